Background: an optimization exercise with open tools, aiming at small area and a short achievable clock period. Do not read the settings as production practice. RTL that was checked went through simulation tests only; none was proved equivalent to the original. Order is by start time. A run may have started before the one above it ended, and the first run may already hold edits. Not every run is shown, and edits may drop behaviour that the tests do not exercise. Function not checked in runs 9, 10 and 22: the RTL went through the layout flow alone.

===== flow/config.mk =====
export PLATFORM = sky130hd
export DESIGN_NAME = depth_to_spectrum_color
export DESIGN_NICKNAME = depth_to_spectrum_color
export VERILOG_FILES = /design/flow/design.v
export SDC_FILE = /design/flow/constraint.sdc
export NUM_CORES = 4
export LEC_CHECK = 0
export CAP_MARGIN = 20
export CORE_MARGIN = 2
export CORE_UTILIZATION = 40
export SLEW_MARGIN = 20

===== flow/constraint.sdc =====
create_clock -name core_clock -period 8.0 [get_ports {i_clk}]
set_input_delay 1.6000 -clock core_clock [delete_from_list [all_inputs] [get_ports {i_clk}]]
set_output_delay 1.6000 -clock core_clock [all_outputs]
set_load 0.01 [all_outputs]

===== flow/design.v =====
package dsc_pkg;
    localparam int TOLERANCE    = 5;
    localparam int Q_BITS       = 19;
    localparam int W_BITS       = 20;
    localparam int FRAC_BITS    = 17;
    localparam int RAMP_BITS    = 17;
    localparam int RAMP_X_BITS  = 23;
    localparam int FADE_X_BITS  = 22;
    localparam int RECIP_BITS   = 28;
    localparam int K_BITS       = 7;
    localparam int CFG_IDX_BITS = 1;
    localparam logic [CFG_IDX_BITS-1:0] CFG_DEPTH_LOW  = CFG_IDX_BITS'(0);
    localparam logic [CFG_IDX_BITS-1:0] CFG_DEPTH_HIGH = CFG_IDX_BITS'(1);
    localparam logic [W_BITS-1:0] NM_350 = W_BITS'(350 * 1024);
    localparam logic [W_BITS-1:0] NM_420 = W_BITS'(420 * 1024);
    localparam logic [W_BITS-1:0] NM_440 = W_BITS'(440 * 1024);
    localparam logic [W_BITS-1:0] NM_490 = W_BITS'(490 * 1024);
    localparam logic [W_BITS-1:0] NM_510 = W_BITS'(510 * 1024);
    localparam logic [W_BITS-1:0] NM_580 = W_BITS'(580 * 1024);
    localparam logic [W_BITS-1:0] NM_645 = W_BITS'(645 * 1024);
    localparam logic [W_BITS-1:0] NM_680 = W_BITS'(680 * 1024);
    localparam logic [W_BITS-1:0] NM_750 = W_BITS'(750 * 1024);
    localparam logic [FRAC_BITS-1:0] FRAC_ONE  = FRAC_BITS'(65536);
    localparam logic [FRAC_BITS-1:0] FADE_BASE = FRAC_BITS'(19661);
    localparam logic [RAMP_BITS-1:0] FADE_SPAN = RAMP_BITS'(45875);
    localparam logic [K_BITS-1:0] K_90 = K_BITS'(90);
    localparam logic [K_BITS-1:0] K_50 = K_BITS'(50);
    localparam logic [K_BITS-1:0] K_20 = K_BITS'(20);
    localparam logic [K_BITS-1:0] K_70 = K_BITS'(70);
    localparam logic [K_BITS-1:0] K_65 = K_BITS'(65);
    localparam logic [RECIP_BITS-1:0] RECIP_90 = RECIP_BITS'((64'd1 << 32) / 64'd90);
    localparam logic [RECIP_BITS-1:0] RECIP_50 = RECIP_BITS'((64'd1 << 32) / 64'd50);
    localparam logic [RECIP_BITS-1:0] RECIP_20 = RECIP_BITS'((64'd1 << 32) / 64'd20);
    localparam logic [RECIP_BITS-1:0] RECIP_70 = RECIP_BITS'((64'd1 << 32) / 64'd70);
    localparam logic [RECIP_BITS-1:0] RECIP_65 = RECIP_BITS'((64'd1 << 32) / 64'd65);
    typedef enum logic [2:0] {
        SEG_VIOLET,
        SEG_BLUE,
        SEG_CYAN,
        SEG_GREEN,
        SEG_YELLOW,
        SEG_RED
    } t_seg;
    typedef struct packed {
        logic frame_end;
        logic in_band;
    } t_pix_ctl;
    typedef struct packed {
        t_seg     seg;
        t_pix_ctl ctl;
    } t_ramp_side;
endpackage
import dsc_pkg::*;
module dsc_div #(
    parameter int DEPTH_BITS = 11
) (
    input  logic                                   i_clk,
    input  logic                                   i_rst_n,
    input  logic                                   i_v,
    input  logic [DEPTH_BITS+dsc_pkg::Q_BITS-1:0]  i_num,
    input  logic [DEPTH_BITS-1:0]                  i_den,
    input  logic [1:0]                             i_ctl,
    output logic                                   o_v,
    output logic [dsc_pkg::Q_BITS-1:0]             o_q,
    output logic [1:0]                             o_ctl
);
    localparam int NW = DEPTH_BITS + Q_BITS;
    logic [NW-1:0]         w_rem [Q_BITS];
    logic [Q_BITS-1:0]     w_q   [Q_BITS+1];
    logic [DEPTH_BITS-1:0] w_den [Q_BITS+1];
    logic [1:0] w_ctl [Q_BITS+1];
    logic                  w_v   [Q_BITS+1];
    assign w_rem[0] = i_num;
    assign w_q[0]   = '0;
    assign w_den[0] = i_den;
    assign w_ctl[0] = i_ctl;
    assign w_v[0]   = i_v;
    for (genvar s = 0; s < Q_BITS; s++) begin : g_stage
        localparam int B = Q_BITS - 1 - s;
        logic [NW-1:0]         n_shifted;
        logic                  n_ge;
        logic [Q_BITS-1:0]     r_q;
        logic [DEPTH_BITS-1:0] r_den;
        logic [1:0] r_ctl;
        logic                  r_v;
        assign n_shifted = NW'(w_den[s]) << B;
        assign n_ge      = w_rem[s] >= n_shifted;
        always_ff @(posedge i_clk) begin
            if (!i_rst_n) begin
                r_v <= 1'b0;
            end else begin
                r_v <= w_v[s];
            end
        end
        always_ff @(posedge i_clk) begin
            r_q   <= w_q[s] | (Q_BITS'(n_ge) << B);
            r_den <= w_den[s];
            r_ctl <= w_ctl[s];
        end
        if (s < Q_BITS - 1) begin : g_rem
            logic [NW-1:0] r_rem;
            always_ff @(posedge i_clk) begin
                r_rem <= n_ge ? (w_rem[s] - n_shifted) : w_rem[s];
            end
            assign w_rem[s+1] = r_rem;
        end
        assign w_q[s+1]   = r_q;
        assign w_den[s+1] = r_den;
        assign w_ctl[s+1] = r_ctl;
        assign w_v[s+1]   = r_v;
    end
    assign o_v   = w_v[Q_BITS];
    assign o_q   = w_q[Q_BITS];
    assign o_ctl = w_ctl[Q_BITS];
endmodule
import dsc_pkg::*;
module dsc_cdiv #(
    parameter int X_BITS    = 23,
    parameter int SIDE_BITS = 1
) (
    input  logic                             i_clk,
    input  logic [X_BITS-1:0]                i_x,
    input  logic [dsc_pkg::K_BITS-1:0]       i_k,
    input  logic [dsc_pkg::RECIP_BITS-1:0]   i_m,
    input  logic [SIDE_BITS-1:0]             i_side,
    output logic [dsc_pkg::RAMP_BITS-1:0]    o_q,
    output logic [SIDE_BITS-1:0]             o_side
);
    localparam int PW = X_BITS + RECIP_BITS;
    logic [PW-1:0]        r_prod;
    logic [X_BITS-1:0]    r_xa;
    logic [K_BITS-1:0]    r_ka;
    logic [SIDE_BITS-1:0] r_sa;
    logic [RAMP_BITS-1:0] n_q0;
    logic [X_BITS-1:0]    r_qk;
    logic [RAMP_BITS-1:0] r_qb;
    logic [X_BITS-1:0]    r_xb;
    logic [K_BITS-1:0]    r_kb;
    logic [SIDE_BITS-1:0] r_sb;
    logic [X_BITS-1:0]    n_rem;
    logic [RAMP_BITS-1:0] r_q;
    logic [SIDE_BITS-1:0] r_sc;
    always_ff @(posedge i_clk) begin
        r_prod <= PW'(i_x) * PW'(i_m);
        r_xa   <= i_x;
        r_ka   <= i_k;
        r_sa   <= i_side;
    end
    assign n_q0 = r_prod[32 +: RAMP_BITS];
    always_ff @(posedge i_clk) begin
        r_qk <= X_BITS'(n_q0) * X_BITS'(r_ka);
        r_qb <= n_q0;
        r_xb <= r_xa;
        r_kb <= r_ka;
        r_sb <= r_sa;
    end
    assign n_rem = r_xb - r_qk;
    always_ff @(posedge i_clk) begin
        r_q  <= (n_rem >= X_BITS'(r_kb)) ? (r_qb + RAMP_BITS'(1)) : r_qb;
        r_sc <= r_sb;
    end
    assign o_q    = r_q;
    assign o_side = r_sc;
endmodule
import dsc_pkg::*;
module depth_to_spectrum_color #(
    parameter int DEPTH_BITS = 11
) (
    input  logic                               i_clk,
    input  logic                               i_rst_n,
    input  logic                               start,
    output logic                               busy,
    input  logic                               i_cfg_we,
    input  logic [dsc_pkg::CFG_IDX_BITS-1:0]   i_cfg_idx,
    input  logic [DEPTH_BITS-1:0]              i_cfg_data,
    input  logic [DEPTH_BITS-1:0]              i_depth_sample,
    input  logic                               i_frame_end_in,
    output logic                               o_valid,
    output logic [7:0]                         o_blue_level,
    output logic [7:0]                         o_green_level,
    output logic [7:0]                         o_red_level,
    output logic                               o_frame_end_out
);
    localparam int NUM_BITS = DEPTH_BITS + 9;
    logic [DEPTH_BITS-1:0] r_depth_low;
    logic [DEPTH_BITS-1:0] r_depth_high;
    assign busy = 1'b0;
    always_ff @(posedge i_clk) begin
        if (!i_rst_n) begin
            r_depth_low  <= DEPTH_BITS'(909);
            r_depth_high <= DEPTH_BITS'(930);
        end else if (i_cfg_we) begin
            case (i_cfg_idx)
                CFG_DEPTH_LOW:  r_depth_low  <= i_cfg_data;
                CFG_DEPTH_HIGH: r_depth_high <= i_cfg_data;
                default: ;
            endcase
        end
    end
    logic [DEPTH_BITS:0]   n_d5;
    logic                  n_in_band;
    logic                  r1_v;
    logic [DEPTH_BITS-1:0] r1_diff;
    logic [DEPTH_BITS-1:0] r1_den;
    logic [1:0]            r1_ctl;
    assign n_d5      = {1'b0, i_depth_sample} + (DEPTH_BITS+1)'(TOLERANCE);
    assign n_in_band = (r_depth_high > r_depth_low)
                    && (n_d5 >= {1'b0, r_depth_low})
                    && (n_d5 <= {1'b0, r_depth_high});
    always_ff @(posedge i_clk) begin
        if (!i_rst_n) begin
            r1_v <= 1'b0;
        end else begin
            r1_v <= start && !busy;
        end
    end
    always_ff @(posedge i_clk) begin
        r1_diff <= DEPTH_BITS'(n_d5 - {1'b0, r_depth_low});
        r1_den  <= r_depth_high - r_depth_low;
        r1_ctl  <= {i_frame_end_in, n_in_band};
    end
    logic                  r2_v;
    logic [NUM_BITS-1:0]   r2_num;
    logic [DEPTH_BITS-1:0] r2_den;
    logic [1:0]            r2_ctl;
    always_ff @(posedge i_clk) begin
        if (!i_rst_n) begin
            r2_v <= 1'b0;
        end else begin
            r2_v <= r1_v;
        end
    end
    always_ff @(posedge i_clk) begin
        r2_num <= NUM_BITS'(r1_diff) * NUM_BITS'(400);
        r2_den <= r1_den;
        r2_ctl <= r1_ctl;
    end
    logic              div_v;
    logic [Q_BITS-1:0] div_q;
    logic [1:0]        div_ctl;
    dsc_div #(
        .DEPTH_BITS(DEPTH_BITS)
    ) u_div (
        .i_clk   (i_clk),
        .i_rst_n (i_rst_n),
        .i_v     (r2_v),
        .i_num   ({r2_num, 10'b0}),
        .i_den   (r2_den),
        .i_ctl   (r2_ctl),
        .o_v     (div_v),
        .o_q     (div_q),
        .o_ctl   (div_ctl)
    );
    logic [W_BITS-1:0]     n_w;
    logic [2:0]            n_seg;
    logic [W_BITS-1:0]     n_num_w;
    logic [K_BITS-1:0]     n_k;
    logic [RECIP_BITS-1:0] n_m;
    logic                  n_fon;
    logic [W_BITS-1:0]     n_t_w;
    assign n_w = NM_350 + W_BITS'(div_q);
    always_comb begin
        if (n_w < NM_440) begin
            n_seg = SEG_VIOLET;
        end else if (n_w < NM_490) begin
            n_seg = SEG_BLUE;
        end else if (n_w < NM_510) begin
            n_seg = SEG_CYAN;
        end else if (n_w < NM_580) begin
            n_seg = SEG_GREEN;
        end else if (n_w < NM_645) begin
            n_seg = SEG_YELLOW;
        end else begin
            n_seg = SEG_RED;
        end
    end
    always_comb begin
        case (n_seg)
            SEG_VIOLET: begin
                n_num_w = NM_440 - n_w;
                n_k     = K_90;
                n_m     = RECIP_90;
            end
            SEG_BLUE: begin
                n_num_w = n_w - NM_440;
                n_k     = K_50;
                n_m     = RECIP_50;
            end
            SEG_CYAN: begin
                n_num_w = NM_510 - n_w;
                n_k     = K_20;
                n_m     = RECIP_20;
            end
            SEG_GREEN: begin
                n_num_w = n_w - NM_510;
                n_k     = K_70;
                n_m     = RECIP_70;
            end
            SEG_YELLOW: begin
                n_num_w = NM_645 - n_w;
                n_k     = K_65;
                n_m     = RECIP_65;
            end
            default: begin
                n_num_w = '0;
                n_k     = K_65;
                n_m     = RECIP_65;
            end
        endcase
    end
    assign n_fon = (n_w < NM_420) || (n_w >= NM_680);
    assign n_t_w = (n_w < NM_420) ? (n_w - NM_350) : (NM_750 - n_w);
    logic                   r3_v;
    logic [RAMP_X_BITS-1:0] r3_x;
    logic [K_BITS-1:0]      r3_k;
    logic [RECIP_BITS-1:0]  r3_m;
    logic [4:0]             r3_side;
    logic                   r3_fon;
    logic [FRAC_BITS-1:0]   r3_t;
    always_ff @(posedge i_clk) begin
        if (!i_rst_n) begin
            r3_v <= 1'b0;
        end else begin
            r3_v <= div_v;
        end
    end
    always_ff @(posedge i_clk) begin
        r3_x    <= {n_num_w[FRAC_BITS-1:0], 6'b0};
        r3_k    <= n_k;
        r3_m    <= n_m;
        r3_side <= {n_seg, div_ctl};
        r3_fon  <= n_fon;
        r3_t    <= n_t_w[FRAC_BITS-1:0];
    end
    logic [32:0]            n_fprod;
    logic                   r4_v;
    logic [RAMP_X_BITS-1:0] r4_x;
    logic [K_BITS-1:0]      r4_k;
    logic [RECIP_BITS-1:0]  r4_m;
    logic [4:0]             r4_side;
    logic                   r4_fon;
    logic [FADE_X_BITS-1:0] r4_fx;
    assign n_fprod = 33'(FADE_SPAN) * 33'(r3_t);
    always_ff @(posedge i_clk) begin
        if (!i_rst_n) begin
            r4_v <= 1'b0;
        end else begin
            r4_v <= r3_v;
        end
    end
    always_ff @(posedge i_clk) begin
        r4_x    <= r3_x;
        r4_k    <= r3_k;
        r4_m    <= r3_m;
        r4_side <= r3_side;
        r4_fon  <= r3_fon;
        r4_fx   <= n_fprod[10 +: FADE_X_BITS];
    end
    logic [RAMP_BITS-1:0] ramp_q;
    logic [4:0]           ramp_side;
    logic [RAMP_BITS-1:0] fade_q;
    logic [0:0]           fade_on;
    logic [2:0]           r_cdv;
    dsc_cdiv #(
        .X_BITS    (RAMP_X_BITS),
        .SIDE_BITS (5)
    ) u_ramp_div (
        .i_clk  (i_clk),
        .i_x    (r4_x),
        .i_k    (r4_k),
        .i_m    (r4_m),
        .i_side (r4_side),
        .o_q    (ramp_q),
        .o_side (ramp_side)
    );
    dsc_cdiv #(
        .X_BITS    (FADE_X_BITS),
        .SIDE_BITS (1)
    ) u_fade_div (
        .i_clk  (i_clk),
        .i_x    (r4_fx),
        .i_k    (K_70),
        .i_m    (RECIP_70),
        .i_side (r4_fon),
        .o_q    (fade_q),
        .o_side (fade_on)
    );
    always_ff @(posedge i_clk) begin
        if (!i_rst_n) begin
            r_cdv <= '0;
        end else begin
            r_cdv <= {r_cdv[1:0], r4_v};
        end
    end
    logic [FRAC_BITS-1:0] n_ramp;
    logic [FRAC_BITS-1:0] n_cr;
    logic [FRAC_BITS-1:0] n_cg;
    logic [FRAC_BITS-1:0] n_cb;
    logic                 r5_v;
    logic [FRAC_BITS-1:0] r5_cr;
    logic [FRAC_BITS-1:0] r5_cg;
    logic [FRAC_BITS-1:0] r5_cb;
    logic [FRAC_BITS-1:0] r5_f;
    logic                 r5_fe;
    assign n_ramp = FRAC_BITS'(ramp_q);
    always_comb begin
        case (ramp_side[4:2])
            SEG_VIOLET: begin
                n_cr = n_ramp;
                n_cg = '0;
                n_cb = FRAC_ONE;
            end
            SEG_BLUE: begin
                n_cr = '0;
                n_cg = n_ramp;
                n_cb = FRAC_ONE;
            end
            SEG_CYAN: begin
                n_cr = '0;
                n_cg = FRAC_ONE;
                n_cb = n_ramp;
            end
            SEG_GREEN: begin
                n_cr = n_ramp;
                n_cg = FRAC_ONE;
                n_cb = '0;
            end
            SEG_YELLOW: begin
                n_cr = FRAC_ONE;
                n_cg = n_ramp;
                n_cb = '0;
            end
            default: begin
                n_cr = FRAC_ONE;
                n_cg = '0;
                n_cb = '0;
            end
        endcase
        if (!ramp_side[0]) begin
            n_cr = '0;
            n_cg = '0;
            n_cb = '0;
        end
    end
    always_ff @(posedge i_clk) begin
        if (!i_rst_n) begin
            r5_v <= 1'b0;
        end else begin
            r5_v <= r_cdv[2];
        end
    end
    always_ff @(posedge i_clk) begin
        r5_cr <= n_cr;
        r5_cg <= n_cg;
        r5_cb <= n_cb;
        r5_f  <= fade_on[0] ? (FADE_BASE + FRAC_BITS'(fade_q)) : FRAC_ONE;
        r5_fe <= ramp_side[1];
    end
    logic [2*FRAC_BITS-1:0] n_pr;
    logic [2*FRAC_BITS-1:0] n_pg;
    logic [2*FRAC_BITS-1:0] n_pb;
    logic                   r6_v;
    logic [FRAC_BITS-1:0]   r6_pr;
    logic [FRAC_BITS-1:0]   r6_pg;
    logic [FRAC_BITS-1:0]   r6_pb;
    logic                   r6_fe;
    assign n_pr = (2*FRAC_BITS)'(r5_cr) * (2*FRAC_BITS)'(r5_f);
    assign n_pg = (2*FRAC_BITS)'(r5_cg) * (2*FRAC_BITS)'(r5_f);
    assign n_pb = (2*FRAC_BITS)'(r5_cb) * (2*FRAC_BITS)'(r5_f);
    always_ff @(posedge i_clk) begin
        if (!i_rst_n) begin
            r6_v <= 1'b0;
        end else begin
            r6_v <= r5_v;
        end
    end
    always_ff @(posedge i_clk) begin
        r6_pr <= n_pr[16 +: FRAC_BITS];
        r6_pg <= n_pg[16 +: FRAC_BITS];
        r6_pb <= n_pb[16 +: FRAC_BITS];
        r6_fe <= r5_fe;
    end
    logic [24:0] n_br;
    logic [24:0] n_bg;
    logic [24:0] n_bb;
    assign n_br = (25'(r6_pr) << 8) - 25'(r6_pr);
    assign n_bg = (25'(r6_pg) << 8) - 25'(r6_pg);
    assign n_bb = (25'(r6_pb) << 8) - 25'(r6_pb);
    always_ff @(posedge i_clk) begin
        if (!i_rst_n) begin
            o_valid <= 1'b0;
        end else begin
            o_valid <= r6_v;
        end
    end
    always_ff @(posedge i_clk) begin
        o_red_level     <= n_br[23:16];
        o_green_level   <= n_bg[23:16];
        o_blue_level    <= n_bb[23:16];
        o_frame_end_out <= r6_fe;
    end
endmodule

===== flow/run.sh =====
#!/bin/bash
# synth_recipe.tcl (not shown) runs the flow's synth.tcl, then flattens the netlist and writes it again
# the make line also repeats each setting of config.mk as NAME=value (left out here)
make -C /OpenROAD-flow-scripts/flow DESIGN_CONFIG=/design/flow/config.mk WORK_HOME=/design/flow/orfs CLKGATE_MAP_FILE= SYNTH_SCRIPT=/design/flow/synth_recipe.tcl finish

==> results of run 1 <==
[sequential cells by signal (all words and copies together), names as in the netlist, 19 cells and up]
signal and flops:
r4_fx 22, u_ramp_div.r_qk 23, u_div.g_stage.r_v 19, u_fade_div.r_xa 21
u_div.g_stage.g_rem.r_rem 379, u_div.g_stage.r_den 198, u_fade_div.r_xb 21, u_fade_div.r_qk 20
u_div.g_stage.r_q 190, u_div.g_stage.r_ctl 38
[logic make-up (layout without fill, tap and decap cells)]
logic type      after synthesis  count (layout)  synth area share
mux                          75              75           0.00758
compound gates             1086            1086            0.0646
buf+inv                    2727            2897            0.0950
simple gates               2893            2893             0.127
fa+ha+maj                  2611            2611             0.397
other cells                   1               3         0.0000347
xor+xnor                    543             543            0.0441
flops                      1427            1427             0.265
[final cells by class]
cell class	count	area (µm²)	area share
antenna	2	5.00	0.0000422
clock buffer	205	4430	0.0374
clock inverter	91	1350	0.0114
inverter	2431	9130	0.0770
multi-input combinational	7209	69100	0.583
sequential	1427	28600	0.241
tap	3552	4440	0.0375
timing repair buffer	170	1450	0.0122
[per-layer routing]
| layer | part of all wire | wire [µm] |
|---|---|---|
| met5 | 0.000051 | 13 |
| met4 | 0.032 | 8160 |
| met3 | 0.042 | 10600 |
| met2 | 0.49 | 126000 |
| met1 | 0.43 | 110000 |
[cell usage in the layout (no fill, tap or decap), types with 24 or more instances in the layout]
cell | netlist | final
inv_1 | 2430 | 2430
dfxtp_1 | 1427 | 1414
fa_1 | 1359 | 1359
nand2_1 | 1276 | 1276
ha_1 | 1252 | 1252
nor2_1 | 443 | 442
and2_1 | 408 | 408
xnor2_1 | 356 | 356
o21ai_0 | 279 | 279
a21oi_1 | 263 | 263
xor2_1 | 187 | 187
clkbuf_16 | 0 | 161
nor3_1 | 133 | 131
nand3_1 | 115 | 115
buf_4 | 2 | 113
a21o_1 | 99 | 99
nor2b_1 | 90 | 89
a21boi_0 | 84 | 84
nand2b_1 | 80 | 80
o21a_1 | 77 | 77
nor4_1 | 73 | 72
and3_1 | 54 | 54
nand4_1 | 54 | 54
o31ai_1 | 53 | 53
mux2_2 | 53 | 53
clkdlybuf4s50_1 | 0 | 53
or3_1 | 47 | 47
o21bai_1 | 28 | 28
o211ai_1 | 27 | 27
a211oi_1 | 26 | 26
clkinv_2 | 0 | 26
a31oi_1 | 24 | 24
clkbuf_8 | 0 | 24
[through the flow]
step | utilization | instance area (µm²)
after floorplan | - | 108000
after global placement | 0.420 | 113000
after detailed placement | 0.420 | 113000
after CTS | 0.442 | 119000
after global routing | 0.442 | 119000
final | 0.442 | 119000
[how the worst min path moves through the flow]
stage | to | start | slack (ns) | cells past startpoint
3_5_place_dp | r2_ctl[0] | r1_ctl[0] | 0.31 | 0
2_1_floorplan | o_frame_end_out | r6_fe | 0.31 | 0
3_3_place_gp | u_div.g_stage[17].r_q[18] | u_div.g_stage[16].r_q[18] | 0.31 | 0
6_report | u_div.g_stage[3].r_q[17] | u_div.g_stage[2].r_q[17] | 0.31 | 0
4_1_cts | u_div.g_stage[3].r_q[17] | u_div.g_stage[2].r_q[17] | 0.29 | 0
5_1_grt | u_div.g_stage[3].r_q[17] | u_div.g_stage[2].r_q[17] | 0.30 | 0
==> summary.txt, run 1 <==
outcome=timing/DRC/antenna clean; Setup Buffers After CTS=0; Final TNS setup=0 ns; largest net degree at the start of global routing=between 50 and 60; fin cells=15,100; CTS buffer count=160; total stage count of the critical path=24; CP arrival=8.14 ns; GR peak layer=met2; number of top-level pins=55; Synth Cell Area=108,000 µm²; min Tclk post-route=7.41 ns; worst reg2reg startpoint=r4_m[21]; Synth cell types=between 80 and 90; core area=268,000 µm²; final net count=14,000; DRT Pass-1 Iters=7; R2R Path End=u_ramp_div.r_prod[48]; maximum clock insertion buffer count=3; worst rel slew slack=0.264; CP Capture Point=u_ramp_div.r_prod[48]; H-tree depth reported by CTS=4; Slew @ Worst Pin=1.08 ns; cells after synthesis=11,400; ys async rst share=0; Clock Skew=0.0417 ns; initial DRC count=3,740; share of cells above drive strength 1=0.0440; vias in the first global route=79,500; Max-Cap Viols=0; Final GP Congestion=0.908; Post-synth EDFFs=0; # port buffers=between 50 and 60; CP Data Required Time=8.72 ns; delay-heaviest family, CP=adder cells; worst setup path startpoint=r4_m[21]; placed insts=14,800; critical-path cell list=buf_4, nand2_1, fa_1, inv_1, fa_1, fa_1, fa_1, fa_1, inv_1, fa_1, inv_1, ha_1, nand4_1, a211oi_1, o211ai_1, a21oi_1, o41ai_1, nand2b_1, a31o_2, o41ai_1, buf_4, nor2_1, a2111oi_0, xnor2_1; Area Growth Syn to Fin=9.82%; Clock Pin Slew Worst Setup and Hold Paths=0.06 ns; Max Freq=135 MHz; Mean Syn Cell Area=roughly 9.5 µm²; Final Hold Fails=0; initial antenna violation count=6; count of pins over their slew limit=0; #FFs+latches synth=1,427; final setup fails=0; most instantiated library cell after synthesis=inv_1; CP max stage delay=about 0.6 ns; R2R cell count=24; DRC Markers=0; final WL=255,000 µm; worst-path maximum fanout=9; Crit. End Element=register; Sinks on Clock Net=1,427; synth cell count leaders=2,430 x inv_1, 1,427 x dfxtp_1, 1,359 x fa_1; final worst setup slack=0.586 ns; post-CTS sizing=0; dpl ws=about 0.58 ns; RSZ-0062 raised after global routing=no; Tightest Hold Check Type=reg2reg; Seq/Total Area, Yosys=0.265; Synth area leader=dfxtp_1; Worst-Skew Late Latency=0.83 ns; predominant post-synthesis flop cell=dfxtp_1; R2R Setup Slk=0.59 ns; synth top area cells=dfxtp_1 26%, fa_1 25%, ha_1 15%, inv_1 8.5%, nand2_1 4.4%; CTS tree=built; Die X=523 µm; CP most frequent cell=fa_1; first-pass GRT wire length=~420,000 µm; Rows=190; Via Count=73,400; Syn. warnings=9; initial cell density of the core=0.402; GRT met3 Usage=0.0243; post-route ant nets=0; via/cell ratio=4.87; final hold slack=0.305 ns; die height=523 µm; met1 usage=0.243; Wirelength per Cell=16.9 µm; total grt overflow=0; post-synth top area share=0.265; post-DP HPWL=209,000 µm; fillers=25,600; Die ar.=274,000 µm²; hold buffers post-CTS=0; period utilization=0.927; critical path class=reg2reg; Root Driver=clkbuf_16; gr usage total=0.191; Bufs and invs on worst path=5; CP max-delay cell=dfxtp_1; met2 Resource Use GR=0.336; Startpoint Class=register
Power of run 1 is not shown: default switching activity piles up to over one toggle a cycle in this logic, so the estimate is an artifact.
==> run 2, diff against run 1 <==
==> flow/design.v (replaced) <==
package dsc_pkg;
    localparam int TOLERANCE    = 5;
    localparam int Q_BITS       = 19;
    localparam int CFG_IDX_BITS = 1;
    localparam logic [CFG_IDX_BITS-1:0] CFG_DEPTH_LOW  = CFG_IDX_BITS'(0);
    localparam logic [CFG_IDX_BITS-1:0] CFG_DEPTH_HIGH = CFG_IDX_BITS'(1);
    localparam logic [2:0] SEG_VIOLET = 3'd0;
    localparam logic [2:0] SEG_BLUE   = 3'd1;
    localparam logic [2:0] SEG_CYAN   = 3'd2;
    localparam logic [2:0] SEG_GREEN  = 3'd3;
    localparam logic [2:0] SEG_YELLOW = 3'd4;
    localparam logic [2:0] SEG_RED    = 3'd5;
    function automatic logic [7:0] level257(input logic [16:0] v);
        logic [15:0] m;
        m = 16'(v - 17'd1);
        if (v == 17'd0) level257 = 8'd0;
        else            level257 = m[15:8] - {7'd0, m[7:0] < m[15:8]};
    endfunction
endpackage
import dsc_pkg::*;
module dsc_div #(
    parameter logic [18:0] CUT  = 19'h7FFFF,
    parameter int          SIDE = 2
) (
    input  logic              i_clk,
    input  logic              i_rst_n,
    input  logic              i_v,
    input  logic [15:0]       i_n25,
    input  logic [10:0]       i_den,
    input  logic [SIDE-1:0]   i_side,
    output logic              o_v,
    output logic [18:0]       o_q,
    output logic [SIDE-1:0]   o_side
);
    logic [10:0]     w_r    [20];
    logic [4:0]      w_n    [20];
    logic [18:0]     w_q    [20];
    logic [10:0]     w_den  [20];
    logic [SIDE-1:0] w_side [20];
    logic            w_v    [20];
    assign w_r[0]    = i_n25[15:5];
    assign w_n[0]    = i_n25[4:0];
    assign w_q[0]    = '0;
    assign w_den[0]  = i_den;
    assign w_side[0] = i_side;
    assign w_v[0]    = i_v;
    for (genvar s = 0; s < 19; s++) begin : g_row
        localparam int B = 18 - s;
        logic [11:0] n_t;
        logic        n_ge;
        logic [10:0] n_r;
        logic [18:0] n_q;
        assign n_t  = {w_r[s], (B >= 14) ? w_n[s][4] : 1'b0};
        assign n_ge = n_t >= {1'b0, w_den[s]};
        assign n_r  = n_ge ? 11'(n_t - {1'b0, w_den[s]}) : n_t[10:0];
        assign n_q  = w_q[s] | (19'(n_ge) << B);
        if (CUT[s]) begin : g_reg
            logic [10:0]     r_r;
            logic [4:0]      r_n;
            logic [18:0]     r_q;
            logic [10:0]     r_den;
            logic [SIDE-1:0] r_side;
            logic            r_v;
            always_ff @(posedge i_clk) begin
                if (!i_rst_n) r_v <= 1'b0;
                else          r_v <= w_v[s];
            end
            always_ff @(posedge i_clk) begin
                r_r    <= n_r;
                r_n    <= {w_n[s][3:0], 1'b0};
                r_q    <= n_q;
                r_den  <= w_den[s];
                r_side <= w_side[s];
            end
            assign w_r[s+1]    = r_r;
            assign w_n[s+1]    = r_n;
            assign w_q[s+1]    = r_q;
            assign w_den[s+1]  = r_den;
            assign w_side[s+1] = r_side;
            assign w_v[s+1]    = r_v;
        end else begin : g_comb
            assign w_r[s+1]    = n_r;
            assign w_n[s+1]    = {w_n[s][3:0], 1'b0};
            assign w_q[s+1]    = n_q;
            assign w_den[s+1]  = w_den[s];
            assign w_side[s+1] = w_side[s];
            assign w_v[s+1]    = w_v[s];
        end
    end
    assign o_v    = w_v[19];
    assign o_q    = w_q[19];
    assign o_side = w_side[19];
endmodule
import dsc_pkg::*;
module dsc_cdiv #(
    parameter logic [16:0] CUT  = 17'h1FFFF,
    parameter int          SIDE = 1
) (
    input  logic              i_clk,
    input  logic              i_rst_n,
    input  logic              i_v,
    input  logic [16:0]       i_x,
    input  logic [2:0]        i_seg,
    input  logic [16:0]       i_t,
    input  logic [SIDE-1:0]   i_side,
    output logic              o_v,
    output logic [16:0]       o_c,
    output logic [15:0]       o_u,
    output logic [4:0]        o_vrem,
    output logic [2:0]        o_seg,
    output logic [SIDE-1:0]   o_side
);
    function automatic logic [6:0] span(input logic [2:0] seg);
        case (seg)
            SEG_VIOLET: span = 7'd90;
            SEG_BLUE:   span = 7'd50;
            SEG_CYAN:   span = 7'd20;
            SEG_GREEN:  span = 7'd70;
            default:    span = 7'd65;
        endcase
    endfunction
    logic [6:0]      w_rr   [18];
    logic [10:0]     w_xn   [18];
    logic [16:0]     w_c    [18];
    logic [4:0]      w_fr   [18];
    logic [11:0]     w_tn   [18];
    logic [15:0]     w_u    [18];
    logic [2:0]      w_seg  [18];
    logic [SIDE-1:0] w_side [18];
    logic            w_v    [18];
    assign w_rr[0]   = {1'b0, i_x[16:11]};
    assign w_xn[0]   = i_x[10:0];
    assign w_c[0]    = '0;
    assign w_fr[0]   = i_t[16:12];
    assign w_tn[0]   = i_t[11:0];
    assign w_u[0]    = '0;
    assign w_seg[0]  = i_seg;
    assign w_side[0] = i_side;
    assign w_v[0]    = i_v;
    for (genvar k = 0; k < 17; k++) begin : g_row
        localparam int B = 16 - k;
        logic [7:0]  n_rt;
        logic [6:0]  n_s;
        logic        n_rge;
        logic [6:0]  n_rr;
        logic [16:0] n_c;
        logic [10:0] n_xn;
        logic [5:0]  n_ft;
        logic        n_fge;
        logic [4:0]  n_fr;
        logic [15:0] n_u;
        logic [11:0] n_tn;
        assign n_s   = span(w_seg[k]);
        assign n_rt  = {w_rr[k], w_xn[k][10]};
        assign n_rge = n_rt >= {1'b0, n_s};
        assign n_rr  = n_rge ? 7'(n_rt - {1'b0, n_s}) : n_rt[6:0];
        assign n_c   = w_c[k] | (17'(n_rge) << B);
        assign n_xn  = {w_xn[k][9:0], 1'b0};
        if (k == 0) begin : g_nofade
            assign n_fr = w_fr[k];
            assign n_u  = w_u[k];
            assign n_tn = w_tn[k];
        end else begin : g_fade
            assign n_ft  = {w_fr[k], w_tn[k][11]};
            assign n_fge = n_ft >= 6'd25;
            assign n_fr  = n_fge ? 5'(n_ft - 6'd25) : n_ft[4:0];
            assign n_u   = w_u[k] | (16'(n_fge) << B);
            assign n_tn  = {w_tn[k][10:0], 1'b0};
        end
        if (CUT[k]) begin : g_reg
            logic [6:0]      r_rr;
            logic [10:0]     r_xn;
            logic [16:0]     r_c;
            logic [4:0]      r_fr;
            logic [11:0]     r_tn;
            logic [15:0]     r_u;
            logic [2:0]      r_seg;
            logic [SIDE-1:0] r_side;
            logic            r_v;
            always_ff @(posedge i_clk) begin
                if (!i_rst_n) r_v <= 1'b0;
                else          r_v <= w_v[k];
            end
            always_ff @(posedge i_clk) begin
                r_rr   <= n_rr;
                r_xn   <= n_xn;
                r_c    <= n_c;
                r_fr   <= n_fr;
                r_tn   <= n_tn;
                r_u    <= n_u;
                r_seg  <= w_seg[k];
                r_side <= w_side[k];
            end
            assign w_rr[k+1]   = r_rr;
            assign w_xn[k+1]   = r_xn;
            assign w_c[k+1]    = r_c;
            assign w_fr[k+1]   = r_fr;
            assign w_tn[k+1]   = r_tn;
            assign w_u[k+1]    = r_u;
            assign w_seg[k+1]  = r_seg;
            assign w_side[k+1] = r_side;
            assign w_v[k+1]    = r_v;
        end else begin : g_comb
            assign w_rr[k+1]   = n_rr;
            assign w_xn[k+1]   = n_xn;
            assign w_c[k+1]    = n_c;
            assign w_fr[k+1]   = n_fr;
            assign w_tn[k+1]   = n_tn;
            assign w_u[k+1]    = n_u;
            assign w_seg[k+1]  = w_seg[k];
            assign w_side[k+1] = w_side[k];
            assign w_v[k+1]    = w_v[k];
        end
    end
    assign o_v    = w_v[17];
    assign o_c    = w_c[17];
    assign o_u    = w_u[17];
    assign o_vrem = w_fr[17];
    assign o_seg  = w_seg[17];
    assign o_side = w_side[17];
endmodule
import dsc_pkg::*;
module depth_to_spectrum_color #(
    parameter int DEPTH_BITS = 11
) (
    input  logic                               i_clk,
    input  logic                               i_rst_n,
    input  logic                               start,
    output logic                               busy,
    input  logic                               i_cfg_we,
    input  logic [dsc_pkg::CFG_IDX_BITS-1:0]   i_cfg_idx,
    input  logic [DEPTH_BITS-1:0]              i_cfg_data,
    input  logic [DEPTH_BITS-1:0]              i_depth_sample,
    input  logic                               i_frame_end_in,
    output logic                               o_valid,
    output logic [7:0]                         o_blue_level,
    output logic [7:0]                         o_green_level,
    output logic [7:0]                         o_red_level,
    output logic                               o_frame_end_out
);
    localparam logic [18:0] DIV_CUT  = 19'b1010_1010_1010_1010_101;
    localparam logic [16:0] CDIV_CUT = 17'b1_0010_0100_1001_0010;
    assign busy = 1'b0;
    logic        r0_v;
    logic [10:0] r0_d;
    logic        r0_fe;
    logic        r0_we;
    logic        r0_idx;
    logic [10:0] r0_data;
    logic [10:0] r_lo;
    logic [10:0] r_hi;
    always_ff @(posedge i_clk) begin
        if (!i_rst_n) begin
            r0_v  <= 1'b0;
            r0_we <= 1'b0;
        end else begin
            r0_v  <= start;
            r0_we <= i_cfg_we;
        end
    end
    always_ff @(posedge i_clk) begin
        r0_d    <= i_depth_sample;
        r0_fe   <= i_frame_end_in;
        r0_idx  <= i_cfg_idx;
        r0_data <= i_cfg_data;
    end
    always_ff @(posedge i_clk) begin
        if (!i_rst_n) begin
            r_lo <= 11'd909;
            r_hi <= 11'd930;
        end else if (r0_we) begin
            if (r0_idx == CFG_DEPTH_HIGH) r_hi <= r0_data;
            else                          r_lo <= r0_data;
        end
    end
    logic [11:0] n_d5;
    logic        n_ib;
    logic        r1_v;
    logic [1:0]  r1_side;
    logic [10:0] r1_diff;
    logic [10:0] r1_den;
    assign n_d5 = {1'b0, r0_d} + 12'(TOLERANCE);
    assign n_ib = (r_hi > r_lo) && (n_d5 >= {1'b0, r_lo}) && (n_d5 <= {1'b0, r_hi});
    always_ff @(posedge i_clk) begin
        if (!i_rst_n) r1_v <= 1'b0;
        else          r1_v <= r0_v;
    end
    always_ff @(posedge i_clk) begin
        r1_side <= {r0_fe, n_ib};
        r1_diff <= 11'(n_d5 - {1'b0, r_lo});
        r1_den  <= r_hi - r_lo;
    end
    logic [15:0] n_n25;
    logic        div_v;
    logic [18:0] div_q;
    logic [1:0]  div_side;
    assign n_n25 = ({5'b0, r1_diff} << 4) + ({5'b0, r1_diff} << 3) + {5'b0, r1_diff};
    dsc_div #(
        .CUT  (DIV_CUT),
        .SIDE (2)
    ) u_div (
        .i_clk   (i_clk),
        .i_rst_n (i_rst_n),
        .i_v     (r1_v),
        .i_n25   (n_n25),
        .i_den   (r1_den),
        .i_side  (r1_side),
        .o_v     (div_v),
        .o_q     (div_q),
        .o_side  (div_side)
    );
    logic [8:0]  n_qk;
    logic [2:0]  n_seg;
    logic [18:0] n_x;
    logic        n_fade;
    logic [18:0] n_t;
    logic [4:0]  n_tgt;
    logic        r2_v;
    logic [16:0] r2_x;
    logic [2:0]  r2_seg;
    logic [16:0] r2_t;
    logic [7:0]  r2_side;
    assign n_qk = div_q[18:10];
    always_comb begin
        if (n_qk < 9'd90) begin
            n_seg = SEG_VIOLET;
            n_x   = 19'(90 * 1024) - div_q;
        end else if (n_qk < 9'd140) begin
            n_seg = SEG_BLUE;
            n_x   = div_q - 19'(90 * 1024);
        end else if (n_qk < 9'd160) begin
            n_seg = SEG_CYAN;
            n_x   = 19'(160 * 1024) - div_q;
        end else if (n_qk < 9'd230) begin
            n_seg = SEG_GREEN;
            n_x   = div_q - 19'(160 * 1024);
        end else if (n_qk < 9'd295) begin
            n_seg = SEG_YELLOW;
            n_x   = 19'(295 * 1024) - div_q;
        end else begin
            n_seg = SEG_RED;
            n_x   = '0;
        end
    end
    assign n_fade = (n_qk < 9'd70) || (n_qk >= 9'd330);
    assign n_t    = (n_qk < 9'd70) ? div_q : (19'(400 * 1024) - div_q);
    for (genvar i = 0; i < 5; i++) begin : g_tgt
        assign n_tgt[i] = n_t > 19'(14336 * i);
    end
    always_ff @(posedge i_clk) begin
        if (!i_rst_n) r2_v <= 1'b0;
        else          r2_v <= div_v;
    end
    always_ff @(posedge i_clk) begin
        r2_x    <= n_x[16:0];
        r2_seg  <= n_seg;
        r2_t    <= n_fade ? n_t[16:0] : 17'd0;
        r2_side <= {n_tgt, n_fade, div_side};
    end
    logic        cd_v;
    logic [16:0] cd_c;
    logic [15:0] cd_u;
    logic [4:0]  cd_vrem;
    logic [2:0]  cd_seg;
    logic [7:0]  cd_side;
    dsc_cdiv #(
        .CUT  (CDIV_CUT),
        .SIDE (8)
    ) u_cdiv (
        .i_clk   (i_clk),
        .i_rst_n (i_rst_n),
        .i_v     (r2_v),
        .i_x     (r2_x),
        .i_seg   (r2_seg),
        .i_t     (r2_t),
        .i_side  (r2_side),
        .o_v     (cd_v),
        .o_c     (cd_c),
        .o_u     (cd_u),
        .o_vrem  (cd_vrem),
        .o_seg   (cd_seg),
        .o_side  (cd_side)
    );
    logic        n_corr;
    logic [16:0] n_f;
    logic        r3_v;
    logic [16:0] r3_c;
    logic [16:0] r3_f;
    logic [2:0]  r3_seg;
    logic [2:0]  r3_side;
    assign n_corr = (cd_vrem < 5'd5) ? cd_side[3 + cd_vrem] : 1'b0;
    assign n_f    = 17'd19661 + {1'b0, cd_u} - 17'(n_corr);
    always_ff @(posedge i_clk) begin
        if (!i_rst_n) r3_v <= 1'b0;
        else          r3_v <= cd_v;
    end
    always_ff @(posedge i_clk) begin
        r3_c    <= cd_c;
        r3_f    <= n_f;
        r3_seg  <= cd_seg;
        r3_side <= cd_side[2:0];
    end
    logic [32:0] n_prod;
    logic        r4_v;
    logic [16:0] r4_c;
    logic [16:0] r4_p;
    logic [16:0] r4_f;
    logic [2:0]  r4_seg;
    logic [2:0]  r4_side;
    assign n_prod = 33'(r3_c) * 33'(r3_f[15:0]);
    always_ff @(posedge i_clk) begin
        if (!i_rst_n) r4_v <= 1'b0;
        else          r4_v <= r3_v;
    end
    always_ff @(posedge i_clk) begin
        r4_c    <= r3_c;
        r4_p    <= r3_side[2] ? n_prod[32:16] : r3_c;
        r4_f    <= r3_f;
        r4_seg  <= r3_seg;
        r4_side <= r3_side;
    end
    logic [7:0] n_lc;
    logic [7:0] n_lf;
    logic [7:0] n_lp;
    logic [7:0] n_r;
    logic [7:0] n_g;
    logic [7:0] n_b;
    assign n_lc = dsc_pkg::level257(r4_c);
    assign n_lf = r4_side[2] ? dsc_pkg::level257(r4_f) : 8'd255;
    assign n_lp = dsc_pkg::level257(r4_p);
    always_comb begin
        n_r = '0;
        n_g = '0;
        n_b = '0;
        case (r4_seg)
            SEG_VIOLET: begin n_r = n_lp;  n_b = n_lf;  end
            SEG_BLUE:   begin n_g = n_lc;  n_b = 8'd255; end
            SEG_CYAN:   begin n_g = 8'd255; n_b = n_lc; end
            SEG_GREEN:  begin n_r = n_lc;  n_g = 8'd255; end
            SEG_YELLOW: begin n_r = 8'd255; n_g = n_lc; end
            default:    begin n_r = n_lf;  end
        endcase
        if (!r4_side[0]) begin
            n_r = '0;
            n_g = '0;
            n_b = '0;
        end
    end
    always_ff @(posedge i_clk) begin
        if (!i_rst_n) o_valid <= 1'b0;
        else          o_valid <= r4_v;
    end
    always_ff @(posedge i_clk) begin
        o_red_level     <= n_r;
        o_green_level   <= n_g;
        o_blue_level    <= n_b;
        o_frame_end_out <= r4_side[1];
    end
endmodule
==> summary.txt, run 2 <==
outcome=timing/DRC/antenna clean; Clock Pin Slew Worst Setup and Hold Paths=0.06 ns (about the same); CP Data Required Time=8.53 ns (-0.19 ns); Die X=364 µm (-30%); Area Growth Syn to Fin=11.3%; R2R Setup Slk=1.12 ns (+0.53 ns); Die ar.=132,000 µm² (-52%); most instantiated library cell after synthesis=dfxtp_1; R2R Path End=u_cdiv.g_row[7].g_reg.r_rr[6]; Root Driver=clkbuf_16; Setup Buffers After CTS=0 (unchanged); initial cell density of the core=0.402 (-0.000851); delay-heaviest family, CP=compound AO/OA/AOI/OAI gates; total stage count of the critical path=26 (+8.3%); CP max-delay cell=a221o_1; worst setup path startpoint=u_cdiv.g_row[4].g_reg.r_seg[2]; fillers=12,400 (-52%); cells after synthesis=5,552 (-51%); CTS tree=built; min Tclk post-route=6.88 ns (-0.530 ns); CP Capture Point=u_cdiv.g_row[7].g_reg.r_rr[6]; hold buffers post-CTS=0 (unchanged); die height=364 µm (-30%); CP max stage delay=0.54 ns (-0.06 ns); final setup fails=0 (unchanged); DRC Markers=0 (unchanged); via/cell ratio=5.01 (+2.8%); area of the multi-input gates=31,500 µm² (-54%); Via Count=37,200 (-49%); share of cells above drive strength 1=0.0777 (+0.0336); Synth Cell Area=51,800 µm² (-52%); critical path class=reg2reg; Post-synth EDFFs=0 (unchanged); final WL=113,000 µm (-56%); largest net degree at the start of global routing=46 (-12%); total grt overflow=0 (unchanged); commonest non-fill, non-tap cell in the layout=dfxtp_1; Startpoint Class=register; initial antenna violation count=0 (-6); final worst setup slack=1.12 ns (+0.530 ns); max reg flops=100 (-74%); Mean Syn Cell Area=9.33 µm² (-1.8%); gr usage total=0.173 (-0.0184); Wirelength per Cell=15.2 µm (-10%); count of pins over their slew limit=0 (unchanged); post-synth top area share=0.335 (+0.0703); Max Freq=145 MHz (+7.7%); Top reg by flops=u_div.g_row.g_reg.r_q; post-route ant nets=0 (unchanged); dpl ws=1.16 ns (+0.579 ns); Crit. End Element=register; Slew @ Worst Pin=1.08 ns (+0.00254 ns); post-CTS sizing=0 (unchanged); number of top-level pins=55 (unchanged); R2R cell count=26 (+8.3%); CTS buffer count=94 (-41%); core area=129,000 µm² (-52%); final net count=6,430 (-54%); CP arrival=7.42 ns (-0.72 ns); DRT Pass-1 Iters=8 (+1); post-DP HPWL=88,100 µm (-58%); worst rel slew slack=0.276 (+0.0120); Synth area leader=dfxtp_1; worst reg2reg startpoint=u_cdiv.g_row[4].g_reg.r_seg[2]; Max-Cap Viols=0 (unchanged); worst-path maximum fanout=12 (+3); Final GP Congestion=0.862 (-5.1%); Tightest Hold Check Type=reg2reg; maximum clock insertion buffer count=3 (unchanged); #FFs+latches synth=867 (-39%); synth top area cells=dfxtp_1 34%, ha_1 13%, fa_1 9.4%, inv_1 4.8%, xnor2_1 3.5%; H-tree depth reported by CTS=3 (-1); first-pass GRT wire length=189,000 µm (-55%); RSZ-0062 raised after global routing=no; initial DRC count=1,859 (-50%); predominant post-synthesis flop cell=dfxtp_1; Sinks on Clock Net=867 (-39%); Rows=132 (-31%); Syn. warnings=18 (+9); CP most frequent cell=o21ai_0; period utilization=0.860 (-0.0663); Bufs and invs on worst path=1 (-4); placed insts=7,260 (-51%); biggest regs=u_div.g_row.g_reg.r_q: 100 flops, u_div.g_row.g_reg.r_den: 99 flops, u_div.g_row.g_reg.r_r: 99 flops; Final Hold Fails=0 (unchanged); fin cells=7,432 (-51%); Seq/Total Area, Yosys=0.335 (+0.0703); Worst-Skew Late Latency=0.70 ns (-0.13 ns); Final TNS setup=0 ns (unchanged); vias in the first global route=37,400 (-53%); most frequent cells in the layout=867 x dfxtp_1, 663 x inv_1, 546 x ha_1; Synth cell types=113 (+35%); synth cell count leaders=867 x dfxtp_1, 663 x inv_1, 546 x ha_1; ys async rst share=0 (unchanged); Reg area=17,400 µm² (-39%); # port buffers=53 (unchanged); final hold slack=0.307 ns (+0.00132 ns); Clock Skew=0.0579 ns (+0.0162 ns)
## run 2: changes by cell type after synthesis, moves of 85 or more
cell	change
xnor2_1	-151
inv_1	-1767
fa_1	-1117
mux2_2	+85
and2_1	-239
clkbuf_1	-183
ha_1	-706
dfxtp_1	-560
nand2_1	-810
nor2_1	-148
## run 2: final cells by class
class / count / area share
Sequential cell: 867 / 0.301
Multi-Input combinational cell: 3896 / 0.546
Clock buffer: 116 / 0.0445
Clock inverter: 55 / 0.0138
Tap cell: 1742 / 0.0378
Timing Repair Buffer: 84 / 0.0132
Inverter: 671 / 0.0438
Antenna cell: 1 / 0.0000434
## run 2: per-stage QoR
stage | area [µm²] | util
floorplan | 51800 | -
global route | 57700 | 0.447
finish | 57700 | 0.447
CTS | 57700 | 0.447
detailed placement | 54300 | 0.421
global placement | 54300 | 0.421
## run 2: logic make-up after synthesis
family / Yosys count / synth area share
xor gates and xnor gates: 323 / 0.0546
and+or+nand+nor: 1451 / 0.139
muxes: 199 / 0.0427
DFF: 867 / 0.335
other: 1 / 0.0000724
AOI/OAI and AO/OA: 1134 / 0.146
buffers and inverters: 789 / 0.0577
adders and majority gates: 788 / 0.225
## run 2: per-layer routing
metal / up-vias / global-route usage / share of wire
met1: 17500 / 0.218 / 0.45
met4: 0 / 0.0522 / 0.029
met5: - / 0 / 0
met2: 597 / 0.301 / 0.48
met3: 174 / 0.0281 / 0.039
li1: 19000 / - / -
## run 2: worst reg2reg max path, delay by kind of cell (launching register included)
family | cells | cell delay (ns)
multiplexers | 3 | 1.10
AND/OR/NAND/NOR | 4 | 0.80
AO/OA/AOI/OAI | 14 | 2.97
flip-flops | 1 | 0.51
buffers and inverters | 1 | 0.06
adder cells (fa/ha/maj) | 4 | 1.29
## run 2: how the worst min path moves through the flow
stage,from,slack [ns],cells past startpoint,to
after floorplan,r4_side[1],0.31,0,o_frame_end_out
after global placement,u_cdiv.g_row[4].g_reg.r_tn[8],0.31,0,u_cdiv.g_row[7].g_reg.r_tn[11]
after detailed placement,u_cdiv.g_row[10].g_reg.r_side[2],0.31,0,u_cdiv.g_row[13].g_reg.r_side[2]
after CTS,u_cdiv.g_row[16].g_reg.r_seg[0],0.30,0,r3_seg[0]
after global routing,u_cdiv.g_row[16].g_reg.r_seg[1],0.32,0,r3_seg[1]
final,u_cdiv.g_row[16].g_reg.r_seg[0],0.31,0,r3_seg[0]
Power of run 2 is left out for the same reason.
==> run 3, diff against run 2 <==
--- a/flow/design.v
+++ b/flow/design.v
@@ -13,6 +13,4 @@
     function automatic logic [7:0] level257(input logic [16:0] v);
-        logic [15:0] m;
-        m = 16'(v - 17'd1);
         if (v == 17'd0) level257 = 8'd0;
-        else            level257 = m[15:8] - {7'd0, m[7:0] < m[15:8]};
+        else            level257 = 8'(v[16:8] - {8'd0, {1'b0, v[7:0]} <= v[16:8]});
     endfunction
@@ -49,2 +47,3 @@
         logic [11:0] n_t;
+        logic [12:0] n_sub;
         logic        n_ge;
@@ -53,4 +52,5 @@
         assign n_t  = {w_r[s], (B >= 14) ? w_n[s][4] : 1'b0};
-        assign n_ge = n_t >= {1'b0, w_den[s]};
-        assign n_r  = n_ge ? 11'(n_t - {1'b0, w_den[s]}) : n_t[10:0];
+        assign n_sub = {1'b0, n_t} - {2'b0, w_den[s]};
+        assign n_ge  = !n_sub[12];
+        assign n_r   = n_ge ? n_sub[10:0] : n_t[10:0];
         assign n_q  = w_q[s] | (19'(n_ge) << B);
@@ -142,2 +142,4 @@
         logic [7:0]  n_rt;
+        logic [8:0]  n_rsub;
+        logic [6:0]  n_fsub;
         logic [6:0]  n_s;
@@ -154,4 +156,5 @@
         assign n_rt  = {w_rr[k], w_xn[k][10]};
-        assign n_rge = n_rt >= {1'b0, n_s};
-        assign n_rr  = n_rge ? 7'(n_rt - {1'b0, n_s}) : n_rt[6:0];
+        assign n_rsub = {1'b0, n_rt} - {2'b0, n_s};
+        assign n_rge  = !n_rsub[8];
+        assign n_rr   = n_rge ? n_rsub[6:0] : n_rt[6:0];
         assign n_c   = w_c[k] | (17'(n_rge) << B);
@@ -164,4 +167,5 @@
             assign n_ft  = {w_fr[k], w_tn[k][11]};
-            assign n_fge = n_ft >= 6'd25;
-            assign n_fr  = n_fge ? 5'(n_ft - 6'd25) : n_ft[4:0];
+            assign n_fsub = {1'b0, n_ft} - 7'd25;
+            assign n_fge  = !n_fsub[6];
+            assign n_fr   = n_fge ? n_fsub[4:0] : n_ft[4:0];
             assign n_u   = w_u[k] | (16'(n_fge) << B);
@@ -240,11 +244,5 @@
 );
-    localparam logic [18:0] DIV_CUT  = 19'b1010_1010_1010_1010_101;
-    localparam logic [16:0] CDIV_CUT = 17'b1_0010_0100_1001_0010;
+    localparam logic [18:0] DIV_CUT  = 19'b101_0101_0101_0101_0101;
+    localparam logic [16:0] CDIV_CUT = 17'b1_1010_1010_1010_1010;
     assign busy = 1'b0;
-    logic        r0_v;
-    logic [10:0] r0_d;
-    logic        r0_fe;
-    logic        r0_we;
-    logic        r0_idx;
-    logic [10:0] r0_data;
     logic [10:0] r_lo;
@@ -253,22 +251,7 @@
         if (!i_rst_n) begin
-            r0_v  <= 1'b0;
-            r0_we <= 1'b0;
-        end else begin
-            r0_v  <= start;
-            r0_we <= i_cfg_we;
-        end
-    end
-    always_ff @(posedge i_clk) begin
-        r0_d    <= i_depth_sample;
-        r0_fe   <= i_frame_end_in;
-        r0_idx  <= i_cfg_idx;
-        r0_data <= i_cfg_data;
-    end
-    always_ff @(posedge i_clk) begin
-        if (!i_rst_n) begin
             r_lo <= 11'd909;
             r_hi <= 11'd930;
-        end else if (r0_we) begin
-            if (r0_idx == CFG_DEPTH_HIGH) r_hi <= r0_data;
-            else                          r_lo <= r0_data;
+        end else if (i_cfg_we) begin
+            if (i_cfg_idx == CFG_DEPTH_HIGH) r_hi <= i_cfg_data;
+            else                             r_lo <= i_cfg_data;
         end
@@ -281,3 +264,3 @@
     logic [10:0] r1_den;
-    assign n_d5 = {1'b0, r0_d} + 12'(TOLERANCE);
+    assign n_d5 = {1'b0, i_depth_sample} + 12'(TOLERANCE);
     assign n_ib = (r_hi > r_lo) && (n_d5 >= {1'b0, r_lo}) && (n_d5 <= {1'b0, r_hi});
@@ -285,6 +268,6 @@
         if (!i_rst_n) r1_v <= 1'b0;
-        else          r1_v <= r0_v;
+        else          r1_v <= start;
     end
     always_ff @(posedge i_clk) begin
-        r1_side <= {r0_fe, n_ib};
+        r1_side <= {i_frame_end_in, n_ib};
         r1_diff <= 11'(n_d5 - {1'b0, r_lo});
@@ -402,2 +385,25 @@
     end
+    logic        r4a_v;
+    logic [16:0] r4a_c;
+    logic [20:0] r4a_p0;
+    logic [20:0] r4a_p1;
+    logic [20:0] r4a_p2;
+    logic [20:0] r4a_p3;
+    logic [16:0] r4a_f;
+    logic [2:0]  r4a_seg;
+    logic [2:0]  r4a_side;
+    always_ff @(posedge i_clk) begin
+        if (!i_rst_n) r4a_v <= 1'b0;
+        else          r4a_v <= r3_v;
+    end
+    always_ff @(posedge i_clk) begin
+        r4a_c    <= r3_c;
+        r4a_p0   <= 21'(r3_c) * 21'(r3_f[3:0]);
+        r4a_p1   <= 21'(r3_c) * 21'(r3_f[7:4]);
+        r4a_p2   <= 21'(r3_c) * 21'(r3_f[11:8]);
+        r4a_p3   <= 21'(r3_c) * 21'(r3_f[15:12]);
+        r4a_f    <= r3_f;
+        r4a_seg  <= r3_seg;
+        r4a_side <= r3_side;
+    end
     logic [32:0] n_prod;
@@ -409,13 +415,13 @@
     logic [2:0]  r4_side;
-    assign n_prod = 33'(r3_c) * 33'(r3_f[15:0]);
+    assign n_prod = {12'd0, r4a_p0} + {8'd0, r4a_p1, 4'd0} + {4'd0, r4a_p2, 8'd0} + {r4a_p3, 12'd0};
     always_ff @(posedge i_clk) begin
         if (!i_rst_n) r4_v <= 1'b0;
-        else          r4_v <= r3_v;
+        else          r4_v <= r4a_v;
     end
     always_ff @(posedge i_clk) begin
-        r4_c    <= r3_c;
-        r4_p    <= r3_side[2] ? n_prod[32:16] : r3_c;
-        r4_f    <= r3_f;
-        r4_seg  <= r3_seg;
-        r4_side <= r3_side;
+        r4_c    <= r4a_c;
+        r4_p    <= r4a_side[2] ? n_prod[32:16] : r4a_c;
+        r4_f    <= r4a_f;
+        r4_seg  <= r4a_seg;
+        r4_side <= r4a_side;
     end
==> summary.txt, run 3 <==
worst setup path startpoint=u_div.g_row[2].g_reg.r_den[0]; worst reg2reg startpoint=u_div.g_row[2].g_reg.r_den[0]; ys async rst share=0 (unchanged); Max-Cap Viols=0 (unchanged); Crit. End Element=register; Setup Buffers After CTS=0 (unchanged); core area=138,000 µm² (+6.9%); Synth cell types=93 (-18%); cells after synthesis=5,786 (+4.2%); worst rel slew slack=0.331 (+0.0549); Final Hold Fails=0 (unchanged); Startpoint Class=register; Slew @ Worst Pin=1.00 ns (-0.0750 ns); gr usage total=0.153 (-0.0199); largest net degree at the start of global routing=48 (+4.3%); initial cell density of the core=0.404 (+0.00244); synth top area cells=dfxtp_1 40%, ha_1 13%, fa_1 6.5%, inv_1 4.3%, xnor2_1 3.9%; Max Freq=164 MHz (+13%); total grt overflow=0 (unchanged); post-route ant nets=0 (unchanged); Final TNS setup=0 ns (unchanged); H-tree depth reported by CTS=3 (unchanged); max reg flops=100 (unchanged); Clock Skew=0.0189 ns (-0.0390 ns); synth cell count leaders=1,112 x dfxtp_1, 636 x inv_1, 570 x ha_1; Tightest Hold Check Type=reg2reg; post-DP HPWL=83,400 µm (-5.3%); Final GP Congestion=0.835 (-3.1%); Reg area=22,300 µm² (+28%); Wirelength per Cell=14.0 µm (-8.0%); R2R cell count=20 (-23%); Die ar.=142,000 µm² (+7.4%); worst-path maximum fanout=21 (+9); first-pass GRT wire length=181,000 µm (-3.9%); # port buffers=53 (unchanged); area of the multi-input gates=30,600 µm² (-2.9%); worst min-delay path endpoint=r3_c[7]; predominant post-synthesis flop cell=dfxtp_1; Post-synth EDFFs=0 (unchanged); hold depth=0 (unchanged); dpl ws=2.03 ns (+0.871 ns); R2R Path End=u_div.g_row[4].g_reg.r_r[10]; outcome=timing/DRC/antenna clean; CTS tree=built; Worst-Skew Late Latency=0.71 ns (about the same); count of pins over their slew limit=0 (unchanged); min Tclk post-route=6.10 ns (-0.782 ns); commonest non-fill, non-tap cell in the layout=dfxtp_1; biggest regs=u_div.g_row.g_reg.r_q: 100 flops, u_div.g_row.g_reg.r_den: 99 flops, u_div.g_row.g_reg.r_r: 99 flops; CP arrival=6.70 ns (-0.72 ns); via/cell ratio=4.93 (-1.5%); Synth area leader=dfxtp_1; maximum clock insertion buffer count=3 (unchanged); DRT Pass-1 Iters=5 (-3); Via Count=38,200 (+2.6%); final setup fails=0 (unchanged); critical path class=reg2reg; initial DRC count=1,612 (-13%); Top reg by flops=u_div.g_row.g_reg.r_q; die height=377 µm (+3.6%); Syn. warnings=18 (unchanged); Seq/Total Area, Yosys=0.400 (+0.0647); min-delay src=u_cdiv.g_row[16].g_reg.r_c[7]; post-synth top area share=0.400 (+0.0647); Synth Cell Area=55,700 µm² (+7.5%); Die X=377 µm (+3.6%); final WL=108,000 µm (-4.2%); Sinks on Clock Net=1,112 (+28%); DRC Markers=0 (unchanged); Root Driver=clkbuf_16; R2R Setup Slk=1.90 ns (+0.78 ns); most frequent cells in the layout=1,112 x dfxtp_1, 636 x inv_1, 570 x ha_1; CTS buffer count=109 (+16%); final hold slack=0.313 ns (+0.00675 ns); final worst setup slack=1.90 ns (+0.782 ns); fillers=13,100 (+6.1%); Area Growth Syn to Fin=11.4% (about the same); Rows=136 (+3.0%); #FFs+latches synth=1,112 (+28%); period utilization=0.763 (-0.0977); most instantiated library cell after synthesis=dfxtp_1; post-CTS sizing=0 (unchanged); RSZ-0062 raised after global routing=no; share of cells above drive strength 1=0.0684 (-0.00926); hold buffers post-CTS=0 (unchanged); Clock Pin Slew Worst Setup and Hold Paths=0.06 ns (about the same); CP Data Required Time=8.60 ns (+0.07 ns); Mean Syn Cell Area=9.63 µm² (+3.2%); initial antenna violation count=1 (+1); number of top-level pins=55 (unchanged); vias in the first global route=37,600 (+0.35%); final net count=6,633 (+3.2%)
==> run 3: critical path, stage by stage, from the launching register on <==
cell       delay [ns]
dfxtp_1          0.36
ha_1             0.18
inv_1            0.06
fa_1             0.40
a21o_1           0.18
a21oi_1          0.22
o21bai_1         0.11
a21oi_1          0.28
a2111oi_0        0.25
a311oi_2         0.93
mux2i_1          0.29
fa_1             0.50
a21o_1           0.18
a21oi_1          0.21
o21ai_0          0.16
a2111oi_0        0.66
o31ai_1          0.23
a21oi_1          0.19
o21ai_1          0.08
buf_4            0.20
mux2_2           0.29
==> run 3: worst max path at each step <==
stage,end,slack [ns]
6_report,u_div.g_row[4].g_reg.r_r[10],1.90
5_1_grt,u_div.g_row[4].g_reg.r_r[10],1.36
4_1_cts,u_div.g_row[4].g_reg.r_r[10],1.92
3_5_place_dp,u_div.g_row[4].g_reg.r_r[10],2.03
3_3_place_gp,u_div.g_row[4].g_reg.r_r[1],2.04
2_1_floorplan,u_div.g_row[4].g_reg.r_r[10],2.92
==> run 3: metrics by stage <==
stage                     area [µm²]  instances  utilization
after floorplan                55700       5786            -
after global placement         58200       7537        0.422
after detailed placement       58200       7537        0.422
after CTS                      62000       7741        0.450
after global routing           62000       7741        0.450
final                          62000       7742        0.450
==> run 3: kinds of logic after synthesis <==
family / after synthesis / share of synthesized area
simple gates: 1466 / 0.130
compound gates: 1163 / 0.134
other cells: 1 / 0.0000673
mux: 176 / 0.0347
buf+inv: 762 / 0.0523
xor+xnor: 355 / 0.0561
flops: 1112 / 0.400
fa+ha+maj: 751 / 0.193
==> run 3: cell type report <==
cell class / instances / area share
Multi-Input combinational cell: 3912 / 0.493
Clock inverter: 56 / 0.0123
Clock buffer: 148 / 0.0492
Timing Repair Buffer: 83 / 0.0122
Sequential cell: 1112 / 0.359
Inverter: 636 / 0.0385
Antenna cell: 1 / 0.0000403
Tap cell: 1794 / 0.0362
==> run 3: metal layers <==
metal | vias to the layer above | routed length (µm) | part of all wire | GRT usage
met1 | 17800 | 50000 | 0.46 | 0.193
met3 | 191 | 3590 | 0.033 | 0.0239
met2 | 529 | 51000 | 0.47 | 0.263
met4 | 0 | 3550 | 0.033 | 0.0537
met5 | - | 0 | 0 | 0
li1 | 19700 | - | - | -
Power of run 3 is left out for the same reason.
==> run 4, diff against run 3 <==
--- a/flow/config.mk
+++ b/flow/config.mk
@@ -10,2 +10,3 @@
 export CORE_UTILIZATION = 40
+export SETUP_SLACK_MARGIN = 3.5
 export SLEW_MARGIN = 20
==> summary.txt, run 4 <==
number of top-level pins=55 (unchanged); max reg flops=100 (unchanged); period utilization=0.571 (-0.192); Sinks on Clock Net=1,112 (unchanged); via/cell ratio=4.96 (+0.51%); Final TNS setup=0 ns (unchanged); maximum clock insertion buffer count=3 (unchanged); gr usage total=0.156 (+0.00355); Post-DP Area=58,300 µm² (+0.14%); R2R Setup Slk=3.43 ns (+1.53 ns); placed insts=7,534 (-0.040%); Max Freq=219 MHz (+34%); final WL=113,000 µm (+4.5%); DRC Markers=0 (unchanged); Via Count=38,900 (+1.8%); worst reg2reg startpoint=u_div.g_row[0].g_reg.r_n[4]; RSZ-0062 raised after global routing=yes; #FFs+latches synth=1,112 (unchanged); predominant post-synthesis flop cell=dfxtp_1; initial cell density of the core=0.404 (unchanged); synth cell count leaders=1,112 x dfxtp_1, 636 x inv_1, 570 x ha_1; count of pins over their slew limit=0 (unchanged); Mean Syn Cell Area=9.63 µm² (unchanged); Tightest Hold Check Type=reg2reg; Area Growth Syn to Fin=14.9%; fin cells=7,843 (+1.3%); Synth cell types=93 (unchanged); Rows=136 (unchanged); critical-path cell list=inv_2, ha_4, inv_2, fa_2, a21o_1, a21oi_2, nor2b_2, o21ai_2, a211oi_2, a311oi_2, buf_6, mux2_4, ha_4, a21o_1, a21oi_2, nand2b_4, a21boi_4, o41ai_4, o21ai_2, a221o_2, mux2_4; CTS tree=built; hold buffers post-CTS=0 (unchanged); Seq/Total Area, Yosys=0.400 (unchanged); Wirelength per Cell=14.4 µm (+3.2%); biggest regs=u_div.g_row.g_reg.r_q: 100 flops, u_div.g_row.g_reg.r_den: 99 flops, u_div.g_row.g_reg.r_r: 99 flops; CP Capture Point=u_div.g_row[2].g_reg.r_r[1]; fillers=12,900 (-1.6%); Startpoint Class=register; # port buffers=53 (unchanged); post-DP HPWL=83,800 µm (+0.48%); Clock Pin Slew Worst Setup and Hold Paths=0.06 ns (about the same); Die X=377 µm (unchanged); largest net degree at the start of global routing=48 (unchanged); Max-Cap Viols=0 (unchanged); post-synth top area share=0.400 (unchanged); ys async rst share=0 (unchanged); diodes inserted=0 (-1); Crit. End Element=register; synth top area cells=dfxtp_1 40%, ha_1 13%, fa_1 6.5%, inv_1 4.3%, xnor2_1 3.9%; worst-path maximum fanout=6 (-71%); post-route ant nets=0 (unchanged); cell area after layout=64,000 µm² (+3.2%); worst rel slew slack=0.385 (+0.0541); final hold slack=0.318 ns (+0.00456 ns); final net count=6,739 (+1.6%); worst setup path startpoint=u_div.g_row[0].g_reg.r_n[4]; Syn. warnings=18 (unchanged); hold depth=0 (unchanged); Worst-Skew Late Latency=0.71 ns (about the same); share of cells above drive strength 1=0.113 (+0.0445); total grt overflow=0 (unchanged); Final GP Congestion=0.828 (-0.77%); Synth Cell Area=55,700 µm² (unchanged); CP max stage delay=0.48 ns (-0.45 ns); outcome=timing/DRC/antenna clean; R2R cell count=21 (+5.0%); Final Hold Fails=0 (unchanged); Slew @ Worst Pin=0.921 ns (-0.0824 ns); most frequent cells in the layout=1,077 x dfxtp_1, 629 x inv_1, 558 x ha_1; most instantiated library cell after synthesis=dfxtp_1; DRT Pass-1 Iters=5 (unchanged); critical path class=reg2reg; final setup fails=0 (unchanged); Clock Skew=0.0260 ns (+0.00715 ns); commonest non-fill, non-tap cell in the layout=dfxtp_1; cells after synthesis=5,786 (unchanged); Synth area leader=dfxtp_1; min Tclk post-route=4.57 ns (-1.53 ns); R2R Path End=u_div.g_row[2].g_reg.r_r[1]; vias in the first global route=38,100 (+1.3%); Die ar.=142,000 µm² (unchanged); H-tree depth reported by CTS=3 (unchanged); first-pass GRT wire length=185,000 µm (+2.1%); initial antenna violation count=2 (+1); initial DRC count=1,858 (+15%); Root Driver=clkbuf_16; Post-synth EDFFs=0 (unchanged); CP max-delay cell=a221o_2; die height=377 µm (unchanged); CP Data Required Time=8.60 ns (about the same); core area=138,000 µm² (unchanged); Top reg by flops=u_div.g_row.g_reg.r_q; CTS buffer count=108 (-0.92%); CP arrival=5.17 ns (-1.53 ns)
run 4: cell count changes in the layout (fill, tap and decap cells not counted), moves of 12 or more:
cell,before,now
dfxtp_1,1112,1077
o21ai_1,17,38
ha_1,570,558
a21oi_1,312,287
o21ai_0,269,226
a21oi_2,0,22
o21ai_2,0,22
a21boi_0,68,56
dfxtp_2,0,24
buf_4,30,115
run 4: worst min-delay path by stage:
stage                                       endpoint                             start
floorplan                            o_frame_end_out                        r4_side[1]
global placement                            r3_c[12]    u_cdiv.g_row[16].g_reg.r_c[12]
detailed placement                           r4_f[0]                          r4a_f[0]
CTS                   u_cdiv.g_row[3].g_reg.r_xn[10]     u_cdiv.g_row[1].g_reg.r_xn[8]
global route           u_cdiv.g_row[15].g_reg.r_u[6]     u_cdiv.g_row[13].g_reg.r_u[6]
finish              u_cdiv.g_row[16].g_reg.r_side[5]  u_cdiv.g_row[15].g_reg.r_side[5]
run 4: routing by layer:
metal | wire, µm | GRT usage
met3 | 3830 | 0.0247
met1 | 52000 | 0.198
met2 | 54200 | 0.272
met5 | 0 | 0
met4 | 3030 | 0.0478
run 4: what timing repair did:
item                       CTS  global route
pin swaps                   36            76
resized for setup          121           152
setup buffers               47            52
setup endpoints to repair  169           169
cloned                       6             5
run 4: final cells by class:
| type | count | area [µm²] | area share |
|---|---|---|---|
| multi-input cells | 3917 | 31500 | 0.492 |
| repair buffers | 185 | 1610 | 0.0251 |
| clock inverters | 64 | 957 | 0.0150 |
| clock buffers | 135 | 2970 | 0.0465 |
| well taps | 1794 | 2240 | 0.0351 |
| flip-flops and latches | 1112 | 22300 | 0.349 |
| inverters | 636 | 2390 | 0.0373 |
run 4: kinds of logic after synthesis:
family	Yosys count	share of synthesized area
AND/OR/NAND/NOR	1466	0.130
AO/OA/AOI/OAI	1163	0.134
flip-flops	1112	0.400
buffers and inverters	762	0.0523
adder cells (fa/ha/maj)	751	0.193
XOR/XNOR	355	0.0561
multiplexers	176	0.0347
other	1	0.0000673
run 4: metrics by stage:
step / util / setup WS, ns
final: 0.464 / 3.43
after global routing: 0.464 / 3.22
after CTS: 0.457 / 3.42
after detailed placement: 0.423 / 2.59
after global placement: 0.423 / 2.49
after floorplan: - / 3.50
run 4: critical path: cells and delay by family (launching register included):
kind	cells	cell delay, ns
AOI/OAI and AO/OA	11	2.29
buffers and inverters	3	0.28
DFF	1	0.31
adders and majority gates	3	0.70
muxes	2	0.65
and+or+nand+nor	2	0.22
Power of run 4 is left out for the same reason.
==> run 5, diff against run 4 <==
--- a/flow/config.mk
+++ b/flow/config.mk
@@ -10,3 +10,3 @@
 export CORE_UTILIZATION = 40
-export SETUP_SLACK_MARGIN = 3.5
+export SETUP_SLACK_MARGIN = 5
 export SLEW_MARGIN = 20
==> summary.txt, run 5 <==
worst-path maximum fanout=6 (unchanged); first-pass GRT wire length=208,000 µm (+12%); via/cell ratio=5.02 (+1.3%); area of the multi-input gates=36,600 µm² (+16%); number of top-level pins=55 (unchanged); hold depth=0 (unchanged); Sinks on Clock Net=1,112 (unchanged); post-route ant nets=0 (unchanged); Clock Skew=0.0528 ns (+0.0268 ns); final setup fails=0 (unchanged); RSZ-0062 raised after global routing=yes; Post-synth EDFFs=0 (unchanged); Max-Cap Viols=0 (unchanged); final worst setup slack=3.55 ns (+0.117 ns); commonest non-fill, non-tap cell in the layout=dfxtp_1; min Tclk post-route=4.45 ns (-0.117 ns); Seq/Total Area, Yosys=0.400 (unchanged); outcome=timing/DRC/antenna clean; CTS tree=built; critical path class=reg2reg; Wirelength per Cell=15.9 µm (+10%); hold buffers post-CTS=0 (unchanged); predominant post-synthesis flop cell=dfxtp_1; diodes inserted=0 (unchanged); final WL=133,000 µm (+18%); most instantiated library cell after synthesis=dfxtp_1; Syn. warnings=18 (unchanged); Final GP Congestion=0.846 (+2.2%); total grt overflow=0 (unchanged); most frequent cells in the layout=993 x dfxtp_1, 554 x inv_1, 471 x buf_4; biggest regs=u_div.g_row.g_reg.r_q: 100 flops, u_div.g_row.g_reg.r_den: 99 flops, u_div.g_row.g_reg.r_r: 99 flops; Root Driver=clkbuf_16; H-tree depth reported by CTS=3 (unchanged); DRT Pass-1 Iters=7 (+2); final net count=7,246 (+7.5%); synth cell count leaders=1,112 x dfxtp_1, 636 x inv_1, 570 x ha_1; die height=377 µm (unchanged); Synth Cell Area=55,700 µm² (unchanged); max reg flops=100 (unchanged); Worst-Skew Late Latency=0.73 ns (+0.02 ns); Via Count=41,900 (+7.9%); cells after synthesis=5,786 (unchanged); DRC Markers=0 (unchanged); Slew @ Worst Pin=1.06 ns (+0.138 ns); synth top area cells=dfxtp_1 40%, ha_1 13%, fa_1 6.5%, inv_1 4.3%, xnor2_1 3.9%; Clock Pin Slew Worst Setup and Hold Paths=0.06 ns (about the same); #FFs+latches synth=1,112 (unchanged); post-synth top area share=0.400 (unchanged); Mean Syn Cell Area=9.63 µm² (unchanged); period utilization=0.556 (-0.0146); Die X=377 µm (unchanged); share of cells above drive strength 1=0.310 (+0.197); Final TNS setup=0 ns (unchanged); Area Growth Syn to Fin=32.3%; maximum clock insertion buffer count=3 (unchanged); vias in the first global route=42,100 (+11%); count of pins over their slew limit=0 (unchanged); core area=138,000 µm² (unchanged); # port buffers=53 (unchanged); gr usage total=0.177 (+0.0206); Reg area=22,600 µm² (+1.0%); Rows=136 (unchanged); worst rel slew slack=0.293 (-0.0918); largest net degree at the start of global routing=48 (unchanged); dpl ws=2.88 ns (+0.293 ns); initial cell density of the core=0.404 (unchanged); Startpoint Class=register; CP Data Required Time=8.61 ns (about the same); Crit. End Element=register; Max Freq=225 MHz (+2.6%); Top reg by flops=u_div.g_row.g_reg.r_q; fillers=11,800 (-8.7%); Die ar.=142,000 µm² (unchanged); R2R cell count=21 (unchanged); post-DP HPWL=88,300 µm (+5.3%); CP arrival=5.06 ns (-0.11 ns); initial DRC count=1,720 (-7.4%); CTS buffer count=110 (+1.9%); Synth cell types=93 (unchanged); Synth area leader=dfxtp_1; initial antenna violation count=3 (+1); Final Hold Fails=0 (unchanged); Tightest Hold Check Type=reg2reg; ys async rst share=0 (unchanged)
run 5: metal layers:
metal  GRT usage  up-vias  wire length [µm]  part of all wire
met5           0        -                 0                 0
met4      0.0589        0              4210             0.032
met3      0.0248      278              3820             0.029
met2       0.328      629             69000              0.52
met1       0.207    20100             55900              0.42
li1            -    20900                 -                 -
run 5: cell families (layout without fill, tap and decap cells):
group	count (synthesis)	after routing	synth area share
mux	176	176	0.0347
compound gates	1163	1168	0.134
xor+xnor	355	355	0.0561
flops	1112	1112	0.400
simple gates	1466	1466	0.130
buf+inv	762	1529	0.0523
other cells	1	1	0.0000673
fa+ha+maj	751	751	0.193
run 5: critical path: stages, from the launching register on:
cell and delay, ns:
dfxtp_2 0.32, inv_2 0.06, ha_4 0.12, inv_2 0.03, fa_2 0.34, a21o_1 0.19
a21oi_2 0.19, nor2b_2 0.07, o21ai_2 0.19, a211oi_2 0.11, a311oi_2 0.24, buf_6 0.17
mux2_4 0.32, ha_4 0.22, a21o_1 0.19, a21oi_2 0.15, nand2b_4 0.16, a21boi_4 0.07
o41ai_4 0.27, o21ai_2 0.15, a221o_2 0.48, mux2_2 0.30
run 5: through the flow:
stage                     hold WS [ns]  std cells  instance area, µm²   util
final                            0.302       8352               73700  0.535
after global routing             0.319       8352               73700  0.535
after CTS                        0.300       8168               69900  0.507
after detailed placement         0.312       7523               59700  0.433
after global placement           0.309       7523               59700  0.433
after floorplan                  0.310       5786               57700      -
run 5: repair_timing:
item,4_1_cts,5_1_grt
gates resized for setup,773,538
endpoints found under the setup margin,316,294
gates cloned,21,1
setup buffers,421,183
pin swaps,358,290
run 5: cell type report:
class,instances,area share
Multi-Input combinational cell,3917,0.496
Sequential cell,1112,0.306
Timing Repair Buffer,690,0.0836
Clock buffer,147,0.0421
Inverter,636,0.0331
Tap cell,1794,0.0305
Clock inverter,56,0.00876
run 5: worst paths after layout:
| check | from | endpoint | slack, ns |
|---|---|---|---|
| worst max-delay path | u_div.g_row[0].g_reg.r_n[4] | u_div.g_row[2].g_reg.r_r[1] | 3.55 |
| worst min register to register | u_cdiv.g_row[1].g_reg.r_side[5] | u_cdiv.g_row[3].g_reg.r_side[5] | 0.30 |
| worst min-delay path | u_cdiv.g_row[1].g_reg.r_side[5] | u_cdiv.g_row[3].g_reg.r_side[5] | 0.30 |
| worst max register to register | u_div.g_row[0].g_reg.r_n[4] | u_div.g_row[2].g_reg.r_r[1] | 3.55 |
Power of run 5 is left out for the same reason.
==> run 6, diff against run 5 <==
--- a/flow/config.mk
+++ b/flow/config.mk
@@ -10,3 +10,3 @@
 export CORE_UTILIZATION = 40
-export SETUP_SLACK_MARGIN = 5
+export SETUP_SLACK_MARGIN = 4.2
 export SLEW_MARGIN = 20
==> summary.txt, run 6 <==
Area Growth Syn to Fin=26.5%; R2R Setup Slk=3.52 ns (-0.02 ns); Compound-Gate Fraction of Synth Area=0.134 (unchanged); min-delay src=u_cdiv.g_row[3].g_reg.r_side[2]; worst-path maximum fanout=7 (+1); CTS buffer count=109 (-0.91%); final setup fails=0 (unchanged); CTS tree=built; Tightest Hold Check Type=reg2reg; DRT Pass-1 Iters=5 (-2); die height=377 µm (unchanged); max reg flops=100 (unchanged); commonest non-fill, non-tap cell in the layout=dfxtp_1; Clock Pin Slew Worst Setup and Hold Paths=0.06 ns (about the same); Final Hold Fails=0 (unchanged); Post-synth EDFFs=0 (unchanged); Die X=377 µm (unchanged); Wirelength per Cell=15.3 µm (-4.0%); # port buffers=53 (unchanged); post-DP HPWL=85,400 µm (-3.2%); count of pins over their slew limit=0 (unchanged); total grt overflow=0 (unchanged); min Tclk post-route=4.48 ns (+0.0247 ns); Syn. warnings=18 (unchanged); Startpoint Class=register; hold buffers post-CTS=0 (unchanged); CP arrival=5.07 ns (about the same); Seq/Total Area, Yosys=0.400 (unchanged); Max Freq=223 MHz (-0.55%); share of cells above drive strength 1=0.247 (-0.0623); mux contribution to synthesized area=0.0347 (unchanged); Root Driver=clkbuf_16; XOR/XNOR Fraction of Synth Area=0.0561 (unchanged); final WL=126,000 µm (-5.5%); CP most frequent cell=a21oi_2; biggest regs=u_div.g_row.g_reg.r_q: 100 flops, u_div.g_row.g_reg.r_den: 99 flops, u_div.g_row.g_reg.r_r: 99 flops; CP Data Required Time=8.59 ns (-0.02 ns); Final TNS setup=0 ns (unchanged); gr usage total=0.171 (-0.00584); predominant post-synthesis flop cell=dfxtp_1; post-synthesis adder-cell area fraction=0.193 (unchanged); initial DRC count=1,746 (+1.5%); synth cell count leaders=1,112 x dfxtp_1, 636 x inv_1, 570 x ha_1; Final GP Congestion=0.850 (+0.46%); simple-gate share of the synthesized area=0.130 (unchanged); largest family of logic cells by synthesized area=adder cells; Die ar.=142,000 µm² (unchanged); worst rel slew slack=0.325 (+0.0322); Crit. End Element=register; maximum clock insertion buffer count=3 (unchanged); Via Count=41,100 (-2.0%); post-route ant nets=0 (unchanged); number of top-level pins=55 (unchanged); worst setup path startpoint=u_div.g_row[2].g_reg.r_n[4]; #FFs+latches synth=1,112 (unchanged); critical-path cell list=inv_2, ha_4, inv_2, fa_2, a21o_1, a21oi_2, o21bai_1, a21oi_2, a2111oi_4, a311oi_2, buf_6, mux2_4, ha_4, a21o_1, a21oi_2, o21ai_2, a2111oi_4, o31ai_2, a21oi_1, o21ai_2, buf_6, mux2_4; initial cell density of the core=0.404 (unchanged); core area=138,000 µm² (unchanged); outcome=timing/DRC/antenna clean; most frequent cells in the layout=1,020 x dfxtp_1, 573 x inv_1, 471 x ha_1; CP max-delay cell=a2111oi_4; first-pass GRT wire length=201,000 µm (-3.3%); RSZ-0062 raised after global routing=yes; CP max stage delay=0.36 ns (-0.12 ns); H-tree depth reported by CTS=3 (unchanged); diodes inserted=0 (unchanged); vias in the first global route=41,400 (-1.7%); ys async rst share=0 (unchanged); critical path class=reg2reg; initial antenna violation count=4 (+1); cells after synthesis=5,786 (unchanged); Synth cell types=93 (unchanged); Clock Skew=0.0365 ns (-0.0163 ns); Worst-Skew Late Latency=0.73 ns (about the same); post-synth top area share=0.400 (unchanged); DRC Markers=0 (unchanged); most instantiated library cell after synthesis=dfxtp_1; Top reg by flops=u_div.g_row.g_reg.r_q; Mean Syn Cell Area=9.63 µm² (unchanged); Max-Cap Viols=0 (unchanged); Sinks on Clock Net=1,112 (unchanged); via/cell ratio=4.99 (-0.51%); Rows=136 (unchanged); final net count=7,121 (-1.7%); Synth area leader=dfxtp_1; worst reg2reg startpoint=u_div.g_row[2].g_reg.r_n[4]; largest net degree at the start of global routing=48 (unchanged); Slew @ Worst Pin=1.01 ns (-0.0505 ns); period utilization=0.560 (+0.00309); Synth Cell Area=55,700 µm² (unchanged); synth top area cells=dfxtp_1 40%, ha_1 13%, fa_1 6.5%, inv_1 4.3%, xnor2_1 3.9%
## run 6: cell counts after synthesis
Identical to the previous run, type by type.
## run 6: area by class of cell
type / instances / area (µm²)
timing repair buffer: 565 / 5150
tap: 1794 / 2240
multi-input combinational: 3918 / 34400
clock inverter: 68 / 825
clock buffer: 135 / 2970
inverter: 636 / 2410
sequential: 1112 / 22500
fill: 12200 / 67400
## run 6: per-stage QoR
step,utilization,hold slack (ns),setup WS (ns),std cells,instance area [µm²]
finish,0.511,0.304,3.52,8228,70400
global route,0.511,0.308,3.29,8228,70400
CTS,0.491,0.299,3.54,8095,67600
detailed placement,0.427,0.312,3.00,7533,58800
global placement,0.427,0.309,2.99,7533,58800
floorplan,-,0.310,3.62,5786,56700
## run 6: repair_timing
item,in CTS,in global routing
gates resized for setup,534,436
cloned,19,5
setup buffers,340,128
setup endpoints to repair,207,205
pin swaps,238,224
## run 6: logic make-up (layout without fill, tap and decap cells)
logic type | Yosys count | count (layout)
simple gates | 1466 | 1467
compound gates | 1163 | 1168
flops | 1112 | 1112
buf+inv | 762 | 1404
fa+ha+maj | 751 | 751
xor+xnor | 355 | 355
mux | 176 | 176
other cells | 1 | 1
## run 6: worst max-delay path, delay by kind of cell, from the launching register on
kind                     cells  cell delay, ns
flip-flops                   1            0.31
adder cells (fa/ha/maj)      3            0.67
multiplexers                 2            0.62
AO/OA/AOI/OAI               13            2.28
buffers and inverters        4            0.44
## run 6: layer usage
| layer | vias up | part of all wire | global-route usage |
|---|---|---|---|
| met5 | - | 0 | 0 |
| met4 | 0 | 0.033 | 0.0597 |
| met3 | 223 | 0.031 | 0.0250 |
| met2 | 579 | 0.50 | 0.310 |
| met1 | 19600 | 0.43 | 0.205 |
| li1 | 20700 | - | - |
## run 6: path summary, 6_finish.rpt
path         depth (start not counted)                               to
max reg2reg                         22      u_div.g_row[4].g_reg.r_r[1]
max                                 22      u_div.g_row[4].g_reg.r_r[1]
min reg2reg                          0  u_cdiv.g_row[5].g_reg.r_side[2]
min                                  0  u_cdiv.g_row[5].g_reg.r_side[2]
Power of run 6 is left out for the same reason.
==> run 7, diff against run 6 <==
--- a/flow/design.v
+++ b/flow/design.v
@@ -103,3 +103,3 @@
     input  logic [2:0]        i_seg,
-    input  logic [16:0]       i_t,
+    input  logic [18:0]       i_y,
     input  logic [SIDE-1:0]   i_side,
@@ -107,4 +107,3 @@
     output logic [16:0]       o_c,
-    output logic [15:0]       o_u,
-    output logic [4:0]        o_vrem,
+    output logic [15:0]       o_g,
     output logic [2:0]        o_seg,
@@ -124,4 +123,4 @@
     logic [16:0]     w_c    [18];
-    logic [4:0]      w_fr   [18];
-    logic [11:0]     w_tn   [18];
+    logic [2:0]      w_fr   [18];
+    logic [15:0]     w_tn   [18];
     logic [15:0]     w_u    [18];
@@ -133,4 +132,4 @@
     assign w_c[0]    = '0;
-    assign w_fr[0]   = i_t[16:12];
-    assign w_tn[0]   = i_t[11:0];
+    assign w_fr[0]   = i_y[18:16];
+    assign w_tn[0]   = i_y[15:0];
     assign w_u[0]    = '0;
@@ -143,3 +142,3 @@
         logic [8:0]  n_rsub;
-        logic [6:0]  n_fsub;
+        logic [4:0]  n_fsub;
         logic [6:0]  n_s;
@@ -149,7 +148,7 @@
         logic [10:0] n_xn;
-        logic [5:0]  n_ft;
+        logic [3:0]  n_ft;
         logic        n_fge;
-        logic [4:0]  n_fr;
+        logic [2:0]  n_fr;
         logic [15:0] n_u;
-        logic [11:0] n_tn;
+        logic [15:0] n_tn;
         assign n_s   = span(w_seg[k]);
@@ -166,8 +165,8 @@
         end else begin : g_fade
-            assign n_ft  = {w_fr[k], w_tn[k][11]};
-            assign n_fsub = {1'b0, n_ft} - 7'd25;
-            assign n_fge  = !n_fsub[6];
-            assign n_fr   = n_fge ? n_fsub[4:0] : n_ft[4:0];
-            assign n_u   = w_u[k] | (16'(n_fge) << B);
-            assign n_tn  = {w_tn[k][10:0], 1'b0};
+            assign n_ft   = {w_fr[k], w_tn[k][15]};
+            assign n_fsub = {1'b0, n_ft} - 5'd7;
+            assign n_fge  = !n_fsub[4];
+            assign n_fr   = n_fge ? n_fsub[2:0] : n_ft[2:0];
+            assign n_u    = w_u[k] | (16'(n_fge) << B);
+            assign n_tn   = {w_tn[k][14:0], 1'b0};
         end
@@ -177,4 +176,4 @@
             logic [16:0]     r_c;
-            logic [4:0]      r_fr;
-            logic [11:0]     r_tn;
+            logic [2:0]      r_fr;
+            logic [15:0]     r_tn;
             logic [15:0]     r_u;
@@ -220,4 +219,3 @@
     assign o_c    = w_c[17];
-    assign o_u    = w_u[17];
-    assign o_vrem = w_fr[17];
+    assign o_g    = w_u[17];
     assign o_seg  = w_seg[17];
@@ -299,3 +297,2 @@
     logic [18:0] n_t;
-    logic [4:0]  n_tgt;
     logic        r2_v;
@@ -304,3 +301,3 @@
     logic [16:0] r2_t;
-    logic [7:0]  r2_side;
+    logic [2:0]  r2_side;
     assign n_qk = div_q[18:10];
@@ -327,7 +324,4 @@
     end
-    assign n_fade = (n_qk < 9'd70) || (n_qk >= 9'd330);
+    assign n_fade = (n_qk < 9'd70) || (div_q > 19'(330 * 1024));
     assign n_t    = (n_qk < 9'd70) ? div_q : (19'(400 * 1024) - div_q);
-    for (genvar i = 0; i < 5; i++) begin : g_tgt
-        assign n_tgt[i] = n_t > 19'(14336 * i);
-    end
     always_ff @(posedge i_clk) begin
@@ -340,13 +334,15 @@
         r2_t    <= n_fade ? n_t[16:0] : 17'd0;
-        r2_side <= {n_tgt, n_fade, div_side};
+        r2_side <= {n_fade, div_side};
     end
+    logic [29:0] n_y30;
     logic        cd_v;
     logic [16:0] cd_c;
-    logic [15:0] cd_u;
-    logic [4:0]  cd_vrem;
+    logic [15:0] cd_g;
     logic [2:0]  cd_seg;
-    logic [7:0]  cd_side;
+    logic [2:0]  cd_side;
+    assign n_y30 = ({13'd0, r2_t} << 13) + ({13'd0, r2_t} << 10) - ({13'd0, r2_t} << 5)
+                 - ({13'd0, r2_t} << 3) - {13'd0, r2_t};
     dsc_cdiv #(
         .CUT  (CDIV_CUT),
-        .SIDE (8)
+        .SIDE (3)
     ) u_cdiv (
@@ -357,3 +353,3 @@
         .i_seg   (r2_seg),
-        .i_t     (r2_t),
+        .i_y     (n_y30[29:11]),
         .i_side  (r2_side),
@@ -361,4 +357,3 @@
         .o_c     (cd_c),
-        .o_u     (cd_u),
-        .o_vrem  (cd_vrem),
+        .o_g     (cd_g),
         .o_seg   (cd_seg),
@@ -366,11 +361,7 @@
     );
-    logic        n_corr;
-    logic [16:0] n_f;
     logic        r3_v;
     logic [16:0] r3_c;
-    logic [16:0] r3_f;
+    logic [15:0] r3_f;
     logic [2:0]  r3_seg;
     logic [2:0]  r3_side;
-    assign n_corr = (cd_vrem < 5'd5) ? cd_side[3 + cd_vrem] : 1'b0;
-    assign n_f    = 17'd19661 + {1'b0, cd_u} - 17'(n_corr);
     always_ff @(posedge i_clk) begin
@@ -380,6 +371,6 @@
     always_ff @(posedge i_clk) begin
-        r3_c    <= cd_c;
-        r3_f    <= n_f;
+        r3_c    <= (cd_seg == SEG_RED) ? 17'h10000 : cd_c;
+        r3_f    <= 16'd19661 + cd_g;
         r3_seg  <= cd_seg;
-        r3_side <= cd_side[2:0];
+        r3_side <= cd_side;
     end
@@ -391,3 +382,3 @@
     logic [20:0] r4a_p3;
-    logic [16:0] r4a_f;
+    logic [7:0]  r4a_lf;
     logic [2:0]  r4a_seg;
@@ -404,3 +395,3 @@
         r4a_p3   <= 21'(r3_c) * 21'(r3_f[15:12]);
-        r4a_f    <= r3_f;
+        r4a_lf   <= r3_side[2] ? dsc_pkg::level257({1'b0, r3_f}) : 8'd255;
         r4a_seg  <= r3_seg;
@@ -410,5 +401,4 @@
     logic        r4_v;
-    logic [16:0] r4_c;
     logic [16:0] r4_p;
-    logic [16:0] r4_f;
+    logic [7:0]  r4_lf;
     logic [2:0]  r4_seg;
@@ -421,5 +411,4 @@
     always_ff @(posedge i_clk) begin
-        r4_c    <= r4a_c;
         r4_p    <= r4a_side[2] ? n_prod[32:16] : r4a_c;
-        r4_f    <= r4a_f;
+        r4_lf   <= r4a_lf;
         r4_seg  <= r4a_seg;
@@ -427,4 +416,2 @@
     end
-    logic [7:0] n_lc;
-    logic [7:0] n_lf;
     logic [7:0] n_lp;
@@ -433,4 +420,2 @@
     logic [7:0] n_b;
-    assign n_lc = dsc_pkg::level257(r4_c);
-    assign n_lf = r4_side[2] ? dsc_pkg::level257(r4_f) : 8'd255;
     assign n_lp = dsc_pkg::level257(r4_p);
@@ -441,8 +426,8 @@
         case (r4_seg)
-            SEG_VIOLET: begin n_r = n_lp;  n_b = n_lf;  end
-            SEG_BLUE:   begin n_g = n_lc;  n_b = 8'd255; end
-            SEG_CYAN:   begin n_g = 8'd255; n_b = n_lc; end
-            SEG_GREEN:  begin n_r = n_lc;  n_g = 8'd255; end
-            SEG_YELLOW: begin n_r = 8'd255; n_g = n_lc; end
-            default:    begin n_r = n_lf;  end
+            SEG_VIOLET: begin n_r = n_lp;   n_b = r4_lf;  end
+            SEG_BLUE:   begin n_g = n_lp;   n_b = 8'd255; end
+            SEG_CYAN:   begin n_g = 8'd255; n_b = n_lp;   end
+            SEG_GREEN:  begin n_r = n_lp;   n_g = 8'd255; end
+            SEG_YELLOW: begin n_r = 8'd255; n_g = n_lp;   end
+            default:    begin n_r = n_lp;   end
         endcase
--- a/flow/config.mk
+++ b/flow/config.mk
@@ -10,3 +10,3 @@
 export CORE_UTILIZATION = 40
-export SETUP_SLACK_MARGIN = 4.2
+export SETUP_SLACK_MARGIN = 3.5
 export SLEW_MARGIN = 20
==> summary.txt, run 7 <==
final WL=112,000 µm (-11%); R2R Path End=u_div.g_row[4].g_reg.r_r[1]; Via Count=38,800 (-5.6%); gr usage total=0.158 (-0.0129); R2R Setup Slk=3.12 ns (-0.40 ns); dpl ws=2.52 ns (-0.475 ns); Wirelength per Cell=14.4 µm (-5.6%); fin cells=7,789 (-5.3%); GRT met3 Usage=0.0247 (-0.000276); Synth Cell Area=54,300 µm² (-2.5%); min-delay src=u_cdiv.g_row[5].g_reg.r_tn[11]; Slew @ Worst Pin=0.992 ns (-0.0156 ns); worst min-delay path endpoint=u_cdiv.g_row[7].g_reg.r_tn[13]; Final TNS setup=0 ns (unchanged); CP arrival=5.50 ns (+0.43 ns); Die X=372 µm (-1.2%); Startpoint Class=register; Final Hold Fails=0 (unchanged); period utilization=0.610 (+0.0505); total grt overflow=0 (unchanged); most instantiated library cell after synthesis=dfxtp_1; worst rel slew slack=0.333 (+0.00781); hold buffers post-CTS=0 (unchanged); ys async rst share=0 (unchanged); Post-synth EDFFs=0 (unchanged); Seq/Total Area, Yosys=0.380 (-0.0193); Area Growth Syn to Fin=17.8%; placed insts=7,389 (-1.9%); H-tree depth reported by CTS=3 (unchanged); Synth cell types=102 (+9.7%); Mean Syn Cell Area=9.61 µm² (-0.19%); #FFs+latches synth=1,032 (-7.2%); max reg flops=100 (unchanged); biggest regs=u_div.g_row.g_reg.r_q: 100 flops, u_div.g_row.g_reg.r_den: 99 flops, u_div.g_row.g_reg.r_r: 99 flops; CP max-delay cell=fa_2; CTS buffer count=105 (-3.7%); post-synth top area share=0.380 (-0.0193); min Tclk post-route=4.88 ns (+0.404 ns); CP max stage delay=0.33 ns (-0.03 ns); fillers=12,600 (+3.8%); Synth area leader=dfxtp_1; Syn. warnings=18 (unchanged); share of cells above drive strength 1=0.158 (-0.0895); initial cell density of the core=0.402 (-0.00218); most frequent cells in the layout=983 x dfxtp_1, 563 x ha_1, 534 x inv_1; first-pass GRT wire length=184,000 µm (-8.5%); delay-heaviest family, CP=compound AO/OA/AOI/OAI gates; DRT Pass-1 Iters=6 (+1); Max-Cap Viols=0 (unchanged); Max Freq=205 MHz (-8.3%); Crit. End Element=register; met2 Resource Use GR=0.286 (-0.0242); final net count=6,757 (-5.1%); die height=372 µm (-1.2%); # port buffers=53 (unchanged); RSZ-0062 raised after global routing=yes; DRC Markers=0 (unchanged); core area=135,000 µm² (-2.0%); Clock Skew=0.0303 ns (-0.00625 ns); worst reg2reg startpoint=u_div.g_row[2].g_reg.r_n[4]; GR peak layer=met2; largest net degree at the start of global routing=48 (unchanged); critical path class=reg2reg; number of top-level pins=55 (unchanged); met1 usage=0.192 (-0.0132); Worst-Skew Late Latency=0.72 ns (about the same); Clock Pin Slew Worst Setup and Hold Paths=0.06 ns (about the same); final setup fails=0 (unchanged); final worst setup slack=3.12 ns (-0.404 ns); predominant post-synthesis flop cell=dfxtp_1; synth cell count leaders=1,032 x dfxtp_1, 597 x ha_1, 564 x inv_1; commonest non-fill, non-tap cell in the layout=dfxtp_1; initial DRC count=1,775 (+1.7%); hold depth=0 (unchanged); count of pins over their slew limit=0 (unchanged); worst-path maximum fanout=5 (-2); Rows=135 (-0.74%); post-DP HPWL=81,100 µm (-5.1%); cells after synthesis=5,653 (-2.3%); Bufs and invs on worst path=6 (+2); Sinks on Clock Net=1,032 (-7.2%); CP Data Required Time=8.62 ns (+0.03 ns); Final Core Density=0.474 (-0.0376); synth top area cells=dfxtp_1 38%, ha_1 14%, fa_1 7.9%, inv_1 3.9%, nand2_1 3.4%; outcome=timing/DRC/antenna clean; initial antenna violation count=2 (-2); R2R cell count=26 (+18%); Final GP Congestion=0.851 (+0.13%); Top reg by flops=u_div.g_row.g_reg.r_q; via/cell ratio=4.98 (-0.25%); diodes inserted=0 (unchanged); Tightest Hold Check Type=reg2reg; post-route ant nets=0 (unchanged); vias in the first global route=38,800 (-6.3%); Root Driver=clkbuf_16; Die ar.=139,000 µm² (-2.5%); maximum clock insertion buffer count=3 (unchanged); CTS tree=built
[run 7: kinds of logic after synthesis]
family	after synthesis	share of synthesized area
xor gates and xnor gates	319	0.0514
DFF	1032	0.380
AOI/OAI and AO/OA	1186	0.142
muxes	152	0.0311
adders and majority gates	811	0.216
and+or+nand+nor	1454	0.129
other	1	0.0000691
buffers and inverters	698	0.0495
[run 7: how the worst max path moves through the flow]
stage          slack, ns                     endpoint  cells past startpoint                     startpoint
2_1_floorplan       3.50  u_div.g_row[4].g_reg.r_r[2]                     25  u_div.g_row[2].g_reg.r_den[0]
3_3_place_gp        2.57  u_div.g_row[4].g_reg.r_r[8]                     23  u_div.g_row[2].g_reg.r_den[0]
3_5_place_dp        2.52  u_div.g_row[4].g_reg.r_r[8]                     23  u_div.g_row[2].g_reg.r_den[0]
4_1_cts             3.34  u_div.g_row[4].g_reg.r_r[8]                     25    u_div.g_row[2].g_reg.r_n[4]
5_1_grt             2.93  u_div.g_row[4].g_reg.r_r[1]                     26    u_div.g_row[2].g_reg.r_n[4]
6_report            3.12  u_div.g_row[4].g_reg.r_r[1]                     26    u_div.g_row[2].g_reg.r_n[4]
[run 7: through the flow]
| stage | hold slack [ns] | instance area (µm²) |
|---|---|---|
| 6_report | 0.317 | 64000 |
| 5_1_grt | 0.319 | 64000 |
| 4_1_cts | 0.317 | 61900 |
| 3_5_place_dp | 0.312 | 56800 |
| 3_3_place_gp | 0.310 | 56800 |
| 2_1_floorplan | 0.310 | 54400 |
[run 7: worst reg2reg max path: cells and delay by family (launching register included)]
family                     cells  cell delay, ns
AOI/OAI and AO/OA             12            2.03
adders and majority gates      3            0.68
buffers and inverters          6            0.69
DFF                            1            0.32
muxes                          2            0.53
and+or+nand+nor                3            0.55
[run 7: repair_timing]
action | in CTS | in global routing
cloned | 4 | 7
pin swaps | 73 | 123
setup endpoints to repair | 141 | 179
gates resized for setup | 183 | 309
setup buffers | 99 | 92
[run 7: cell type report]
class	count	area, µm²	share of cell area
clock buffer	131	2870	0.0448
clock inverter	66	875	0.0137
inverter	571	2180	0.0340
multi-input combinational	3925	32600	0.510
sequential	1032	20700	0.324
tap	1781	2230	0.0348
timing repair buffer	283	2470	0.0387
[run 7: metal layers]
metal | up-vias | wire [µm]
met2 | 529 | 56200
met4 | 0 | 2980
li1 | 19700 | -
met1 | 18400 | 49300
met3 | 204 | 3640
met5 | - | 0
Power of run 7 is left out for the same reason.
==> run 8, diff against run 7 <==
--- a/flow/design.v
+++ b/flow/design.v
@@ -103,3 +103,3 @@
     input  logic [2:0]        i_seg,
-    input  logic [18:0]       i_y,
+    input  logic [16:0]       i_t,
     input  logic [SIDE-1:0]   i_side,
@@ -107,3 +107,4 @@
     output logic [16:0]       o_c,
-    output logic [15:0]       o_g,
+    output logic [15:0]       o_u,
+    output logic [4:0]        o_vrem,
     output logic [2:0]        o_seg,
@@ -123,4 +124,4 @@
     logic [16:0]     w_c    [18];
-    logic [2:0]      w_fr   [18];
-    logic [15:0]     w_tn   [18];
+    logic [4:0]      w_fr   [18];
+    logic [11:0]     w_tn   [18];
     logic [15:0]     w_u    [18];
@@ -132,4 +133,4 @@
     assign w_c[0]    = '0;
-    assign w_fr[0]   = i_y[18:16];
-    assign w_tn[0]   = i_y[15:0];
+    assign w_fr[0]   = i_t[16:12];
+    assign w_tn[0]   = i_t[11:0];
     assign w_u[0]    = '0;
@@ -142,3 +143,3 @@
         logic [8:0]  n_rsub;
-        logic [4:0]  n_fsub;
+        logic [6:0]  n_fsub;
         logic [6:0]  n_s;
@@ -148,7 +149,7 @@
         logic [10:0] n_xn;
-        logic [3:0]  n_ft;
+        logic [5:0]  n_ft;
         logic        n_fge;
-        logic [2:0]  n_fr;
+        logic [4:0]  n_fr;
         logic [15:0] n_u;
-        logic [15:0] n_tn;
+        logic [11:0] n_tn;
         assign n_s   = span(w_seg[k]);
@@ -165,8 +166,8 @@
         end else begin : g_fade
-            assign n_ft   = {w_fr[k], w_tn[k][15]};
-            assign n_fsub = {1'b0, n_ft} - 5'd7;
-            assign n_fge  = !n_fsub[4];
-            assign n_fr   = n_fge ? n_fsub[2:0] : n_ft[2:0];
-            assign n_u    = w_u[k] | (16'(n_fge) << B);
-            assign n_tn   = {w_tn[k][14:0], 1'b0};
+            assign n_ft  = {w_fr[k], w_tn[k][11]};
+            assign n_fsub = {1'b0, n_ft} - 7'd25;
+            assign n_fge  = !n_fsub[6];
+            assign n_fr   = n_fge ? n_fsub[4:0] : n_ft[4:0];
+            assign n_u   = w_u[k] | (16'(n_fge) << B);
+            assign n_tn  = {w_tn[k][10:0], 1'b0};
         end
@@ -176,4 +177,4 @@
             logic [16:0]     r_c;
-            logic [2:0]      r_fr;
-            logic [15:0]     r_tn;
+            logic [4:0]      r_fr;
+            logic [11:0]     r_tn;
             logic [15:0]     r_u;
@@ -219,3 +220,4 @@
     assign o_c    = w_c[17];
-    assign o_g    = w_u[17];
+    assign o_u    = w_u[17];
+    assign o_vrem = w_fr[17];
     assign o_seg  = w_seg[17];
@@ -242,5 +244,11 @@
 );
-    localparam logic [18:0] DIV_CUT  = 19'b101_0101_0101_0101_0101;
-    localparam logic [16:0] CDIV_CUT = 17'b1_1010_1010_1010_1010;
+    localparam logic [18:0] DIV_CUT  = 19'h7FFFF;
+    localparam logic [16:0] CDIV_CUT = 17'h1FFFF;
     assign busy = 1'b0;
+    logic        r0_v;
+    logic [10:0] r0_d;
+    logic        r0_fe;
+    logic        r0_we;
+    logic        r0_idx;
+    logic [10:0] r0_data;
     logic [10:0] r_lo;
@@ -249,7 +257,22 @@
         if (!i_rst_n) begin
+            r0_v  <= 1'b0;
+            r0_we <= 1'b0;
+        end else begin
+            r0_v  <= start;
+            r0_we <= i_cfg_we;
+        end
+    end
+    always_ff @(posedge i_clk) begin
+        r0_d    <= i_depth_sample;
+        r0_fe   <= i_frame_end_in;
+        r0_idx  <= i_cfg_idx;
+        r0_data <= i_cfg_data;
+    end
+    always_ff @(posedge i_clk) begin
+        if (!i_rst_n) begin
             r_lo <= 11'd909;
             r_hi <= 11'd930;
-        end else if (i_cfg_we) begin
-            if (i_cfg_idx == CFG_DEPTH_HIGH) r_hi <= i_cfg_data;
-            else                             r_lo <= i_cfg_data;
+        end else if (r0_we) begin
+            if (r0_idx == CFG_DEPTH_HIGH) r_hi <= r0_data;
+            else                          r_lo <= r0_data;
         end
@@ -262,3 +285,3 @@
     logic [10:0] r1_den;
-    assign n_d5 = {1'b0, i_depth_sample} + 12'(TOLERANCE);
+    assign n_d5 = {1'b0, r0_d} + 12'(TOLERANCE);
     assign n_ib = (r_hi > r_lo) && (n_d5 >= {1'b0, r_lo}) && (n_d5 <= {1'b0, r_hi});
@@ -266,6 +289,6 @@
         if (!i_rst_n) r1_v <= 1'b0;
-        else          r1_v <= start;
+        else          r1_v <= r0_v;
     end
     always_ff @(posedge i_clk) begin
-        r1_side <= {i_frame_end_in, n_ib};
+        r1_side <= {r0_fe, n_ib};
         r1_diff <= 11'(n_d5 - {1'b0, r_lo});
@@ -273,3 +296,15 @@
     end
-    logic [15:0] n_n25;
+    logic        r2n_v;
+    logic [1:0]  r2n_side;
+    logic [15:0] r2n_n25;
+    logic [10:0] r2n_den;
+    always_ff @(posedge i_clk) begin
+        if (!i_rst_n) r2n_v <= 1'b0;
+        else          r2n_v <= r1_v;
+    end
+    always_ff @(posedge i_clk) begin
+        r2n_side <= r1_side;
+        r2n_n25  <= ({5'b0, r1_diff} << 4) + ({5'b0, r1_diff} << 3) + {5'b0, r1_diff};
+        r2n_den  <= r1_den;
+    end
     logic        div_v;
@@ -277,3 +312,2 @@
     logic [1:0]  div_side;
-    assign n_n25 = ({5'b0, r1_diff} << 4) + ({5'b0, r1_diff} << 3) + {5'b0, r1_diff};
     dsc_div #(
@@ -284,6 +318,6 @@
         .i_rst_n (i_rst_n),
-        .i_v     (r1_v),
-        .i_n25   (n_n25),
-        .i_den   (r1_den),
-        .i_side  (r1_side),
+        .i_v     (r2n_v),
+        .i_n25   (r2n_n25),
+        .i_den   (r2n_den),
+        .i_side  (r2n_side),
         .o_v     (div_v),
@@ -294,55 +328,67 @@
     logic [2:0]  n_seg;
-    logic [18:0] n_x;
-    logic        n_fade;
-    logic [18:0] n_t;
-    logic        r2_v;
-    logic [16:0] r2_x;
-    logic [2:0]  r2_seg;
-    logic [16:0] r2_t;
-    logic [2:0]  r2_side;
+    logic        r3a_v;
+    logic [18:0] r3a_q;
+    logic [2:0]  r3a_seg;
+    logic        r3a_near;
+    logic        r3a_far;
+    logic [1:0]  r3a_side;
     assign n_qk = div_q[18:10];
     always_comb begin
-        if (n_qk < 9'd90) begin
-            n_seg = SEG_VIOLET;
-            n_x   = 19'(90 * 1024) - div_q;
-        end else if (n_qk < 9'd140) begin
-            n_seg = SEG_BLUE;
-            n_x   = div_q - 19'(90 * 1024);
-        end else if (n_qk < 9'd160) begin
-            n_seg = SEG_CYAN;
-            n_x   = 19'(160 * 1024) - div_q;
-        end else if (n_qk < 9'd230) begin
-            n_seg = SEG_GREEN;
-            n_x   = div_q - 19'(160 * 1024);
-        end else if (n_qk < 9'd295) begin
-            n_seg = SEG_YELLOW;
-            n_x   = 19'(295 * 1024) - div_q;
-        end else begin
-            n_seg = SEG_RED;
-            n_x   = '0;
-        end
+        if      (n_qk < 9'd90)  n_seg = SEG_VIOLET;
+        else if (n_qk < 9'd140) n_seg = SEG_BLUE;
+        else if (n_qk < 9'd160) n_seg = SEG_CYAN;
+        else if (n_qk < 9'd230) n_seg = SEG_GREEN;
+        else if (n_qk < 9'd295) n_seg = SEG_YELLOW;
+        else                    n_seg = SEG_RED;
+    end
+    always_ff @(posedge i_clk) begin
+        if (!i_rst_n) r3a_v <= 1'b0;
+        else          r3a_v <= div_v;
+    end
+    always_ff @(posedge i_clk) begin
+        r3a_q    <= div_q;
+        r3a_seg  <= n_seg;
+        r3a_near <= n_qk < 9'd70;
+        r3a_far  <= div_q > 19'(330 * 1024);
+        r3a_side <= div_side;
+    end
+    logic [18:0] n_x;
+    logic        r3b_v;
+    logic [16:0] r3b_x;
+    logic [2:0]  r3b_seg;
+    logic [16:0] r3b_t;
+    logic [7:0]  r3b_side;
+    logic [4:0]  n_tgt;
+    always_comb begin
+        case (r3a_seg)
+            SEG_VIOLET: n_x = 19'(90 * 1024) - r3a_q;
+            SEG_BLUE:   n_x = r3a_q - 19'(90 * 1024);
+            SEG_CYAN:   n_x = 19'(160 * 1024) - r3a_q;
+            SEG_GREEN:  n_x = r3a_q - 19'(160 * 1024);
+            SEG_YELLOW: n_x = 19'(295 * 1024) - r3a_q;
+            default:    n_x = '0;
+        endcase
+    end
+    for (genvar i = 0; i < 5; i++) begin : g_tgt
+        assign n_tgt[i] = r3a_near ? (r3a_q > 19'(14336 * i)) : (r3a_q < 19'(400 * 1024 - 14336 * i));
     end
-    assign n_fade = (n_qk < 9'd70) || (div_q > 19'(330 * 1024));
-    assign n_t    = (n_qk < 9'd70) ? div_q : (19'(400 * 1024) - div_q);
     always_ff @(posedge i_clk) begin
-        if (!i_rst_n) r2_v <= 1'b0;
-        else          r2_v <= div_v;
+        if (!i_rst_n) r3b_v <= 1'b0;
+        else          r3b_v <= r3a_v;
     end
     always_ff @(posedge i_clk) begin
-        r2_x    <= n_x[16:0];
-        r2_seg  <= n_seg;
-        r2_t    <= n_fade ? n_t[16:0] : 17'd0;
-        r2_side <= {n_fade, div_side};
+        r3b_x    <= n_x[16:0];
+        r3b_seg  <= r3a_seg;
+        r3b_t    <= r3a_near ? r3a_q[16:0] : (r3a_far ? 17'(19'(400 * 1024) - r3a_q) : 17'd0);
+        r3b_side <= {n_tgt, r3a_near | r3a_far, r3a_side};
     end
-    logic [29:0] n_y30;
     logic        cd_v;
     logic [16:0] cd_c;
-    logic [15:0] cd_g;
+    logic [15:0] cd_u;
+    logic [4:0]  cd_vrem;
     logic [2:0]  cd_seg;
-    logic [2:0]  cd_side;
-    assign n_y30 = ({13'd0, r2_t} << 13) + ({13'd0, r2_t} << 10) - ({13'd0, r2_t} << 5)
-                 - ({13'd0, r2_t} << 3) - {13'd0, r2_t};
+    logic [7:0]  cd_side;
     dsc_cdiv #(
         .CUT  (CDIV_CUT),
-        .SIDE (3)
+        .SIDE (8)
     ) u_cdiv (
@@ -350,10 +396,11 @@
         .i_rst_n (i_rst_n),
-        .i_v     (r2_v),
-        .i_x     (r2_x),
-        .i_seg   (r2_seg),
-        .i_y     (n_y30[29:11]),
-        .i_side  (r2_side),
+        .i_v     (r3b_v),
+        .i_x     (r3b_x),
+        .i_seg   (r3b_seg),
+        .i_t     (r3b_t),
+        .i_side  (r3b_side),
         .o_v     (cd_v),
         .o_c     (cd_c),
-        .o_g     (cd_g),
+        .o_u     (cd_u),
+        .o_vrem  (cd_vrem),
         .o_seg   (cd_seg),
@@ -361,58 +408,124 @@
     );
-    logic        r3_v;
-    logic [16:0] r3_c;
-    logic [15:0] r3_f;
-    logic [2:0]  r3_seg;
-    logic [2:0]  r3_side;
-    always_ff @(posedge i_clk) begin
-        if (!i_rst_n) r3_v <= 1'b0;
-        else          r3_v <= cd_v;
-    end
-    always_ff @(posedge i_clk) begin
-        r3_c    <= (cd_seg == SEG_RED) ? 17'h10000 : cd_c;
-        r3_f    <= 16'd19661 + cd_g;
-        r3_seg  <= cd_seg;
-        r3_side <= cd_side;
-    end
-    logic        r4a_v;
-    logic [16:0] r4a_c;
-    logic [20:0] r4a_p0;
-    logic [20:0] r4a_p1;
-    logic [20:0] r4a_p2;
-    logic [20:0] r4a_p3;
-    logic [7:0]  r4a_lf;
-    logic [2:0]  r4a_seg;
-    logic [2:0]  r4a_side;
-    always_ff @(posedge i_clk) begin
-        if (!i_rst_n) r4a_v <= 1'b0;
-        else          r4a_v <= r3_v;
-    end
-    always_ff @(posedge i_clk) begin
-        r4a_c    <= r3_c;
-        r4a_p0   <= 21'(r3_c) * 21'(r3_f[3:0]);
-        r4a_p1   <= 21'(r3_c) * 21'(r3_f[7:4]);
-        r4a_p2   <= 21'(r3_c) * 21'(r3_f[11:8]);
-        r4a_p3   <= 21'(r3_c) * 21'(r3_f[15:12]);
-        r4a_lf   <= r3_side[2] ? dsc_pkg::level257({1'b0, r3_f}) : 8'd255;
-        r4a_seg  <= r3_seg;
-        r4a_side <= r3_side;
-    end
-    logic [32:0] n_prod;
+    logic        n_corr;
     logic        r4_v;
-    logic [16:0] r4_p;
-    logic [7:0]  r4_lf;
+    logic [16:0] r4_c;
+    logic [16:0] r4_f;
     logic [2:0]  r4_seg;
     logic [2:0]  r4_side;
-    assign n_prod = {12'd0, r4a_p0} + {8'd0, r4a_p1, 4'd0} + {4'd0, r4a_p2, 8'd0} + {r4a_p3, 12'd0};
+    assign n_corr = (cd_vrem < 5'd5) ? cd_side[3 + cd_vrem] : 1'b0;
     always_ff @(posedge i_clk) begin
         if (!i_rst_n) r4_v <= 1'b0;
-        else          r4_v <= r4a_v;
+        else          r4_v <= cd_v;
     end
     always_ff @(posedge i_clk) begin
-        r4_p    <= r4a_side[2] ? n_prod[32:16] : r4a_c;
-        r4_lf   <= r4a_lf;
-        r4_seg  <= r4a_seg;
-        r4_side <= r4a_side;
+        r4_c    <= (cd_seg == SEG_RED) ? 17'h10000 : cd_c;
+        r4_f    <= cd_side[2] ? {1'b0, cd_u + (n_corr ? 16'd19660 : 16'd19661)} : 17'h10000;
+        r4_seg  <= cd_seg;
+        r4_side <= cd_side[2:0];
+    end
+    function automatic logic [33:0] csa_s(input logic [33:0] a, input logic [33:0] b, input logic [33:0] c);
+        csa_s = a ^ b ^ c;
+    endfunction
+    function automatic logic [33:0] csa_c(input logic [33:0] a, input logic [33:0] b, input logic [33:0] c);
+        csa_c = {((a & b) | (a & c) | (b & c)), 1'b0};
+    endfunction
+    logic [33:0] n_pp [17];
+    logic [33:0] n_l1 [12];
+    logic [33:0] n_l2 [8];
+    logic [33:0] n_l3 [6];
+    for (genvar i = 0; i < 17; i++) begin : g_pp
+        assign n_pp[i] = r4_f[i] ? (34'(r4_c) << i) : 34'd0;
+    end
+    for (genvar i = 0; i < 5; i++) begin : g_l1
+        assign n_l1[2*i]   = csa_s(n_pp[3*i], n_pp[3*i+1], n_pp[3*i+2]);
+        assign n_l1[2*i+1] = csa_c(n_pp[3*i], n_pp[3*i+1], n_pp[3*i+2]);
+    end
+    assign n_l1[10] = n_pp[15];
+    assign n_l1[11] = n_pp[16];
+    for (genvar i = 0; i < 4; i++) begin : g_l2
+        assign n_l2[2*i]   = csa_s(n_l1[3*i], n_l1[3*i+1], n_l1[3*i+2]);
+        assign n_l2[2*i+1] = csa_c(n_l1[3*i], n_l1[3*i+1], n_l1[3*i+2]);
+    end
+    for (genvar i = 0; i < 2; i++) begin : g_l3
+        assign n_l3[2*i]   = csa_s(n_l2[3*i], n_l2[3*i+1], n_l2[3*i+2]);
+        assign n_l3[2*i+1] = csa_c(n_l2[3*i], n_l2[3*i+1], n_l2[3*i+2]);
+    end
+    assign n_l3[4] = n_l2[6];
+    assign n_l3[5] = n_l2[7];
+    logic        r5_v;
+    logic [33:0] r5_m [6];
+    logic [7:0]  r5_lf;
+    logic [2:0]  r5_seg;
+    logic [1:0]  r5_side;
+    always_ff @(posedge i_clk) begin
+        if (!i_rst_n) r5_v <= 1'b0;
+        else          r5_v <= r4_v;
+    end
+    always_ff @(posedge i_clk) begin
+        for (int i = 0; i < 6; i++) r5_m[i] <= n_l3[i];
+        r5_lf   <= r4_side[2] ? dsc_pkg::level257(r4_f) : 8'd255;
+        r5_seg  <= r4_seg;
+        r5_side <= r4_side[1:0];
+    end
+    logic [33:0] n_l4 [4];
+    logic [33:0] n_l5 [3];
+    logic [33:0] n_l6 [2];
+    assign n_l4[0] = csa_s(r5_m[0], r5_m[1], r5_m[2]);
+    assign n_l4[1] = csa_c(r5_m[0], r5_m[1], r5_m[2]);
+    assign n_l4[2] = csa_s(r5_m[3], r5_m[4], r5_m[5]);
+    assign n_l4[3] = csa_c(r5_m[3], r5_m[4], r5_m[5]);
+    assign n_l5[0] = csa_s(n_l4[0], n_l4[1], n_l4[2]);
+    assign n_l5[1] = csa_c(n_l4[0], n_l4[1], n_l4[2]);
+    assign n_l5[2] = n_l4[3];
+    assign n_l6[0] = csa_s(n_l5[0], n_l5[1], n_l5[2]);
+    assign n_l6[1] = csa_c(n_l5[0], n_l5[1], n_l5[2]);
+    logic        r6_v;
+    logic [33:0] r6_a;
+    logic [33:0] r6_b;
+    logic [7:0]  r6_lf;
+    logic [2:0]  r6_seg;
+    logic [1:0]  r6_side;
+    always_ff @(posedge i_clk) begin
+        if (!i_rst_n) r6_v <= 1'b0;
+        else          r6_v <= r5_v;
+    end
+    always_ff @(posedge i_clk) begin
+        r6_a    <= n_l6[0];
+        r6_b    <= n_l6[1];
+        r6_lf   <= r5_lf;
+        r6_seg  <= r5_seg;
+        r6_side <= r5_side;
+    end
+    logic [33:0] n_prod;
+    logic        r7_v;
+    logic [16:0] r7_p;
+    logic [7:0]  r7_lf;
+    logic [2:0]  r7_seg;
+    logic [1:0]  r7_side;
+    assign n_prod = r6_a + r6_b;
+    always_ff @(posedge i_clk) begin
+        if (!i_rst_n) r7_v <= 1'b0;
+        else          r7_v <= r6_v;
+    end
+    always_ff @(posedge i_clk) begin
+        r7_p    <= n_prod[32:16];
+        r7_lf   <= r6_lf;
+        r7_seg  <= r6_seg;
+        r7_side <= r6_side;
+    end
+    logic       r8_v;
+    logic [7:0] r8_lp;
+    logic [7:0] r8_lf;
+    logic [2:0] r8_seg;
+    logic [1:0] r8_side;
+    always_ff @(posedge i_clk) begin
+        if (!i_rst_n) r8_v <= 1'b0;
+        else          r8_v <= r7_v;
+    end
+    always_ff @(posedge i_clk) begin
+        r8_lp   <= dsc_pkg::level257(r7_p);
+        r8_lf   <= r7_lf;
+        r8_seg  <= r7_seg;
+        r8_side <= r7_side;
     end
-    logic [7:0] n_lp;
     logic [7:0] n_r;
@@ -420,3 +533,2 @@
     logic [7:0] n_b;
-    assign n_lp = dsc_pkg::level257(r4_p);
     always_comb begin
@@ -425,11 +537,11 @@
         n_b = '0;
-        case (r4_seg)
-            SEG_VIOLET: begin n_r = n_lp;   n_b = r4_lf;  end
-            SEG_BLUE:   begin n_g = n_lp;   n_b = 8'd255; end
-            SEG_CYAN:   begin n_g = 8'd255; n_b = n_lp;   end
-            SEG_GREEN:  begin n_r = n_lp;   n_g = 8'd255; end
-            SEG_YELLOW: begin n_r = 8'd255; n_g = n_lp;   end
-            default:    begin n_r = n_lp;   end
+        case (r8_seg)
+            SEG_VIOLET: begin n_r = r8_lp;  n_b = r8_lf;  end
+            SEG_BLUE:   begin n_g = r8_lp;  n_b = 8'd255; end
+            SEG_CYAN:   begin n_g = 8'd255; n_b = r8_lp;  end
+            SEG_GREEN:  begin n_r = r8_lp;  n_g = 8'd255; end
+            SEG_YELLOW: begin n_r = 8'd255; n_g = r8_lp;  end
+            default:    begin n_r = r8_lp;  end
         endcase
-        if (!r4_side[0]) begin
+        if (!r8_side[0]) begin
             n_r = '0;
@@ -441,3 +553,3 @@
         if (!i_rst_n) o_valid <= 1'b0;
-        else          o_valid <= r4_v;
+        else          o_valid <= r8_v;
     end
@@ -447,3 +559,3 @@
         o_blue_level    <= n_b;
-        o_frame_end_out <= r4_side[1];
+        o_frame_end_out <= r8_side[1];
     end
--- a/flow/config.mk
+++ b/flow/config.mk
@@ -10,3 +10,3 @@
 export CORE_UTILIZATION = 40
-export SETUP_SLACK_MARGIN = 3.5
+export SETUP_SLACK_MARGIN = 5
 export SLEW_MARGIN = 20
==> summary.txt, run 8 <==
outcome=timing/DRC/antenna clean; Synth cell types=76 (-25%); Die X=433 µm (+16%); Sinks on Clock Net=1,972 (+91%); RSZ-0062 raised after global routing=yes; total grt overflow=0 (unchanged); final WL=125,000 µm (+11%); #FFs+latches synth=1,972 (+91%); Syn. warnings=26 (+8); CP max stage delay=0.47 ns (+0.14 ns); Wirelength per Cell=13.2 µm (-8.5%); via/cell ratio=4.66 (-6.5%); CP max-delay cell=or4_1; worst-path maximum fanout=4 (-1); fillers=16,900 (+34%); Mean Syn Cell Area=11.0 µm² (+15%); CP most frequent cell=ha_1; first-pass GRT wire length=213,000 µm (+15%); critical-path cell list=ha_1, o2111ai_1, nor2_1, nand4_1, xnor2_1, ha_1, nor2b_1, or4_1, o31ai_1, o311a_1; worst rel slew slack=0.404 (+0.0712); initial antenna violation count=0 (-2); hold buffers post-CTS=0 (unchanged); area of the multi-input gates=31,200 µm² (-4.4%); Synth Cell Area=73,800 µm² (+36%); final setup fails=0 (unchanged); vias in the first global route=44,600 (+15%); critical path class=reg2reg; min Tclk post-route=2.90 ns (-1.98 ns); Post-synth EDFFs=0 (unchanged); Via Count=44,100 (+14%); maximum clock insertion buffer count=3 (unchanged); post-DP HPWL=90,500 µm (+12%); number of top-level pins=55 (unchanged); cells after synthesis=6,683 (+18%); dpl ws=4.82 ns (+2.30 ns); count of pins over their slew limit=0 (unchanged); # port buffers=53 (unchanged); Synth area leader=dfxtp_1; Root Driver=clkbuf_16; commonest non-fill, non-tap cell in the layout=dfxtp_1; gr usage total=0.135 (-0.0236); CTS tree=built; Crit. End Element=register; largest net degree at the start of global routing=71 (+48%); Startpoint Class=register; Final TNS setup=0 ns (unchanged); synth top area cells=dfxtp_1 54%, ha_1 8.2%, fa_1 7.4%, inv_1 3.6%, xnor2_1 2.7%; core area=183,000 µm² (+35%); Die ar.=188,000 µm² (+35%); biggest regs=u_div.g_row.g_reg.r_den: 198 flops, u_div.g_row.g_reg.r_r: 198 flops, u_div.g_row.g_reg.r_q: 190 flops; CP Data Required Time=8.74 ns (+0.12 ns); Max-Cap Viols=0 (unchanged); Clock Skew=0.0352 ns (+0.00496 ns); most frequent cells in the layout=1,966 x dfxtp_1, 702 x inv_1, 485 x ha_1; Tightest Hold Check Type=reg2reg; initial DRC count=1,873 (+5.5%); DRT Pass-1 Iters=4 (-2); Seq/Total Area, Yosys=0.535 (+0.155); final net count=7,623 (+13%); Slew @ Worst Pin=0.893 ns (-0.0991 ns); Clock Pin Slew Worst Setup and Hold Paths=0.07 ns (about the same); DRC Markers=0 (unchanged); post-route ant nets=0 (unchanged); Max Freq=345 MHz (+68%); H-tree depth reported by CTS=4 (+1); Final Hold Fails=0 (unchanged); Reg area=39,500 µm² (+90%); predominant post-synthesis flop cell=dfxtp_1; synth cell count leaders=1,972 x dfxtp_1, 702 x inv_1, 485 x ha_1; ys async rst share=0 (unchanged); Rows=157 (+16%); most instantiated library cell after synthesis=dfxtp_1; initial cell density of the core=0.403 (+0.00106); final worst setup slack=5.10 ns (+1.98 ns); CTS buffer count=191 (+82%); die height=433 µm (+16%); CP arrival=3.64 ns (-1.86 ns); post-synth top area share=0.535 (+0.155); diodes inserted=0 (unchanged); Area Growth Syn to Fin=13.7%; Worst-Skew Late Latency=0.82 ns (+0.10 ns); share of cells above drive strength 1=0.0874 (-0.0704); period utilization=0.363 (-0.248); Final GP Congestion=0.830 (-2.5%); R2R Setup Slk=5.10 ns (+1.98 ns)
[run 8: cell count changes in the layout (fill, tap and decap cells not counted), sizes merged, moves of 98 or more]
cell    previous run  this run
and2             190       288
nand2            498       399
clkbuf           133       254
inv              570       714
buf              225        61
dfxtp           1032      1972
ha               597       485
[run 8: final cells by class]
type | instances | area share
multi-input combinational | 3877 | 0.372
clock inverter | 109 | 0.0180
tap | 2464 | 0.0368
inverter | 703 | 0.0315
timing repair buffer | 93 | 0.00826
clock buffer | 248 | 0.0631
sequential | 1972 | 0.471
[run 8: worst max-delay path, delay by kind of cell (launching register included)]
family | cells | cell delay [ns]
AO/OA/AOI/OAI | 3 | 0.65
XOR/XNOR | 1 | 0.33
AND/OR/NAND/NOR | 4 | 0.90
flip-flops | 1 | 0.41
adder cells (fa/ha/maj) | 2 | 0.54
[run 8: per-stage QoR]
step | hold slack [ns] | utilization | instances | cell area [µm²]
after floorplan | 0.310 | - | 6683 | 73800
after global placement | 0.310 | 0.420 | 9080 | 76900
after detailed placement | 0.312 | 0.420 | 9081 | 76900
after CTS | 0.291 | 0.457 | 9448 | 83700
after global routing | 0.306 | 0.458 | 9466 | 83900
final | 0.303 | 0.458 | 9466 | 83900
[run 8: worst paths after layout]
check                                startpoint                             to  cells after the start
setup / recovery                        r0_d[0]                     r1_side[0]                     10
hold / removal    u_div.g_row[11].g_reg.r_q[17]  u_div.g_row[12].g_reg.r_q[17]                      0
setup reg to reg                        r0_d[0]                     r1_side[0]                     10
hold reg to reg   u_div.g_row[11].g_reg.r_q[17]  u_div.g_row[12].g_reg.r_q[17]                      0
[run 8: what timing repair did]
action,in CTS,in global routing
endpoints found under the setup margin,77,84
setup buffers,10,13
gates resized for setup,107,18
pin swaps,5,8
[run 8: kinds of logic after synthesis]
family | share of synthesized area
AO/OA/AOI/OAI | 0.0915
XOR/XNOR | 0.0344
adder cells (fa/ha/maj) | 0.156
buffers and inverters | 0.0430
flip-flops | 0.535
multiplexers | 0.0333
other | 0.0000508
AND/OR/NAND/NOR | 0.106
[run 8: layer usage]
metal	wire length (µm)	up-vias	track usage
li1	-	22500	-
met1	55300	20800	0.161
met2	61800	562	0.241
met3	4110	265	0.0237
met4	3610	0	0.0485
met5	0	-	0
Power of run 8 is not shown: the default activity estimate is doubtful for this run.
==> run 9, diff against run 8 <==
--- a/flow/design.v
+++ b/flow/design.v
@@ -12,2 +12,3 @@
     localparam logic [2:0] SEG_RED    = 3'd5;
+    localparam logic [2:0] SEG_BLACK  = 3'd6;
     function automatic logic [7:0] level257(input logic [16:0] v);
@@ -41,3 +42,3 @@
     assign w_q[0]    = '0;
-    assign w_den[0]  = i_den;
+    assign w_den[0]  = ~i_den;
     assign w_side[0] = i_side;
@@ -52,3 +53,3 @@
         assign n_t  = {w_r[s], (B >= 14) ? w_n[s][4] : 1'b0};
-        assign n_sub = {1'b0, n_t} - {2'b0, w_den[s]};
+        assign n_sub = {1'b0, n_t} + {2'b11, w_den[s]} + 13'd1;
         assign n_ge  = !n_sub[12];
@@ -282,3 +283,3 @@
     logic        r1_v;
-    logic [1:0]  r1_side;
+    logic        r1_fe;
     logic [10:0] r1_diff;
@@ -292,8 +293,8 @@
     always_ff @(posedge i_clk) begin
-        r1_side <= {r0_fe, n_ib};
+        r1_fe   <= r0_fe;
         r1_diff <= 11'(n_d5 - {1'b0, r_lo});
-        r1_den  <= r_hi - r_lo;
+        r1_den  <= n_ib ? (r_hi - r_lo) : 11'd0;
     end
     logic        r2n_v;
-    logic [1:0]  r2n_side;
+    logic        r2n_fe;
     logic [15:0] r2n_n25;
@@ -305,3 +306,3 @@
     always_ff @(posedge i_clk) begin
-        r2n_side <= r1_side;
+        r2n_fe   <= r1_fe;
         r2n_n25  <= ({5'b0, r1_diff} << 4) + ({5'b0, r1_diff} << 3) + {5'b0, r1_diff};
@@ -311,6 +312,6 @@
     logic [18:0] div_q;
-    logic [1:0]  div_side;
+    logic        div_fe;
     dsc_div #(
         .CUT  (DIV_CUT),
-        .SIDE (2)
+        .SIDE (1)
     ) u_div (
@@ -321,6 +322,6 @@
         .i_den   (r2n_den),
-        .i_side  (r2n_side),
+        .i_side  (r2n_fe),
         .o_v     (div_v),
         .o_q     (div_q),
-        .o_side  (div_side)
+        .o_side  (div_fe)
     );
@@ -333,6 +334,7 @@
     logic        r3a_far;
-    logic [1:0]  r3a_side;
+    logic        r3a_fe;
     assign n_qk = div_q[18:10];
     always_comb begin
-        if      (n_qk < 9'd90)  n_seg = SEG_VIOLET;
+        if      (n_qk > 9'd400) n_seg = SEG_BLACK;
+        else if (n_qk < 9'd90)  n_seg = SEG_VIOLET;
         else if (n_qk < 9'd140) n_seg = SEG_BLUE;
@@ -352,3 +354,3 @@
         r3a_far  <= div_q > 19'(330 * 1024);
-        r3a_side <= div_side;
+        r3a_fe   <= div_fe;
     end
@@ -359,3 +361,3 @@
     logic [16:0] r3b_t;
-    logic [7:0]  r3b_side;
+    logic [6:0]  r3b_side;
     logic [4:0]  n_tgt;
@@ -382,3 +384,3 @@
         r3b_t    <= r3a_near ? r3a_q[16:0] : (r3a_far ? 17'(19'(400 * 1024) - r3a_q) : 17'd0);
-        r3b_side <= {n_tgt, r3a_near | r3a_far, r3a_side};
+        r3b_side <= {n_tgt, r3a_near | r3a_far, r3a_fe};
     end
@@ -389,6 +391,6 @@
     logic [2:0]  cd_seg;
-    logic [7:0]  cd_side;
+    logic [6:0]  cd_side;
     dsc_cdiv #(
         .CUT  (CDIV_CUT),
-        .SIDE (8)
+        .SIDE (7)
     ) u_cdiv (
@@ -413,4 +415,4 @@
     logic [2:0]  r4_seg;
-    logic [2:0]  r4_side;
-    assign n_corr = (cd_vrem < 5'd5) ? cd_side[3 + cd_vrem] : 1'b0;
+    logic [1:0]  r4_side;
+    assign n_corr = (cd_vrem < 5'd5) ? cd_side[2 + cd_vrem] : 1'b0;
     always_ff @(posedge i_clk) begin
@@ -421,5 +423,5 @@
         r4_c    <= (cd_seg == SEG_RED) ? 17'h10000 : cd_c;
-        r4_f    <= cd_side[2] ? {1'b0, cd_u + (n_corr ? 16'd19660 : 16'd19661)} : 17'h10000;
+        r4_f    <= cd_side[1] ? {1'b0, cd_u + (n_corr ? 16'd19660 : 16'd19661)} : 17'h10000;
         r4_seg  <= cd_seg;
-        r4_side <= cd_side[2:0];
+        r4_side <= cd_side[1:0];
     end
@@ -458,3 +460,3 @@
     logic [2:0]  r5_seg;
-    logic [1:0]  r5_side;
+    logic        r5_fe;
     always_ff @(posedge i_clk) begin
@@ -465,5 +467,5 @@
         for (int i = 0; i < 6; i++) r5_m[i] <= n_l3[i];
-        r5_lf   <= r4_side[2] ? dsc_pkg::level257(r4_f) : 8'd255;
+        r5_lf   <= r4_side[1] ? dsc_pkg::level257(r4_f) : 8'd255;
         r5_seg  <= r4_seg;
-        r5_side <= r4_side[1:0];
+        r5_fe   <= r4_side[0];
     end
@@ -486,3 +488,3 @@
     logic [2:0]  r6_seg;
-    logic [1:0]  r6_side;
+    logic        r6_fe;
     always_ff @(posedge i_clk) begin
@@ -496,3 +498,3 @@
         r6_seg  <= r5_seg;
-        r6_side <= r5_side;
+        r6_fe   <= r5_fe;
     end
@@ -503,3 +505,3 @@
     logic [2:0]  r7_seg;
-    logic [1:0]  r7_side;
+    logic        r7_fe;
     assign n_prod = r6_a + r6_b;
@@ -513,3 +515,3 @@
         r7_seg  <= r6_seg;
-        r7_side <= r6_side;
+        r7_fe   <= r6_fe;
     end
@@ -519,3 +521,3 @@
     logic [2:0] r8_seg;
-    logic [1:0] r8_side;
+    logic       r8_fe;
     always_ff @(posedge i_clk) begin
@@ -528,3 +530,3 @@
         r8_seg  <= r7_seg;
-        r8_side <= r7_side;
+        r8_fe   <= r7_fe;
     end
@@ -543,9 +545,5 @@
             SEG_YELLOW: begin n_r = 8'd255; n_g = r8_lp;  end
-            default:    begin n_r = r8_lp;  end
+            SEG_RED:    begin n_r = r8_lp;  end
+            default:    ;
         endcase
-        if (!r8_side[0]) begin
-            n_r = '0;
-            n_g = '0;
-            n_b = '0;
-        end
     end
@@ -559,3 +557,3 @@
         o_blue_level    <= n_b;
-        o_frame_end_out <= r8_side[1];
+        o_frame_end_out <= r8_fe;
     end
==> summary.txt, run 9 <==
final WL=121,000 µm (-3.1%); DRC Markers=0 (unchanged); CP max stage delay=0.97 ns (+0.50 ns); CP most frequent cell=ha_1; DRT Pass-1 Iters=7 (+3); Clock Pin Slew Worst Setup and Hold Paths=0.07 ns (about the same); Seq/Total Area, Yosys=0.546 (+0.0107); Syn. warnings=26 (unchanged); RSZ-0062 raised after global routing=yes; CTS buffer count=186 (-2.6%); critical path class=reg2reg; first-pass GRT wire length=204,000 µm (-4.0%); Crit. End Element=register; Die X=424 µm (-2.1%); ys async rst share=0 (unchanged); CTS tree=built; R2R cell count=11 (+1); Post-synth EDFFs=0 (unchanged); share of cells above drive strength 1=0.0983 (+0.0109); H-tree depth reported by CTS=4 (unchanged); CP max-delay cell=dfxtp_1; delay-heaviest family, CP=flip-flops; total grt overflow=0 (unchanged); worst-path maximum fanout=20 (+16); post-route ant nets=0 (unchanged); Synth cell types=65 (-14%); Sinks on Clock Net=1,927 (-2.3%); number of top-level pins=55 (unchanged); fin cells=8,793 (-7.1%); synth top area cells=dfxtp_1 55%, ha_1 8.6%, fa_1 7.7%, mux2_2 3.1%, xnor2_1 2.7%; Synth Cell Area=70,700 µm² (-4.2%); R2R Setup Slk=5.03 ns (-0.07 ns); commonest non-fill, non-tap cell in the layout=dfxtp_1; Tightest Hold Check Type=reg2reg; Max-Cap Viols=0 (unchanged); maximum clock insertion buffer count=3 (unchanged); min Tclk post-route=2.97 ns (+0.0720 ns); predominant post-synthesis flop cell=dfxtp_1; post-DP HPWL=87,400 µm (-3.5%); initial cell density of the core=0.402 (-0.00120); R2R Path End=r5_lf[6]; final net count=7,081 (-7.1%); die height=424 µm (-2.1%); Startpoint Class=register; CP arrival=3.64 ns (about the same); Die ar.=180,000 µm² (-4.2%); Wirelength per Cell=13.7 µm (+4.3%); Via Count=40,900 (-7.2%); Root Driver=clkbuf_16; Max Freq=336 MHz (-2.4%); worst setup path startpoint=r4_f[14]; placed insts=8,434 (-7.1%); final setup fails=0 (unchanged); fillers=16,000 (-5.3%); final worst setup slack=5.03 ns (-0.0720 ns); CP Data Required Time=8.66 ns (-0.08 ns); via/cell ratio=4.65 (-0.15%); vias in the first global route=42,200 (-5.4%); Final Hold Fails=0 (unchanged); most frequent cells in the layout=1,916 x dfxtp_1, 487 x inv_1, 479 x ha_1; Clock Skew=0.0192 ns (-0.0161 ns); Final TNS setup=0 ns (unchanged); count of pins over their slew limit=0 (unchanged); CP Capture Point=r5_lf[6]; outcome=timing/DRC/antenna clean; hold buffers post-CTS=0 (unchanged); min-delay src=u_cdiv.g_row[15].g_reg.r_side[1]; # port buffers=53 (unchanged); period utilization=0.372 (+0.00901); total stage count of the critical path=11 (+1); Final GP Congestion=0.843 (+1.5%); cells after synthesis=6,135 (-8.2%); initial antenna violation count=0 (unchanged); synth cell count leaders=1,927 x dfxtp_1, 488 x inv_1, 485 x ha_1; largest net degree at the start of global routing=71 (unchanged); most instantiated library cell after synthesis=dfxtp_1; Final Core Density=0.459 (+0.00135); Area Growth Syn to Fin=14.4%; Slew @ Worst Pin=1.06 ns (+0.162 ns); Mean Syn Cell Area=11.5 µm² (+4.4%); initial DRC count=1,628 (-13%); #FFs+latches synth=1,927 (-2.3%); gr usage total=0.136 (+0.00119); dpl ws=4.64 ns (-0.183 ns); post-synth top area share=0.546 (+0.0107); Bufs and invs on worst path=1 (+1); critical-path cell list=inv_1, ha_1, a21o_1, a21oi_1, or3_1, ha_1, ha_1, nand2_1, nor3_2, a21oi_1, nand2_1; worst rel slew slack=0.295 (-0.109); Worst-Skew Late Latency=0.79 ns (-0.03 ns); worst reg2reg startpoint=r4_f[14]; Rows=154 (-1.9%); biggest regs=u_div.g_row.g_reg.r_den: 198 flops, u_div.g_row.g_reg.r_r: 198 flops, u_div.g_row.g_reg.r_q: 190 flops; Synth area leader=dfxtp_1; core area=176,000 µm² (-3.9%)
-- run 9: changes by cell type after synthesis, moves of 24 or more --
cell / change
a21boi_0: -24
a21o_1: +81
dfxtp_1: -45
inv_1: -214
mux2_2: +34
nand2_1: -123
nand2b_1: +42
nand3_1: -61
nor2b_1: -42
o211ai_1: -31
o21ai_0: -29
xor2_1: +24
-- run 9: cells by family (layout without fill, tap and decap cells) --
| logic type | after synthesis | in the layout | share of synthesized area |
|---|---|---|---|
| multiplexers | 253 | 253 | 0.0395 |
| XOR/XNOR | 306 | 306 | 0.0379 |
| AO/OA/AOI/OAI | 950 | 950 | 0.0864 |
| buffers and inverters | 603 | 920 | 0.0324 |
| flip-flops | 1927 | 1927 | 0.546 |
| adder cells (fa/ha/maj) | 757 | 757 | 0.163 |
| other | 1 | 2 | 0.0000531 |
| AND/OR/NAND/NOR | 1338 | 1338 | 0.0950 |
-- run 9: area by class of cell --
| cell class | instances | area [µm²] | share of cell area |
|---|---|---|---|
| clock inverter | 97 | 1520 | 0.0188 |
| inverter | 488 | 1830 | 0.0227 |
| antenna | 1 | 2.50 | 0.0000310 |
| clock buffer | 247 | 5220 | 0.0645 |
| sequential | 1927 | 38600 | 0.478 |
| tap | 2340 | 2930 | 0.0362 |
| multi-input combinational | 3605 | 30000 | 0.371 |
| timing repair buffer | 88 | 732 | 0.00905 |
-- run 9: layer usage --
layer	share of wire	up-vias	track usage	wire length [µm]
li1	-	20800	-	-
met1	0.42	19400	0.155	51400
met2	0.51	483	0.252	61900
met3	0.033	250	0.0250	4000
met4	0.030	0	0.0482	3630
met5	0	-	0	0
-- run 9: what timing repair did --
item | in CTS | in global routing
setup buffers | 0 | 14
endpoints found under the setup margin | 47 | 79
resized for setup | 90 | 52
endpoints found under the hold margin | 0 | 0
pin swaps | 0 | 7
-- run 9: worst min-delay path by stage --
stage                     cells after the start                                to  slack (ns)
after floorplan                               0                   o_frame_end_out        0.31
after global placement                        0     u_cdiv.g_row[15].g_reg.r_c[3]        0.31
after detailed placement                      0      u_div.g_row[16].g_reg.r_q[6]        0.31
after CTS                                     0     u_div.g_row[13].g_reg.r_q[14]        0.31
after global routing                          0     u_div.g_row[10].g_reg.r_q[12]        0.31
final                                         0  u_cdiv.g_row[16].g_reg.r_side[1]        0.31
-- run 9: through the flow --
stage | instance area (µm²) | hold slack (ns)
6_report | 80800 | 0.314
4_1_cts | 80600 | 0.314
3_3_place_gp | 73800 | 0.310
3_5_place_dp | 73800 | 0.312
5_1_grt | 80800 | 0.313
2_1_floorplan | 70700 | 0.310
Power of run 9 is not shown: the default activity estimate is doubtful for this run.
==> run 10, diff against run 9 <==
--- a/flow/config.mk
+++ b/flow/config.mk
@@ -10,2 +10,4 @@
 export CORE_UTILIZATION = 40
+export CTS_BUF_LIST = sky130_fd_sc_hd__clkbuf_8
+export CTS_CLUSTER_SIZE = 20
 export SETUP_SLACK_MARGIN = 5
==> summary.txt, run 10 <==
Final Hold Fails=0 (unchanged); worst-path maximum fanout=1 (-95%); Slew @ Worst Pin=1.02 ns (-0.0326 ns); number of top-level pins=55 (unchanged); core area=176,000 µm² (unchanged); predominant post-synthesis flop cell=dfxtp_1; most instantiated library cell after synthesis=dfxtp_1; die height=424 µm (unchanged); Post-synth EDFFs=0 (unchanged); largest net degree at the start of global routing=71 (unchanged); Via Count=41,600 (+1.7%); Die X=424 µm (unchanged); DRC Markers=0 (unchanged); Bufs and invs on worst path=1 (unchanged); Final TNS setup=0 ns (unchanged); #FFs+latches synth=1,927 (unchanged); delay-heaviest family, CP=flip-flops; final net count=7,209 (+1.8%); period utilization=0.370 (-0.00157); most frequent cells in the layout=1,905 x dfxtp_1, 572 x inv_1, 479 x ha_1; CP Data Required Time=6.40 ns (-2.26 ns); critical-path cell list=buf_6; gr usage total=0.137 (+0.00119); first-pass GRT wire length=206,000 µm (+0.98%); via/cell ratio=4.64 (-0.34%); commonest non-fill, non-tap cell in the layout=dfxtp_1; outcome=timing/DRC/antenna clean; Clock Skew=0.0691 ns (+0.0499 ns); vias in the first global route=43,200 (+2.4%); maximum clock insertion buffer count=4 (+1); cells after synthesis=6,135 (unchanged); worst reg2reg startpoint=r7_p[10]; worst setup path startpoint=o_red_level[3]; worst rel slew slack=0.317 (+0.0218); synth top area cells=dfxtp_1 55%, ha_1 8.6%, fa_1 7.7%, mux2_2 3.1%, xnor2_1 2.7%; min Tclk post-route=2.96 ns (-0.0126 ns); min-delay src=u_cdiv.g_row[14].g_reg.r_c[10]; Clock Pin Slew Worst Setup and Hold Paths=0.06 ns (about the same); Rows=154 (unchanged); final WL=122,000 µm (+0.84%); Synth cell types=65 (unchanged); Tightest Hold Check Type=reg2reg; Mean Syn Cell Area=11.5 µm² (unchanged); # port buffers=53 (unchanged); fillers=16,100 (+0.85%); H-tree depth reported by CTS=5 (+1); Synth area leader=dfxtp_1; Startpoint Class=register; Synth Cell Area=70,700 µm² (unchanged); Root Driver=clkbuf_8; CP arrival=1.36 ns (-2.28 ns); DRT Pass-1 Iters=7 (unchanged); Seq/Total Area, Yosys=0.546 (unchanged); Worst-Skew Late Latency=0.97 ns (+0.18 ns); CP max stage delay=0.32 ns (-0.65 ns); CTS buffer count=316 (+70%); critical path class=reg2out; Reg area=38,600 µm² (about the same); Sinks on Clock Net=1,927 (unchanged); CTS tree=built; initial antenna violation count=3 (+3); RSZ-0062 raised after global routing=yes; final setup fails=0 (unchanged); area of the multi-input gates=30,000 µm² (about the same); share of cells above drive strength 1=0.116 (+0.0182); biggest regs=u_div.g_row.g_reg.r_den: 198 flops, u_div.g_row.g_reg.r_r: 198 flops, u_div.g_row.g_reg.r_q: 190 flops; count of pins over their slew limit=0 (unchanged); Max Freq=338 MHz (+0.42%); Max-Cap Viols=0 (unchanged); Crit. End Element=output pin; post-route ant nets=0 (unchanged); initial DRC count=1,422 (-13%); Syn. warnings=26 (unchanged); CP max-delay cell=dfxtp_2; ys async rst share=0 (unchanged); total grt overflow=0 (unchanged); post-DP HPWL=87,400 µm (unchanged); Die ar.=180,000 µm² (unchanged); post-synth top area share=0.546 (unchanged); Final GP Congestion=0.843 (unchanged); synth cell count leaders=1,927 x dfxtp_1, 488 x inv_1, 485 x ha_1; Wirelength per Cell=13.6 µm (-1.2%); hold buffers post-CTS=0 (unchanged); initial cell density of the core=0.402 (unchanged); Area Growth Syn to Fin=13.8%
[run 10: cell counts after synthesis]
Identical to the previous run, type by type.
[run 10: metal layers]
layer | wire, µm | global-route usage
met5 | 0 | 0
met4 | 4430 | 0.0607
met3 | 4490 | 0.0278
met2 | 62200 | 0.252
met1 | 50800 | 0.152
[run 10: cell families after synthesis]
group / share of synthesized area
buffers and inverters: 0.0324
AND/OR/NAND/NOR: 0.0950
multiplexers: 0.0395
flip-flops: 0.546
other: 0.0000531
adder cells (fa/ha/maj): 0.163
XOR/XNOR: 0.0379
AO/OA/AOI/OAI: 0.0864
[run 10: timing repair]
item,4_1_cts,5_1_grt
pin swaps,0,5
setup buffers,0,12
gates resized for setup,122,58
setup endpoints to repair,47,90
[run 10: final cells by class]
class,instances,area share
Inverter,488,0.0228
Tap cell,2340,0.0364
Multi-Input combinational cell,3605,0.373
Sequential cell,1927,0.480
Clock inverter,144,0.0137
Timing Repair Buffer,86,0.00893
Clock buffer,381,0.0652
Antenna cell,5,0.000156
[run 10: final timing paths]
path | end | slack [ns] | cells past startpoint
worst min register to register | u_cdiv.g_row[15].g_reg.r_c[10] | 0.27 | 0
worst max-delay path | o_red_level[3] | 5.04 | 1
worst max register to register | r8_lp[6] | 5.06 | 15
worst min-delay path | u_cdiv.g_row[15].g_reg.r_c[10] | 0.27 | 0
[run 10: stage by stage]
step | area, µm² | instances | worst slack, ns | hold WS (ns) | util
detailed placement | 73800 | 8434 | 4.64 | 0.312 | 0.420
global route | 80400 | 8975 | 4.89 | 0.281 | 0.457
global placement | 73800 | 8434 | 4.55 | 0.310 | 0.420
CTS | 80100 | 8959 | 4.90 | 0.265 | 0.455
finish | 80400 | 8976 | 5.04 | 0.275 | 0.457
floorplan | 70700 | 6135 | 5.11 | 0.310 | -
Power of run 10 is not shown: the default activity estimate is doubtful for this run.
==> run 11, diff against run 10 <==
--- a/flow/design.v
+++ b/flow/design.v
@@ -96,4 +96,4 @@
 module dsc_cdiv #(
-    parameter logic [16:0] CUT  = 17'h1FFFF,
-    parameter int          SIDE = 1
+    parameter logic [8:0] CUT  = 9'h1FF,
+    parameter int         SIDE = 1
 ) (
@@ -122,13 +122,13 @@
     endfunction
-    logic [6:0]      w_rr   [18];
-    logic [10:0]     w_xn   [18];
-    logic [16:0]     w_c    [18];
-    logic [4:0]      w_fr   [18];
-    logic [11:0]     w_tn   [18];
-    logic [15:0]     w_u    [18];
-    logic [2:0]      w_seg  [18];
-    logic [SIDE-1:0] w_side [18];
-    logic            w_v    [18];
-    assign w_rr[0]   = {1'b0, i_x[16:11]};
-    assign w_xn[0]   = i_x[10:0];
+    logic [6:0]      w_rr   [10];
+    logic [11:0]     w_xn   [10];
+    logic [17:0]     w_c    [10];
+    logic [4:0]      w_fr   [10];
+    logic [11:0]     w_tn   [10];
+    logic [15:0]     w_u    [10];
+    logic [2:0]      w_seg  [10];
+    logic [SIDE-1:0] w_side [10];
+    logic            w_v    [10];
+    assign w_rr[0]   = {2'b0, i_x[16:12]};
+    assign w_xn[0]   = i_x[11:0];
     assign w_c[0]    = '0;
@@ -140,14 +140,18 @@
     assign w_v[0]    = i_v;
-    for (genvar k = 0; k < 17; k++) begin : g_row
-        localparam int B = 16 - k;
-        logic [7:0]  n_rt;
-        logic [8:0]  n_rsub;
-        logic [6:0]  n_fsub;
+    for (genvar k = 0; k < 9; k++) begin : g_row
+        localparam int B = 16 - 2 * k;
         logic [6:0]  n_s;
-        logic        n_rge;
+        logic [8:0]  n_rt;
+        logic [9:0]  n_r1;
+        logic [9:0]  n_r2;
+        logic [9:0]  n_r3;
+        logic [1:0]  n_rq;
         logic [6:0]  n_rr;
-        logic [16:0] n_c;
-        logic [10:0] n_xn;
-        logic [5:0]  n_ft;
-        logic        n_fge;
+        logic [17:0] n_c;
+        logic [11:0] n_xn;
+        logic [6:0]  n_ft;
+        logic [7:0]  n_f1;
+        logic [7:0]  n_f2;
+        logic [7:0]  n_f3;
+        logic [1:0]  n_fq;
         logic [4:0]  n_fr;
@@ -155,9 +159,11 @@
         logic [11:0] n_tn;
-        assign n_s   = span(w_seg[k]);
-        assign n_rt  = {w_rr[k], w_xn[k][10]};
-        assign n_rsub = {1'b0, n_rt} - {2'b0, n_s};
-        assign n_rge  = !n_rsub[8];
-        assign n_rr   = n_rge ? n_rsub[6:0] : n_rt[6:0];
-        assign n_c   = w_c[k] | (17'(n_rge) << B);
-        assign n_xn  = {w_xn[k][9:0], 1'b0};
+        assign n_s  = span(w_seg[k]);
+        assign n_rt = {w_rr[k], w_xn[k][11:10]};
+        assign n_r1 = {1'b0, n_rt} - {3'b0, n_s};
+        assign n_r2 = {1'b0, n_rt} - {2'b0, n_s, 1'b0};
+        assign n_r3 = {1'b0, n_rt} - ({3'b0, n_s} + {2'b0, n_s, 1'b0});
+        assign n_rq = !n_r3[9] ? 2'd3 : !n_r2[9] ? 2'd2 : !n_r1[9] ? 2'd1 : 2'd0;
+        assign n_rr = !n_r3[9] ? n_r3[6:0] : !n_r2[9] ? n_r2[6:0] : !n_r1[9] ? n_r1[6:0] : n_rt[6:0];
+        assign n_c  = w_c[k] | (18'(n_rq) << B);
+        assign n_xn = {w_xn[k][9:0], 2'b0};
         if (k == 0) begin : g_nofade
@@ -167,8 +173,10 @@
         end else begin : g_fade
-            assign n_ft  = {w_fr[k], w_tn[k][11]};
-            assign n_fsub = {1'b0, n_ft} - 7'd25;
-            assign n_fge  = !n_fsub[6];
-            assign n_fr   = n_fge ? n_fsub[4:0] : n_ft[4:0];
-            assign n_u   = w_u[k] | (16'(n_fge) << B);
-            assign n_tn  = {w_tn[k][10:0], 1'b0};
+            assign n_ft = {w_fr[k], w_tn[k][11:10]};
+            assign n_f1 = {1'b0, n_ft} - 8'd25;
+            assign n_f2 = {1'b0, n_ft} - 8'd50;
+            assign n_f3 = {1'b0, n_ft} - 8'd75;
+            assign n_fq = !n_f3[7] ? 2'd3 : !n_f2[7] ? 2'd2 : !n_f1[7] ? 2'd1 : 2'd0;
+            assign n_fr = !n_f3[7] ? n_f3[4:0] : !n_f2[7] ? n_f2[4:0] : !n_f1[7] ? n_f1[4:0] : n_ft[4:0];
+            assign n_u  = w_u[k] | (16'(n_fq) << B);
+            assign n_tn = {w_tn[k][9:0], 2'b0};
         end
@@ -176,4 +184,4 @@
             logic [6:0]      r_rr;
-            logic [10:0]     r_xn;
-            logic [16:0]     r_c;
+            logic [11:0]     r_xn;
+            logic [17:0]     r_c;
             logic [4:0]      r_fr;
@@ -219,8 +227,8 @@
     end
-    assign o_v    = w_v[17];
-    assign o_c    = w_c[17];
-    assign o_u    = w_u[17];
-    assign o_vrem = w_fr[17];
-    assign o_seg  = w_seg[17];
-    assign o_side = w_side[17];
+    assign o_v    = w_v[9];
+    assign o_c    = w_c[9][16:0];
+    assign o_u    = w_u[9];
+    assign o_vrem = w_fr[9];
+    assign o_seg  = w_seg[9];
+    assign o_side = w_side[9];
 endmodule
@@ -246,3 +254,3 @@
     localparam logic [18:0] DIV_CUT  = 19'h7FFFF;
-    localparam logic [16:0] CDIV_CUT = 17'h1FFFF;
+    localparam logic [8:0]  CDIV_CUT = 9'h1FF;
     assign busy = 1'b0;
@@ -438,3 +446,3 @@
     for (genvar i = 0; i < 17; i++) begin : g_pp
-        assign n_pp[i] = r4_f[i] ? (34'(r4_c) << i) : 34'd0;
+        assign n_pp[i] = r4_f[i] ? ((34'(r4_c) << i) & ~34'hFF) : 34'd0;
     end
==> summary.txt, run 11 <==
most frequent cells in the layout=1,478 x dfxtp_1, 586 x ha_1, 574 x inv_1; first-pass GRT wire length=229,000 µm (+11%); min Tclk post-route=3.00 ns (+0.0416 ns); Clock Pin Slew Worst Setup and Hold Paths=0.06 ns (about the same); Area Growth Syn to Fin=14.3%; final setup fails=0 (unchanged); DRC Markers=0 (unchanged); Post-synth EDFFs=0 (unchanged); initial antenna violation count=2 (-1); synth top area cells=dfxtp_1 45%, ha_1 11%, fa_1 7.7%, a21oi_1 3.0%, inv_1 2.8%; worst-path maximum fanout=5 (+4); H-tree depth reported by CTS=4 (-1); Synth Cell Area=67,700 µm² (-4.2%); Root Driver=clkbuf_8; period utilization=0.375 (+0.00520); # port buffers=53 (unchanged); Die ar.=173,000 µm² (-4.1%); Wirelength per Cell=14.6 µm (+7.8%); #FFs+latches synth=1,521 (-21%); RSZ-0062 raised after global routing=yes; count of pins over their slew limit=0 (unchanged); hold buffers post-CTS=0 (unchanged); Startpoint Class=register; Max Freq=333 MHz (-1.4%); most instantiated library cell after synthesis=dfxtp_1; Rows=151 (-1.9%); Syn. warnings=26 (unchanged); predominant post-synthesis flop cell=dfxtp_1; commonest non-fill, non-tap cell in the layout=dfxtp_1; die height=415 µm (-2.1%); Worst-Skew Late Latency=0.98 ns (about the same); CTS tree=built; cells after synthesis=6,653 (+8.4%); post-DP HPWL=100,000 µm (+15%); critical-path cell list=or3_4, inv_2, ha_4, a21oi_4, xor2_1, ha_2, nor3_1, a2111o_1, a21oi_4, nor2_4, a221o_1; CP Data Required Time=8.79 ns (+2.39 ns); CTS buffer count=235 (-26%); total grt overflow=0 (unchanged); CP most frequent cell=a21oi_4; Seq/Total Area, Yosys=0.450 (-0.0962); Final TNS setup=0 ns (unchanged); cell area after layout=77,400 µm² (-3.8%); share of cells above drive strength 1=0.111 (-0.00567); via/cell ratio=5.01 (+8.1%); CP max-delay cell=a2111o_1; worst rel slew slack=0.320 (+0.00327); Crit. End Element=register; Max-Cap Viols=0 (unchanged); dpl ws=4.21 ns (-0.433 ns); Mean Syn Cell Area=10.2 µm² (-12%); CP max stage delay=0.46 ns (+0.14 ns); biggest regs=u_div.g_row.g_reg.r_den: 198 flops, u_div.g_row.g_reg.r_r: 198 flops, u_div.g_row.g_reg.r_q: 190 flops; synth cell count leaders=1,521 x dfxtp_1, 597 x ha_1, 513 x inv_1; Final Hold Fails=0 (unchanged); maximum clock insertion buffer count=3 (-1); DRT Pass-1 Iters=6 (-1); CP arrival=3.79 ns (+2.43 ns); post-route ant nets=0 (unchanged); Die X=415 µm (-2.1%); R2R Setup Slk=5.00 ns (-0.06 ns); largest net degree at the start of global routing=39 (-45%); initial DRC count=2,225 (+56%); Synth area leader=dfxtp_1; Tightest Hold Check Type=reg2reg; post-synth top area share=0.450 (-0.0962); Final GP Congestion=0.847 (+0.55%); vias in the first global route=47,300 (+9.4%); Synth cell types=96 (+48%); initial cell density of the core=0.401 (about the same); Via Count=46,700 (+12%); ys async rst share=0 (unchanged); final net count=7,808 (+8.3%); gr usage total=0.157 (+0.0201); Clock Skew=0.0829 ns (+0.0138 ns); outcome=timing/DRC/antenna clean; fillers=15,800 (-1.9%); final worst setup slack=5.00 ns (-0.0416 ns); Sinks on Clock Net=1,521 (-21%); core area=169,000 µm² (-4.1%); Post-DP Area=70,800 µm² (-4.2%); final WL=136,000 µm (+12%); Slew @ Worst Pin=1.02 ns (-0.00490 ns); critical path class=reg2reg; number of top-level pins=55 (unchanged)
==> run 11: timing repair <==
action / 4_1_cts / 5_1_grt
gates cloned: 1 / 1
pin swaps: 17 / 64
endpoints found under the setup margin: 118 / 123
gates resized for setup: 204 / 127
setup buffers: 21 / 53
==> run 11: path summary, 6_finish.rpt <==
| kind | endpoint | cells past startpoint | startpoint |
|---|---|---|---|
| worst max-delay path | u_cdiv.g_row[6].g_reg.r_rr[4] | 11 | u_cdiv.g_row[5].g_reg.r_seg[2] |
| worst min-delay path | u_cdiv.g_row[6].g_reg.r_u[12] | 0 | u_cdiv.g_row[5].g_reg.r_u[12] |
| worst max register to register | u_cdiv.g_row[6].g_reg.r_rr[4] | 11 | u_cdiv.g_row[5].g_reg.r_seg[2] |
| worst min register to register | u_cdiv.g_row[6].g_reg.r_u[12] | 0 | u_cdiv.g_row[5].g_reg.r_u[12] |
==> run 11: stage by stage <==
step           utilization  hold slack, ns  instances
6_report             0.459           0.274       9327
5_1_grt              0.459           0.279       9327
4_1_cts              0.453           0.261       9270
3_5_place_dp         0.419           0.312       8827
3_3_place_gp         0.419           0.310       8827
2_1_floorplan            -           0.310       6661
==> run 11: layer usage <==
metal / GRT usage / up-vias / share of wire
li1: - / 23600 / -
met1: 0.190 / 22200 / 0.45
met2: 0.282 / 683 / 0.49
met3: 0.0261 / 238 / 0.033
met4: 0.0510 / 0 / 0.025
met5: 0 / - / 0
==> run 11: worst max-delay path: cells and delay by family, from the launching register on <==
kind,cells,cell delay (ns)
buffers and inverters,1,0.08
and+or+nand+nor,3,0.56
xor gates and xnor gates,1,0.18
AOI/OAI and AO/OA,4,1.24
adders and majority gates,2,0.43
DFF,1,0.36
==> run 11: cell type report <==
cell class | count | area [µm²] | area share
Antenna cell | 3 | 7.51 | 0.0000970
Tap cell | 2218 | 2780 | 0.0359
Inverter | 515 | 1930 | 0.0250
Timing Repair Buffer | 150 | 1230 | 0.0158
Multi-Input combinational cell | 4499 | 35600 | 0.460
Clock buffer | 292 | 4020 | 0.0519
Sequential cell | 1521 | 30600 | 0.395
Clock inverter | 129 | 1250 | 0.0161
==> run 11: kinds of logic (layout without fill, tap and decap cells) <==
logic type	Yosys count	in the layout	synth area share
other cells	2	13	0.000111
fa+ha+maj	859	859	0.188
buf+inv	642	1086	0.0360
flops	1521	1521	0.450
mux	92	92	0.0151
compound gates	1553	1553	0.150
simple gates	1705	1706	0.125
xor+xnor	279	279	0.0361
Power of run 11 is not shown: the default activity estimate is doubtful for this run.
==> run 12, diff against run 11 <==
--- a/flow/config.mk
+++ b/flow/config.mk
@@ -9,3 +9,3 @@
 export CORE_MARGIN = 2
-export CORE_UTILIZATION = 40
+export CORE_UTILIZATION = 60
 export CTS_BUF_LIST = sky130_fd_sc_hd__clkbuf_8
==> summary.txt, run 12 <==
CTS tree=built; Startpoint Class=register; Max-Cap Viols=0 (unchanged); post-DP HPWL=98,200 µm (-2.0%); CP arrival=3.80 ns (about the same); hold buffers post-CTS=0 (unchanged); Die X=340 µm (-18%); cells after synthesis=6,653 (unchanged); worst reg2reg startpoint=u_cdiv.g_row[5].g_reg.r_seg[1]; R2R Setup Slk=4.96 ns (-0.04 ns); Clock Pin Slew Worst Setup and Hold Paths=0.06 ns (about the same); Via Count=47,200 (+1.0%); Sinks on Clock Net=1,521 (unchanged); worst min-delay path endpoint=u_cdiv.g_row[8].g_reg.r_c[11]; min-delay src=u_cdiv.g_row[7].g_reg.r_c[11]; post-route ant nets=0 (unchanged); Root Driver=clkbuf_8; RSZ-0062 raised after global routing=yes; final net count=7,796 (-0.15%); final WL=135,000 µm (-0.98%); vias in the first global route=47,400 (+0.21%); DRC Markers=0 (unchanged); Area Growth Syn to Fin=13.4%; Tightest Hold Check Type=reg2reg; DRT Pass-1 Iters=7 (+1); count of pins over their slew limit=0 (unchanged); Final GP Congestion=0.857 (+1.1%); CP Data Required Time=8.76 ns (-0.03 ns); initial DRC count=2,219 (-0.27%); CTS buffer count=231 (-1.7%); dpl ws=4.16 ns (-0.0518 ns); R2R Path End=u_cdiv.g_row[6].g_reg.r_rr[4]; Synth area leader=dfxtp_1; Slew @ Worst Pin=1.04 ns (+0.0187 ns); # port buffers=53 (unchanged); Wirelength per Cell=15.7 µm (+7.2%); worst-path maximum fanout=7 (+2); outcome=timing/DRC/antenna clean; gr usage total=0.235 (+0.0774); Max Freq=329 MHz (-1.3%); min Tclk post-route=3.04 ns (+0.0392 ns); Seq/Total Area, Yosys=0.450 (unchanged); R2R cell count=12 (+1); Rows=123 (-19%); fillers=8,765 (-45%); Clock Skew=0.0404 ns (-0.0425 ns); Worst-Skew Late Latency=0.89 ns (-0.09 ns); first-pass GRT wire length=227,000 µm (-0.71%); core area=112,000 µm² (-34%); Mean Syn Cell Area=10.2 µm² (unchanged); Syn. warnings=26 (unchanged); biggest regs=u_div.g_row.g_reg.r_den: 198 flops, u_div.g_row.g_reg.r_r: 198 flops, u_div.g_row.g_reg.r_q: 190 flops; die height=340 µm (-18%); Synth Cell Area=67,700 µm² (unchanged); largest net degree at the start of global routing=43 (+10%); via/cell ratio=5.48 (+9.4%); final setup fails=0 (unchanged); Final Hold Fails=0 (unchanged); initial antenna violation count=3 (+1); Crit. End Element=register; #FFs+latches synth=1,521 (unchanged); total grt overflow=0 (unchanged); maximum clock insertion buffer count=3 (unchanged); placed insts=8,106 (-8.2%); worst rel slew slack=0.308 (-0.0125); most frequent cells in the layout=1,477 x dfxtp_1, 588 x ha_1, 545 x inv_1; share of cells above drive strength 1=0.117 (+0.00611); final worst setup slack=4.96 ns (-0.0392 ns); Synth cell types=96 (unchanged); most instantiated library cell after synthesis=dfxtp_1; synth cell count leaders=1,521 x dfxtp_1, 597 x ha_1, 513 x inv_1; H-tree depth reported by CTS=4 (unchanged); synth top area cells=dfxtp_1 45%, ha_1 11%, fa_1 7.7%, a21oi_1 3.0%, inv_1 2.8%; post-synth top area share=0.450 (unchanged); fin cells=8,613 (-7.7%); Die ar.=116,000 µm² (-33%); predominant post-synthesis flop cell=dfxtp_1; hold depth=0 (unchanged); number of top-level pins=55 (unchanged); critical path class=reg2reg; period utilization=0.380 (+0.00489); Final TNS setup=0 ns (unchanged); initial cell density of the core=0.604 (+0.202); Post-synth EDFFs=0 (unchanged); ys async rst share=0 (unchanged); commonest non-fill, non-tap cell in the layout=dfxtp_1
## run 12: cell counts after synthesis
No cell type changed its count.
## run 12: worst max-delay path by stage
stage                                              start                             to  slack (ns)  cells past startpoint
after floorplan           u_cdiv.g_row[3].g_reg.r_seg[2]  u_cdiv.g_row[4].g_reg.r_rr[1]        5.01                     11
after global placement    u_cdiv.g_row[6].g_reg.r_seg[2]  u_cdiv.g_row[7].g_reg.r_rr[0]        4.23                     13
after detailed placement  u_cdiv.g_row[6].g_reg.r_seg[2]  u_cdiv.g_row[7].g_reg.r_rr[0]        4.16                     13
after CTS                 u_cdiv.g_row[6].g_reg.r_seg[0]  u_cdiv.g_row[7].g_reg.r_rr[3]        4.97                     10
after global routing      u_cdiv.g_row[5].g_reg.r_seg[1]  u_cdiv.g_row[6].g_reg.r_rr[4]        4.87                     12
final                     u_cdiv.g_row[5].g_reg.r_seg[1]  u_cdiv.g_row[6].g_reg.r_rr[4]        4.96                     12
## run 12: stage by stage
| stage | hold slack, ns | instance area, µm² | utilization |
|---|---|---|---|
| 3_3_place_gp | 0.310 | 69800 | 0.623 |
| 5_1_grt | 0.303 | 76800 | 0.684 |
| 2_1_floorplan | 0.310 | 67800 | - |
| 3_5_place_dp | 0.312 | 69800 | 0.623 |
| 6_report | 0.300 | 76800 | 0.684 |
| 4_1_cts | 0.285 | 75900 | 0.676 |
## run 12: kinds of logic (layout without fill, tap and decap cells)
kind of cell	Yosys count	count (layout)	synth area share
other	2	12	0.000111
adders and majority gates	859	859	0.188
xor gates and xnor gates	279	279	0.0361
buffers and inverters	642	1090	0.0360
DFF	1521	1521	0.450
muxes	92	92	0.0151
AOI/OAI and AO/OA	1553	1554	0.150
and+or+nand+nor	1705	1706	0.125
## run 12: final cells by class
| class | count | area, µm² | area share |
|---|---|---|---|
| sequential | 1521 | 30600 | 0.398 |
| timing repair buffer | 141 | 1180 | 0.0154 |
| antenna | 2 | 5.00 | 0.0000652 |
| clock inverter | 124 | 1290 | 0.0169 |
| tap | 1500 | 1880 | 0.0244 |
| clock buffer | 310 | 4270 | 0.0556 |
| inverter | 515 | 1930 | 0.0252 |
| multi-input combinational | 4500 | 35600 | 0.464 |
## run 12: critical path, stage by stage, from the launching register on
cell and delay, ns:
dfxtp_4 0.37, or3_4 0.43, inv_2 0.08, ha_4 0.21
a21oi_4 0.14, xor2_1 0.17, ha_2 0.23, nor3_2 0.06
a2111o_1 0.47, a21oi_4 0.29, buf_12 0.15, a2111oi_2 0.04
a221o_1 0.28
## run 12: what timing repair did
| item | in CTS | in global routing |
|---|---|---|
| gates resized for setup | 208 | 128 |
| gates cloned | 2 | 0 |
| pin swaps | 20 | 55 |
| endpoints found under the setup margin | 115 | 112 |
| setup buffers | 27 | 42 |
## run 12: layer usage
layer | vias up | wire [µm] | track usage | part of all wire
li1 | 23600 | - | - | -
met1 | 22400 | 62900 | 0.307 | 0.47
met2 | 910 | 64300 | 0.400 | 0.48
met3 | 236 | 5120 | 0.0330 | 0.038
met4 | 0 | 2850 | 0.0775 | 0.021
met5 | - | 0 | 0 | 0
Power of run 12 is not shown: the default activity estimate is doubtful for this run.
==> run 13, diff against run 12 <==
--- a/flow/design.v
+++ b/flow/design.v
@@ -369,4 +369,5 @@
     logic [16:0] r3b_t;
-    logic [6:0]  r3b_side;
+    logic [3:0]  r3b_side;
     logic [4:0]  n_tgt;
+    logic [2:0]  n_m;
     always_comb begin
@@ -384,2 +385,11 @@
     end
+    always_comb begin
+        if (!(r3a_near || r3a_far)) n_m = 3'd7;
+        else if (n_tgt[4])          n_m = 3'd5;
+        else if (n_tgt[3])          n_m = 3'd4;
+        else if (n_tgt[2])          n_m = 3'd3;
+        else if (n_tgt[1])          n_m = 3'd2;
+        else if (n_tgt[0])          n_m = 3'd1;
+        else                        n_m = 3'd0;
+    end
     always_ff @(posedge i_clk) begin
@@ -392,3 +402,3 @@
         r3b_t    <= r3a_near ? r3a_q[16:0] : (r3a_far ? 17'(19'(400 * 1024) - r3a_q) : 17'd0);
-        r3b_side <= {n_tgt, r3a_near | r3a_far, r3a_fe};
+        r3b_side <= {n_m, r3a_fe};
     end
@@ -399,6 +409,6 @@
     logic [2:0]  cd_seg;
-    logic [6:0]  cd_side;
+    logic [3:0]  cd_side;
     dsc_cdiv #(
         .CUT  (CDIV_CUT),
-        .SIDE (7)
+        .SIDE (4)
     ) u_cdiv (
@@ -418,2 +428,3 @@
     );
+    logic        n_fade;
     logic        n_corr;
@@ -424,3 +435,4 @@
     logic [1:0]  r4_side;
-    assign n_corr = (cd_vrem < 5'd5) ? cd_side[2 + cd_vrem] : 1'b0;
+    assign n_fade = cd_side[3:1] != 3'd7;
+    assign n_corr = cd_vrem < {2'b0, cd_side[3:1]};
     always_ff @(posedge i_clk) begin
@@ -431,5 +443,5 @@
         r4_c    <= (cd_seg == SEG_RED) ? 17'h10000 : cd_c;
-        r4_f    <= cd_side[1] ? {1'b0, cd_u + (n_corr ? 16'd19660 : 16'd19661)} : 17'h10000;
+        r4_f    <= n_fade ? {1'b0, cd_u + (n_corr ? 16'd19660 : 16'd19661)} : 17'h10000;
         r4_seg  <= cd_seg;
-        r4_side <= cd_side[1:0];
+        r4_side <= {n_fade, cd_side[0]};
     end
--- a/flow/config.mk
+++ b/flow/config.mk
@@ -9,3 +9,3 @@
 export CORE_MARGIN = 2
-export CORE_UTILIZATION = 60
+export CORE_UTILIZATION = 40
 export CTS_BUF_LIST = sky130_fd_sc_hd__clkbuf_8
==> summary.txt, run 13 <==
total grt overflow=0 (unchanged); synth top area cells=dfxtp_1 45%, ha_1 11%, fa_1 7.9%, a21oi_1 3.2%, inv_1 3.1%; Synth Cell Area=66,000 µm² (-2.5%); initial cell density of the core=0.401 (-0.202); met2 Resource Use GR=0.278 (-0.122); critical path class=reg2reg; min Tclk post-route=3.04 ns (+0.00100 ns); Startpoint Class=register; CP max-delay cell=or3_4; most frequent cells in the layout=1,447 x dfxtp_1, 598 x inv_1, 578 x ha_1; Post-synth EDFFs=0 (unchanged); final worst setup slack=4.96 ns (-0.00100 ns); CP arrival=3.85 ns (+0.05 ns); #FFs+latches synth=1,491 (-2.0%); Wirelength per Cell=14.1 µm (-10%); synth cell count leaders=1,491 x dfxtp_1, 599 x ha_1, 544 x inv_1; initial DRC count=2,046 (-7.8%); Max-Cap Viols=0 (unchanged); biggest regs=u_div.g_row.g_reg.r_den: 198 flops, u_div.g_row.g_reg.r_r: 198 flops, u_div.g_row.g_reg.r_q: 190 flops; delay-heaviest family, CP=compound AO/OA/AOI/OAI gates; count of pins over their slew limit=0 (unchanged); Syn. warnings=26 (unchanged); placed insts=8,578 (+5.8%); post-synth top area share=0.452 (+0.00248); Bufs and invs on worst path=2 (unchanged); final WL=129,000 µm (-4.9%); GRT met3 Usage=0.0280 (-0.00504); initial antenna violation count=2 (-1); ys async rst share=0 (unchanged); Synth cell types=93 (-3.1%); die height=410 µm (+21%); Synth area leader=dfxtp_1; Seq/Total Area, Yosys=0.452 (+0.00248); predominant post-synthesis flop cell=dfxtp_1; Die ar.=168,000 µm² (+46%); R2R cell count=13 (+1); Die X=410 µm (+21%); met1 usage=0.180 (-0.128); critical-path cell list=or3_4, inv_2, ha_4, a21oi_4, o22ai_2, a21oi_2, ha_1, and3_4, a221o_1, a31oi_4, buf_6, nor2_2, a31o_2; fin cells=9,108 (+5.7%); CP Data Required Time=8.81 ns (+0.05 ns); Area Growth Syn to Fin=15.1%; vias in the first global route=45,900 (-3.2%); hold buffers post-CTS=0 (unchanged); CTS tree=built; Rows=149 (+21%); largest net degree at the start of global routing=35 (-19%); Final TNS setup=0 ns (unchanged); worst min-delay path endpoint=r7_lf[7]; worst reg2reg startpoint=u_cdiv.g_row[1].g_reg.r_seg[1]; cells after synthesis=6,444 (-3.1%); number of top-level pins=55 (unchanged); final net count=7,605 (-2.4%); GR peak layer=met2; Final Hold Fails=0 (unchanged); worst-path maximum fanout=5 (-2); first-pass GRT wire length=217,000 µm (-4.3%); CTS buffer count=237 (+2.6%); DRT Pass-1 Iters=6 (-1); Slew @ Worst Pin=1.01 ns (-0.0233 ns); CP max stage delay=0.41 ns (-0.06 ns); DRC Markers=0 (unchanged); Mean Syn Cell Area=10.2 µm² (+0.65%); most instantiated library cell after synthesis=dfxtp_1; outcome=timing/DRC/antenna clean; gr usage total=0.153 (-0.0817); Worst-Skew Late Latency=0.96 ns (+0.07 ns); min-delay src=r6_lf[7]; worst rel slew slack=0.323 (+0.0156); R2R Setup Slk=4.96 ns (about the same); Final GP Congestion=0.868 (+1.4%); Clock Skew=0.0776 ns (+0.0372 ns); core area=164,000 µm² (+47%); Clock Pin Slew Worst Setup and Hold Paths=0.06 ns (about the same); Root Driver=clkbuf_8; H-tree depth reported by CTS=4 (unchanged); R2R Path End=u_cdiv.g_row[2].g_reg.r_rr[2]; commonest non-fill, non-tap cell in the layout=dfxtp_1; fillers=15,400 (+76%); hold depth=0 (unchanged); cell area after layout=76,000 µm² (-1.0%); Sinks on Clock Net=1,491 (-2.0%); post-DP HPWL=93,000 µm (-5.3%); # port buffers=53 (unchanged); Max Freq=329 MHz (about the same); Via Count=44,600 (-5.6%); share of cells above drive strength 1=0.124 (+0.00722); Post-DP Area=68,900 µm² (-1.3%); dpl ws=4.14 ns (-0.0180 ns); Crit. End Element=register; post-route ant nets=0 (unchanged); RSZ-0062 raised after global routing=yes; period utilization=0.380 (about the same); maximum clock insertion buffer count=3 (unchanged); Tightest Hold Check Type=reg2reg; final setup fails=0 (unchanged); via/cell ratio=4.89 (-11%)
run 13: changes by cell type in the layout (fill, tap and decap cells not counted), sizes merged, moves of 30 or more:
cell	change
o21ai	-93
nand2	+77
nor2	-74
inv	+55
o21a	-43
a211oi	-42
a31oi	-41
a21o	+38
a21oi	+37
o31a	-37
xnor2	+37
dfxtp	-30
run 13: cells by family after synthesis:
group | synth area share
AND/OR/NAND/NOR | 0.123
flip-flops | 0.452
AO/OA/AOI/OAI | 0.130
adder cells (fa/ha/maj) | 0.193
buffers and inverters | 0.0387
XOR/XNOR | 0.0442
multiplexers | 0.0191
other | 0.000114
run 13: cell type report:
cell class / instances / area [µm²] / share of cell area
antenna: 4 / 10.0 / 0.000132
clock buffer: 298 / 4100 / 0.0540
clock inverter: 139 / 1220 / 0.0160
inverter: 544 / 2050 / 0.0270
multi-input combinational: 4290 / 34600 / 0.455
sequential: 1491 / 30000 / 0.394
tap: 2189 / 2740 / 0.0361
timing repair buffer: 153 / 1290 / 0.0170
run 13: stage by stage:
step / utilization / hold WS [ns]
floorplan: - / 0.310
global placement: 0.419 / 0.310
detailed placement: 0.419 / 0.312
CTS: 0.455 / 0.272
global route: 0.462 / 0.274
finish: 0.462 / 0.280
run 13: worst max-delay path by stage:
stage | endpoint | depth (start not counted) | startpoint | slack (ns)
3_3_place_gp | u_cdiv.g_row[7].g_reg.r_rr[0] | 12 | u_cdiv.g_row[6].g_reg.r_seg[2] | 4.16
6_report | u_cdiv.g_row[2].g_reg.r_rr[2] | 13 | u_cdiv.g_row[1].g_reg.r_seg[1] | 4.96
3_5_place_dp | u_cdiv.g_row[7].g_reg.r_rr[0] | 12 | u_cdiv.g_row[6].g_reg.r_seg[2] | 4.14
4_1_cts | o_frame_end_out | 1 | o_frame_end_out | 4.86
2_1_floorplan | u_cdiv.g_row[2].g_reg.r_rr[2] | 13 | u_cdiv.g_row[1].g_reg.r_seg[2] | 5.01
5_1_grt | u_cdiv.g_row[2].g_reg.r_rr[2] | 13 | u_cdiv.g_row[1].g_reg.r_seg[1] | 4.86
run 13: metal layers:
| metal | vias to the layer above | part of all wire |
|---|---|---|
| li1 | 22500 | - |
| met1 | 21200 | 0.44 |
| met2 | 659 | 0.50 |
| met3 | 257 | 0.034 |
| met4 | 0 | 0.025 |
| met5 | - | 0 |
run 13: repair_timing:
item | 4_1_cts | 5_1_grt
gates resized for setup | 210 | 181
gates cloned | 2 | 1
setup buffers | 47 | 39
pin swaps | 25 | 64
setup endpoints to repair | 109 | 124
endpoints found under the hold margin | 0 | 0
Power of run 13 is not shown: the default activity estimate is doubtful for this run.
==> run 14, diff against run 13 <==
--- a/flow/design.v
+++ b/flow/design.v
@@ -122,2 +122,11 @@
     endfunction
+    function automatic logic [8:0] span3(input logic [2:0] seg);
+        case (seg)
+            SEG_VIOLET: span3 = 9'd270;
+            SEG_BLUE:   span3 = 9'd150;
+            SEG_CYAN:   span3 = 9'd60;
+            SEG_GREEN:  span3 = 9'd210;
+            default:    span3 = 9'd195;
+        endcase
+    endfunction
     logic [6:0]      w_rr   [10];
@@ -163,3 +172,3 @@
         assign n_r2 = {1'b0, n_rt} - {2'b0, n_s, 1'b0};
-        assign n_r3 = {1'b0, n_rt} - ({3'b0, n_s} + {2'b0, n_s, 1'b0});
+        assign n_r3 = {1'b0, n_rt} - {1'b0, span3(w_seg[k])};
         assign n_rq = !n_r3[9] ? 2'd3 : !n_r2[9] ? 2'd2 : !n_r1[9] ? 2'd1 : 2'd0;
@@ -337,30 +346,8 @@
     logic [2:0]  n_seg;
-    logic        r3a_v;
-    logic [18:0] r3a_q;
-    logic [2:0]  r3a_seg;
-    logic        r3a_near;
-    logic        r3a_far;
-    logic        r3a_fe;
-    assign n_qk = div_q[18:10];
-    always_comb begin
-        if      (n_qk > 9'd400) n_seg = SEG_BLACK;
-        else if (n_qk < 9'd90)  n_seg = SEG_VIOLET;
-        else if (n_qk < 9'd140) n_seg = SEG_BLUE;
-        else if (n_qk < 9'd160) n_seg = SEG_CYAN;
-        else if (n_qk < 9'd230) n_seg = SEG_GREEN;
-        else if (n_qk < 9'd295) n_seg = SEG_YELLOW;
-        else                    n_seg = SEG_RED;
-    end
-    always_ff @(posedge i_clk) begin
-        if (!i_rst_n) r3a_v <= 1'b0;
-        else          r3a_v <= div_v;
-    end
-    always_ff @(posedge i_clk) begin
-        r3a_q    <= div_q;
-        r3a_seg  <= n_seg;
-        r3a_near <= n_qk < 9'd70;
-        r3a_far  <= div_q > 19'(330 * 1024);
-        r3a_fe   <= div_fe;
-    end
     logic [18:0] n_x;
+    logic        n_near;
+    logic        n_far;
+    logic [18:0] n_tfar;
+    logic [4:0]  n_tgt;
+    logic [2:0]  n_m;
     logic        r3b_v;
@@ -370,25 +357,41 @@
     logic [3:0]  r3b_side;
-    logic [4:0]  n_tgt;
-    logic [2:0]  n_m;
+    assign n_qk = div_q[18:10];
     always_comb begin
-        case (r3a_seg)
-            SEG_VIOLET: n_x = 19'(90 * 1024) - r3a_q;
-            SEG_BLUE:   n_x = r3a_q - 19'(90 * 1024);
-            SEG_CYAN:   n_x = 19'(160 * 1024) - r3a_q;
-            SEG_GREEN:  n_x = r3a_q - 19'(160 * 1024);
-            SEG_YELLOW: n_x = 19'(295 * 1024) - r3a_q;
-            default:    n_x = '0;
-        endcase
+        if (n_qk > 9'd400) begin
+            n_seg = SEG_BLACK;
+            n_x   = '0;
+        end else if (n_qk < 9'd90) begin
+            n_seg = SEG_VIOLET;
+            n_x   = 19'(90 * 1024) - div_q;
+        end else if (n_qk < 9'd140) begin
+            n_seg = SEG_BLUE;
+            n_x   = div_q - 19'(90 * 1024);
+        end else if (n_qk < 9'd160) begin
+            n_seg = SEG_CYAN;
+            n_x   = 19'(160 * 1024) - div_q;
+        end else if (n_qk < 9'd230) begin
+            n_seg = SEG_GREEN;
+            n_x   = div_q - 19'(160 * 1024);
+        end else if (n_qk < 9'd295) begin
+            n_seg = SEG_YELLOW;
+            n_x   = 19'(295 * 1024) - div_q;
+        end else begin
+            n_seg = SEG_RED;
+            n_x   = '0;
+        end
     end
+    assign n_near = n_qk < 9'd70;
+    assign n_far  = div_q > 19'(330 * 1024);
+    assign n_tfar = 19'(400 * 1024) - div_q;
     for (genvar i = 0; i < 5; i++) begin : g_tgt
-        assign n_tgt[i] = r3a_near ? (r3a_q > 19'(14336 * i)) : (r3a_q < 19'(400 * 1024 - 14336 * i));
+        assign n_tgt[i] = n_near ? (div_q > 19'(14336 * i)) : (div_q < 19'(400 * 1024 - 14336 * i));
     end
     always_comb begin
-        if (!(r3a_near || r3a_far)) n_m = 3'd7;
-        else if (n_tgt[4])          n_m = 3'd5;
-        else if (n_tgt[3])          n_m = 3'd4;
-        else if (n_tgt[2])          n_m = 3'd3;
-        else if (n_tgt[1])          n_m = 3'd2;
-        else if (n_tgt[0])          n_m = 3'd1;
-        else                        n_m = 3'd0;
+        if (!(n_near || n_far)) n_m = 3'd7;
+        else if (n_tgt[4])      n_m = 3'd5;
+        else if (n_tgt[3])      n_m = 3'd4;
+        else if (n_tgt[2])      n_m = 3'd3;
+        else if (n_tgt[1])      n_m = 3'd2;
+        else if (n_tgt[0])      n_m = 3'd1;
+        else                    n_m = 3'd0;
     end
@@ -396,3 +399,3 @@
         if (!i_rst_n) r3b_v <= 1'b0;
-        else          r3b_v <= r3a_v;
+        else          r3b_v <= div_v;
     end
@@ -400,5 +403,5 @@
         r3b_x    <= n_x[16:0];
-        r3b_seg  <= r3a_seg;
-        r3b_t    <= r3a_near ? r3a_q[16:0] : (r3a_far ? 17'(19'(400 * 1024) - r3a_q) : 17'd0);
-        r3b_side <= {n_m, r3a_fe};
+        r3b_seg  <= n_seg;
+        r3b_t    <= n_near ? div_q[16:0] : (n_far ? n_tfar[16:0] : 17'd0);
+        r3b_side <= {n_m, div_fe};
     end
==> summary.txt, run 14 <==
outcome=timing/DRC/antenna clean; CTS tree=built; Area Growth Syn to Fin=12.6%; R2R Path End=r2n_n25[15]; final setup fails=0 (unchanged); Clock Skew=0.0599 ns (-0.0177 ns); first-pass GRT wire length=205,000 µm (-5.7%); Reg area=29,400 µm² (-1.8%); #FFs+latches synth=1,465 (-1.7%); Mean Syn Cell Area=10.5 µm² (+2.3%); Clock Pin Slew Worst Setup and Hold Paths=0.06 ns (about the same); Syn. warnings=26 (unchanged); worst min-delay path endpoint=u_div.g_row[18].g_reg.r_q[8]; count of pins over their slew limit=0 (unchanged); Synth cell types=91 (-2.2%); maximum clock insertion buffer count=3 (unchanged); CP max-delay cell=dfxtp_1; RSZ-0062 raised after global routing=yes; Post-DP Area=66,100 µm² (-4.1%); via/cell ratio=4.83 (-1.3%); share of cells above drive strength 1=0.111 (-0.0130); Final Core Density=0.452 (-0.0104); WL met3=4580 µm (+4.8%); Sinks on Clock Net=1,465 (-1.7%); ys async rst share=0 (unchanged); Die X=402 µm (-2.0%); commonest non-fill, non-tap cell in the layout=dfxtp_1; hold depth=0 (unchanged); Final TNS setup=0 ns (unchanged); critical-path cell list=buf_2; initial DRC count=1,836 (-10%); R2R cell count=10 (-3); number of top-level pins=55 (unchanged); biggest regs=u_div.g_row.g_reg.r_den: 198 flops, u_div.g_row.g_reg.r_r: 198 flops, u_div.g_row.g_reg.r_q: 190 flops; worst rel slew slack=0.380 (+0.0566); min-delay src=u_div.g_row[17].g_reg.r_q[8]; Tightest Hold Check Type=reg2reg; min Tclk post-route=2.94 ns (-0.103 ns); hold buffers post-CTS=0 (unchanged); # port buffers=53 (unchanged); Final GP Congestion=0.859 (-1.1%); initial cell density of the core=0.401 (about the same); R2R Setup Slk=5.10 ns (+0.14 ns); routed length on met2=62,200 µm (-3.6%); post-route ant nets=0 (unchanged); Startpoint Class=register; initial antenna violation count=2 (unchanged); Die ar.=161,000 µm² (-4.1%); worst reg2reg startpoint=r1_diff[5]; Slew @ Worst Pin=0.930 ns (-0.0835 ns); critical path class=reg2out; period utilization=0.367 (-0.0128); synth top area cells=dfxtp_1 46%, ha_1 11%, fa_1 8.0%, xnor2_1 3.2%, inv_1 3.1%; final WL=123,000 µm (-4.7%); cells after synthesis=6,044 (-6.2%); Post-synth EDFFs=0 (unchanged); Rows=146 (-2.0%); predominant post-synthesis flop cell=dfxtp_1; Seq/Total Area, Yosys=0.463 (+0.0111); gr usage total=0.153 (-0.000273); Max-Cap Viols=0 (unchanged); Synth Cell Area=63,300 µm² (-4.1%); Crit. End Element=output pin; Max Used Layer=met4; CTS buffer count=227 (-4.2%); Worst-Skew Late Latency=0.92 ns (-0.04 ns); most instantiated library cell after synthesis=dfxtp_1; CP max stage delay=0.30 ns (-0.11 ns); fillers=14,900 (-3.4%); Via Count=41,000 (-7.9%); largest net degree at the start of global routing=49 (+40%); H-tree depth reported by CTS=4 (unchanged); cell area after layout=71,300 µm² (-6.2%); post-DP HPWL=91,000 µm (-2.1%); Final Hold Fails=0 (unchanged); worst-path maximum fanout=1 (-4); area of the multi-input gates=31,800 µm² (-7.9%); die height=402 µm (-2.0%); post-synth top area share=0.463 (+0.0111); synth cell count leaders=1,465 x dfxtp_1, 552 x ha_1, 524 x inv_1; CP arrival=1.34 ns (-2.51 ns); core area=158,000 µm² (-4.0%); Root Driver=clkbuf_8; Wirelength per Cell=14.4 µm (+2.2%); final net count=7,068 (-7.1%); delay-heaviest family, CP=flip-flops; total grt overflow=0 (unchanged); Routed met1 length=52,000 µm (-7.8%); CP Data Required Time=6.40 ns (-2.41 ns); Max Freq=340 MHz (+3.5%); Bufs and invs on worst path=1 (-1); most frequent cells in the layout=1,420 x dfxtp_1, 588 x inv_1, 546 x ha_1; DRC Markers=0 (unchanged); DRT Pass-1 Iters=5 (-1); vias in the first global route=42,000 (-8.5%); Synth area leader=dfxtp_1
[run 14: metal layers]
layer | up-vias | track usage
met1 | 19300 | 0.175
li1 | 20800 | -
met4 | 0 | 0.0576
met2 | 677 | 0.279
met3 | 249 | 0.0300
met5 | - | 0
[run 14: metrics by stage]
stage / hold slack (ns) / cells / setup slack [ns]
after CTS: 0.295 / 8483 / 4.94
after global placement: 0.310 / 8065 / 4.55
final: 0.299 / 8494 / 5.06
after global routing: 0.306 / 8494 / 4.93
after floorplan: 0.310 / 6044 / 5.01
after detailed placement: 0.312 / 8066 / 4.69
[run 14: worst max path at each step]
stage	start	end	slack, ns	depth (start not counted)
6_report	o_valid	o_valid	5.06	1
5_1_grt	o_valid	o_valid	4.93	1
4_1_cts	o_valid	o_valid	4.94	1
3_5_place_dp	r4_f[9]	r5_lf[6]	4.69	16
3_3_place_gp	r4_f[9]	r5_lf[6]	4.55	16
2_1_floorplan	u_cdiv.g_row[6].g_reg.r_seg[2]	u_cdiv.g_row[7].g_reg.r_rr[2]	5.01	14
[run 14: cells by family after synthesis]
group                    count (synthesis)  share of synthesized area
other                                    1                  0.0000592
AO/OA/AOI/OAI                         1115                      0.111
adder cells (fa/ha/maj)                805                      0.189
buffers and inverters                  650                     0.0394
AND/OR/NAND/NOR                       1488                      0.119
XOR/XNOR                               300                     0.0415
flip-flops                            1465                      0.463
multiplexers                           220                     0.0377
[run 14: layout make-up]
| type | instances | share of cell area |
|---|---|---|
| flip-flops and latches | 1465 | 0.413 |
| inverters | 525 | 0.0276 |
| well taps | 2072 | 0.0364 |
| clock inverters | 130 | 0.0119 |
| repair buffers | 88 | 0.0101 |
| multi-input cells | 3929 | 0.447 |
| diodes | 3 | 0.000105 |
| clock buffers | 282 | 0.0545 |
[run 14: timing repair]
item	in CTS	in global routing
endpoints found under the setup margin	95	178
hold endpoints to repair	0	0
resized for setup	131	143
pin swaps	1	10
setup buffers	5	8
Power of run 14 is not shown: the default activity estimate is doubtful for this run.
==> run 15, diff against run 14 <==
--- a/flow/design.v
+++ b/flow/design.v
@@ -433,2 +433,3 @@
     logic        n_corr;
+    logic [15:0] n_f;
     logic        r4_v;
@@ -440,2 +441,3 @@
     assign n_corr = cd_vrem < {2'b0, cd_side[3:1]};
+    assign n_f    = cd_u + (n_corr ? 16'd19660 : 16'd19661);
     always_ff @(posedge i_clk) begin
@@ -445,4 +447,5 @@
     always_ff @(posedge i_clk) begin
-        r4_c    <= (cd_seg == SEG_RED) ? 17'h10000 : cd_c;
-        r4_f    <= n_fade ? {1'b0, cd_u + (n_corr ? 16'd19660 : 16'd19661)} : 17'h10000;
+        if (cd_seg == SEG_RED) r4_c <= n_fade ? {1'b0, n_f} : 17'h10000;
+        else                   r4_c <= cd_c;
+        r4_f    <= (n_fade && cd_seg == SEG_VIOLET) ? {1'b0, n_f} : 17'h10000;
         r4_seg  <= cd_seg;
@@ -456,10 +459,24 @@
     endfunction
-    logic [33:0] n_pp [17];
-    logic [33:0] n_l1 [12];
-    logic [33:0] n_l2 [8];
-    logic [33:0] n_l3 [6];
-    for (genvar i = 0; i < 17; i++) begin : g_pp
-        assign n_pp[i] = r4_f[i] ? ((34'(r4_c) << i) & ~34'hFF) : 34'd0;
-    end
-    for (genvar i = 0; i < 5; i++) begin : g_l1
+    localparam logic [33:0] BOOTH_K = 34'h2AAAC0000;
+    logic [18:0] n_fx;
+    logic [8:0]  n_neg;
+    logic [33:0] n_pp [10];
+    logic [33:0] n_l1 [7];
+    logic [33:0] n_l2 [5];
+    assign n_fx = {1'b0, r4_f, 1'b0};
+    for (genvar j = 0; j < 9; j++) begin : g_booth
+        logic        n_one;
+        logic        n_two;
+        logic [17:0] n_mag;
+        logic [18:0] n_u;
+        assign n_neg[j] = n_fx[2*j+2] & ~(n_fx[2*j+1] & n_fx[2*j]);
+        assign n_one    = n_fx[2*j+1] ^ n_fx[2*j];
+        assign n_two    = (n_fx[2*j+2] & ~n_fx[2*j+1] & ~n_fx[2*j]) | (~n_fx[2*j+2] & n_fx[2*j+1] & n_fx[2*j]);
+        assign n_mag    = ({18{n_one}} & {1'b0, r4_c}) | ({18{n_two}} & {r4_c, 1'b0});
+        assign n_u      = {~n_neg[j], n_mag ^ {18{n_neg[j]}}};
+        assign n_pp[j]  = (34'(n_u) << (2 * j)) & ~34'hFF;
+    end
+    assign n_pp[9] = BOOTH_K | (34'(n_neg[8]) << 16) | (34'(n_neg[7]) << 14) | (34'(n_neg[6]) << 12)
+                   | (34'(n_neg[5]) << 10) | (34'(n_neg[4]) << 8);
+    for (genvar i = 0; i < 3; i++) begin : g_l1
         assign n_l1[2*i]   = csa_s(n_pp[3*i], n_pp[3*i+1], n_pp[3*i+2]);
@@ -467,5 +484,4 @@
     end
-    assign n_l1[10] = n_pp[15];
-    assign n_l1[11] = n_pp[16];
-    for (genvar i = 0; i < 4; i++) begin : g_l2
+    assign n_l1[6] = n_pp[9];
+    for (genvar i = 0; i < 2; i++) begin : g_l2
         assign n_l2[2*i]   = csa_s(n_l1[3*i], n_l1[3*i+1], n_l1[3*i+2]);
@@ -473,10 +489,5 @@
     end
-    for (genvar i = 0; i < 2; i++) begin : g_l3
-        assign n_l3[2*i]   = csa_s(n_l2[3*i], n_l2[3*i+1], n_l2[3*i+2]);
-        assign n_l3[2*i+1] = csa_c(n_l2[3*i], n_l2[3*i+1], n_l2[3*i+2]);
-    end
-    assign n_l3[4] = n_l2[6];
-    assign n_l3[5] = n_l2[7];
+    assign n_l2[4] = n_l1[6];
     logic        r5_v;
-    logic [33:0] r5_m [6];
+    logic [33:0] r5_m [5];
     logic [7:0]  r5_lf;
@@ -489,3 +500,3 @@
     always_ff @(posedge i_clk) begin
-        for (int i = 0; i < 6; i++) r5_m[i] <= n_l3[i];
+        for (int i = 0; i < 5; i++) r5_m[i] <= n_l2[i];
         r5_lf   <= r4_side[1] ? dsc_pkg::level257(r4_f) : 8'd255;
@@ -499,4 +510,4 @@
     assign n_l4[1] = csa_c(r5_m[0], r5_m[1], r5_m[2]);
-    assign n_l4[2] = csa_s(r5_m[3], r5_m[4], r5_m[5]);
-    assign n_l4[3] = csa_c(r5_m[3], r5_m[4], r5_m[5]);
+    assign n_l4[2] = r5_m[3];
+    assign n_l4[3] = r5_m[4];
     assign n_l5[0] = csa_s(n_l4[0], n_l4[1], n_l4[2]);
==> summary.txt, run 15 <==
outcome=timing/DRC/antenna clean; most frequent cells in the layout=1,417 x dfxtp_1, 577 x ha_1, 502 x inv_1; DRC Markers=0 (unchanged); largest net degree at the start of global routing=62 (+27%); Tightest Hold Check Type=reg2reg; Syn. warnings=25 (-3.8%); commonest non-fill, non-tap cell in the layout=dfxtp_1; Synth cell types=79 (-13%); Bufs and invs on worst path=1 (unchanged); Final Hold Fails=0 (unchanged); met1 usage=0.193 (+0.0187); CTS tree=built; cell area after layout=70,600 µm² (-0.89%); CP Data Required Time=6.40 ns (about the same); critical-path cell list=buf_6; Slew @ Worst Pin=1.05 ns (+0.120 ns); Wirelength per Cell=14.5 µm (+0.78%); die height=400 µm (-0.58%); #FFs+latches synth=1,447 (-1.2%); Crit. End Element=output pin; CTS buffer count=234 (+3.1%); final net count=7,017 (-0.72%); met2 Resource Use GR=0.258 (-0.0213); CP max-delay cell=dfxtp_2; first-pass GRT wire length=205,000 µm (about the same); Synth Cell Area=62,600 µm² (-1.2%); gr usage total=0.154 (+0.000890); share of cells above drive strength 1=0.108 (-0.00279); CP arrival=1.33 ns (about the same); Mean Syn Cell Area=10.3 µm² (-2.1%); initial antenna violation count=3 (+1); Seq/Total Area, Yosys=0.463 (about the same); initial cell density of the core=0.402 (about the same); vias in the first global route=42,100 (+0.40%); total grt overflow=0 (unchanged); RSZ-0062 raised after global routing=yes; final WL=124,000 µm (+0.96%); cells after synthesis=6,099 (+0.91%); worst-path maximum fanout=1 (unchanged); min Tclk post-route=2.93 ns (-0.00419 ns); Root Driver=clkbuf_8; Die ar.=160,000 µm² (-1.2%); Post-DP Area=65,200 µm² (-1.3%); critical path class=reg2out; synth cell count leaders=1,447 x dfxtp_1, 581 x ha_1, 431 x inv_1; Synth area leader=dfxtp_1; via/cell ratio=4.99 (+3.2%); delay-heaviest family, CP=flip-flops; core area=156,000 µm² (-1.3%); Final TNS setup=0 ns (unchanged); period utilization=0.367 (-0.000524); # port buffers=53 (unchanged); Worst-Skew Late Latency=0.93 ns (about the same); Clock Pin Slew Worst Setup and Hold Paths=0.06 ns (about the same); predominant post-synthesis flop cell=dfxtp_1; GRT met3 Usage=0.0301 (+0.000129); initial DRC count=2,101 (+14%); count of pins over their slew limit=0 (unchanged); maximum clock insertion buffer count=3 (unchanged); Post-synth EDFFs=0 (unchanged); Die X=400 µm (-0.58%); post-synth top area share=0.463 (about the same); ys async rst share=0 (unchanged); H-tree depth reported by CTS=4 (unchanged); fillers=14,600 (-2.1%); R2R Setup Slk=5.16 ns (+0.06 ns); post-route ant nets=0 (unchanged); CP max stage delay=0.31 ns (about the same); most instantiated library cell after synthesis=dfxtp_1; worst rel slew slack=0.299 (-0.0812); Rows=145 (-0.68%); post-DP HPWL=90,800 µm (-0.21%); Max Freq=341 MHz (+0.14%); biggest regs=u_div.g_row.g_reg.r_den: 198 flops, u_div.g_row.g_reg.r_r: 198 flops, u_div.g_row.g_reg.r_q: 190 flops; Area Growth Syn to Fin=12.9%; final setup fails=0 (unchanged); Sinks on Clock Net=1,447 (-1.2%); Via Count=42,400 (+3.4%); number of top-level pins=55 (unchanged); GR peak layer=met2; Startpoint Class=register; DRT Pass-1 Iters=9 (+4); synth top area cells=dfxtp_1 46%, ha_1 12%, fa_1 4.8%, xnor2_1 3.7%, o21ai_0 2.7%; Max-Cap Viols=0 (unchanged); Clock Skew=0.0478 ns (-0.0121 ns); Final GP Congestion=0.854 (-0.63%)
## run 15: cell types whose count changed after synthesis, moves of 22 or more
cell      delta
a211oi_1    +38
a21oi_1     -22
a22oi_1    +120
and2_1     -190
clkbuf_1    +35
fa_1       -103
ha_1        +29
inv_1       -93
nor2_1      +36
nor3_1      +28
xnor2_1     +33
xor2_1      +55
## run 15: worst paths after layout
path | startpoint | depth (start not counted) | endpoint
setup / recovery | o_valid | 1 | o_valid
hold / removal | u_div.g_row[12].g_reg.r_q[15] | 0 | u_div.g_row[13].g_reg.r_q[15]
setup reg to reg | r4_f[10] | 7 | r5_m[0][16]
hold reg to reg | u_div.g_row[12].g_reg.r_q[15] | 0 | u_div.g_row[13].g_reg.r_q[15]
## run 15: area by class of cell
type / instances / area (µm²) / share of cell area
Clock inverter: 139 / 1110 / 0.0158
Inverter: 433 / 1630 / 0.0230
Clock buffer: 284 / 3910 / 0.0553
Antenna cell: 5 / 12.5 / 0.000177
Tap cell: 2058 / 2570 / 0.0365
Multi-Input combinational cell: 4057 / 31700 / 0.449
Sequential cell: 1447 / 29000 / 0.411
Timing Repair Buffer: 86 / 711 / 0.0101
## run 15: kinds of logic after synthesis
kind of cell	after synthesis	synth area share
buffers and inverters	595	0.0360
other	1	0.0000599
muxes	234	0.0405
AOI/OAI and AO/OA	1291	0.133
adders and majority gates	730	0.164
DFF	1447	0.463
xor gates and xnor gates	388	0.0543
and+or+nand+nor	1413	0.109
## run 15: layer usage
| metal | wire (µm) | part of all wire |
|---|---|---|
| met1 | 56300 | 0.46 |
| met2 | 58800 | 0.48 |
| met4 | 3340 | 0.027 |
| met3 | 5190 | 0.042 |
| met5 | 0 | 0 |
## run 15: through the flow
step,util,setup WS [ns],cells,hold WS [ns]
after detailed placement,0.419,4.76,8072,0.312
final,0.453,5.07,8509,0.303
after floorplan,-,5.17,6099,0.310
after global placement,0.419,4.76,8072,0.310
after global routing,0.453,4.95,8509,0.301
after CTS,0.451,4.82,8497,0.310
## run 15: what timing repair did
action | CTS | global route
gates resized for setup | 133 | 96
setup endpoints to repair | 130 | 253
setup buffers | 2 | 7
pin swaps | 3 | 3
hold buffers | 0 | 0
## run 15: worst register-to-register path, cell delays in order (launching register included)
cell	delay, ns
dfxtp_1	0.39
ha_1	0.21
nand2b_1	0.13
buf_4	0.21
inv_1	0.59
xnor2_1	0.21
fa_1	0.56
fa_1	0.41
Power of run 15 is not shown: the default activity estimate is doubtful for this run.
==> run 16, diff against run 15 <==
--- a/flow/config.mk
+++ b/flow/config.mk
@@ -11,3 +11,4 @@
 export CTS_BUF_LIST = sky130_fd_sc_hd__clkbuf_8
-export CTS_CLUSTER_SIZE = 20
+export CTS_CLUSTER_DIAMETER = 50
+export CTS_CLUSTER_SIZE = 24
 export SETUP_SLACK_MARGIN = 5
==> summary.txt, run 16 <==
Crit. End Element=output pin; DRT Pass-1 Iters=8 (-1); synth cell count leaders=1,447 x dfxtp_1, 581 x ha_1, 431 x inv_1; CP arrival=1.33 ns (about the same); Synth cell types=79 (unchanged); Clock Pin Slew Worst Setup and Hold Paths=0.11 ns (+0.05 ns); CTS tree=built; Rows=145 (unchanged); Final TNS setup=0 ns (unchanged); Post-synth EDFFs=0 (unchanged); share of cells above drive strength 1=0.0959 (-0.0124); CP max stage delay=0.34 ns (+0.03 ns); Startpoint Class=register; initial DRC count=2,246 (+6.9%); final net count=6,921 (-1.4%); RSZ-0062 raised after global routing=yes; Root Driver=clkbuf_8; final WL=122,000 µm (-1.3%); critical-path cell list=buf_6; Synth area leader=dfxtp_1; Final Hold Fails=0 (unchanged); gr usage total=0.151 (-0.00235); Clock Skew=0.0681 ns (+0.0203 ns); CP Data Required Time=6.40 ns (about the same); maximum clock insertion buffer count=3 (unchanged); Max-Cap Viols=0 (unchanged); biggest regs=u_div.g_row.g_reg.r_den: 198 flops, u_div.g_row.g_reg.r_r: 198 flops, u_div.g_row.g_reg.r_q: 190 flops; #FFs+latches synth=1,447 (unchanged); period utilization=0.366 (-0.000846); Final GP Congestion=0.854 (unchanged); CP max-delay cell=dfxtp_2; worst-path maximum fanout=1 (unchanged); Tightest Hold Check Type=reg2reg; most frequent cells in the layout=1,415 x dfxtp_1, 577 x ha_1, 435 x inv_1; Bufs and invs on worst path=1 (unchanged); min Tclk post-route=2.93 ns (-0.00677 ns); CTS buffer count=138 (-41%); largest net degree at the start of global routing=62 (unchanged); post-synth top area share=0.463 (unchanged); Slew @ Worst Pin=1.00 ns (-0.0504 ns); Synth Cell Area=62,600 µm² (unchanged); core area=156,000 µm² (unchanged); synth top area cells=dfxtp_1 46%, ha_1 12%, fa_1 4.8%, xnor2_1 3.7%, o21ai_0 2.7%; number of top-level pins=55 (unchanged); Die X=400 µm (unchanged); Sinks on Clock Net=1,447 (unchanged); critical path class=reg2out; DRC Markers=0 (unchanged); Area Growth Syn to Fin=10.3%; commonest non-fill, non-tap cell in the layout=dfxtp_1; vias in the first global route=40,900 (-2.9%); via/cell ratio=5.01 (+0.60%); Die ar.=160,000 µm² (unchanged); initial antenna violation count=3 (unchanged); post-DP HPWL=90,800 µm (unchanged); cells after synthesis=6,099 (unchanged); first-pass GRT wire length=202,000 µm (-1.7%); worst rel slew slack=0.332 (+0.0336); count of pins over their slew limit=0 (unchanged); die height=400 µm (unchanged); initial cell density of the core=0.402 (unchanged); Via Count=41,800 (-1.4%); Syn. warnings=25 (unchanged); final setup fails=0 (unchanged); H-tree depth reported by CTS=4 (unchanged); post-route ant nets=0 (unchanged); ys async rst share=0 (unchanged); most instantiated library cell after synthesis=dfxtp_1; Worst-Skew Late Latency=0.88 ns (-0.05 ns); delay-heaviest family, CP=flip-flops; Wirelength per Cell=14.6 µm (+0.68%); predominant post-synthesis flop cell=dfxtp_1; outcome=timing/DRC/antenna clean; Seq/Total Area, Yosys=0.463 (unchanged); Max Freq=342 MHz (+0.23%); # port buffers=53 (unchanged); total grt overflow=0 (unchanged); fillers=14,600 (+0.51%); Mean Syn Cell Area=10.3 µm² (unchanged)
[run 16: cell types whose count changed in the layout (fill, tap and decap cells not counted), moves of 6 or more]
cell	before	now
clkinv_4	1	11
inv_6	2	20
inv_12	3	12
clkbuf_8	284	145
inv_1	502	435
bufinv_16	15	9
clkinv_2	34	5
clkinv_8	2	18
inv_8	4	12
clkinvlp_4	4	11
[run 16: per-stage QoR]
| step | cell area [µm²] | utilization | setup WS [ns] | hold WS [ns] | std cells |
|---|---|---|---|---|---|
| global route | 69000 | 0.443 | 4.96 | 0.294 | 8338 |
| CTS | 68600 | 0.440 | 4.79 | 0.283 | 8327 |
| detailed placement | 65200 | 0.419 | 4.76 | 0.312 | 8072 |
| finish | 69000 | 0.443 | 5.07 | 0.290 | 8338 |
| floorplan | 62600 | - | 5.17 | 0.310 | 6099 |
| global placement | 65200 | 0.419 | 4.76 | 0.310 | 8072 |
[run 16: layout make-up]
type | instances | area [µm²] | share of cell area
multi-input combinational | 4057 | 31700 | 0.459
sequential | 1447 | 29000 | 0.420
tap | 2058 | 2570 | 0.0373
clock buffer | 145 | 2000 | 0.0289
inverter | 433 | 1630 | 0.0235
clock inverter | 108 | 1390 | 0.0202
timing repair buffer | 86 | 718 | 0.0104
antenna | 4 | 10.0 | 0.000145
[run 16: kinds of logic (layout without fill, tap and decap cells)]
family | after synthesis | in the layout | share of synthesized area
AOI/OAI and AO/OA | 1291 | 1291 | 0.133
xor gates and xnor gates | 388 | 388 | 0.0543
adders and majority gates | 730 | 730 | 0.164
buffers and inverters | 595 | 772 | 0.0360
DFF | 1447 | 1447 | 0.463
muxes | 234 | 234 | 0.0405
other | 1 | 5 | 0.0000599
and+or+nand+nor | 1413 | 1413 | 0.109
[run 16: repair_timing]
action / in CTS / in global routing
pin swaps: 3 / 5
setup endpoints to repair: 123 / 273
hold buffers: 0 / 0
setup buffers: 2 / 6
gates resized for setup: 136 / 105
cloned: 0 / 1
[run 16: path summary, 6_finish.rpt]
path	startpoint	end	slack, ns	cells after the start
worst max register to register	r4_f[10]	r5_m[0][20]	5.15	7
worst min-delay path	r1_den[8]	r2n_den[8]	0.29	0
worst max-delay path	o_green_level[1]	o_green_level[1]	5.07	1
worst min register to register	r1_den[8]	r2n_den[8]	0.29	0
[run 16: per-layer routing]
metal | up-vias | track usage | routed length, µm
met3 | 215 | 0.0253 | 4620
met2 | 711 | 0.256 | 58200
met1 | 19700 | 0.193 | 56100
met4 | 0 | 0.0542 | 3090
met5 | - | 0 | 0
li1 | 21200 | - | -
Power of run 16 is not shown: the default activity estimate is doubtful for this run.
==> run 17, diff against run 16 <==
--- a/flow/config.mk
+++ b/flow/config.mk
@@ -11,4 +11,4 @@
 export CTS_BUF_LIST = sky130_fd_sc_hd__clkbuf_8
-export CTS_CLUSTER_DIAMETER = 50
-export CTS_CLUSTER_SIZE = 24
+export CTS_CLUSTER_DIAMETER = 40
+export CTS_CLUSTER_SIZE = 22
 export SETUP_SLACK_MARGIN = 5
==> summary.txt, run 17 <==
Slew @ Worst Pin=1.04 ns (+0.0391 ns); worst rel slew slack=0.306 (-0.0261); first-pass GRT wire length=204,000 µm (+1.0%); final setup fails=0 (unchanged); Mean Syn Cell Area=10.3 µm² (unchanged); DRT Pass-1 Iters=5 (-3); CTS tree=built; RSZ-0062 raised after global routing=yes; Synth cell types=79 (unchanged); CTS buffer count=191 (+38%); synth top area cells=dfxtp_1 46%, ha_1 12%, fa_1 4.8%, xnor2_1 3.7%, o21ai_0 2.7%; DRC Markers=0 (unchanged); maximum clock insertion buffer count=3 (unchanged); Sinks on Clock Net=1,447 (unchanged); CP Data Required Time=6.40 ns (about the same); # port buffers=53 (unchanged); gr usage total=0.153 (+0.00151); min-delay src=u_div.g_row[13].g_reg.r_q[11]; Synth area leader=dfxtp_1; area of the multi-input gates=31,700 µm² (about the same); delay-heaviest family, CP=flip-flops; commonest non-fill, non-tap cell in the layout=dfxtp_1; Crit. End Element=output pin; Tightest Hold Check Type=reg2reg; predominant post-synthesis flop cell=dfxtp_1; initial DRC count=2,203 (-1.9%); Clock Skew=0.0696 ns (+0.00149 ns); Synth Cell Area=62,600 µm² (unchanged); Final Hold Fails=0 (unchanged); post-DP HPWL=90,800 µm (unchanged); count of pins over their slew limit=0 (unchanged); critical path class=reg2out; worst-path maximum fanout=1 (unchanged); total grt overflow=0 (unchanged); final WL=123,000 µm (+0.82%); ys async rst share=0 (unchanged); vias in the first global route=41,600 (+1.6%); Root Driver=clkbuf_8; H-tree depth reported by CTS=4 (unchanged); post-route ant nets=0 (unchanged); Via Count=42,200 (+0.87%); Max Freq=338 MHz (-0.94%); period utilization=0.369 (+0.00347); Final GP Congestion=0.854 (unchanged); Seq/Total Area, Yosys=0.463 (unchanged); Syn. warnings=25 (unchanged); worst reg2reg startpoint=r4_f[10]; critical-path cell list=buf_6; via/cell ratio=4.99 (-0.43%); most instantiated library cell after synthesis=dfxtp_1; post-synth top area share=0.463 (unchanged); largest net degree at the start of global routing=62 (unchanged); worst setup path startpoint=o_blue_level[1]; Startpoint Class=register; CP arrival=1.36 ns (+0.03 ns); initial cell density of the core=0.402 (unchanged); share of cells above drive strength 1=0.111 (+0.0151); Max-Cap Viols=0 (unchanged); Wirelength per Cell=14.6 µm (-0.48%); CP max-delay cell=dfxtp_2; Clock Pin Slew Worst Setup and Hold Paths=0.10 ns (about the same); number of top-level pins=55 (unchanged); outcome=timing/DRC/antenna clean; fillers=14,500 (-0.69%); synth cell count leaders=1,447 x dfxtp_1, 581 x ha_1, 431 x inv_1; cells after synthesis=6,099 (unchanged); min Tclk post-route=2.96 ns (+0.0278 ns); initial antenna violation count=3 (unchanged); Area Growth Syn to Fin=12.6%; biggest regs=u_div.g_row.g_reg.r_den: 198 flops, u_div.g_row.g_reg.r_r: 198 flops, u_div.g_row.g_reg.r_q: 190 flops; CP max stage delay=0.34 ns (about the same); Final TNS setup=0 ns (unchanged); most frequent cells in the layout=1,415 x dfxtp_1, 576 x ha_1, 440 x inv_1; Bufs and invs on worst path=1 (unchanged); core area=156,000 µm² (unchanged); die height=400 µm (unchanged); #FFs+latches synth=1,447 (unchanged); final net count=6,977 (+0.81%); Rows=145 (unchanged); Die X=400 µm (unchanged); Die ar.=160,000 µm² (unchanged); Reg area=29,000 µm² (about the same); Post-synth EDFFs=0 (unchanged); Worst-Skew Late Latency=0.91 ns (+0.03 ns)
==> run 17: cell types whose count changed in the layout (fill, tap and decap cells not counted), moves of 5 or more <==
cell        delta
buf_4          +5
clkbuf_8      +56
clkinv_2      +10
clkinv_4       +6
clkinvlp_4     +6
inv_1          +5
inv_12         +7
inv_16         +6
==> run 17: worst paths after layout <==
path,end,slack [ns],depth (start not counted)
setup / recovery,o_blue_level[1],5.04,1
hold / removal,u_div.g_row[14].g_reg.r_q[11],0.28,0
setup reg to reg,r5_m[0][20],5.13,7
hold reg to reg,u_div.g_row[14].g_reg.r_q[11],0.28,0
==> run 17: layout make-up <==
class / instances / area share
diodes: 2 / 0.0000710
clock buffers: 201 / 0.0393
clock inverters: 160 / 0.0287
inverters: 433 / 0.0231
multi-input cells: 4057 / 0.450
flip-flops and latches: 1447 / 0.412
well taps: 2058 / 0.0366
repair buffers: 89 / 0.0104
==> run 17: metal layers <==
layer,part of all wire,track usage,routed length [µm]
met5,0,0,0
met4,0.028,0.0579,3440
met3,0.038,0.0285,4630
met2,0.48,0.257,58800
met1,0.46,0.193,56200
==> run 17: through the flow <==
stage / instances / cell area [µm²] / setup slack [ns] / hold slack, ns / utilization
floorplan: 6099 / 62600 / 5.17 / 0.310 / -
global placement: 8072 / 65200 / 4.76 / 0.310 / 0.419
detailed placement: 8072 / 65200 / 4.76 / 0.312 / 0.419
CTS: 8435 / 70100 / 4.90 / 0.274 / 0.450
global route: 8447 / 70400 / 4.92 / 0.270 / 0.452
finish: 8447 / 70400 / 5.04 / 0.283 / 0.452
==> run 17: kinds of logic after synthesis <==
logic type / after synthesis / share of synthesized area
DFF: 1447 / 0.463
and+or+nand+nor: 1413 / 0.109
adders and majority gates: 730 / 0.164
buffers and inverters: 595 / 0.0360
xor gates and xnor gates: 388 / 0.0543
other: 1 / 0.0000599
AOI/OAI and AO/OA: 1291 / 0.133
muxes: 234 / 0.0405
==> run 17: repair_timing <==
action,4_1_cts,5_1_grt
resized for setup,142,100
hold buffers,0,0
pin swaps,3,7
endpoints found under the setup margin,120,267
setup buffers,2,9
gates cloned,0,1
Power of run 17 is not shown: the default activity estimate is doubtful for this run.
==> run 18, diff against run 17 <==
--- a/flow/config.mk
+++ b/flow/config.mk
@@ -10,5 +10,5 @@
 export CORE_UTILIZATION = 40
-export CTS_BUF_LIST = sky130_fd_sc_hd__clkbuf_8
-export CTS_CLUSTER_DIAMETER = 40
-export CTS_CLUSTER_SIZE = 22
+export CTS_BUF_LIST = sky130_fd_sc_hd__clkbuf_16
+export CTS_CLUSTER_DIAMETER = 50
+export CTS_CLUSTER_SIZE = 30
 export SETUP_SLACK_MARGIN = 5
==> summary.txt, run 18 <==
CP arrival=1.33 ns (-0.03 ns); Slew @ Worst Pin=1.03 ns (-0.0138 ns); CP max stage delay=0.30 ns (-0.04 ns); Synth area leader=dfxtp_1; Wirelength per Cell=14.7 µm (+0.94%); gr usage total=0.152 (-0.000864); first-pass GRT wire length=203,000 µm (-0.50%); worst rel slew slack=0.315 (+0.00921); Max Freq=341 MHz (+0.79%); via/cell ratio=5.03 (+0.74%); Die X=400 µm (unchanged); CTS tree=built; predominant post-synthesis flop cell=dfxtp_1; vias in the first global route=41,100 (-1.2%); final hold slack=0.289 ns (+0.00581 ns); largest net degree at the start of global routing=62 (unchanged); post-route ant nets=0 (unchanged); Mean Syn Cell Area=10.3 µm² (unchanged); initial cell density of the core=0.402 (unchanged); critical-path cell list=dlygate4sd2_1; most instantiated library cell after synthesis=dfxtp_1; Final GP Congestion=0.854 (unchanged); Synth Cell Area=62,600 µm² (unchanged); share of cells above drive strength 1=0.0906 (-0.0204); outcome=timing/DRC/antenna clean; Crit. End Element=output pin; Final Hold Fails=0 (unchanged); delay-heaviest family, CP=flip-flops; Synth cell types=79 (unchanged); post-synth top area share=0.463 (unchanged); Startpoint Class=register; ys async rst share=0 (unchanged); initial antenna violation count=1 (-2); R2R cell count=7 (unchanged); final setup fails=0 (unchanged); RSZ-0062 raised after global routing=no; Worst-Skew Late Latency=0.78 ns (-0.13 ns); CP Data Required Time=6.40 ns (about the same); Die ar.=160,000 µm² (unchanged); count of pins over their slew limit=0 (unchanged); Area Growth Syn to Fin=13.3%; critical path class=reg2out; worst-path maximum fanout=1 (unchanged); synth top area cells=dfxtp_1 46%, ha_1 12%, fa_1 4.8%, xnor2_1 3.7%, o21ai_0 2.7%; cells after synthesis=6,099 (unchanged); total stage count of the critical path=1 (unchanged); Rows=145 (unchanged); Post-synth EDFFs=0 (unchanged); biggest regs=u_div.g_row.g_reg.r_den: 198 flops, u_div.g_row.g_reg.r_r: 198 flops, u_div.g_row.g_reg.r_q: 190 flops; Clock Pin Slew Worst Setup and Hold Paths=0.10 ns (about the same); CTS buffer count=138 (-28%); Via Count=41,900 (-0.59%); total grt overflow=0 (unchanged); Final TNS setup=0 ns (unchanged); period utilization=0.367 (-0.00290); maximum clock insertion buffer count=3 (unchanged); synth cell count leaders=1,447 x dfxtp_1, 581 x ha_1, 431 x inv_1; diodes inserted=0 (-2); final WL=123,000 µm (-0.38%); most frequent cells in the layout=1,425 x dfxtp_1, 577 x ha_1, 435 x inv_1; CP max-delay cell=dfxtp_1; Sinks on Clock Net=1,447 (unchanged); Root Driver=clkbuf_16; min Tclk post-route=2.93 ns (-0.0232 ns); Seq/Total Area, Yosys=0.463 (unchanged); post-DP HPWL=90,800 µm (unchanged); Syn. warnings=25 (unchanged); Max-Cap Viols=0 (unchanged); DRT Pass-1 Iters=8 (+3); Clock Skew=0.0506 ns (-0.0190 ns); # port buffers=53 (unchanged); H-tree depth reported by CTS=4 (unchanged); Bufs and invs on worst path=1 (unchanged); commonest non-fill, non-tap cell in the layout=dfxtp_1; number of top-level pins=55 (unchanged); core area=156,000 µm² (unchanged); DRC Markers=0 (unchanged); Tightest Hold Check Type=reg2reg; #FFs+latches synth=1,447 (unchanged); initial DRC count=2,198 (-0.23%); die height=400 µm (unchanged); hold depth=0 (unchanged); final net count=6,921 (-0.80%)
==> run 18: final timing paths <==
path	from	to	slack, ns
hold / removal	u_cdiv.g_row[5].g_reg.r_c[12]	u_cdiv.g_row[6].g_reg.r_c[12]	0.29
hold reg to reg	u_cdiv.g_row[5].g_reg.r_c[12]	u_cdiv.g_row[6].g_reg.r_c[12]	0.29
setup / recovery	o_blue_level[4]	o_blue_level[4]	5.07
setup reg to reg	r4_f[10]	r5_m[0][20]	5.15
==> run 18: area by class of cell <==
class | instances | area (µm²)
sequential | 1447 | 29000
clock inverter | 112 | 1620
tap | 2058 | 2570
fill | 14400 | 85000
timing repair buffer | 86 | 771
clock buffer | 143 | 3580
multi-input combinational | 4057 | 31700
inverter | 433 | 1630
==> run 18: per-layer routing <==
metal  part of all wire  vias to the layer above  global-route usage
met5                  0                        -                   0
met4              0.027                        0              0.0538
met3              0.039                      239              0.0266
met2               0.48                      746               0.258
met1               0.46                    19700               0.193
li1                   -                    21200                   -
==> run 18: logic make-up (layout without fill, tap and decap cells) <==
family	after synthesis	in the layout	synth area share
flops	1447	1447	0.463
simple gates	1413	1413	0.109
compound gates	1291	1291	0.133
fa+ha+maj	730	730	0.164
buf+inv	595	774	0.0360
xor+xnor	388	388	0.0543
mux	234	234	0.0405
other cells	1	1	0.0000599
==> run 18: stage by stage <==
step	utilization	worst slack [ns]	cells	area [µm²]
after CTS	0.453	5.00	8329	70600
final	0.455	5.07	8336	70900
after global routing	0.455	4.98	8336	70900
after detailed placement	0.419	4.76	8072	65200
after floorplan	-	5.17	6099	62600
after global placement	0.419	4.76	8072	65200
==> run 18: timing repair <==
item,in CTS,in global routing
cloned,0,1
pin swaps,3,5
setup endpoints to repair,132,248
gates resized for setup,67,98
hold buffers,0,0
setup buffers,2,6
Power of run 18 is not shown: the default activity estimate is doubtful for this run.
==> run 19, diff against run 18 <==
--- a/flow/config.mk
+++ b/flow/config.mk
@@ -10,5 +10,5 @@
 export CORE_UTILIZATION = 40
-export CTS_BUF_LIST = sky130_fd_sc_hd__clkbuf_16
+export CTS_BUF_LIST = sky130_fd_sc_hd__clkbuf_8
 export CTS_CLUSTER_DIAMETER = 50
-export CTS_CLUSTER_SIZE = 30
+export CTS_CLUSTER_SIZE = 22
 export SETUP_SLACK_MARGIN = 5
==> summary.txt, run 19 <==
Mean Syn Cell Area=10.3 µm² (unchanged); post-DP HPWL=90,800 µm (unchanged); period utilization=0.367 (+0.000666); Die ar.=160,000 µm² (unchanged); Via Count=41,800 (-0.34%); core area=156,000 µm² (unchanged); CTS tree=built; CP max-delay cell=dfxtp_2; Clock Skew=0.0613 ns (+0.0107 ns); share of cells above drive strength 1=0.0956 (+0.00498); CTS buffer count=138 (unchanged); synth top area cells=dfxtp_1 46%, ha_1 12%, fa_1 4.8%, xnor2_1 3.7%, o21ai_0 2.7%; GRT met3 Usage=0.0256 (-0.000977); final hold slack=0.291 ns (+0.00169 ns); Rows=145 (unchanged); critical path class=reg2out; Seq/Total Area, Yosys=0.463 (unchanged); ys async rst share=0 (unchanged); initial antenna violation count=3 (+2); Syn. warnings=25 (unchanged); largest family of logic cells by synthesized area=adder cells; worst rel slew slack=0.329 (+0.0134); # port buffers=53 (unchanged); Crit. End Element=output pin; Worst-Skew Late Latency=0.88 ns (+0.10 ns); Synth cell types=79 (unchanged); maximum clock insertion buffer count=3 (unchanged); vias in the first global route=40,900 (-0.49%); synth cell count leaders=1,447 x dfxtp_1, 581 x ha_1, 431 x inv_1; fillers=14,600 (+1.6%); met2 Resource Use GR=0.256 (-0.00226); count of pins over their slew limit=0 (unchanged); die height=400 µm (unchanged); post-synth top area share=0.463 (unchanged); number of top-level pins=55 (unchanged); final net count=6,921 (unchanged); Root Driver=clkbuf_8; most frequent cells in the layout=1,414 x dfxtp_1, 577 x ha_1, 437 x inv_1; initial DRC count=2,115 (-3.8%); Compound-Gate Fraction of Synth Area=0.133 (unchanged); Synth area leader=dfxtp_1; Max Freq=340 MHz (-0.18%); Tightest Hold Check Type=reg2reg; GR peak layer=met2; outcome=timing/DRC/antenna clean; first-pass GRT wire length=201,000 µm (-0.66%); via/cell ratio=5.01 (-0.36%); commonest non-fill, non-tap cell in the layout=dfxtp_1; Max-Cap Viols=0 (unchanged); simple-gate share of the synthesized area=0.109 (unchanged); CP arrival=1.34 ns (about the same); Clock Pin Slew Worst Setup and Hold Paths=0.11 ns (about the same); initial cell density of the core=0.402 (unchanged); Wirelength per Cell=14.6 µm (-0.47%); DRT Pass-1 Iters=6 (-2); final WL=122,000 µm (-0.45%); H-tree depth reported by CTS=4 (unchanged); Final Hold Fails=0 (unchanged); worst-path maximum fanout=1 (unchanged); Startpoint Class=register; largest net degree at the start of global routing=62 (unchanged); Bufs and invs on worst path=1 (unchanged); Post-synth EDFFs=0 (unchanged); total grt overflow=0 (unchanged); cells after synthesis=6,099 (unchanged); min Tclk post-route=2.94 ns (+0.00533 ns); Final TNS setup=0 ns (unchanged); final setup fails=0 (unchanged); CP max stage delay=0.34 ns (+0.04 ns); predominant post-synthesis flop cell=dfxtp_1; delay-heaviest family, CP=flip-flops; mux contribution to synthesized area=0.0405 (unchanged); XOR/XNOR Fraction of Synth Area=0.0543 (unchanged); CP Data Required Time=6.40 ns (about the same); RSZ-0062 raised after global routing=yes; Die X=400 µm (unchanged); biggest regs=u_div.g_row.g_reg.r_den: 198 flops, u_div.g_row.g_reg.r_r: 198 flops, u_div.g_row.g_reg.r_q: 190 flops; gr usage total=0.151 (-0.000873); post-synthesis adder-cell area fraction=0.164 (unchanged); Sinks on Clock Net=1,447 (unchanged); Final GP Congestion=0.854 (unchanged); critical-path cell list=buf_6; post-route ant nets=0 (unchanged); most instantiated library cell after synthesis=dfxtp_1; Final Core Density=0.443 (-0.0115); DRC Markers=0 (unchanged); met1 usage=0.193 (-0.000585); Area Growth Syn to Fin=10.4%; Synth Cell Area=62,600 µm² (unchanged); #FFs+latches synth=1,447 (unchanged); Slew @ Worst Pin=1.01 ns (-0.0201 ns)
[run 19: cell counts after synthesis]
Identical to the previous run, type by type.
[run 19: cells by family after synthesis]
logic type,after synthesis
other,1
AND/OR/NAND/NOR,1413
AO/OA/AOI/OAI,1291
multiplexers,234
adder cells (fa/ha/maj),730
XOR/XNOR,388
buffers and inverters,595
flip-flops,1447
[run 19: metal layers]
| metal | routed length, µm | vias to the layer above |
|---|---|---|
| met5 | 0 | - |
| met4 | 3380 | 0 |
| met3 | 4610 | 237 |
| met2 | 57900 | 715 |
| met1 | 56100 | 19600 |
| li1 | - | 21200 |
[run 19: path summary, 6_finish.rpt]
path                     from               end  slack, ns  cells after the start
max reg2reg          r4_f[10]       r5_m[0][20]       5.15                      7
min                 r1_den[8]        r2n_den[8]       0.29                      0
min reg2reg         r1_den[8]        r2n_den[8]       0.29                      0
max          o_green_level[1]  o_green_level[1]       5.06                      1
[run 19: final cells by class]
| type | count | area [µm²] | share of cell area |
|---|---|---|---|
| multi-input cells | 4057 | 31700 | 0.459 |
| flip-flops and latches | 1447 | 29000 | 0.420 |
| well taps | 2058 | 2570 | 0.0373 |
| clock buffers | 144 | 1980 | 0.0287 |
| inverters | 433 | 1630 | 0.0235 |
| clock inverters | 108 | 1460 | 0.0212 |
| repair buffers | 86 | 714 | 0.0103 |
| diodes | 5 | 12.5 | 0.000181 |
[run 19: through the flow]
step,worst slack [ns],cell area [µm²],cells
CTS,4.82,68700,8326
finish,5.06,69100,8338
global route,4.96,69100,8336
global placement,4.76,65200,8072
detailed placement,4.76,65200,8072
floorplan,5.17,62600,6099
[run 19: repair_timing]
| item | 4_1_cts | 5_1_grt |
|---|---|---|
| setup buffers | 2 | 6 |
| hold buffers | 0 | 0 |
| pin swaps | 3 | 5 |
| gates resized for setup | 140 | 101 |
| cloned | 0 | 1 |
| endpoints found under the setup margin | 123 | 259 |
Power of run 19 is not shown: the default activity estimate is doubtful for this run.
==> run 20, diff against run 19 <==
--- a/flow/config.mk
+++ b/flow/config.mk
@@ -10,3 +10,3 @@
 export CORE_UTILIZATION = 40
-export CTS_BUF_LIST = sky130_fd_sc_hd__clkbuf_8
+export CTS_BUF_LIST = sky130_fd_sc_hd__clkbuf_4 sky130_fd_sc_hd__clkbuf_8 sky130_fd_sc_hd__clkbuf_16
 export CTS_CLUSTER_DIAMETER = 50
==> summary.txt, run 20 <==
worst-path maximum fanout=1 (unchanged); CP max-delay cell=dfxtp_1; Syn. warnings=25 (unchanged); final hold slack=0.304 ns (+0.0130 ns); Die X=400 µm (unchanged); Sinks on Clock Net=1,447 (unchanged); ys async rst share=0 (unchanged); first-pass GRT wire length=202,000 µm (+0.53%); Post-synth EDFFs=0 (unchanged); Rows=145 (unchanged); Crit. End Element=output pin; Startpoint Class=register; Synth area leader=dfxtp_1; Tightest Hold Check Type=reg2reg; Slew @ Worst Pin=0.994 ns (-0.0109 ns); synth top area cells=dfxtp_1 46%, ha_1 12%, fa_1 4.8%, xnor2_1 3.7%, o21ai_0 2.7%; worst rel slew slack=0.336 (+0.00730); critical-path cell list=dlygate4sd2_1; most frequent cells in the layout=1,425 x dfxtp_1, 577 x ha_1, 431 x inv_1; delay-heaviest family, CP=flip-flops; worst reg2reg startpoint=u_div.g_row[18].g_reg.r_q[0]; Max-Cap Viols=0 (unchanged); Worst-Skew Late Latency=0.77 ns (-0.11 ns); RSZ-0062 raised after global routing=no; Wirelength per Cell=14.7 µm (+0.31%); via/cell ratio=5.03 (+0.32%); outcome=timing/DRC/antenna clean; Root Driver=clkbuf_16; min-delay src=u_cdiv.g_row[7].g_reg.r_side[0]; core area=156,000 µm² (unchanged); Synth Cell Area=62,600 µm² (unchanged); min Tclk post-route=2.93 ns (-0.00743 ns); CP max stage delay=0.30 ns (-0.04 ns); total grt overflow=0 (unchanged); initial DRC count=2,185 (+3.3%); post-route ant nets=0 (unchanged); post-synth top area share=0.463 (unchanged); vias in the first global route=41,100 (+0.54%); final setup fails=0 (unchanged); H-tree depth reported by CTS=4 (unchanged); Final GP Congestion=0.854 (unchanged); post-DP HPWL=90,800 µm (unchanged); Final Hold Fails=0 (unchanged); final WL=122,000 µm (+0.26%); count of pins over their slew limit=0 (unchanged); synth cell count leaders=1,447 x dfxtp_1, 581 x ha_1, 431 x inv_1; #FFs+latches synth=1,447 (unchanged); predominant post-synthesis flop cell=dfxtp_1; DRT Pass-1 Iters=7 (+1); hold depth=0 (unchanged); gr usage total=0.152 (+0.000640); CP arrival=1.33 ns (about the same); final net count=6,921 (unchanged); Area Growth Syn to Fin=13.2%; maximum clock insertion buffer count=3 (unchanged); critical path class=reg2out; die height=400 µm (unchanged); Mean Syn Cell Area=10.3 µm² (unchanged); placed insts=8,072 (unchanged); # port buffers=53 (unchanged); R2R Path End=r3b_x[12]; CTS tree=built; initial cell density of the core=0.402 (unchanged); R2R cell count=8 (+1); share of cells above drive strength 1=0.0908 (-0.00478); Die ar.=160,000 µm² (unchanged); period utilization=0.366 (-0.000929); Final TNS setup=0 ns (unchanged); Synth cell types=79 (unchanged); largest net degree at the start of global routing=62 (unchanged); Bufs and invs on worst path=1 (unchanged); R2R Setup Slk=5.12 ns (-0.03 ns); Clock Skew=0.0431 ns (-0.0183 ns); biggest regs=u_div.g_row.g_reg.r_den: 198 flops, u_div.g_row.g_reg.r_r: 198 flops, u_div.g_row.g_reg.r_q: 190 flops; Max Freq=341 MHz (+0.25%); fin cells=8,334 (-0.048%); initial antenna violation count=1 (-2); Seq/Total Area, Yosys=0.463 (unchanged); DRC Markers=0 (unchanged); commonest non-fill, non-tap cell in the layout=dfxtp_1; Clock Pin Slew Worst Setup and Hold Paths=0.07 ns (-0.04 ns); CTS buffer count=138 (unchanged); most instantiated library cell after synthesis=dfxtp_1; cells after synthesis=6,099 (unchanged); number of top-level pins=55 (unchanged); worst min-delay path endpoint=u_cdiv.g_row[8].g_reg.r_side[0]; Via Count=41,900 (+0.28%); CP Data Required Time=6.40 ns (about the same); Final Core Density=0.455 (+0.0113)
[run 20: cell type report]
cell class / instances / area, µm²
tap: 2058 / 2570
clock inverter: 101 / 1520
inverter: 433 / 1630
clock buffer: 151 / 3640
timing repair buffer: 86 / 777
antenna: 1 / 2.50
sequential: 1447 / 29000
fill: 14400 / 85000
multi-input combinational: 4057 / 31700
[run 20: through the flow]
stage	setup slack, ns	cell area (µm²)
6_report	5.07	70800
5_1_grt	4.98	70800
4_1_cts	5.00	70500
3_5_place_dp	4.76	65200
3_3_place_gp	4.76	65200
2_1_floorplan	5.17	62600
[run 20: cells by family (layout without fill, tap and decap cells)]
| kind of cell | after synthesis | after routing | share of synthesized area |
|---|---|---|---|
| adder cells (fa/ha/maj) | 730 | 730 | 0.164 |
| multiplexers | 234 | 234 | 0.0405 |
| AO/OA/AOI/OAI | 1291 | 1291 | 0.133 |
| other | 1 | 2 | 0.0000599 |
| flip-flops | 1447 | 1447 | 0.463 |
| XOR/XNOR | 388 | 388 | 0.0543 |
| buffers and inverters | 595 | 771 | 0.0360 |
| AND/OR/NAND/NOR | 1413 | 1413 | 0.109 |
[run 20: worst max-delay path by stage]
stage / startpoint / endpoint / slack (ns) / depth (start not counted)
after global routing: r0_d[0] / r1_den[4] / 4.98 / 14
after CTS: o_green_level[2] / o_green_level[2] / 5.00 / 1
after global placement: u_div.g_row[18].g_reg.r_q[0] / r3b_t[4] / 4.76 / 10
after floorplan: r4_f[13] / r5_m[2][26] / 5.17 / 7
final: o_blue_level[6] / o_blue_level[6] / 5.07 / 1
after detailed placement: r3b_seg[2] / u_cdiv.g_row[0].g_reg.r_rr[6] / 4.76 / 7
[run 20: repair_timing]
action                     in CTS  in global routing
setup endpoints to repair     125                237
hold buffers                    0                  0
gates cloned                    0                  1
pin swaps                       3                  5
setup buffers                   2                  6
gates resized for setup        66                 93
[run 20: routing by layer]
| metal | vias to the layer above | track usage | wire (µm) |
|---|---|---|---|
| met3 | 241 | 0.0262 | 4810 |
| met1 | 19700 | 0.193 | 55800 |
| met4 | 0 | 0.0566 | 3580 |
| met5 | - | 0 | 0 |
| li1 | 21200 | - | - |
| met2 | 748 | 0.257 | 58100 |
Power of run 20 is not shown: the default activity estimate is doubtful for this run.
==> run 21, diff against run 20 <==
--- a/flow/config.mk
+++ b/flow/config.mk
@@ -9,4 +9,4 @@
 export CORE_MARGIN = 2
-export CORE_UTILIZATION = 40
-export CTS_BUF_LIST = sky130_fd_sc_hd__clkbuf_4 sky130_fd_sc_hd__clkbuf_8 sky130_fd_sc_hd__clkbuf_16
+export CORE_UTILIZATION = 50
+export CTS_BUF_LIST = sky130_fd_sc_hd__clkbuf_8
 export CTS_CLUSTER_DIAMETER = 50
==> summary.txt, run 21 <==
delay-heaviest family, CP=flip-flops; first-pass GRT wire length=200,000 µm (-0.99%); CTS tree=built; final worst setup slack=5.07 ns (-0.000120 ns); DRC Markers=0 (unchanged); Max-Cap Viols=0 (unchanged); Via Count=41,500 (-0.90%); final net count=6,916 (-0.072%); largest net degree at the start of global routing=62 (unchanged); count of pins over their slew limit=0 (unchanged); cell area after layout=68,100 µm² (-3.8%); Startpoint Class=register; Slew @ Worst Pin=0.966 ns (-0.0287 ns); Die ar.=128,000 µm² (-20%); number of top-level pins=55 (unchanged); Area Growth Syn to Fin=8.91%; RSZ-0062 raised after global routing=yes; ys async rst share=0 (unchanged); Root Driver=clkbuf_8; initial antenna violation count=4 (+3); Final Hold Fails=0 (unchanged); Synth area leader=dfxtp_1; Synth cell types=79 (unchanged); initial cell density of the core=0.505 (+0.103); area of the multi-input gates=31,700 µm² (unchanged); CP arrival=1.33 ns (about the same); Final Core Density=0.550 (+0.0952); Clock Pin Slew Worst Setup and Hold Paths=0.11 ns (+0.04 ns); CP max stage delay=0.34 ns (+0.04 ns); post-route ant nets=0 (unchanged); Mean Syn Cell Area=10.3 µm² (unchanged); dpl ws=4.49 ns (-0.274 ns); # port buffers=53 (unchanged); Seq/Total Area, Yosys=0.463 (unchanged); synth top area cells=dfxtp_1 46%, ha_1 12%, fa_1 4.8%, xnor2_1 3.7%, o21ai_0 2.7%; Post-synth EDFFs=0 (unchanged); synth cell count leaders=1,447 x dfxtp_1, 581 x ha_1, 431 x inv_1; Die X=358 µm (-10%); post-DP HPWL=90,600 µm (-0.24%); worst-path maximum fanout=1 (unchanged); #FFs+latches synth=1,447 (unchanged); via/cell ratio=5.25 (+4.5%); core area=124,000 µm² (-20%); Sinks on Clock Net=1,447 (unchanged); critical-path cell list=buf_6; Max Freq=341 MHz (about the same); Worst-Skew Late Latency=0.88 ns (+0.11 ns); vias in the first global route=40,300 (-1.9%); Crit. End Element=output pin; Post-DP Area=64,700 µm² (-0.84%); Wirelength per Cell=15.3 µm (+4.2%); Tightest Hold Check Type=reg2reg; most frequent cells in the layout=1,419 x dfxtp_1, 576 x ha_1, 437 x inv_1; Final GP Congestion=0.872 (+2.2%); initial DRC count=2,178 (-0.32%); Rows=129 (-11%); commonest non-fill, non-tap cell in the layout=dfxtp_1; worst rel slew slack=0.355 (+0.0191); Bufs and invs on worst path=1 (unchanged); CP Data Required Time=6.40 ns (about the same); gr usage total=0.189 (+0.0370); biggest regs=u_div.g_row.g_reg.r_den: 198 flops, u_div.g_row.g_reg.r_r: 198 flops, u_div.g_row.g_reg.r_q: 190 flops; fillers=11,000 (-24%); outcome=timing/DRC/antenna clean; H-tree depth reported by CTS=4 (unchanged); Syn. warnings=25 (unchanged); min Tclk post-route=2.93 ns (+0.000120 ns); final WL=121,000 µm (-1.1%); predominant post-synthesis flop cell=dfxtp_1; DRT Pass-1 Iters=5 (-2); final setup fails=0 (unchanged); CTS buffer count=132 (-4.3%); CP max-delay cell=dfxtp_2; total grt overflow=0 (unchanged); maximum clock insertion buffer count=3 (unchanged); Reg area=29,000 µm² (about the same); period utilization=0.366 (about the same); critical path class=reg2out; share of cells above drive strength 1=0.0936 (+0.00271); cells after synthesis=6,099 (unchanged); hold buffers post-CTS=0 (unchanged); Synth Cell Area=62,600 µm² (unchanged); die height=358 µm (-10%); Final TNS setup=0 ns (unchanged); post-synth top area share=0.463 (unchanged); most instantiated library cell after synthesis=dfxtp_1; Clock Skew=0.0548 ns (+0.0118 ns)
==> run 21: metrics by stage <==
step                std cells  hold WS, ns
CTS                      7891        0.270
global placement         7649        0.310
global route             7902        0.280
finish                   7903        0.276
detailed placement       7649        0.312
floorplan                6099        0.310
==> run 21: final timing paths <==
kind | startpoint | end | slack [ns] | cells past startpoint
worst max-delay path | o_blue_level[3] | o_blue_level[3] | 5.07 | 1
worst min-delay path | u_cdiv.g_row[0].g_reg.r_c[16] | u_cdiv.g_row[1].g_reg.r_c[16] | 0.28 | 0
worst max register to register | u_div.g_row[18].g_reg.r_q[0] | r3b_x[14] | 5.09 | 8
worst min register to register | u_cdiv.g_row[0].g_reg.r_c[16] | u_cdiv.g_row[1].g_reg.r_c[16] | 0.28 | 0
==> run 21: cell families (layout without fill, tap and decap cells) <==
kind of cell    after synthesis  in the layout  synth area share
flops                      1447           1447             0.463
fa+ha+maj                   730            730             0.164
simple gates               1413           1413             0.109
xor+xnor                    388            388            0.0543
other cells                   1              3         0.0000599
mux                         234            234            0.0405
buf+inv                     595            759            0.0360
compound gates             1291           1292             0.133
==> run 21: repair_timing <==
| action | CTS | global route |
|---|---|---|
| setup endpoints to repair | 111 | 238 |
| setup buffers | 2 | 9 |
| pin swaps | 2 | 12 |
| endpoints found under the hold margin | 0 | 0 |
| gates resized for setup | 138 | 105 |
| gates cloned | 0 | 1 |
==> run 21: layout make-up <==
class                      count  share of cell area
sequential                  1447               0.426
clock buffer                 142              0.0287
tap                         1637              0.0301
multi-input combinational   4058               0.465
timing repair buffer          86              0.0102
inverter                     433              0.0239
clock inverter                98              0.0162
antenna                        2           0.0000734
==> run 21: metal layers <==
metal	part of all wire	vias up	track usage	wire [µm]
li1	-	21200	-	-
met1	0.49	19400	0.259	58800
met2	0.45	702	0.304	54800
met3	0.037	206	0.0294	4490
met4	0.024	0	0.0613	2890
met5	0	-	0	0
Power of run 21 is not shown: the default activity estimate is doubtful for this run.
==> run 22, diff against run 21 <==
--- a/flow/design.v
+++ b/flow/design.v
@@ -20,4 +20,4 @@
 module dsc_div #(
-    parameter logic [18:0] CUT  = 19'h7FFFF,
-    parameter int          SIDE = 2
+    parameter logic [9:0] CUT  = 10'h3FF,
+    parameter int         SIDE = 2
 ) (
@@ -28,2 +28,3 @@
     input  logic [10:0]       i_den,
+    input  logic [12:0]       i_den3,
     input  logic [SIDE-1:0]   i_side,
@@ -33,31 +34,38 @@
 );
-    logic [10:0]     w_r    [20];
-    logic [4:0]      w_n    [20];
-    logic [18:0]     w_q    [20];
-    logic [10:0]     w_den  [20];
-    logic [SIDE-1:0] w_side [20];
-    logic            w_v    [20];
-    assign w_r[0]    = i_n25[15:5];
-    assign w_n[0]    = i_n25[4:0];
+    logic [10:0]     w_r    [11];
+    logic [5:0]      w_n    [11];
+    logic [19:0]     w_q    [11];
+    logic [10:0]     w_nd   [11];
+    logic [12:0]     w_nd3  [11];
+    logic [SIDE-1:0] w_side [11];
+    logic            w_v    [11];
+    assign w_r[0]    = {1'b0, i_n25[15:6]};
+    assign w_n[0]    = i_n25[5:0];
     assign w_q[0]    = '0;
-    assign w_den[0]  = ~i_den;
+    assign w_nd[0]   = ~i_den;
+    assign w_nd3[0]  = ~i_den3;
     assign w_side[0] = i_side;
     assign w_v[0]    = i_v;
-    for (genvar s = 0; s < 19; s++) begin : g_row
-        localparam int B = 18 - s;
-        logic [11:0] n_t;
-        logic [12:0] n_sub;
-        logic        n_ge;
+    for (genvar s = 0; s < 10; s++) begin : g_row
+        localparam int B = 18 - 2 * s;
+        logic [12:0] n_t;
+        logic [13:0] n_s1;
+        logic [13:0] n_s2;
+        logic [13:0] n_s3;
+        logic [1:0]  n_d;
         logic [10:0] n_r;
-        logic [18:0] n_q;
-        assign n_t  = {w_r[s], (B >= 14) ? w_n[s][4] : 1'b0};
-        assign n_sub = {1'b0, n_t} + {2'b11, w_den[s]} + 13'd1;
-        assign n_ge  = !n_sub[12];
-        assign n_r   = n_ge ? n_sub[10:0] : n_t[10:0];
-        assign n_q  = w_q[s] | (19'(n_ge) << B);
+        logic [19:0] n_q;
+        assign n_t  = {w_r[s], w_n[s][5:4]};
+        assign n_s1 = {1'b0, n_t} + {3'b111, w_nd[s]} + 14'd1;
+        assign n_s2 = {1'b0, n_t} + {2'b11, w_nd[s], 1'b1} + 14'd1;
+        assign n_s3 = {1'b0, n_t} + {1'b1, w_nd3[s]} + 14'd1;
+        assign n_d  = !n_s3[13] ? 2'd3 : !n_s2[13] ? 2'd2 : !n_s1[13] ? 2'd1 : 2'd0;
+        assign n_r  = !n_s3[13] ? n_s3[10:0] : !n_s2[13] ? n_s2[10:0] : !n_s1[13] ? n_s1[10:0] : n_t[10:0];
+        assign n_q  = w_q[s] | (20'(n_d) << B);
         if (CUT[s]) begin : g_reg
             logic [10:0]     r_r;
-            logic [4:0]      r_n;
-            logic [18:0]     r_q;
-            logic [10:0]     r_den;
+            logic [5:0]      r_n;
+            logic [19:0]     r_q;
+            logic [10:0]     r_nd;
+            logic [12:0]     r_nd3;
             logic [SIDE-1:0] r_side;
@@ -70,5 +78,6 @@
                 r_r    <= n_r;
-                r_n    <= {w_n[s][3:0], 1'b0};
+                r_n    <= {w_n[s][3:0], 2'b0};
                 r_q    <= n_q;
-                r_den  <= w_den[s];
+                r_nd   <= w_nd[s];
+                r_nd3  <= w_nd3[s];
                 r_side <= w_side[s];
@@ -78,3 +87,4 @@
             assign w_q[s+1]    = r_q;
-            assign w_den[s+1]  = r_den;
+            assign w_nd[s+1]   = r_nd;
+            assign w_nd3[s+1]  = r_nd3;
             assign w_side[s+1] = r_side;
@@ -83,5 +93,6 @@
             assign w_r[s+1]    = n_r;
-            assign w_n[s+1]    = {w_n[s][3:0], 1'b0};
+            assign w_n[s+1]    = {w_n[s][3:0], 2'b0};
             assign w_q[s+1]    = n_q;
-            assign w_den[s+1]  = w_den[s];
+            assign w_nd[s+1]   = w_nd[s];
+            assign w_nd3[s+1]  = w_nd3[s];
             assign w_side[s+1] = w_side[s];
@@ -90,5 +101,5 @@
     end
-    assign o_v    = w_v[19];
-    assign o_q    = w_q[19];
-    assign o_side = w_side[19];
+    assign o_v    = w_v[10];
+    assign o_q    = w_q[10][18:0];
+    assign o_side = w_side[10];
 endmodule
@@ -262,3 +273,3 @@
 );
-    localparam logic [18:0] DIV_CUT  = 19'h7FFFF;
+    localparam logic [9:0]  DIV_CUT  = 10'h3FF;
     localparam logic [8:0]  CDIV_CUT = 9'h1FF;
@@ -318,2 +329,3 @@
     logic [10:0] r2n_den;
+    logic [12:0] r2n_den3;
     always_ff @(posedge i_clk) begin
@@ -326,2 +338,3 @@
         r2n_den  <= r1_den;
+        r2n_den3 <= {2'b0, r1_den} + {1'b0, r1_den, 1'b0};
     end
@@ -339,2 +352,3 @@
         .i_den   (r2n_den),
+        .i_den3  (r2n_den3),
         .i_side  (r2n_fe),
--- a/flow/config.mk
+++ b/flow/config.mk
@@ -9,3 +9,3 @@
 export CORE_MARGIN = 2
-export CORE_UTILIZATION = 50
+export CORE_UTILIZATION = 40
 export CTS_BUF_LIST = sky130_fd_sc_hd__clkbuf_8
==> summary.txt, run 22 <==
post-DP HPWL=106,000 µm (+17%); Final Core Density=0.446 (-0.104); predominant post-synthesis flop cell=dfxtp_1; R2R Setup Slk=5.05 ns (-0.04 ns); Die X=402 µm (+12%); Post-synth EDFFs=0 (unchanged); max reg flops=between 100 and 150; Worst-Skew Late Latency=0.92 ns (+0.04 ns); DRC Markers=0 (unchanged); count of pins over their slew limit=0 (unchanged); Max Freq=339 MHz (-0.70%); die height=402 µm (+12%); Rows=145 (+12%); synth cell count leaders=1,257 x dfxtp_1, 721 x ha_1, 470 x nand2_1; Crit. End Element=register; Synth cell types=98 (+24%); vias in the first global route=45,800 (+14%); Final Hold Fails=0 (unchanged); critical-path cell list=ha_1, a22oi_1, xnor2_1, fa_1, fa_1; Clock Skew=0.0695 ns (+0.0147 ns); worst-path maximum fanout=17 (+16); worst setup path startpoint=r4_f[7]; initial DRC count=2,021 (-7.2%); Sinks on Clock Net=1,257 (-13%); final setup fails=0 (unchanged); initial cell density of the core=0.404 (-0.101); RSZ-0062 raised after global routing=yes; gr usage total=0.169 (-0.0194); largest net degree at the start of global routing=53 (-15%); GR peak layer=met2; post-route ant nets=0 (unchanged); final net count=7,521 (+8.7%); R2R cell count=5 (-3); # port buffers=53 (unchanged); ys async rst share=0 (unchanged); Clock Pin Slew Worst Setup and Hold Paths=0.10 ns (about the same); critical path class=reg2reg; GRT met3 Usage=0.0259 (-0.00356); CP Capture Point=r5_m[0][18]; Wirelength per Cell=15.8 µm (+3.0%); worst reg2reg startpoint=r4_f[7]; #FFs+latches synth=1,257 (-13%); Seq/Total Area, Yosys=0.398 (-0.0652); CTS tree=built; Root Driver=clkbuf_8; CTS buffer count=130 (-1.5%); Max-Cap Viols=0 (unchanged); DRT Pass-1 Iters=7 (+2); period utilization=0.369 (+0.00257); core area=157,000 µm² (+26%); worst rel slew slack=0.307 (-0.0479); biggest regs=u_div.g_row.g_reg.r_nd3: 110 flops, u_div.g_row.g_reg.r_q: 100 flops, u_div.g_row.g_reg.r_r: 99 flops; commonest non-fill, non-tap cell in the layout=dfxtp_1; CP arrival=3.69 ns (+2.36 ns); initial antenna violation count=1 (-3); post-synth top area share=0.398 (-0.0652); cells after synthesis=6,560 (+7.6%); Area Growth Syn to Fin=10.4%; hold buffers post-CTS=0 (unchanged); Mean Syn Cell Area=9.64 µm² (-6.0%); CP max-delay cell=ha_1; synth top area cells=dfxtp_1 40%, ha_1 14%, fa_1 4.7%, xnor2_1 4.2%, a21oi_1 3.0%; Synth area leader=dfxtp_1; Final TNS setup=0 ns (unchanged); most instantiated library cell after synthesis=dfxtp_1; final WL=138,000 µm (+15%); Tightest Hold Check Type=reg2reg; share of cells above drive strength 1=0.0807 (-0.0129); Final GP Congestion=0.859 (-1.5%); total grt overflow=0 (unchanged); min Tclk post-route=2.95 ns (+0.0206 ns); CP Data Required Time=8.74 ns (+2.34 ns); CP most frequent cell=fa_1; outcome=timing/DRC/antenna clean; CP max stage delay=0.84 ns (+0.50 ns); Die ar.=161,000 µm² (+26%); final worst setup slack=5.05 ns (-0.0206 ns); Slew @ Worst Pin=1.04 ns (+0.0732 ns); Syn. warnings=26 (+4.0%); first-pass GRT wire length=228,000 µm (+14%); R2R Path End=r5_m[0][18]; Via Count=45,800 (+10%); number of top-level pins=55 (unchanged); met1 usage=0.207 (-0.0526); H-tree depth reported by CTS=4 (unchanged); maximum clock insertion buffer count=3 (unchanged); dpl ws=4.66 ns (+0.170 ns); Startpoint Class=register; via/cell ratio=5.21 (-0.89%); Synth Cell Area=63,300 µm² (+1.1%); Top reg by flops=u_div.g_row.g_reg.r_nd3; met2 Resource Use GR=0.301 (-0.00338); most frequent cells in the layout=1,213 x dfxtp_1, 713 x ha_1, 468 x nand2_1; fillers=14,900 (+35%)
run 22: worst max-delay path: cells and delay by family, from the launching register on:
kind                     cells  cell delay (ns)
AO/OA/AOI/OAI                1             0.22
XOR/XNOR                     1             0.40
adder cells (fa/ha/maj)      3             1.78
flip-flops                   1             0.41
run 22: metrics by stage:
stage / std cells / hold slack (ns) / cell area, µm²
after detailed placement: 8530 / 0.312 / 65900
after global placement: 8530 / 0.310 / 65900
final: 8791 / 0.282 / 69800
after CTS: 8768 / 0.289 / 69100
after floorplan: 6560 / 0.310 / 63300
after global routing: 8790 / 0.290 / 69800
run 22: layer usage:
| layer | vias to the layer above | share of wire |
|---|---|---|
| met4 | 0 | 0.029 |
| li1 | 23200 | - |
| met3 | 279 | 0.036 |
| met5 | - | 0 |
| met2 | 838 | 0.49 |
| met1 | 21500 | 0.44 |
run 22: cell families (layout without fill, tap and decap cells):
| family | count (synthesis) | count (layout) | share of synthesized area |
|---|---|---|---|
| other cells | 1 | 3 | 0.0000593 |
| mux | 129 | 129 | 0.0214 |
| flops | 1257 | 1257 | 0.398 |
| buf+inv | 616 | 786 | 0.0371 |
| fa+ha+maj | 868 | 868 | 0.189 |
| simple gates | 1532 | 1532 | 0.114 |
| xor+xnor | 497 | 497 | 0.0688 |
| compound gates | 1660 | 1661 | 0.172 |
run 22: cell type report:
type | instances | area [µm²] | share of cell area
clock buffer | 147 | 2020 | 0.0290
multi-input combinational | 4688 | 36300 | 0.520
sequential | 1257 | 25200 | 0.361
clock inverter | 91 | 1110 | 0.0160
inverter | 441 | 1660 | 0.0237
antenna | 2 | 5.00 | 0.0000717
timing repair buffer | 107 | 910 | 0.0130
tap | 2058 | 2570 | 0.0369
run 22: how the worst min path moves through the flow:
| stage | start | to | slack, ns | cells after the start |
|---|---|---|---|---|
| global placement | u_cdiv.g_row[3].g_reg.r_side[0] | u_cdiv.g_row[4].g_reg.r_side[0] | 0.31 | 0 |
| global route | u_div.g_row[2].g_reg.r_q[17] | u_div.g_row[3].g_reg.r_q[17] | 0.29 | 0 |
| floorplan | r8_fe | o_frame_end_out | 0.31 | 0 |
| finish | u_div.g_row[2].g_reg.r_q[17] | u_div.g_row[3].g_reg.r_q[17] | 0.28 | 0 |
| CTS | u_div.g_row[2].g_reg.r_q[17] | u_div.g_row[3].g_reg.r_q[17] | 0.29 | 0 |
| detailed placement | r5_lf[5] | r6_lf[5] | 0.31 | 0 |
run 22: what timing repair did:
| item | 4_1_cts | 5_1_grt |
|---|---|---|
| cloned | 0 | 1 |
| setup endpoints to repair | 148 | 209 |
| setup buffers | 0 | 20 |
| pin swaps | 0 | 22 |
| gates resized for setup | 149 | 135 |
Power of run 22 is not shown: the default activity estimate is doubtful for this run.
==> run 23, diff against run 22 <==
==> flow/design.v: back to that of run 15 <==
--- a/flow/config.mk
+++ b/flow/config.mk
@@ -11,4 +11,4 @@
 export CTS_BUF_LIST = sky130_fd_sc_hd__clkbuf_8
-export CTS_CLUSTER_DIAMETER = 50
-export CTS_CLUSTER_SIZE = 22
+export CTS_CLUSTER_DIAMETER = 40
+export CTS_CLUSTER_SIZE = 26
 export SETUP_SLACK_MARGIN = 5
==> summary.txt, run 23 <==
DRC Markers=0 (unchanged); Synth Cell Area=62,600 µm² (-1.1%); total grt overflow=0 (unchanged); initial antenna violation count=3 (+2); initial DRC count=2,118 (+4.8%); CTS buffer count=191 (+47%); H-tree depth reported by CTS=4 (unchanged); Bufs and invs on worst path=1 (+1); synth top area cells=dfxtp_1 46%, ha_1 12%, fa_1 4.8%, xnor2_1 3.7%, o21ai_0 2.7%; Startpoint Class=register; initial cell density of the core=0.402 (-0.00253); min Tclk post-route=2.97 ns (+0.0155 ns); post-route ant nets=0 (unchanged); Area Growth Syn to Fin=12.6%; critical path class=reg2out; routed length on met2=58,600 µm (-14%); post-DP HPWL=90,800 µm (-14%); Max Freq=337 MHz (-0.52%); predominant post-synthesis flop cell=dfxtp_1; CP max stage delay=0.34 ns (-0.50 ns); share of cells above drive strength 1=0.111 (+0.0303); Rows=145 (unchanged); commonest non-fill, non-tap cell in the layout=dfxtp_1; Seq/Total Area, Yosys=0.463 (+0.0652); biggest regs=u_div.g_row.g_reg.r_den: 198 flops, u_div.g_row.g_reg.r_r: 198 flops, u_div.g_row.g_reg.r_q: 190 flops; Final GP Congestion=0.854 (-0.62%); hold depth=0 (unchanged); Post-DP Area=65,200 µm² (-1.1%); Worst-Skew Late Latency=0.92 ns (about the same); CP arrival=1.37 ns (-2.32 ns); core area=156,000 µm² (-0.46%); Max Used Layer=met4; fin cells=8,447 (-3.9%); Tightest Hold Check Type=reg2reg; Die ar.=160,000 µm² (-1.1%); via/cell ratio=5.01 (-3.9%); period utilization=0.371 (+0.00194); Clock Pin Slew Worst Setup and Hold Paths=0.10 ns (about the same); maximum clock insertion buffer count=3 (unchanged); post-synth top area share=0.463 (+0.0652); placed insts=8,072 (-5.4%); largest net degree at the start of global routing=62 (+17%); worst min-delay path endpoint=u_div.g_row[14].g_reg.r_q[11]; # port buffers=53 (unchanged); Sinks on Clock Net=1,447 (+15%); DRT Pass-1 Iters=6 (-1); critical-path cell list=buf_6; Final TNS setup=0 ns (unchanged); Synth area leader=dfxtp_1; Clock Skew=0.0741 ns (+0.00459 ns); gr usage total=0.153 (-0.0165); first-pass GRT wire length=204,000 µm (-11%); worst-path maximum fanout=1 (-16); Crit. End Element=output pin; Mean Syn Cell Area=10.3 µm² (+6.4%); min-delay src=u_div.g_row[13].g_reg.r_q[11]; worst reg2reg startpoint=r4_f[10]; worst rel slew slack=0.312 (+0.00474); Slew @ Worst Pin=1.03 ns (-0.00853 ns); synth cell count leaders=1,447 x dfxtp_1, 581 x ha_1, 431 x inv_1; hold buffers post-CTS=0 (unchanged); RSZ-0062 raised after global routing=yes; most frequent cells in the layout=1,415 x dfxtp_1, 576 x ha_1, 440 x inv_1; Die X=400 µm (-0.54%); Post-synth EDFFs=0 (unchanged); #FFs+latches synth=1,447 (+15%); Syn. warnings=25 (-3.8%); CP max-delay cell=dfxtp_2; R2R cell count=7 (+2); cells after synthesis=6,099 (-7.0%); Synth cell types=79 (-19%); Root Driver=clkbuf_8; cell area after layout=70,500 µm² (+0.93%); Max-Cap Viols=0 (unchanged); vias in the first global route=41,600 (-9.1%); R2R Path End=r5_m[0][20]; die height=400 µm (-0.54%); Final Hold Fails=0 (unchanged); number of top-level pins=55 (unchanged); R2R Setup Slk=5.13 ns (+0.08 ns); final WL=123,000 µm (-11%); Via Count=42,300 (-7.7%); Routed met1 length=56,000 µm (-9.0%); delay-heaviest family, CP=flip-flops; WL met3=5090 µm (+2.8%); ys async rst share=0 (unchanged); CTS tree=built; most instantiated library cell after synthesis=dfxtp_1; Wirelength per Cell=14.6 µm (-7.5%); CP Data Required Time=6.40 ns (-2.34 ns); outcome=timing/DRC/antenna clean; count of pins over their slew limit=0 (unchanged); Final Core Density=0.452 (+0.00625); final setup fails=0 (unchanged); final net count=6,977 (-7.2%)
-- run 23: changes by cell type in the layout (fill, tap and decap cells not counted), sizes merged, moves of 37 or more --
cell / change
dfxtp: +190
ha: -140
a21oi: -105
mux2: +102
nand2: -77
nor2: -72
xor2: -64
clkbuf: +54
a21o: -46
xnor2: -45
o21a: -40
a31oi: -37
-- run 23: kinds of logic (layout without fill, tap and decap cells) --
family / Yosys count / count (layout) / synth area share
multiplexers: 234 / 234 / 0.0405
flip-flops: 1447 / 1447 / 0.463
other: 1 / 3 / 0.0000599
AND/OR/NAND/NOR: 1413 / 1413 / 0.109
AO/OA/AOI/OAI: 1291 / 1291 / 0.133
adder cells (fa/ha/maj): 730 / 730 / 0.164
buffers and inverters: 595 / 883 / 0.0360
XOR/XNOR: 388 / 388 / 0.0543
-- run 23: repair_timing --
action,in CTS,in global routing
gates cloned,0,1
endpoints found under the setup margin,121,267
pin swaps,3,7
setup buffers,2,9
resized for setup,142,102
-- run 23: cell type report --
class | count | area, µm²
multi-input combinational | 4057 | 31700
antenna | 2 | 5.00
clock inverter | 160 | 2050
fill | 14500 | 85400
inverter | 433 | 1630
timing repair buffer | 89 | 731
tap | 2058 | 2570
sequential | 1447 | 29000
clock buffer | 201 | 2770
-- run 23: layer usage --
layer,GRT usage,vias to the layer above
met5,0,-
met4,0.0584,0
met3,0.0285,244
met2,0.258,816
met1,0.193,19800
li1,-,21400
-- run 23: stage by stage --
step                hold slack, ns  setup WS [ns]
floorplan                    0.310           5.17
global placement             0.310           4.76
detailed placement           0.312           4.76
CTS                          0.274           4.91
global route                 0.270           4.91
finish                       0.279           5.03
-- run 23: worst max path at each step --
| stage | cells after the start | slack (ns) | end | start |
|---|---|---|---|---|
| final | 1 | 5.03 | o_blue_level[1] | o_blue_level[1] |
| after global routing | 1 | 4.91 | o_green_level[5] | o_green_level[5] |
| after CTS | 1 | 4.91 | o_blue_level[1] | o_blue_level[1] |
| after detailed placement | 7 | 4.76 | u_cdiv.g_row[0].g_reg.r_rr[6] | r3b_seg[2] |
| after global placement | 10 | 4.76 | r3b_t[4] | u_div.g_row[18].g_reg.r_q[0] |
| after floorplan | 7 | 5.17 | r5_m[2][26] | r4_f[13] |
-- run 23: worst register-to-register path, cell delays in order (launching register included) --
cell      delay [ns]
dfxtp_1         0.39
ha_1            0.21
nand2b_1        0.13
buf_4           0.21
inv_1           0.58
xnor2_1         0.21
fa_1            0.55
fa_1            0.42
Power of run 23 is not shown: the default activity estimate is doubtful for this run.
==> run 24, diff against run 23 <==
--- a/flow/config.mk
+++ b/flow/config.mk
@@ -12,3 +12,3 @@
 export CTS_CLUSTER_DIAMETER = 40
-export CTS_CLUSTER_SIZE = 26
+export CTS_CLUSTER_SIZE = 24
 export SETUP_SLACK_MARGIN = 5
==> summary.txt, run 24 <==
DRC Markers=0 (unchanged); initial cell density of the core=0.402 (unchanged); Synth cell types=79 (unchanged); worst rel slew slack=0.312 (about the same); biggest regs=u_div.g_row.g_reg.r_den: 198 flops, u_div.g_row.g_reg.r_r: 198 flops, u_div.g_row.g_reg.r_q: 190 flops; total grt overflow=0 (unchanged); Bufs and invs on worst path=1 (unchanged); Synth Cell Area=62,600 µm² (unchanged); min Tclk post-route=2.97 ns (+0.000210 ns); synth top area cells=dfxtp_1 46%, ha_1 12%, fa_1 4.8%, xnor2_1 3.7%, o21ai_0 2.7%; Startpoint Class=register; via/cell ratio=5.00 (about the same); ys async rst share=0 (unchanged); Tightest Hold Check Type=reg2reg; R2R cell count=7 (unchanged); gr usage total=0.153 (about the same); DRT Pass-1 Iters=6 (unchanged); CP max-delay cell=dfxtp_2; final WL=123,000 µm (about the same); met2 Resource Use GR=0.257 (about the same); CP arrival=1.37 ns (about the same); initial DRC count=2,182 (+3.0%); vias in the first global route=41,600 (+0.038%); cells after synthesis=6,099 (unchanged); final net count=6,976 (-0.014%); Post-synth EDFFs=0 (unchanged); total stage count of the critical path=1 (unchanged); Die X=400 µm (unchanged); CTS tree=built; Final Hold Fails=0 (unchanged); Area Growth Syn to Fin=12.6% (about the same); Wirelength per Cell=14.6 µm (about the same); Max-Cap Viols=0 (unchanged); R2R Setup Slk=5.11 ns (-0.02 ns); share of cells above drive strength 1=0.111 (-0.000139); worst setup path startpoint=o_blue_level[1]; #FFs+latches synth=1,447 (unchanged); worst reg2reg startpoint=r4_f[10]; final setup fails=0 (unchanged); initial antenna violation count=3 (unchanged); largest net degree at the start of global routing=62 (unchanged); final hold slack=0.279 ns (-0.0000380 ns); period utilization=0.371 (about the same); Max Freq=337 MHz (about the same); count of pins over their slew limit=0 (unchanged); Clock Skew=0.0740 ns (-0.0000691 ns); Root Driver=clkbuf_8; Worst-Skew Late Latency=0.92 ns (about the same); Die ar.=160,000 µm² (unchanged); Final TNS setup=0 ns (unchanged); Sinks on Clock Net=1,447 (unchanged); delay-heaviest family, CP=flip-flops; die height=400 µm (unchanged); worst-path maximum fanout=1 (unchanged); post-DP HPWL=90,800 µm (unchanged); RSZ-0062 raised after global routing=yes; core area=156,000 µm² (unchanged); # port buffers=53 (unchanged); post-route ant nets=0 (unchanged); Synth area leader=dfxtp_1; most frequent cells in the layout=1,415 x dfxtp_1, 576 x ha_1, 440 x inv_1; maximum clock insertion buffer count=3 (unchanged); min-delay src=u_div.g_row[13].g_reg.r_q[11]; CP max stage delay=0.34 ns (about the same); Seq/Total Area, Yosys=0.463 (unchanged); Crit. End Element=output pin; CTS buffer count=191 (unchanged); synth cell count leaders=1,447 x dfxtp_1, 581 x ha_1, 431 x inv_1; post-synth top area share=0.463 (unchanged); R2R Path End=r5_m[0][20]; Slew @ Worst Pin=1.03 ns (+0.000464 ns); predominant post-synthesis flop cell=dfxtp_1; number of top-level pins=55 (unchanged); CP Capture Point=o_blue_level[1]; met1 usage=0.193 (about the same); GRT met3 Usage=0.0285 (unchanged); Mean Syn Cell Area=10.3 µm² (unchanged); Final GP Congestion=0.854 (unchanged); Syn. warnings=25 (unchanged); commonest non-fill, non-tap cell in the layout=dfxtp_1; critical path class=reg2out; fillers=14,500 (-0.0069%); Clock Pin Slew Worst Setup and Hold Paths=0.10 ns (about the same); Via Count=42,300 (-0.021%); Rows=145 (unchanged); H-tree depth reported by CTS=4 (unchanged); first-pass GRT wire length=204,000 µm (about the same); critical-path cell list=buf_6; GR peak layer=met2; CP Data Required Time=6.40 ns (about the same); outcome=timing/DRC/antenna clean; most instantiated library cell after synthesis=dfxtp_1
==> run 24: cell counts after synthesis <==
Identical to the previous run, type by type.
==> run 24: timing repair <==
action,in CTS,in global routing
endpoints found under the hold margin,0,0
setup buffers,2,8
pin swaps,3,7
gates resized for setup,140,103
hold buffers,0,0
gates cloned,0,1
setup endpoints to repair,120,267
==> run 24: cell families (layout without fill, tap and decap cells) <==
logic type	after synthesis	after routing	share of synthesized area
and+or+nand+nor	1413	1413	0.109
buffers and inverters	595	882	0.0360
AOI/OAI and AO/OA	1291	1291	0.133
other	1	3	0.0000599
xor gates and xnor gates	388	388	0.0543
muxes	234	234	0.0405
DFF	1447	1447	0.463
adders and majority gates	730	730	0.164
==> run 24: worst min path at each step <==
stage / endpoint / cells past startpoint
2_1_floorplan: o_frame_end_out / 0
3_3_place_gp: u_div.g_row[8].g_reg.r_q[14] / 0
3_5_place_dp: r6_lf[7] / 0
4_1_cts: u_div.g_row[14].g_reg.r_q[11] / 0
5_1_grt: u_div.g_row[14].g_reg.r_q[11] / 0
6_report: u_div.g_row[14].g_reg.r_q[11] / 0
==> run 24: metal layers <==
metal / part of all wire / wire (µm) / up-vias
li1: - / - / 21400
met1: 0.46 / 56200 / 19900
met2: 0.48 / 58600 / 757
met3: 0.038 / 4720 / 259
met4: 0.029 / 3560 / 0
met5: 0 / 0 / -
==> run 24: cell type report <==
class	count	area, µm²	share of cell area
clock buffer	201	2770	0.0393
multi-input combinational	4057	31700	0.450
inverter	433	1630	0.0231
clock inverter	160	2040	0.0290
antenna	2	5.00	0.0000710
timing repair buffer	88	723	0.0103
tap	2058	2570	0.0365
sequential	1447	29000	0.412
==> run 24: per-stage QoR <==
step | util | worst slack, ns | instances | area, µm²
floorplan | - | 5.17 | 6099 | 62600
CTS | 0.450 | 4.81 | 8435 | 70100
global placement | 0.419 | 4.76 | 8072 | 65200
global route | 0.452 | 4.91 | 8446 | 70500
detailed placement | 0.419 | 4.76 | 8072 | 65200
finish | 0.452 | 5.03 | 8446 | 70500
Power of run 24 is not shown: the default activity estimate is doubtful for this run.
==> run 25, diff against run 24 <==
--- a/flow/config.mk
+++ b/flow/config.mk
@@ -11,5 +11,6 @@
 export CTS_BUF_LIST = sky130_fd_sc_hd__clkbuf_8
-export CTS_CLUSTER_DIAMETER = 40
-export CTS_CLUSTER_SIZE = 24
+export CTS_CLUSTER_DIAMETER = 50
+export CTS_CLUSTER_SIZE = 22
 export SETUP_SLACK_MARGIN = 5
 export SLEW_MARGIN = 20
+export TNS_END_PERCENT = 20
==> summary.txt, run 25 <==
post-synthesis adder-cell area fraction=0.164 (unchanged); core area=156,000 µm² (unchanged); final hold slack=0.294 ns (+0.0148 ns); hold buffers post-CTS=0 (unchanged); Rows=145 (unchanged); worst-path maximum fanout=3 (+2); XOR/XNOR Fraction of Synth Area=0.0543 (unchanged); post-synth top area share=0.463 (unchanged); final setup fails=0 (unchanged); die height=400 µm (unchanged); count of pins over their slew limit=0 (unchanged); first-pass GRT wire length=201,000 µm (-1.4%); Crit. End Element=register; largest family of logic cells by synthesized area=adder cells; Final TNS setup=0 ns (unchanged); worst reg2reg startpoint=r1_diff[5]; Clock Pin Slew Worst Setup and Hold Paths=0.10 ns (about the same); R2R Setup Slk=4.95 ns (-0.16 ns); Sinks on Clock Net=1,447 (unchanged); gr usage total=0.151 (-0.00214); delay-heaviest family, CP=compound AO/OA/AOI/OAI gates; Die ar.=160,000 µm² (unchanged); Seq/Total Area, Yosys=0.463 (unchanged); area of the multi-input gates=31,600 µm² (-0.29%); Synth area leader=dfxtp_1; worst min-delay path endpoint=u_cdiv.g_row[8].g_reg.r_side[0]; R2R Path End=r2n_n25[15]; Slew @ Worst Pin=1.03 ns (-0.00583 ns); ys async rst share=0 (unchanged); synth top area cells=dfxtp_1 46%, ha_1 12%, fa_1 4.8%, xnor2_1 3.7%, o21ai_0 2.7%; period utilization=0.382 (+0.0107); initial DRC count=2,285 (+4.7%); post-route ant nets=0 (unchanged); critical path class=reg2reg; R2R cell count=9 (+2); final WL=122,000 µm (-1.1%); Mean Syn Cell Area=10.3 µm² (unchanged); CTS buffer count=138 (-28%); Syn. warnings=25 (unchanged); vias in the first global route=40,800 (-2.0%); Area Growth Syn to Fin=10.2%; Bufs and invs on worst path=0 (-1); min-delay src=u_cdiv.g_row[7].g_reg.r_side[0]; biggest regs=u_div.g_row.g_reg.r_den: 198 flops, u_div.g_row.g_reg.r_r: 198 flops, u_div.g_row.g_reg.r_q: 190 flops; mux contribution to synthesized area=0.0405 (unchanged); cells after synthesis=6,099 (unchanged); #FFs+latches synth=1,447 (unchanged); initial antenna violation count=3 (unchanged); worst rel slew slack=0.316 (+0.00389); Post-synth EDFFs=0 (unchanged); # port buffers=53 (unchanged); min Tclk post-route=3.05 ns (+0.0860 ns); Via Count=41,700 (-1.3%); number of top-level pins=55 (unchanged); maximum clock insertion buffer count=3 (unchanged); initial cell density of the core=0.402 (unchanged); Compound-Gate Fraction of Synth Area=0.133 (unchanged); critical-path cell list=fa_1, ha_1, a21o_1, a21oi_1, nand2b_1, a21boi_0, o41a_1, a311oi_1, a21oi_1; CTS tree=built; Synth Cell Area=62,600 µm² (unchanged); most frequent cells in the layout=1,426 x dfxtp_1, 577 x ha_1, 438 x inv_1; most instantiated library cell after synthesis=dfxtp_1; post-DP HPWL=90,800 µm (unchanged); Worst-Skew Late Latency=0.87 ns (-0.05 ns); outcome=timing/DRC/antenna clean; Tightest Hold Check Type=reg2reg; final net count=6,920 (-0.80%); commonest non-fill, non-tap cell in the layout=dfxtp_1; CP max stage delay=0.50 ns (+0.16 ns); share of cells above drive strength 1=0.0889 (-0.0219); Wirelength per Cell=14.6 µm (+0.20%); CP max-delay cell=a311oi_1; DRT Pass-1 Iters=6 (unchanged); CP most frequent cell=a21oi_1; Synth cell types=79 (unchanged); CP Data Required Time=8.74 ns (+2.34 ns); Max-Cap Viols=0 (unchanged); Startpoint Class=register; fillers=14,600 (+0.54%); DRC Markers=0 (unchanged); Final GP Congestion=0.854 (unchanged); Max Freq=328 MHz (-2.8%); Root Driver=clkbuf_8; CP arrival=3.79 ns (+2.42 ns); hold depth=0 (unchanged); via/cell ratio=5.00 (about the same); H-tree depth reported by CTS=4 (unchanged); total grt overflow=0 (unchanged); RSZ-0062 raised after global routing=yes; Die X=400 µm (unchanged); simple-gate share of the synthesized area=0.109 (unchanged); largest net degree at the start of global routing=62 (unchanged); Reg area=29,000 µm² (about the same); Final Hold Fails=0 (unchanged); synth cell count leaders=1,447 x dfxtp_1, 581 x ha_1, 431 x inv_1; Clock Skew=0.0596 ns (-0.0144 ns); predominant post-synthesis flop cell=dfxtp_1
## run 25: cells by family (layout without fill, tap and decap cells)
logic type,Yosys count,in the layout
AO/OA/AOI/OAI,1291,1291
XOR/XNOR,388,388
adder cells (fa/ha/maj),730,730
buffers and inverters,595,770
flip-flops,1447,1447
multiplexers,234,234
other,1,7
AND/OR/NAND/NOR,1413,1413
## run 25: timing repair
action / in CTS / in global routing
resized for setup: 112 / 72
setup buffers: 0 / 8
setup endpoints to repair: 123 / 327
gates cloned: 0 / 0
pin swaps: 0 / 4
endpoints found under the hold margin: 0 / 0
## run 25: layer usage
layer	wire length, µm	vias to the layer above	track usage
met2	57900	711	0.255
met5	0	-	0
li1	-	21200	-
met4	3320	0	0.0553
met1	55800	19600	0.192
met3	4740	220	0.0252
## run 25: layout make-up
class / instances / share of cell area
Multi-Input combinational cell: 4057 / 0.458
Sequential cell: 1447 / 0.421
Tap cell: 2058 / 0.0373
Clock buffer: 144 / 0.0287
Inverter: 433 / 0.0236
Clock inverter: 108 / 0.0212
Timing Repair Buffer: 85 / 0.00989
Antenna cell: 6 / 0.000218
## run 25: worst max-delay path by stage
stage / start / end / slack [ns] / cells after the start
after floorplan: r4_f[13] / r5_m[2][26] / 5.17 / 7
after global placement: u_div.g_row[18].g_reg.r_q[0] / r3b_t[4] / 4.76 / 10
after detailed placement: r3b_seg[2] / u_cdiv.g_row[0].g_reg.r_rr[6] / 4.76 / 7
after CTS: o_valid / o_valid / 4.82 / 1
after global routing: u_div.g_row[1].g_reg.r_den[0] / u_div.g_row[2].g_reg.r_r[1] / 4.79 / 10
final: r1_diff[5] / r2n_n25[15] / 4.95 / 9
## run 25: metrics by stage
stage,util,cell area (µm²),worst slack [ns],std cells
floorplan,-,62600,5.17,6099
global placement,0.419,65200,4.76,8072
detailed placement,0.419,65200,4.76,8072
CTS,0.440,68600,4.82,8324
global route,0.442,68900,4.79,8337
finish,0.442,69000,4.95,8338
Power of run 25 is not shown: the default activity estimate is doubtful for this run.
==> run 26, diff against run 25 <==
--- a/flow/config.mk
+++ b/flow/config.mk
@@ -15,2 +15,2 @@
 export SLEW_MARGIN = 20
-export TNS_END_PERCENT = 20
+export TNS_END_PERCENT = 50
==> summary.txt, run 26 <==
CP Data Required Time=6.40 ns (-2.34 ns); Crit. End Element=output pin; initial cell density of the core=0.402 (unchanged); Slew @ Worst Pin=1.01 ns (-0.0120 ns); critical path class=reg2out; R2R cell count=9 (unchanged); Post-synth EDFFs=0 (unchanged); number of top-level pins=55 (unchanged); vias in the first global route=40,900 (+0.13%); worst-path maximum fanout=1 (-2); synth top area cells=dfxtp_1 46%, ha_1 12%, fa_1 4.8%, xnor2_1 3.7%, o21ai_0 2.7%; core area=156,000 µm² (unchanged); most instantiated library cell after synthesis=dfxtp_1; worst reg2reg startpoint=u_div.g_row[15].g_reg.r_den[0]; die height=400 µm (unchanged); initial antenna violation count=3 (unchanged); Wirelength per Cell=14.6 µm (about the same); worst rel slew slack=0.324 (+0.00804); initial DRC count=2,245 (-1.8%); via/cell ratio=5.01 (about the same); Tightest Hold Check Type=reg2reg; fin cells=8,337 (-0.012%); CTS tree=built; total grt overflow=0 (unchanged); area of the multi-input gates=31,700 µm² (+0.24%); fillers=14,600 (+0.041%); #FFs+latches synth=1,447 (unchanged); Mean Syn Cell Area=10.3 µm² (unchanged); Final GP Congestion=0.854 (unchanged); post-synth top area share=0.463 (unchanged); R2R Path End=u_div.g_row[16].g_reg.r_r[2]; Die ar.=160,000 µm² (unchanged); Synth area leader=dfxtp_1; Root Driver=clkbuf_8; predominant post-synthesis flop cell=dfxtp_1; critical-path cell list=buf_2; Synth Cell Area=62,600 µm² (unchanged); Final Core Density=0.443 (+0.000562); Max Freq=340 MHz (+3.8%); most frequent cells in the layout=1,419 x dfxtp_1, 577 x ha_1, 437 x inv_1; Bufs and invs on worst path=1 (+1); count of pins over their slew limit=0 (unchanged); Worst-Skew Late Latency=0.88 ns (about the same); first-pass GRT wire length=201,000 µm (+0.14%); Syn. warnings=25 (unchanged); # port buffers=53 (unchanged); CP max-delay cell=dfxtp_1; Synth cell types=79 (unchanged); Clock Pin Slew Worst Setup and Hold Paths=0.11 ns (about the same); Seq/Total Area, Yosys=0.463 (unchanged); Clock Skew=0.0585 ns (-0.00115 ns); Area Growth Syn to Fin=10.3%; CP max stage delay=0.33 ns (-0.17 ns); H-tree depth reported by CTS=4 (unchanged); cells after synthesis=6,099 (unchanged); Final Hold Fails=0 (unchanged); DRT Pass-1 Iters=6 (unchanged); hold depth=0 (unchanged); period utilization=0.368 (-0.0139); post-DP HPWL=90,800 µm (unchanged); commonest non-fill, non-tap cell in the layout=dfxtp_1; Final TNS setup=0 ns (unchanged); biggest regs=u_div.g_row.g_reg.r_den: 198 flops, u_div.g_row.g_reg.r_r: 198 flops, u_div.g_row.g_reg.r_q: 190 flops; ys async rst share=0 (unchanged); min Tclk post-route=2.94 ns (-0.111 ns); synth cell count leaders=1,447 x dfxtp_1, 581 x ha_1, 431 x inv_1; Sinks on Clock Net=1,447 (unchanged); maximum clock insertion buffer count=3 (unchanged); final setup fails=0 (unchanged); largest net degree at the start of global routing=62 (unchanged); gr usage total=0.151 (+0.000184); Die X=400 µm (unchanged); outcome=timing/DRC/antenna clean; Via Count=41,700 (+0.0048%); CTS buffer count=138 (unchanged); delay-heaviest family, CP=flip-flops; worst min-delay path endpoint=r2n_den[8]; CP arrival=1.34 ns (-2.45 ns); final net count=6,920 (unchanged); Max-Cap Viols=0 (unchanged); placed insts=8,072 (unchanged); min-delay src=r1_den[8]; R2R Setup Slk=5.10 ns (+0.15 ns); post-route ant nets=0 (unchanged); final WL=122,000 µm (about the same); share of cells above drive strength 1=0.0931 (+0.00414); hold buffers post-CTS=0 (unchanged); Rows=145 (unchanged); DRC Markers=0 (unchanged); Reg area=29,000 µm² (about the same); RSZ-0062 raised after global routing=yes; Startpoint Class=register
## run 26: per-stage QoR
stage	setup WS, ns	instance area (µm²)	hold slack, ns
4_1_cts	4.82	68700	0.283
3_5_place_dp	4.76	65200	0.312
3_3_place_gp	4.76	65200	0.310
6_report	5.06	69000	0.295
2_1_floorplan	5.17	62600	0.310
5_1_grt	4.91	69000	0.294
## run 26: worst max path at each step
stage,startpoint,to,slack (ns),depth (start not counted)
finish,o_blue_level[1],o_blue_level[1],5.06,1
global route,u_div.g_row[16].g_reg.r_den[0],u_div.g_row[17].g_reg.r_r[9],4.91,9
CTS,o_valid,o_valid,4.82,1
detailed placement,r3b_seg[2],u_cdiv.g_row[0].g_reg.r_rr[6],4.76,7
global placement,u_div.g_row[18].g_reg.r_q[0],r3b_t[4],4.76,10
floorplan,r4_f[13],r5_m[2][26],5.17,7
## run 26: repair_timing
action,CTS,global route
pin swaps,3,4
cloned,0,1
setup buffers,2,5
resized for setup,129,95
setup endpoints to repair,123,308
## run 26: cell type report
cell class                      count  area share
Multi-Input combinational cell   4057       0.459
Antenna cell                        5    0.000181
Inverter                          433      0.0235
Clock inverter                    108      0.0212
Timing Repair Buffer               85     0.00997
Sequential cell                  1447       0.420
Tap cell                         2058      0.0373
Clock buffer                      144      0.0287
## run 26: logic make-up (layout without fill, tap and decap cells)
kind of cell | Yosys count | in the layout | share of synthesized area
multiplexers | 234 | 234 | 0.0405
flip-flops | 1447 | 1447 | 0.463
AND/OR/NAND/NOR | 1413 | 1413 | 0.109
other | 1 | 6 | 0.0000599
AO/OA/AOI/OAI | 1291 | 1291 | 0.133
adder cells (fa/ha/maj) | 730 | 730 | 0.164
XOR/XNOR | 388 | 388 | 0.0543
buffers and inverters | 595 | 770 | 0.0360
## run 26: layer usage
metal  track usage  routed length, µm  vias up
met5             0                  0        -
met4        0.0549               3420        0
li1              -                  -    21200
met3        0.0253               4630      234
met2         0.256              57900      708
met1         0.192              55900    19600
Power of run 26 is not shown: the default activity estimate is doubtful for this run.

## static timing again, ports no longer ideal
How much do the figures lean on ideal ports? The routed layouts below were timed once more, with nothing changed but the port constraints.
Step 1 sets driving cells, clkbuf_16 on the clock port and buf_2 on the other inputs (assumed; they add their load-dependent delay and slew).
Step 2 moves the port delays by t, midway between the first and last clock arrival at a register: inputs arrive t later, outputs are due t later. That takes back most of the time a late clock gives input paths.
a / b / c = ideal / step 1 / step 2; a / b = the first two.
run | t (ns) | setup WS [ns] | worst setup path after step 2 | cell pins on the clock port's net
run 1 | 0.901 | 0.586 / 0.586 / 0.586 | register to register | 1
run 2 | 0.744 | 1.117 / 1.117 / 1.117 | register to register | 1
run 3 | 0.770 | 1.899 / 1.899 / 1.899 | register to register | 1
run 4 | 0.773 | 3.431 / 3.431 / 3.203 | input to register | 1
run 5 | 0.782 | 3.548 / 3.548 / 3.548 | register to register | 1
run 6 | 0.777 | 3.523 / 3.523 / 3.523 | register to register | 1
run 7 | 0.776 | 3.119 / 3.119 / 3.119 | register to register | 1
run 8 | 0.883 | 5.100 / 5.066 / 5.100 | register to register | 1
run 9 | 0.858 | 5.028 / 5.013 / 5.028 | register to register | 1
run 10 | 1.006 | 5.040 / 4.968 / 5.058 | register to register | 1
run 11 | 1.008 | 4.999 / 4.957 / 4.810 | input to register | 1
run 12 | 0.941 | 4.959 / 4.959 / 4.858 | input to register | 1
run 13 | 1.002 | 4.958 / 4.953 / 4.733 | input to register | 1
run 14 | 0.965 | 5.061 / 4.991 / 4.995 | input to register | 1
run 15 | 0.972 | 5.065 / 4.996 / 5.159 | register to register | 1
run 16 | 0.925 | 5.072 / 5.000 / 5.149 | register to register | 1
run 17 | 0.952 | 5.044 / 4.972 / 5.131 | register to register | 1
run 18 | 0.841 | 5.067 / 4.987 / 5.148 | register to register | 1
run 19 | 0.933 | 5.062 / 4.992 / 5.154 | register to register | 1
run 20 | 0.834 | 5.069 / 4.985 / 5.119 | register to register | 1
run 21 | 0.923 | 5.069 / 5.004 / 5.090 | register to register | 1
run 22 | 0.946 | 5.049 / 5.007 / 5.049 | register to register | 1
run 23 | 0.963 | 5.033 / 4.962 / 5.131 | register to register | 1
run 24 | 0.965 | 5.033 / 4.962 / 5.110 | register to register | 1
run 25 | 0.925 | 4.947 / 4.881 / 4.947 | register to register | 1
run 26 | 0.930 | 5.058 / 4.989 / 5.103 | register to register | 1
After both steps every run listed still meets setup and hold. For run 4, which loses most, drivers alone change the setup slack by 0.000 ns; drivers and shift together by -0.228 ns.
